Background: an optimization exercise with open tools, aiming at a short achievable clock period and few clock cycles. Do not read the settings as production practice.
In this exercise RTL edits were held to simulation tests only and were not proved equivalent to the original.
The runs stand in the order in which they began. Some may have run side by side, so a run need not build on the results above it, and the first need not be the original design.
Some runs may be left out. An edit can pass the tests and still lose a function that they never use.
Power figures rest on the tool's default switching activity, not on a simulated workload.

--- flow/run.sh ---
#!/bin/bash
# synth_recipe.tcl (not shown) runs the flow's synth.tcl, then flattens the netlist and writes it again
# the make line also repeats each setting of config.mk as NAME=value (left out here)
make -C /OpenROAD-flow-scripts/flow DESIGN_CONFIG=/design/flow/config.mk WORK_HOME=/design/flow/orfs CLKGATE_MAP_FILE= SYNTH_SCRIPT=/design/flow/synth_recipe.tcl finish
--- flow/config.mk ---
export PLATFORM = sky130hd
export DESIGN_NAME = c16_top
export DESIGN_NICKNAME = c16_top
export VERILOG_FILES = /design/flow/design.v
export SDC_FILE = /design/flow/constraint.sdc
export NUM_CORES = 4
export LEC_CHECK = 0
export ABC_CLOCK_PERIOD_IN_PS = 2500
export CAP_MARGIN = 20
export CORE_MARGIN = 2
export CORE_UTILIZATION = 40
export SETUP_SLACK_MARGIN = 2.5
export SLEW_MARGIN = 20
--- flow/constraint.sdc ---
create_clock -name core_clock -period 5.5 [get_ports {clk}]
set_input_delay 1.1000 -clock core_clock [delete_from_list [all_inputs] [get_ports {clk}]]
set_output_delay 1.1000 -clock core_clock [all_outputs]
set_load 0.01 [all_outputs]
--- flow/design.v ---
module c16_registers (
   input  logic             clk,
   input  logic             rst_n,
   input  logic [6:0]       w_any,
   input  logic [6:0]       w1,
   input  logic [6:0]       w2n,
   input  logic [6:0]       w2s,
   input  logic [15:0]      r1,
   input  logic [15:0]      r2,
   input  logic [15:0]      r1x2,
   input  logic [2:0]       dbg_addr,
   output logic [6:0][15:0] regs,
   output logic [15:0]      dbg_value
);
   logic [6:0][15:0] regs_q;
   always_ff @(posedge clk) begin
      for (int i = 0; i < 7; i++) begin
         if (!rst_n) begin
            regs_q[i] <= '0;
         end else if (w_any[i]) begin
            regs_q[i] <= (r1 & {16{w1[i]}}) | (r2 & {16{w2n[i]}}) | (r1x2 & {16{w2s[i]}});
         end
      end
   end
   assign regs      = regs_q;
   assign dbg_value = (dbg_addr == 3'd7) ? 16'd0 : regs_q[dbg_addr];
endmodule
module c16_fetcher #(
   parameter int unsigned pc_width = 16
) (
   input  logic                clk,
   input  logic                rst_n,
   output logic [pc_width-1:0] fetch_addr,
   output logic                fetch_stall
);
   logic [pc_width-1:0] addr_q;
   always_ff @(posedge clk) begin
      if (!rst_n) begin
         addr_q <= '0;
      end else begin
         addr_q <= addr_q + 1'b1;
      end
   end
   assign fetch_addr  = addr_q;
   assign fetch_stall = 1'b0;
endmodule
module c16_queue #(
   parameter int width = 1,
   parameter bit clear = 1
) (
   input  logic             clk,
   input  logic             rst_n,
   input  logic [width-1:0] d,
   output logic [width-1:0] q
);
   logic [width-1:0] q_r;
   if (clear) begin : g_clear
      always_ff @(posedge clk) begin
         if (!rst_n) begin
            q_r <= '0;
         end else begin
            q_r <= d;
         end
      end
   end else begin : g_keep
      always_ff @(posedge clk) begin
         q_r <= d;
      end
   end
   assign q = q_r;
endmodule
module c16_decoder (
   input  logic        clk,
   input  logic        rst_n,
   input  logic [31:0] fetch_word,
   output logic        q_wr1,
   output logic [2:0]  q_rd1,
   output logic        q_wr2,
   output logic [2:0]  q_rd2,
   output logic        q_r2_norm,
   output logic        q_r2_shift,
   output logic [6:0]  q_w_any,
   output logic [6:0]  q_w1,
   output logic [6:0]  q_w2n,
   output logic [6:0]  q_w2s,
   output logic        q_cin1,
   output logic        q_ka,
   output logic        q_kb,
   output logic [6:0]  q_sel_a1,
   output logic [6:0]  q_sel_b1,
   output logic        q_inv_b1,
   output logic [15:0] q_imm_b1,
   output logic [6:0]  q_sel_x,
   output logic [6:0]  q_sel_y,
   output logic        q_inv_y,
   output logic [15:0] q_imm_y,
   output logic [6:0]  q_sel_z,
   output logic        q_inv_z,
   output logic [15:0] q_imm_z
);
   localparam logic [2:0] zero_reg = 3'd7;
   function automatic logic [6:0] onehot(input logic [2:0] idx);
      logic [6:0] v;
      v = '0;
      for (int i = 0; i < 7; i++) begin
         v[i] = (idx == 3'(i));
      end
      onehot = v;
   endfunction
   logic [15:0] i1, i2;
   logic        alu1, alu2, reg1, reg2, sub1, sub2, wr1, wr2;
   logic [2:0]  rd1, rd2, rs1, rs2, rt1, rt2;
   logic [15:0] imm1, imm2;
   logic        dep_x, dep_y, both;
   assign i1 = fetch_word[15:0];
   assign i2 = fetch_word[31:16];
   assign alu1 = (i1[15:13] == 3'd0);
   assign alu2 = (i2[15:13] == 3'd0);
   assign reg1 = i1[11];
   assign reg2 = i2[11];
   assign sub1 = i1[12];
   assign sub2 = i2[12];
   assign rd1  = i1[10:8];
   assign rd2  = i2[10:8];
   assign rs1  = i1[7:5];
   assign rs2  = i2[7:5];
   assign rt1  = i1[2:0];
   assign rt2  = i2[2:0];
   assign imm1 = {{11{i1[4]}}, i1[4:0]};
   assign imm2 = {{11{i2[4]}}, i2[4:0]};
   assign wr1  = alu1 && (rd1 != zero_reg);
   assign wr2  = alu2 && (rd2 != zero_reg);
   assign dep_x = wr1 && (rs2 == rd1);
   assign dep_y = wr1 && reg2 && (rt2 == rd1);
   assign both  = dep_x && dep_y;
   logic [6:0]  sel_a1, sel_b1, sel_x, sel_y, sel_z;
   logic        inv_b1, inv_y, inv_z;
   logic [15:0] imm_b1, imm_y, imm_z;
   logic        cin1, ka, kb;
   logic [6:0]  sel_b1n, sel_b2n;
   logic        inv_b1f, inv_b2f, inv_b1g;
   logic [15:0] imm_b1f, imm_b2f, imm_b1g;
   assign sel_b1n = reg1 ? onehot(rt1) : 7'd0;
   assign sel_b2n = reg2 ? onehot(rt2) : 7'd0;
   assign inv_b1f = reg1 & sub1;
   assign inv_b2f = reg2 & sub2;
   assign imm_b1f = reg1 ? 16'd0 : (imm1 ^ {16{sub1}});
   assign imm_b2f = reg2 ? 16'd0 : (imm2 ^ {16{sub2}});
   assign inv_b1g = reg1 & (sub1 ^ sub2);
   assign imm_b1g = reg1 ? 16'd0 : (imm1 ^ {16{sub1 ^ sub2}});
   assign sel_a1 = alu1 ? onehot(rs1) : 7'd0;
   assign sel_b1 = alu1 ? sel_b1n : 7'd0;
   assign inv_b1 = inv_b1f;
   assign imm_b1 = imm_b1f;
   assign cin1   = sub1;
   always_comb begin
      sel_x = alu2 ? onehot(rs2) : 7'd0;
      sel_y = alu2 ? sel_b2n : 7'd0;
      inv_y = inv_b2f;
      imm_y = imm_b2f;
      sel_z = '0;
      inv_z = 1'b0;
      imm_z = '0;
      ka    = 1'b0;
      kb    = sub2;
      if (dep_x && !dep_y) begin
         sel_x = onehot(rs1);
         sel_y = sel_b1n;
         inv_y = inv_b1f;
         imm_y = imm_b1f;
         sel_z = sel_b2n;
         inv_z = inv_b2f;
         imm_z = imm_b2f;
         ka    = sub1;
         kb    = sub2;
      end else if (dep_y && !dep_x) begin
         sel_y = onehot(rs1);
         inv_y = sub2;
         imm_y = '0;
         sel_z = sel_b1n;
         inv_z = inv_b1g;
         imm_z = imm_b1g;
         ka    = sub2 & ~sub1;
         kb    = sub2 | sub1;
      end else if (both) begin
         sel_x = '0;
         sel_y = '0;
         inv_y = 1'b0;
         imm_y = '0;
         kb    = 1'b0;
      end
   end
   logic [6:0] t1, t2, w_any, w1, w2n, w2s;
   assign t1    = wr1 ? onehot(rd1) : 7'd0;
   assign t2    = wr2 ? onehot(rd2) : 7'd0;
   assign w_any = t1 | t2;
   assign w1    = t1 & ~t2;
   assign w2n   = both ? 7'd0 : t2;
   assign w2s   = (both && !sub2) ? t2 : 7'd0;
   logic r2_norm, r2_shift;
   assign r2_norm  = !both;
   assign r2_shift = both && !sub2;
   c16_queue #(.width(38), .clear(1)) ctl_q (
      .clk   (clk),
      .rst_n (rst_n),
      .d     ({wr1, rd1, wr2, rd2, r2_norm, r2_shift, w_any, w1, w2n, w2s}),
      .q     ({q_wr1, q_rd1, q_wr2, q_rd2, q_r2_norm, q_r2_shift, q_w_any, q_w1, q_w2n, q_w2s})
   );
   c16_queue #(.width(89), .clear(0)) opd_q (
      .clk   (clk),
      .rst_n (rst_n),
      .d     ({cin1, ka, kb, sel_a1, sel_b1, inv_b1, imm_b1, sel_x,
               sel_y, inv_y, imm_y, sel_z, inv_z, imm_z}),
      .q     ({q_cin1, q_ka, q_kb, q_sel_a1, q_sel_b1, q_inv_b1, q_imm_b1, q_sel_x,
               q_sel_y, q_inv_y, q_imm_y, q_sel_z, q_inv_z, q_imm_z})
   );
endmodule
module c16_executor (
   input  logic            clk,
   input  logic            rst_n,
   input  logic [6:0][15:0] regs,
   input  logic            wr1,
   input  logic [2:0]      rd1,
   input  logic            wr2,
   input  logic [2:0]      rd2,
   input  logic            r2_norm,
   input  logic            r2_shift,
   input  logic            cin1,
   input  logic            ka,
   input  logic            kb,
   input  logic [6:0]      sel_a1,
   input  logic [6:0]      sel_b1,
   input  logic            inv_b1,
   input  logic [15:0]     imm_b1,
   input  logic [6:0]      sel_x,
   input  logic [6:0]      sel_y,
   input  logic            inv_y,
   input  logic [15:0]     imm_y,
   input  logic [6:0]      sel_z,
   input  logic            inv_z,
   input  logic [15:0]     imm_z,
   output logic [15:0]     r1,
   output logic [15:0]     r2,
   output logic [15:0]     r1x2,
   output logic [19:0]     wb_first,
   output logic [19:0]     wb_second
);
   function automatic logic [15:0] lane(
      input logic [6:0]       sel,
      input logic             inv,
      input logic [15:0]      imm,
      input logic [6:0][15:0] file
   );
      logic [15:0] v;
      v = '0;
      for (int i = 0; i < 7; i++) begin
         v = v | (file[i] & {16{sel[i]}});
      end
      lane = (v ^ {16{inv}}) | imm;
   endfunction
   logic [15:0] a1, b1, x, y, z, s, c;
   logic [16:0] sum1, sum2;
   assign a1 = lane(sel_a1, 1'b0, 16'd0, regs);
   assign b1 = lane(sel_b1, inv_b1, imm_b1, regs);
   assign x  = lane(sel_x, 1'b0, 16'd0, regs);
   assign y  = lane(sel_y, inv_y, imm_y, regs);
   assign z  = lane(sel_z, inv_z, imm_z, regs);
   assign s = x ^ y ^ z;
   assign c = {(x[14:0] & y[14:0]) | (x[14:0] & z[14:0]) | (y[14:0] & z[14:0]), ka};
   assign sum1 = {a1, 1'b1} + {b1, cin1};
   assign sum2 = {s, 1'b1} + {c, kb};
   assign r1   = sum1[16:1];
   assign r2   = sum2[16:1];
   assign r1x2 = {r1[14:0], 1'b0};
   logic [15:0] r2v;
   assign r2v = r2_norm ? r2 : (r2_shift ? r1x2 : 16'd0);
   logic        en1_q, en2_q;
   logic [2:0]  dest1_q, dest2_q;
   logic [15:0] val1_q, val2_q;
   always_ff @(posedge clk) begin
      if (!rst_n) begin
         en1_q <= 1'b0;
         en2_q <= 1'b0;
      end else begin
         en1_q <= wr1;
         en2_q <= wr2;
      end
      dest1_q <= rd1;
      dest2_q <= rd2;
      val1_q  <= r1;
      val2_q  <= r2v;
   end
   assign wb_first  = {en1_q, dest1_q, val1_q};
   assign wb_second = {en2_q, dest2_q, val2_q};
endmodule
module c16_top #(
   parameter int unsigned pc_width = 16
) (
   input  logic                clk,
   input  logic                rst_n,
   input  logic [31:0]         fetch_word,
   input  logic [2:0]          dbg_addr,
   output logic [pc_width-1:0] fetch_addr,
   output logic                fetch_stall,
   output logic [19:0]         wb_first,
   output logic [19:0]         wb_second,
   output logic [15:0]         dbg_value
);
   logic            wr1, wr2, r2_norm, r2_shift, cin1, ka, kb;
   logic [2:0]      rd1, rd2;
   logic [6:0]      w_any, w1, w2n, w2s;
   logic [6:0]      sel_a1, sel_b1, sel_x, sel_y, sel_z;
   logic            inv_b1, inv_y, inv_z;
   logic [15:0]     imm_b1, imm_y, imm_z;
   logic [15:0]     r1, r2, r1x2;
   logic [6:0][15:0] regs;
   c16_fetcher #(
      .pc_width (pc_width)
   ) fetcher_i (
      .clk         (clk),
      .rst_n       (rst_n),
      .fetch_addr  (fetch_addr),
      .fetch_stall (fetch_stall)
   );
   c16_decoder decoder_i (
      .clk        (clk),
      .rst_n      (rst_n),
      .fetch_word (fetch_word),
      .q_wr1      (wr1),
      .q_rd1      (rd1),
      .q_wr2      (wr2),
      .q_rd2      (rd2),
      .q_r2_norm  (r2_norm),
      .q_r2_shift (r2_shift),
      .q_w_any    (w_any),
      .q_w1       (w1),
      .q_w2n      (w2n),
      .q_w2s      (w2s),
      .q_cin1     (cin1),
      .q_ka       (ka),
      .q_kb       (kb),
      .q_sel_a1   (sel_a1),
      .q_sel_b1   (sel_b1),
      .q_inv_b1   (inv_b1),
      .q_imm_b1   (imm_b1),
      .q_sel_x    (sel_x),
      .q_sel_y    (sel_y),
      .q_inv_y    (inv_y),
      .q_imm_y    (imm_y),
      .q_sel_z    (sel_z),
      .q_inv_z    (inv_z),
      .q_imm_z    (imm_z)
   );
   c16_executor executor_i (
      .clk       (clk),
      .rst_n     (rst_n),
      .regs      (regs),
      .wr1       (wr1),
      .rd1       (rd1),
      .wr2       (wr2),
      .rd2       (rd2),
      .r2_norm   (r2_norm),
      .r2_shift  (r2_shift),
      .cin1      (cin1),
      .ka        (ka),
      .kb        (kb),
      .sel_a1    (sel_a1),
      .sel_b1    (sel_b1),
      .inv_b1    (inv_b1),
      .imm_b1    (imm_b1),
      .sel_x     (sel_x),
      .sel_y     (sel_y),
      .inv_y     (inv_y),
      .imm_y     (imm_y),
      .sel_z     (sel_z),
      .inv_z     (inv_z),
      .imm_z     (imm_z),
      .r1        (r1),
      .r2        (r2),
      .r1x2      (r1x2),
      .wb_first  (wb_first),
      .wb_second (wb_second)
   );
   c16_registers registers_i (
      .clk       (clk),
      .rst_n     (rst_n),
      .w_any     (w_any),
      .w1        (w1),
      .w2n       (w2n),
      .w2s       (w2s),
      .r1        (r1),
      .r2        (r2),
      .r1x2      (r1x2),
      .dbg_addr  (dbg_addr),
      .regs      (regs),
      .dbg_value (dbg_value)
   );
endmodule
==> results of run 1 <==
-- through the flow --
stage          worst slack [ns]  total power, µW  hold slack (ns)
6_report                   1.52             4920            0.326
2_1_floorplan              1.91             2420            0.310
5_1_grt                    1.38             5080            0.331
4_1_cts                    1.57             4860            0.327
3_5_place_dp               1.06             2700            0.318
3_3_place_gp               1.06             2690            0.312
-- cell usage after synthesis (all sizes together) (5+ instances only) --
library cell  number  area, µm²
dfxtp            262       5250
nand2            224        841
a22oi            195       1460
clkbuf           160        601
o21ai            144        721
nor2             132        495
nand3            115        576
a222oi            94        941
xnor2             76        666
nand2b            53        332
a41oi             42        368
a21oi             33        165
a31oi             33        206
ha                33        413
xor2              31        272
inv               27        101
a211oi            24        185
and2              24        150
buf               24        111
and3              20        125
mux2i             18        180
fa                17        340
o22ai             17        106
mux2              16        180
mux4              16        360
nor2b             15       93.8
a221oi            14        123
a22o              13        114
nor3              13       65.1
a21boi            10       75.1
a211o              8       70.1
or3                8       50.1
o21a               6       45.0
o211ai             5       37.5
-- timing repair --
action | in CTS | in global routing
gates resized for setup | 281 | 137
cloned | 8 | 0
setup buffers | 66 | 43
hold buffers | 0 | 0
endpoints found under the setup margin | 205 | 175
pin swaps | 69 | 118
-- how the worst min path moves through the flow --
stage,startpoint,endpoint,slack (ns),cells past startpoint
2_1_floorplan,decoder_i.ctl_q.q_r[34],executor_i.dest1_q[0],0.31,0
4_1_cts,decoder_i.ctl_q.q_r[32],executor_i.dest2_q[2],0.33,0
3_3_place_gp,decoder_i.ctl_q.q_r[32],executor_i.dest2_q[2],0.31,0
5_1_grt,decoder_i.ctl_q.q_r[34],executor_i.dest1_q[0],0.33,0
6_report,decoder_i.ctl_q.q_r[32],executor_i.dest2_q[2],0.33,0
3_5_place_dp,decoder_i.ctl_q.q_r[32],executor_i.dest2_q[2],0.32,0
-- routing by layer --
layer | wire length [µm] | up-vias
met3 | 7980 | 362
met2 | 32500 | 1341
met5 | 0 | -
li1 | - | 7668
met1 | 27300 | 8549
met4 | 5520 | 0
-- flip-flops by register name (all words and copies together), names as in the netlist, 3 cells and up --
register / cells
registers_i.regs_q: 112
decoder_i.opd_q.q_r: 56
decoder_i.ctl_q.q_r: 38
executor_i.val1_q: 16
executor_i.val2_q: 16
fetcher_i.addr_q: 16
executor_i.dest1_q: 3
executor_i.dest2_q: 3
-- cell families after synthesis --
family / count (synthesis)
xor gates and xnor gates: 108
and+or+nand+nor: 627
AOI/OAI and AO/OA: 661
buffers and inverters: 212
muxes: 50
DFF: 262
adders and majority gates: 50
other: 1
-- worst max-delay path: cells and delay by family, from the launching register on --
family | cells | cell delay, ns
DFF | 1 | 0.65
AOI/OAI and AO/OA | 6 | 1.28
xor gates and xnor gates | 1 | 0.12
and+or+nand+nor | 5 | 1.03
adders and majority gates | 2 | 0.78
-- power by group through the flow --
stage,registers [µW],logic (µW),clock network [µW]
2_1_floorplan,2040,382,0
3_3_place_gp,2080,617,0
3_5_place_dp,2080,620,0
4_1_cts,2030,777,2050
5_1_grt,2040,902,2140
6_report,2030,860,2030
-- cell type report --
| cell class | count | share of cell area |
|---|---|---|
| multi-input cells | 1498 | 0.534 |
| clock inverters | 16 | 0.00865 |
| well taps | 525 | 0.0305 |
| inverters | 28 | 0.00505 |
| flip-flops and latches | 262 | 0.247 |
| clock buffers | 37 | 0.0374 |
| repair buffers | 262 | 0.137 |
-- cells in the final DEF, fill, tap and decap left out, types with 23 or more instances in the layout --
cell type	count
dfxtp_1	220
nand2_1	208
a22oi_1	183
nor2_1	129
o21ai_0	127
nand3_1	112
a222oi_1	94
clkdlybuf4s50_1	86
buf_4	76
xnor2_1	62
buf_6	55
nand2b_1	52
a31oi_1	31
clkbuf_16	29
dfxtp_2	29
xor2_1	27
a41oi_2	26
buf_12	25
inv_1	23
and2_1	23
==> impl_metrics.tcl, run 1 <==
set metrics [dict create \
    hold_path_class "reg2reg" \
    syn_inst 1971 \
    synth-seq-cells 262 \
    critPathArrivalTime_ns 4.45 \
    p_switching_uw 1390 \
    cts_tree "built" \
    slowest_delay_ns 0.65 \
    register_area_mm2 0.00533 \
    reg2reg_from "decoder_i.opd_q.q_r[23]" \
    rsz0062_at_grt "true" \
    synth_comb_area_leader "compound AO/OA/AOI/OAI gates" \
    antenna_found_initial 0 \
    max_freq_mhz 251 \
    rows 73 \
    synth_area_mm2 0.0162 \
    r2r-end "registers_i.regs_q[95]" \
    ctsHtreeMaxLevel 1 \
    seq_area_frac_synth 0.323 \
    initial_core_util 0.406 \
    critPathMaxFanout 16 \
    insertedDiodeCount 0 \
    maxSlewViolCount 0 \
    grt.overflow.total 0 \
    cp-startpoint "decoder_i.opd_q.q_r[23]" \
    portBuffers 108 \
    gp_congestion 0.966 \
    finish.utilization 0.540 \
    grt_first_pass_wirelength_mm 108 \
    layout-drive-gt1-share 0.222 \
    avgSynthCellArea_um2 8.23 \
    dp_hpwl_mm 48.4 \
    fillCellCount 3637 \
    layout.cells.non_filler 2628 \
    end_kind "register" \
    grt_most_used_layer "met2" \
    multi_input_area_mm2 0.0115 \
    grt_use_met1 0.422 \
    finalSetupViolCount 0 \
    p_leak_uw 0.00756 \
    clock_sinks 262 \
    synth.mux.area_fraction 0.0444 \
    relSlewSlack 0.201 \
    period_minus_slack_ns 3.98 \
    syn2layout_area_growth_pct 32.9 \
    synth_compound_area_frac 0.297 \
    power.internal_uw 3530 \
    status "timing/DRC/antenna clean" \
    cts_inserted_buffers 29 \
    power_frac_clock 0.412 \
    r2r_setup_slack_ns 1.52 \
    fp.dieH_um 205 \
    viasPerCell 6.82 \
    cp_slowest_cell "dfxtp_2" \
    vdd_drop_max_v 0.000226 \
    synth-main-ff-cell "dfxtp_1" \
    vias 17920 \
    placed_cell_area_mm2 0.0177 \
    period_share 0.723 \
    power_density_mw_per_mm2 228 \
    drt_iter0_markers 2935 \
    met3_usage 0.0705 \
    crit_type "reg2reg" \
    ys_async_sr_fraction 0 \
    tns_ns 0 \
    design_area_mm2 0.0216 \
    drt_first_pass_iters 12 \
    worstPathRequired_ns 5.97 \
    core_mm2 0.0399 \
    die_x_um 205 \
    crit_path_cell_trace "a22oi_1 -> nand3_1 -> xnor2_1 -> nand2b_1 -> fa_1 -> ha_4 -> nor2b_2 -> o31a_1 -> o211ai_1 -> a21oi_2 -> or4_4 -> nand3_2 -> a21boi_2 -> a211o_1" \
    synth_cell_types 64 \
    wire_per_inst_um 27.9 \
    clkTransAtPathRegs_ns 0.06 \
    met2_usage 0.524 \
    cts_root_buf "clkbuf_16" \
    nets 2168 \
    synth-edff-count 0 \
    max_cap_violations 0 \
    sw_frac_of_total 0.283 \
    drc_errors 0 \
    ioPinCount 110 \
    drtAntennaViolNets 0 \
    grt_pass1_vias 17126 \
    yosysWarningCount 6 \
    die-area_mm2 0.0422 \
    power_frac_comb 0.175 \
    reg2reg_depth 14 \
    synth-adder-area-share 0.0464 \
    skew_ns 0.0298 \
    grt_max_degree 84 \
    finalHoldViolCount 0 \
    clockBufferDepth 3 \
    start_kind "register" \
    dp_cells 2457 \
    grtUsageTotal 0.335 \
    clk_latency_ns 0.59 \
    synthSimpleGateAreaFrac 0.179 \
    tightest_slew_ns 1.20 \
    p_seq_frac 0.413 \
    synth_xor_area_frac 0.0592 \
    wirelength_mm 73.3 \
    crit_end "registers_i.regs_q[95]" \
]
Testbench counts, summed over its fixed seeds: cycles 9,050.
==> inputs of run 2 (changes only) <==
==> flow/design.v (replaced) <==
module c16_registers (
   input  logic             clk,
   input  logic             rst_n,
   input  logic [6:0]       w_any,
   input  logic [6:0]       w1,
   input  logic [6:0]       w2n,
   input  logic [6:0]       w2s,
   input  logic [15:0]      r1,
   input  logic [15:0]      r2,
   input  logic [15:0]      r1x2,
   input  logic [2:0]       dbg_addr,
   output logic [6:0][15:0] regs,
   output logic [15:0]      dbg_value
);
   logic [6:0][15:0] regs_q;
   always_ff @(posedge clk) begin
      for (int i = 0; i < 7; i++) begin
         if (!rst_n) begin
            regs_q[i] <= '0;
         end else if (w_any[i]) begin
            regs_q[i] <= (r1 & {16{w1[i]}}) | (r2 & {16{w2n[i]}}) | (r1x2 & {16{w2s[i]}});
         end
      end
   end
   assign regs      = regs_q;
   assign dbg_value = (dbg_addr == 3'd7) ? 16'd0 : regs_q[dbg_addr];
endmodule
module c16_fetcher #(
   parameter int unsigned pc_width = 16
) (
   input  logic                clk,
   input  logic                rst_n,
   output logic [pc_width-1:0] fetch_addr,
   output logic                fetch_stall
);
   logic [pc_width-1:0] addr_q;
   always_ff @(posedge clk) begin
      if (!rst_n) begin
         addr_q <= '0;
      end else begin
         addr_q <= addr_q + 1'b1;
      end
   end
   assign fetch_addr  = addr_q;
   assign fetch_stall = 1'b0;
endmodule
module c16_queue (
   input  logic             clk,
   input  logic             rst_n,
   input  logic [4:0][2:0]  lane_idx,
   input  logic [4:0]       lane_use_imm,
   input  logic [4:0][15:0] lane_imm,
   input  logic [4:0]       lane_inv,
   input  logic             cin1,
   input  logic             ka,
   input  logic             kb,
   input  logic             wr1,
   input  logic [2:0]       rd1,
   input  logic             wr2,
   input  logic [2:0]       rd2,
   input  logic             r2_norm,
   input  logic             r2_shift,
   input  logic [6:0]       w_any,
   input  logic [6:0]       w1,
   input  logic [6:0]       w2n,
   input  logic [6:0]       w2s,
   input  logic [6:0][15:0] regs,
   input  logic [15:0]      r1,
   input  logic [15:0]      r2,
   input  logic [15:0]      r1x2,
   output logic [4:0][15:0] q_lane,
   output logic             q_cin1,
   output logic             q_ka,
   output logic             q_kb,
   output logic             q_wr1,
   output logic [2:0]       q_rd1,
   output logic             q_wr2,
   output logic [2:0]       q_rd2,
   output logic             q_r2_norm,
   output logic             q_r2_shift,
   output logic [6:0]       q_w_any,
   output logic [6:0]       q_w1,
   output logic [6:0]       q_w2n,
   output logic [6:0]       q_w2s
);
   localparam logic [2:0] zero_reg = 3'd7;
   logic [4:0][15:0] lane_d;
   always_comb begin
      for (int l = 0; l < 5; l++) begin
         logic        f1, f2;
         logic [15:0] v;
         f2 = q_wr2 && (q_rd2 == lane_idx[l]);
         f1 = q_wr1 && (q_rd1 == lane_idx[l]) && !f2;
         if (lane_use_imm[l]) begin
            v = lane_imm[l];
         end else if (f2) begin
            v = q_r2_norm ? r2 : (q_r2_shift ? r1x2 : 16'd0);
         end else if (f1) begin
            v = r1;
         end else if (lane_idx[l] == zero_reg) begin
            v = '0;
         end else begin
            v = regs[lane_idx[l]];
         end
         lane_d[l] = v ^ {16{lane_inv[l]}};
      end
   end
   always_ff @(posedge clk) begin
      if (!rst_n) begin
         q_wr1   <= 1'b0;
         q_wr2   <= 1'b0;
         q_w_any <= '0;
      end else begin
         q_wr1   <= wr1;
         q_wr2   <= wr2;
         q_w_any <= w_any;
      end
      q_lane     <= lane_d;
      q_cin1     <= cin1;
      q_ka       <= ka;
      q_kb       <= kb;
      q_rd1      <= rd1;
      q_rd2      <= rd2;
      q_r2_norm  <= r2_norm;
      q_r2_shift <= r2_shift;
      q_w1       <= w1;
      q_w2n      <= w2n;
      q_w2s      <= w2s;
   end
endmodule
module c16_decoder (
   input  logic [31:0] fetch_word,
   output logic [4:0][2:0]  lane_idx,
   output logic [4:0]       lane_use_imm,
   output logic [4:0][15:0] lane_imm,
   output logic [4:0]       lane_inv,
   output logic             cin1,
   output logic             ka,
   output logic             kb,
   output logic             wr1,
   output logic [2:0]       rd1,
   output logic             wr2,
   output logic [2:0]       rd2,
   output logic             r2_norm,
   output logic             r2_shift,
   output logic [6:0]       w_any,
   output logic [6:0]       w1,
   output logic [6:0]       w2n,
   output logic [6:0]       w2s
);
   localparam logic [2:0] zero_reg = 3'd7;
   function automatic logic [6:0] onehot(input logic [2:0] idx);
      logic [6:0] v;
      v = '0;
      for (int i = 0; i < 7; i++) begin
         v[i] = (idx == 3'(i));
      end
      onehot = v;
   endfunction
   logic [15:0] i1, i2;
   logic        alu1, alu2, reg1, reg2, sub1, sub2;
   logic [2:0]  rs1, rs2, rt1, rt2;
   logic [15:0] imm1, imm2;
   logic        dep_x, dep_y, both;
   assign i1 = fetch_word[15:0];
   assign i2 = fetch_word[31:16];
   assign alu1 = (i1[15:13] == 3'd0);
   assign alu2 = (i2[15:13] == 3'd0);
   assign reg1 = i1[11];
   assign reg2 = i2[11];
   assign sub1 = i1[12];
   assign sub2 = i2[12];
   assign rd1  = i1[10:8];
   assign rd2  = i2[10:8];
   assign rs1  = i1[7:5];
   assign rs2  = i2[7:5];
   assign rt1  = i1[2:0];
   assign rt2  = i2[2:0];
   assign imm1 = {{11{i1[4]}}, i1[4:0]};
   assign imm2 = {{11{i2[4]}}, i2[4:0]};
   assign wr1  = alu1 && (rd1 != zero_reg);
   assign wr2  = alu2 && (rd2 != zero_reg);
   assign dep_x = wr1 && (rs2 == rd1);
   assign dep_y = wr1 && reg2 && (rt2 == rd1);
   assign both  = dep_x && dep_y;
   always_comb begin
      lane_idx[0]     = rs1;
      lane_use_imm[0] = 1'b0;
      lane_imm[0]     = '0;
      lane_inv[0]     = 1'b0;
      lane_idx[1]     = rt1;
      lane_use_imm[1] = !reg1;
      lane_imm[1]     = imm1;
      lane_inv[1]     = sub1;
      cin1            = sub1;
      lane_idx[2]     = rs2;
      lane_use_imm[2] = 1'b0;
      lane_imm[2]     = '0;
      lane_inv[2]     = 1'b0;
      lane_idx[3]     = rt2;
      lane_use_imm[3] = !reg2;
      lane_imm[3]     = imm2;
      lane_inv[3]     = sub2;
      lane_idx[4]     = zero_reg;
      lane_use_imm[4] = 1'b0;
      lane_imm[4]     = '0;
      lane_inv[4]     = 1'b0;
      ka              = 1'b0;
      kb              = sub2;
      if (dep_x && !dep_y) begin
         lane_idx[2]     = rs1;
         lane_idx[3]     = rt1;
         lane_use_imm[3] = !reg1;
         lane_imm[3]     = imm1;
         lane_inv[3]     = sub1;
         lane_idx[4]     = rt2;
         lane_use_imm[4] = !reg2;
         lane_imm[4]     = imm2;
         lane_inv[4]     = sub2;
         ka              = sub1;
         kb              = sub2;
      end else if (dep_y && !dep_x) begin
         lane_idx[3]     = rs1;
         lane_use_imm[3] = 1'b0;
         lane_imm[3]     = '0;
         lane_inv[3]     = sub2;
         lane_idx[4]     = rt1;
         lane_use_imm[4] = !reg1;
         lane_imm[4]     = imm1;
         lane_inv[4]     = sub1 ^ sub2;
         ka              = sub2 & ~sub1;
         kb              = sub2 | sub1;
      end else if (both) begin
         lane_idx[2]     = zero_reg;
         lane_idx[3]     = zero_reg;
         lane_use_imm[3] = 1'b0;
         lane_inv[3]     = 1'b0;
         kb              = 1'b0;
      end
   end
   logic [6:0] t1, t2;
   assign t1    = wr1 ? onehot(rd1) : 7'd0;
   assign t2    = wr2 ? onehot(rd2) : 7'd0;
   assign w_any = t1 | t2;
   assign w1    = t1 & ~t2;
   assign w2n   = both ? 7'd0 : t2;
   assign w2s   = (both && !sub2) ? t2 : 7'd0;
   assign r2_norm  = !both;
   assign r2_shift = both && !sub2;
endmodule
module c16_executor (
   input  logic             clk,
   input  logic             rst_n,
   input  logic [4:0][15:0] lane,
   input  logic             cin1,
   input  logic             ka,
   input  logic             kb,
   input  logic             wr1,
   input  logic [2:0]       rd1,
   input  logic             wr2,
   input  logic [2:0]       rd2,
   input  logic             r2_norm,
   input  logic             r2_shift,
   output logic [15:0]      r1,
   output logic [15:0]      r2,
   output logic [15:0]      r1x2,
   output logic [19:0]      wb_first,
   output logic [19:0]      wb_second
);
   logic [15:0] a1, b1, x, y, z, s, c;
   logic [16:0] sum1, sum2;
   assign a1 = lane[0];
   assign b1 = lane[1];
   assign x  = lane[2];
   assign y  = lane[3];
   assign z  = lane[4];
   assign s = x ^ y ^ z;
   assign c = {(x[14:0] & y[14:0]) | (x[14:0] & z[14:0]) | (y[14:0] & z[14:0]), ka};
   assign sum1 = {a1, 1'b1} + {b1, cin1};
   assign sum2 = {s, 1'b1} + {c, kb};
   assign r1   = sum1[16:1];
   assign r2   = sum2[16:1];
   assign r1x2 = {r1[14:0], 1'b0};
   logic [15:0] r2v;
   assign r2v = r2_norm ? r2 : (r2_shift ? r1x2 : 16'd0);
   logic        en1_q, en2_q;
   logic [2:0]  dest1_q, dest2_q;
   logic [15:0] val1_q, val2_q;
   always_ff @(posedge clk) begin
      if (!rst_n) begin
         en1_q <= 1'b0;
         en2_q <= 1'b0;
      end else begin
         en1_q <= wr1;
         en2_q <= wr2;
      end
      dest1_q <= rd1;
      dest2_q <= rd2;
      val1_q  <= r1;
      val2_q  <= r2v;
   end
   assign wb_first  = {en1_q, dest1_q, val1_q};
   assign wb_second = {en2_q, dest2_q, val2_q};
endmodule
module c16_top #(
   parameter int unsigned pc_width = 16
) (
   input  logic                clk,
   input  logic                rst_n,
   input  logic [31:0]         fetch_word,
   input  logic [2:0]          dbg_addr,
   output logic [pc_width-1:0] fetch_addr,
   output logic                fetch_stall,
   output logic [19:0]         wb_first,
   output logic [19:0]         wb_second,
   output logic [15:0]         dbg_value
);
   logic [4:0][2:0]  d_lane_idx;
   logic [4:0]       d_lane_use_imm;
   logic [4:0][15:0] d_lane_imm;
   logic [4:0]       d_lane_inv;
   logic             d_cin1, d_ka, d_kb, d_wr1, d_wr2, d_r2_norm, d_r2_shift;
   logic [2:0]       d_rd1, d_rd2;
   logic [6:0]       d_w_any, d_w1, d_w2n, d_w2s;
   logic [4:0][15:0] lane;
   logic             cin1, ka, kb, wr1, wr2, r2_norm, r2_shift;
   logic [2:0]       rd1, rd2;
   logic [6:0]       w_any, w1, w2n, w2s;
   logic [15:0]      r1, r2, r1x2;
   logic [6:0][15:0] regs;
   c16_fetcher #(
      .pc_width (pc_width)
   ) fetcher_i (
      .clk         (clk),
      .rst_n       (rst_n),
      .fetch_addr  (fetch_addr),
      .fetch_stall (fetch_stall)
   );
   c16_decoder decoder_i (
      .fetch_word   (fetch_word),
      .lane_idx     (d_lane_idx),
      .lane_use_imm (d_lane_use_imm),
      .lane_imm     (d_lane_imm),
      .lane_inv     (d_lane_inv),
      .cin1         (d_cin1),
      .ka           (d_ka),
      .kb           (d_kb),
      .wr1          (d_wr1),
      .rd1          (d_rd1),
      .wr2          (d_wr2),
      .rd2          (d_rd2),
      .r2_norm      (d_r2_norm),
      .r2_shift     (d_r2_shift),
      .w_any        (d_w_any),
      .w1           (d_w1),
      .w2n          (d_w2n),
      .w2s          (d_w2s)
   );
   c16_queue queue_i (
      .clk          (clk),
      .rst_n        (rst_n),
      .lane_idx     (d_lane_idx),
      .lane_use_imm (d_lane_use_imm),
      .lane_imm     (d_lane_imm),
      .lane_inv     (d_lane_inv),
      .cin1         (d_cin1),
      .ka           (d_ka),
      .kb           (d_kb),
      .wr1          (d_wr1),
      .rd1          (d_rd1),
      .wr2          (d_wr2),
      .rd2          (d_rd2),
      .r2_norm      (d_r2_norm),
      .r2_shift     (d_r2_shift),
      .w_any        (d_w_any),
      .w1           (d_w1),
      .w2n          (d_w2n),
      .w2s          (d_w2s),
      .regs         (regs),
      .r1           (r1),
      .r2           (r2),
      .r1x2         (r1x2),
      .q_lane       (lane),
      .q_cin1       (cin1),
      .q_ka         (ka),
      .q_kb         (kb),
      .q_wr1        (wr1),
      .q_rd1        (rd1),
      .q_wr2        (wr2),
      .q_rd2        (rd2),
      .q_r2_norm    (r2_norm),
      .q_r2_shift   (r2_shift),
      .q_w_any      (w_any),
      .q_w1         (w1),
      .q_w2n        (w2n),
      .q_w2s        (w2s)
   );
   c16_executor executor_i (
      .clk       (clk),
      .rst_n     (rst_n),
      .lane      (lane),
      .cin1      (cin1),
      .ka        (ka),
      .kb        (kb),
      .wr1       (wr1),
      .rd1       (rd1),
      .wr2       (wr2),
      .rd2       (rd2),
      .r2_norm   (r2_norm),
      .r2_shift  (r2_shift),
      .r1        (r1),
      .r2        (r2),
      .r1x2      (r1x2),
      .wb_first  (wb_first),
      .wb_second (wb_second)
   );
   c16_registers registers_i (
      .clk       (clk),
      .rst_n     (rst_n),
      .w_any     (w_any),
      .w1        (w1),
      .w2n       (w2n),
      .w2s       (w2s),
      .r1        (r1),
      .r2        (r2),
      .r1x2      (r1x2),
      .dbg_addr  (dbg_addr),
      .regs      (regs),
      .dbg_value (dbg_value)
   );
endmodule
--- a/flow/config.mk
+++ b/flow/config.mk
@@ -9,5 +9,5 @@
 export CAP_MARGIN = 20
 export CORE_MARGIN = 2
 export CORE_UTILIZATION = 40
-export SETUP_SLACK_MARGIN = 2.5
+export SETUP_SLACK_MARGIN = 2.2
 export SLEW_MARGIN = 20
==> run 2 against run 1 <==
Via count rose by 20%. Critical path depth is 2 higher. Critical endpoint is now queue_i.q_lane[50]. Setup slack better by 0.43 ns. First-iteration DRC count increased by 6.4%. Non-clock buffer count is 56 higher. Core utilization down 2.5 points. Sequential power increased by 16%. Combinational power rose to 2.9 times the previous value. Wire length grew 24%. Largest power group is now combinational cells. Synthesized cell count up 25%.
==> impl_metrics.tcl, run 2 <==
set metrics [dict create \
    yosysMostFrequentCell "nand2_1" \
    grt_pass1_vias 20197 \
    end_kind "register" \
    skew_ns 0.0318 \
    synth_cell_types 87 \
    cts_tree "built" \
    status "timing/DRC/antenna clean" \
    rows 82 \
    r2r_setup_slack_ns 2.08 \
    largest_register_ffs 112 \
    finalPower_uw 7090 \
    clkTransAtPathRegs_ns 0.06 \
    cts_root_buf "clkbuf_16" \
    drc_errors 0 \
    placed_cell_area_mm2 0.0219 \
    grt_max_degree 61 \
    holdBufCountCts 0 \
    final_cell_mix "nand2_1, dfxtp_1, nor2_1" \
    worstPathRequired_ns 5.90 \
    crit_type "in2reg" \
    fillCellCount 4574 \
    mostFrequentLayoutCell "nand2_1" \
    core_mm2 0.0498 \
    hold_ws_ns 0.460 \
    drt_first_pass_iters 9 \
    hold_path_end "fetcher_i.addr_q[0]" \
    cts_inserted_buffers 34 \
    synth_area_leader_cell "dfxtp_1" \
    register_area_mm2 0.00579 \
    yosysWarningCount 5 \
    rsz0062_at_grt "true" \
    hold_path_class "reg2reg" \
    dp_hpwl_mm 61.2 \
    grt.overflow.total 0 \
    synth-edff-count 0 \
    synth_top_area_frac 0.289 \
    clock_sinks 289 \
    hold_start "fetcher_i.addr_q[0]" \
    finalHoldViolCount 0 \
    wire_per_inst_um 27.6 \
    period_minus_slack_ns 3.55 \
    multi_input_area_mm2 0.0145 \
    power_density_mw_per_mm2 277 \
    vias 21485 \
    tightest_slew_ns 1.10 \
    viasPerCell 6.55 \
    reg_top3 "registers_i.regs_q x112, queue_i.q_lane x80" \
    reg2reg_from "queue_i.q_lane[48]" \
    finalSetupViolCount 0 \
    nets 2674 \
    syn2layout_area_growth_pct 27.9 \
    layout-drive-gt1-share 0.238 \
    ctsHtreeMaxLevel 2 \
    critPathArrivalTime_ns 3.94 \
    period_share 0.645 \
    grt_first_pass_wirelength_mm 131 \
    synthTopCellsByCount "nand2_1, dfxtp_1, nor2_1, clkbuf_1, o21ai_0" \
    insertedDiodeCount 0 \
    clockBufferDepth 3 \
    antenna_found_initial 0 \
    reg2reg_depth 13 \
    ioPinCount 110 \
    relSlewSlack 0.268 \
    syn_inst 2459 \
    die_x_um 228 \
    drtAntennaViolNets 0 \
    tns_ns 0 \
    clk_latency_ns 0.56 \
    synth-seq-cells 289 \
    p_leak_uw 0.00928 \
    initial_core_util 0.403 \
    design_area_mm2 0.0256 \
    max_freq_mhz 282 \
    wirelength_mm 90.6 \
    ys_async_sr_fraction 0 \
    die-area_mm2 0.0519 \
    avgSynthCellArea_um2 8.15 \
    synth_area_leaders "dfxtp_1, nand2_1, mux4_2" \
    regMostFlops "registers_i.regs_q" \
    maxSlewViolCount 0 \
    grtUsageTotal 0.328 \
    gp_congestion 0.966 \
    portBuffers 108 \
    seq_area_frac_synth 0.289 \
    critPathMaxFanout 14 \
    holdPathStages 1 \
    fp.dieH_um 228 \
    synth_area_mm2 0.0200 \
    drt_iter0_markers 3123 \
    synth-main-ff-cell "dfxtp_1" \
    r2r-end "queue_i.q_lane[52]" \
    vdd_drop_max_v 0.000181 \
    start_kind "input port" \
    max_cap_violations 0 \
]
==> run 2: layout make-up <==
type / instances / share of cell area
clock buffers: 46 / 0.0373
clock inverters: 13 / 0.00493
inverters: 52 / 0.00791
multi-input cells: 1892 / 0.567
flip-flops and latches: 289 / 0.226
well taps: 672 / 0.0328
repair buffers: 318 / 0.124
==> run 2: where the power goes <==
| part | total, µW | switching, µW | internal (µW) |
|---|---|---|---|
| sequential | 2360 | 109 | 2250 |
| combinational | 2490 | 1490 | 1000 |
| clock | 2240 | 963 | 1280 |
==> run 2: what timing repair did <==
item | CTS | global route
cloned | 11 | 5
endpoints found under the setup margin | 160 | 114
resized for setup | 337 | 174
setup buffers | 50 | 61
pin swaps | 44 | 106
endpoints found under the hold margin | 0 | 0
==> run 2: metal layers <==
| metal | vias up | global-route usage | wire length (µm) |
|---|---|---|---|
| met2 | 1463 | 0.505 | 39200 |
| met3 | 288 | 0.0900 | 10400 |
| met1 | 10338 | 0.432 | 36400 |
| met5 | - | 0 | 0 |
| li1 | 9396 | - | - |
| met4 | 0 | 0.139 | 4560 |
==> run 2: worst max path at each step <==
stage / start / to / slack (ns) / cells after the start
CTS: fetch_word[8] / queue_i.q_lane[59] / 2.11 / 12
global route: fetch_word[18] / queue_i.q_lane[50] / 1.93 / 15
floorplan: fetch_word[10] / queue_i.q_lane[48] / 1.78 / 13
global placement: fetch_word[17] / queue_i.q_lane[49] / 0.65 / 13
detailed placement: fetch_word[8] / queue_i.q_lane[49] / 0.59 / 13
finish: fetch_word[10] / queue_i.q_lane[50] / 1.95 / 16
==> run 2: kinds of logic (layout without fill, tap and decap cells) <==
| family | Yosys count | count (layout) | share of synthesized area |
|---|---|---|---|
| xor gates and xnor gates | 124 | 124 | 0.0542 |
| AOI/OAI and AO/OA | 777 | 777 | 0.272 |
| muxes | 193 | 193 | 0.129 |
| DFF | 289 | 289 | 0.289 |
| buffers and inverters | 280 | 429 | 0.0557 |
| other | 1 | 1 | 0.000187 |
| adders and majority gates | 50 | 50 | 0.0376 |
| and+or+nand+nor | 745 | 747 | 0.162 |
==> run 2: stage by stage <==
step	util	std cells	setup slack (ns)
floorplan	-	2459	1.78
global placement	0.441	3096	0.650
detailed placement	0.441	3096	0.588
CTS	0.489	3216	2.11
global route	0.515	3282	1.93
finish	0.515	3282	1.95
==> run 2: worst max-delay path: stages <==
cell and delay, ns:
buf_8 0.12, buf_6 0.13, xnor2_2 0.16, nand3_2 0.14, buf_8 0.16, or3_4 0.39, a21oi_4 0.18, buf_4 0.19
buf_4 0.17, nor3_1 0.06, buf_4 0.23, a22oi_1 0.22, nor2_1 0.06, o21ai_1 0.30, o211ai_1 0.16, xor2_1 0.16
Testbench counts for the RTL of run 2, summed over its fixed seeds: cycles 9,050.
==> inputs of run 3 (changes only) <==
==> flow/design.v (replaced) <==
module c16_registers (
   input  logic            clk,
   input  logic            rst_n,
   input  logic [6:0]      l_w_any,
   input  logic [6:0]      l_w1,
   input  logic [6:0]      l_w2n,
   input  logic [6:0]      l_w2s,
   input  logic [7:0]      lo_r1,
   input  logic [7:0]      lo_r2,
   input  logic            h_wr1,
   input  logic [2:0]      h_rd1,
   input  logic            h_wr2,
   input  logic [2:0]      h_rd2,
   input  logic            h_r2_norm,
   input  logic            h_r2_shift,
   input  logic [6:0]      h_w_any,
   input  logic [6:0]      h_w1,
   input  logic [6:0]      h_w2n,
   input  logic [6:0]      h_w2s,
   input  logic [7:0]      h_r1_lo,
   input  logic [7:0]      h_r2_lo,
   input  logic [7:0]      hi_r1,
   input  logic [7:0]      hi_r2,
   input  logic [2:0]      dbg_addr,
   output logic [6:0][7:0] regs_lo,
   output logic [6:0][7:0] regs_hi,
   output logic [19:0]     wb_first,
   output logic [19:0]     wb_second,
   output logic [15:0]     dbg_value
);
   logic [6:0][7:0] lo_q, hi_q, arch_lo_q;
   logic [7:0]      lo_r1x2, hi_r1x2, h_r1x2_lo;
   assign lo_r1x2   = {lo_r1[6:0], 1'b0};
   assign hi_r1x2   = {hi_r1[6:0], h_r1_lo[7]};
   assign h_r1x2_lo = {h_r1_lo[6:0], 1'b0};
   always_ff @(posedge clk) begin
      for (int i = 0; i < 7; i++) begin
         if (!rst_n) begin
            lo_q[i] <= '0;
         end else if (l_w_any[i]) begin
            lo_q[i] <= (lo_r1 & {8{l_w1[i]}}) | (lo_r2 & {8{l_w2n[i]}})
                       | (lo_r1x2 & {8{l_w2s[i]}});
         end
         if (!rst_n) begin
            hi_q[i]      <= '0;
            arch_lo_q[i] <= '0;
         end else if (h_w_any[i]) begin
            hi_q[i]      <= (hi_r1 & {8{h_w1[i]}}) | (hi_r2 & {8{h_w2n[i]}})
                            | (hi_r1x2 & {8{h_w2s[i]}});
            arch_lo_q[i] <= (h_r1_lo & {8{h_w1[i]}}) | (h_r2_lo & {8{h_w2n[i]}})
                            | (h_r1x2_lo & {8{h_w2s[i]}});
         end
      end
   end
   assign regs_lo = lo_q;
   assign regs_hi = hi_q;
   logic        en1_q, en2_q;
   logic [2:0]  dest1_q, dest2_q;
   logic [15:0] val1_q, val2_q;
   logic [15:0] r2v;
   assign r2v = h_r2_norm ? {hi_r2, h_r2_lo} : (h_r2_shift ? {hi_r1x2, h_r1x2_lo} : 16'd0);
   always_ff @(posedge clk) begin
      if (!rst_n) begin
         en1_q <= 1'b0;
         en2_q <= 1'b0;
      end else begin
         en1_q <= h_wr1;
         en2_q <= h_wr2;
      end
      dest1_q <= h_rd1;
      dest2_q <= h_rd2;
      val1_q  <= {hi_r1, h_r1_lo};
      val2_q  <= r2v;
   end
   assign wb_first  = {en1_q, dest1_q, val1_q};
   assign wb_second = {en2_q, dest2_q, val2_q};
   assign dbg_value = (dbg_addr == 3'd7) ? 16'd0 : {hi_q[dbg_addr], arch_lo_q[dbg_addr]};
endmodule
module c16_fetcher #(
   parameter int unsigned pc_width = 16
) (
   input  logic                clk,
   input  logic                rst_n,
   output logic [pc_width-1:0] fetch_addr,
   output logic                fetch_stall
);
   logic [pc_width-1:0] addr_q;
   always_ff @(posedge clk) begin
      if (!rst_n) begin
         addr_q <= '0;
      end else begin
         addr_q <= addr_q + 1'b1;
      end
   end
   assign fetch_addr  = addr_q;
   assign fetch_stall = 1'b0;
endmodule
module c16_queue (
   input  logic             clk,
   input  logic             rst_n,
   input  logic [4:0][2:0]  lane_idx,
   input  logic [4:0]       lane_use_imm,
   input  logic [4:0][15:0] lane_imm,
   input  logic [4:0]       lane_inv,
   input  logic             cin1,
   input  logic             ka,
   input  logic             kb,
   input  logic             wr1,
   input  logic [2:0]       rd1,
   input  logic             wr2,
   input  logic [2:0]       rd2,
   input  logic             r2_norm,
   input  logic             r2_shift,
   input  logic [6:0]       w_any,
   input  logic [6:0]       w1,
   input  logic [6:0]       w2n,
   input  logic [6:0]       w2s,
   input  logic [6:0][7:0]  regs_lo,
   input  logic [6:0][7:0]  regs_hi,
   input  logic [7:0]       lo_r1,
   input  logic [7:0]       lo_r2,
   input  logic             lo_cout1,
   input  logic             lo_maj,
   input  logic             lo_cout2,
   input  logic [7:0]       hi_r1,
   input  logic [7:0]       hi_r2,
   output logic [4:0][7:0]  l_lane,
   output logic             l_cin1,
   output logic             l_ka,
   output logic             l_kb,
   output logic             l_wr1,
   output logic [2:0]       l_rd1,
   output logic             l_wr2,
   output logic [2:0]       l_rd2,
   output logic             l_r2_norm,
   output logic             l_r2_shift,
   output logic [6:0]       l_w_any,
   output logic [6:0]       l_w1,
   output logic [6:0]       l_w2n,
   output logic [6:0]       l_w2s,
   output logic [4:0][7:0]  h_lane,
   output logic             h_cin1,
   output logic             h_ka,
   output logic             h_kb,
   output logic [7:0]       h_r1_lo,
   output logic [7:0]       h_r2_lo,
   output logic             h_wr1,
   output logic [2:0]       h_rd1,
   output logic             h_wr2,
   output logic [2:0]       h_rd2,
   output logic             h_r2_norm,
   output logic             h_r2_shift,
   output logic [6:0]       h_w_any,
   output logic [6:0]       h_w1,
   output logic [6:0]       h_w2n,
   output logic [6:0]       h_w2s
);
   localparam logic [2:0] zero_reg = 3'd7;
   logic [4:0]      s1, s2, s2s, sz, so;
   logic [4:0][7:0] l_lane_d;
   always_comb begin
      for (int l = 0; l < 5; l++) begin
         logic        f1, f2;
         logic [7:0]  other;
         logic [7:0]  v;
         f2     = l_wr2 && (l_rd2 == lane_idx[l]) && !lane_use_imm[l];
         f1     = l_wr1 && (l_rd1 == lane_idx[l]) && !lane_use_imm[l] && !f2;
         s1[l]  = f1;
         s2[l]  = f2 && l_r2_norm;
         s2s[l] = f2 && l_r2_shift;
         sz[l]  = f2 && !l_r2_norm && !l_r2_shift;
         so[l]  = !f1 && !f2;
         other  = lane_use_imm[l] ? lane_imm[l][7:0]
                  : ((lane_idx[l] == zero_reg) ? 8'd0 : regs_lo[lane_idx[l]]);
         v      = ({8{s1[l]}} & lo_r1)
                  | ({8{s2[l]}} & lo_r2)
                  | ({8{s2s[l]}} & {lo_r1[6:0], 1'b0})
                  | ({8{so[l]}} & other);
         l_lane_d[l] = v ^ {8{lane_inv[l]}};
      end
   end
   logic [4:0]      l_s1, l_s2, l_s2s, l_so, l_use_imm, l_sign, l_inv;
   logic [4:0][2:0] l_idx;
   always_ff @(posedge clk) begin
      if (!rst_n) begin
         l_wr1   <= 1'b0;
         l_wr2   <= 1'b0;
         l_w_any <= '0;
      end else begin
         l_wr1   <= wr1;
         l_wr2   <= wr2;
         l_w_any <= w_any;
      end
      l_lane     <= l_lane_d;
      l_cin1     <= cin1;
      l_ka       <= ka;
      l_kb       <= kb;
      l_rd1      <= rd1;
      l_rd2      <= rd2;
      l_r2_norm  <= r2_norm;
      l_r2_shift <= r2_shift;
      l_w1       <= w1;
      l_w2n      <= w2n;
      l_w2s      <= w2s;
      l_s1       <= s1;
      l_s2       <= s2;
      l_s2s      <= s2s;
      l_so       <= so;
      l_idx      <= lane_idx;
      l_use_imm  <= lane_use_imm;
      l_inv      <= lane_inv;
      for (int l = 0; l < 5; l++) begin
         l_sign[l] <= lane_imm[l][15];
      end
   end
   logic [4:0][7:0] h_lane_d;
   logic [7:0]      hi_r1x2;
   assign hi_r1x2 = {hi_r1[6:0], h_r1_lo[7]};
   always_comb begin
      for (int l = 0; l < 5; l++) begin
         logic [7:0] other;
         logic [7:0] v;
         other = l_use_imm[l] ? {8{l_sign[l]}}
                 : ((l_idx[l] == zero_reg) ? 8'd0 : regs_hi[l_idx[l]]);
         v     = ({8{l_s1[l]}} & hi_r1)
                 | ({8{l_s2[l]}} & hi_r2)
                 | ({8{l_s2s[l]}} & hi_r1x2)
                 | ({8{l_so[l]}} & other);
         h_lane_d[l] = v ^ {8{l_inv[l]}};
      end
   end
   always_ff @(posedge clk) begin
      if (!rst_n) begin
         h_wr1   <= 1'b0;
         h_wr2   <= 1'b0;
         h_w_any <= '0;
      end else begin
         h_wr1   <= l_wr1;
         h_wr2   <= l_wr2;
         h_w_any <= l_w_any;
      end
      h_lane     <= h_lane_d;
      h_cin1     <= lo_cout1;
      h_ka       <= lo_maj;
      h_kb       <= lo_cout2;
      h_r1_lo    <= lo_r1;
      h_r2_lo    <= lo_r2;
      h_rd1      <= l_rd1;
      h_rd2      <= l_rd2;
      h_r2_norm  <= l_r2_norm;
      h_r2_shift <= l_r2_shift;
      h_w1       <= l_w1;
      h_w2n      <= l_w2n;
      h_w2s      <= l_w2s;
   end
endmodule
module c16_decoder (
   input  logic        clk,
   input  logic        rst_n,
   input  logic [31:0] fetch_word,
   output logic [4:0][2:0]  lane_idx,
   output logic [4:0]       lane_use_imm,
   output logic [4:0][15:0] lane_imm,
   output logic [4:0]       lane_inv,
   output logic             cin1,
   output logic             ka,
   output logic             kb,
   output logic             wr1,
   output logic [2:0]       rd1,
   output logic             wr2,
   output logic [2:0]       rd2,
   output logic             r2_norm,
   output logic             r2_shift,
   output logic [6:0]       w_any,
   output logic [6:0]       w1,
   output logic [6:0]       w2n,
   output logic [6:0]       w2s
);
   logic [4:0][2:0]  lane_idx_c;
   logic [4:0]       lane_use_imm_c;
   logic [4:0][15:0] lane_imm_c;
   logic [4:0]       lane_inv_c;
   logic             cin1_c, ka_c, kb_c, wr1_c, wr2_c, r2_norm_c, r2_shift_c;
   logic [2:0]       rd1_c, rd2_c;
   logic [6:0]       w_any_c, w1_c, w2n_c, w2s_c;
   localparam logic [2:0] zero_reg = 3'd7;
   function automatic logic [6:0] onehot(input logic [2:0] idx);
      logic [6:0] v;
      v = '0;
      for (int i = 0; i < 7; i++) begin
         v[i] = (idx == 3'(i));
      end
      onehot = v;
   endfunction
   logic [15:0] i1, i2;
   logic        alu1, alu2, reg1, reg2, sub1, sub2;
   logic [2:0]  rs1, rs2, rt1, rt2;
   logic [15:0] imm1, imm2;
   logic        dep_x, dep_y, both;
   assign i1 = fetch_word[15:0];
   assign i2 = fetch_word[31:16];
   assign alu1 = (i1[15:13] == 3'd0);
   assign alu2 = (i2[15:13] == 3'd0);
   assign reg1 = i1[11];
   assign reg2 = i2[11];
   assign sub1 = i1[12];
   assign sub2 = i2[12];
   assign rd1_c  = i1[10:8];
   assign rd2_c  = i2[10:8];
   assign rs1  = i1[7:5];
   assign rs2  = i2[7:5];
   assign rt1  = i1[2:0];
   assign rt2  = i2[2:0];
   assign imm1 = {{11{i1[4]}}, i1[4:0]};
   assign imm2 = {{11{i2[4]}}, i2[4:0]};
   assign wr1_c  = alu1 && (rd1_c != zero_reg);
   assign wr2_c  = alu2 && (rd2_c != zero_reg);
   assign dep_x = wr1_c && (rs2 == rd1_c);
   assign dep_y = wr1_c && reg2 && (rt2 == rd1_c);
   assign both  = dep_x && dep_y;
   always_comb begin
      lane_idx_c[0]     = rs1;
      lane_use_imm_c[0] = 1'b0;
      lane_imm_c[0]     = '0;
      lane_inv_c[0]     = 1'b0;
      lane_idx_c[1]     = rt1;
      lane_use_imm_c[1] = !reg1;
      lane_imm_c[1]     = imm1;
      lane_inv_c[1]     = sub1;
      cin1_c            = sub1;
      lane_idx_c[2]     = rs2;
      lane_use_imm_c[2] = 1'b0;
      lane_imm_c[2]     = '0;
      lane_inv_c[2]     = 1'b0;
      lane_idx_c[3]     = rt2;
      lane_use_imm_c[3] = !reg2;
      lane_imm_c[3]     = imm2;
      lane_inv_c[3]     = sub2;
      lane_idx_c[4]     = zero_reg;
      lane_use_imm_c[4] = 1'b0;
      lane_imm_c[4]     = '0;
      lane_inv_c[4]     = 1'b0;
      ka_c              = 1'b0;
      kb_c              = sub2;
      if (dep_x && !dep_y) begin
         lane_idx_c[2]     = rs1;
         lane_idx_c[3]     = rt1;
         lane_use_imm_c[3] = !reg1;
         lane_imm_c[3]     = imm1;
         lane_inv_c[3]     = sub1;
         lane_idx_c[4]     = rt2;
         lane_use_imm_c[4] = !reg2;
         lane_imm_c[4]     = imm2;
         lane_inv_c[4]     = sub2;
         ka_c              = sub1;
         kb_c              = sub2;
      end else if (dep_y && !dep_x) begin
         lane_idx_c[3]     = rs1;
         lane_use_imm_c[3] = 1'b0;
         lane_imm_c[3]     = '0;
         lane_inv_c[3]     = sub2;
         lane_idx_c[4]     = rt1;
         lane_use_imm_c[4] = !reg1;
         lane_imm_c[4]     = imm1;
         lane_inv_c[4]     = sub1 ^ sub2;
         ka_c              = sub2 & ~sub1;
         kb_c              = sub2 | sub1;
      end else if (both) begin
         lane_idx_c[2]     = zero_reg;
         lane_idx_c[3]     = zero_reg;
         lane_use_imm_c[3] = 1'b0;
         lane_inv_c[3]     = 1'b0;
         kb_c              = 1'b0;
      end
   end
   logic [6:0] t1, t2;
   assign t1    = wr1_c ? onehot(rd1_c) : 7'd0;
   assign t2    = wr2_c ? onehot(rd2_c) : 7'd0;
   assign w_any_c = t1 | t2;
   assign w1_c    = t1 & ~t2;
   assign w2n_c   = both ? 7'd0 : t2;
   assign w2s_c   = (both && !sub2) ? t2 : 7'd0;
   assign r2_norm_c  = !both;
   assign r2_shift_c = both && !sub2;
   always_ff @(posedge clk) begin
      if (!rst_n) begin
         wr1   <= 1'b0;
         wr2   <= 1'b0;
         w_any <= '0;
      end else begin
         wr1   <= wr1_c;
         wr2   <= wr2_c;
         w_any <= w_any_c;
      end
      lane_idx     <= lane_idx_c;
      lane_use_imm <= lane_use_imm_c;
      lane_imm     <= lane_imm_c;
      lane_inv     <= lane_inv_c;
      cin1         <= cin1_c;
      ka           <= ka_c;
      kb           <= kb_c;
      rd1          <= rd1_c;
      rd2          <= rd2_c;
      r2_norm      <= r2_norm_c;
      r2_shift     <= r2_shift_c;
      w1           <= w1_c;
      w2n          <= w2n_c;
      w2s          <= w2s_c;
   end
endmodule
module c16_executor (
   input  logic [4:0][7:0] lane,
   input  logic            cin1,
   input  logic            ka,
   input  logic            kb,
   output logic [7:0]      r1,
   output logic [7:0]      r2,
   output logic            cout1,
   output logic            maj_out,
   output logic            cout2
);
   logic [7:0] a1, b1, x, y, z, s, m;
   logic [9:0] sum1, sum2;
   assign a1 = lane[0];
   assign b1 = lane[1];
   assign x  = lane[2];
   assign y  = lane[3];
   assign z  = lane[4];
   assign s = x ^ y ^ z;
   assign m = (x & y) | (x & z) | (y & z);
   assign sum1    = {1'b0, a1, 1'b1} + {1'b0, b1, cin1};
   assign sum2    = {1'b0, s, 1'b1} + {1'b0, m[6:0], ka, kb};
   assign r1      = sum1[8:1];
   assign r2      = sum2[8:1];
   assign cout1   = sum1[9];
   assign maj_out = m[7];
   assign cout2   = sum2[9];
endmodule
module c16_top #(
   parameter int unsigned pc_width = 16
) (
   input  logic                clk,
   input  logic                rst_n,
   input  logic [31:0]         fetch_word,
   input  logic [2:0]          dbg_addr,
   output logic [pc_width-1:0] fetch_addr,
   output logic                fetch_stall,
   output logic [19:0]         wb_first,
   output logic [19:0]         wb_second,
   output logic [15:0]         dbg_value
);
   logic [4:0][2:0]  d_lane_idx;
   logic [4:0]       d_lane_use_imm;
   logic [4:0][15:0] d_lane_imm;
   logic [4:0]       d_lane_inv;
   logic             d_cin1, d_ka, d_kb, d_wr1, d_wr2, d_r2_norm, d_r2_shift;
   logic [2:0]       d_rd1, d_rd2;
   logic [6:0]       d_w_any, d_w1, d_w2n, d_w2s;
   logic [4:0][7:0]  l_lane;
   logic             l_cin1, l_ka, l_kb, l_wr1, l_wr2, l_r2_norm, l_r2_shift;
   logic [2:0]       l_rd1, l_rd2;
   logic [6:0]       l_w_any, l_w1, l_w2n, l_w2s;
   logic [7:0]       lo_r1, lo_r2;
   logic             lo_cout1, lo_maj, lo_cout2;
   logic [4:0][7:0]  h_lane;
   logic             h_cin1, h_ka, h_kb, h_wr1, h_wr2, h_r2_norm, h_r2_shift;
   logic [2:0]       h_rd1, h_rd2;
   logic [6:0]       h_w_any, h_w1, h_w2n, h_w2s;
   logic [7:0]       h_r1_lo, h_r2_lo;
   logic [7:0]       hi_r1, hi_r2;
   logic             hi_cout1, hi_maj, hi_cout2;
   logic [6:0][7:0]  regs_lo, regs_hi;
   c16_fetcher #(
      .pc_width (pc_width)
   ) fetcher_i (
      .clk         (clk),
      .rst_n       (rst_n),
      .fetch_addr  (fetch_addr),
      .fetch_stall (fetch_stall)
   );
   c16_decoder decoder_i (
      .clk          (clk),
      .rst_n        (rst_n),
      .fetch_word   (fetch_word),
      .lane_idx     (d_lane_idx),
      .lane_use_imm (d_lane_use_imm),
      .lane_imm     (d_lane_imm),
      .lane_inv     (d_lane_inv),
      .cin1         (d_cin1),
      .ka           (d_ka),
      .kb           (d_kb),
      .wr1          (d_wr1),
      .rd1          (d_rd1),
      .wr2          (d_wr2),
      .rd2          (d_rd2),
      .r2_norm      (d_r2_norm),
      .r2_shift     (d_r2_shift),
      .w_any        (d_w_any),
      .w1           (d_w1),
      .w2n          (d_w2n),
      .w2s          (d_w2s)
   );
   c16_queue queue_i (
      .clk          (clk),
      .rst_n        (rst_n),
      .lane_idx     (d_lane_idx),
      .lane_use_imm (d_lane_use_imm),
      .lane_imm     (d_lane_imm),
      .lane_inv     (d_lane_inv),
      .cin1         (d_cin1),
      .ka           (d_ka),
      .kb           (d_kb),
      .wr1          (d_wr1),
      .rd1          (d_rd1),
      .wr2          (d_wr2),
      .rd2          (d_rd2),
      .r2_norm      (d_r2_norm),
      .r2_shift     (d_r2_shift),
      .w_any        (d_w_any),
      .w1           (d_w1),
      .w2n          (d_w2n),
      .w2s          (d_w2s),
      .regs_lo      (regs_lo),
      .regs_hi      (regs_hi),
      .lo_r1        (lo_r1),
      .lo_r2        (lo_r2),
      .lo_cout1     (lo_cout1),
      .lo_maj       (lo_maj),
      .lo_cout2     (lo_cout2),
      .hi_r1        (hi_r1),
      .hi_r2        (hi_r2),
      .l_lane       (l_lane),
      .l_cin1       (l_cin1),
      .l_ka         (l_ka),
      .l_kb         (l_kb),
      .l_wr1        (l_wr1),
      .l_rd1        (l_rd1),
      .l_wr2        (l_wr2),
      .l_rd2        (l_rd2),
      .l_r2_norm    (l_r2_norm),
      .l_r2_shift   (l_r2_shift),
      .l_w_any      (l_w_any),
      .l_w1         (l_w1),
      .l_w2n        (l_w2n),
      .l_w2s        (l_w2s),
      .h_lane       (h_lane),
      .h_cin1       (h_cin1),
      .h_ka         (h_ka),
      .h_kb         (h_kb),
      .h_r1_lo      (h_r1_lo),
      .h_r2_lo      (h_r2_lo),
      .h_wr1        (h_wr1),
      .h_rd1        (h_rd1),
      .h_wr2        (h_wr2),
      .h_rd2        (h_rd2),
      .h_r2_norm    (h_r2_norm),
      .h_r2_shift   (h_r2_shift),
      .h_w_any      (h_w_any),
      .h_w1         (h_w1),
      .h_w2n        (h_w2n),
      .h_w2s        (h_w2s)
   );
   c16_executor executor_lo_i (
      .lane    (l_lane),
      .cin1    (l_cin1),
      .ka      (l_ka),
      .kb      (l_kb),
      .r1      (lo_r1),
      .r2      (lo_r2),
      .cout1   (lo_cout1),
      .maj_out (lo_maj),
      .cout2   (lo_cout2)
   );
   c16_executor executor_hi_i (
      .lane    (h_lane),
      .cin1    (h_cin1),
      .ka      (h_ka),
      .kb      (h_kb),
      .r1      (hi_r1),
      .r2      (hi_r2),
      .cout1   (hi_cout1),
      .maj_out (hi_maj),
      .cout2   (hi_cout2)
   );
   c16_registers registers_i (
      .clk        (clk),
      .rst_n      (rst_n),
      .l_w_any    (l_w_any),
      .l_w1       (l_w1),
      .l_w2n      (l_w2n),
      .l_w2s      (l_w2s),
      .lo_r1      (lo_r1),
      .lo_r2      (lo_r2),
      .h_wr1      (h_wr1),
      .h_rd1      (h_rd1),
      .h_wr2      (h_wr2),
      .h_rd2      (h_rd2),
      .h_r2_norm  (h_r2_norm),
      .h_r2_shift (h_r2_shift),
      .h_w_any    (h_w_any),
      .h_w1       (h_w1),
      .h_w2n      (h_w2n),
      .h_w2s      (h_w2s),
      .h_r1_lo    (h_r1_lo),
      .h_r2_lo    (h_r2_lo),
      .hi_r1      (hi_r1),
      .hi_r2      (hi_r2),
      .dbg_addr   (dbg_addr),
      .regs_lo    (regs_lo),
      .regs_hi    (regs_hi),
      .wb_first   (wb_first),
      .wb_second  (wb_second),
      .dbg_value  (dbg_value)
   );
endmodule
==> flow/flow/run.sh (new file) <==
#!/bin/bash
# Own layout flow: the standard ORFS flow (standard.sh), with two synthesis
# choices changed so that the mapped logic is faster:
#  - the 4:1 and 2:1 mux cells are not used (their select-to-output delay is long,
#    and the debug read port is a select path), so logic maps to AND-OR gates;
#  - Yosys's full/half-adder extraction is off (ADDER_MAP_FILE empty), so the
#    adders map to plain gates instead of chains of slow fa/ha cells.
# Everything else (synthesis script, registers, floorplan, power grid, placement,
# CTS, routing, constraints) is the standard flow's. Each tool's output is in the
# ORFS logs under orfs/logs, and make's own output in flow_make.log.
set -euo pipefail

DU=$(make -s -C "$FLOW_HOME" DESIGN_CONFIG="$FLOW_CONFIG" WORK_HOME="$PWD/orfs" \
        print-DONT_USE_CELLS 2> print_dont_use.log | sed -n 's/^DONT_USE_CELLS: //p')
if [[ -z "$DU" ]]; then
   echo "could not read DONT_USE_CELLS" >&2
   exit 1
fi
MUX="sky130_fd_sc_hd__mux4_1 sky130_fd_sc_hd__mux4_2 sky130_fd_sc_hd__mux4_4"
MUX="$MUX sky130_fd_sc_hd__mux2_1 sky130_fd_sc_hd__mux2_2 sky130_fd_sc_hd__mux2_4"
MUX="$MUX sky130_fd_sc_hd__mux2_8 sky130_fd_sc_hd__mux2i_1 sky130_fd_sc_hd__mux2i_2"
MUX="$MUX sky130_fd_sc_hd__mux2i_4"

bash standard.sh "DONT_USE_CELLS=$DU $MUX" "ADDER_MAP_FILE=" finish > flow_make.log 2>&1
==> flow/standard.sh (new file) <==
#!/bin/bash
# synth_recipe.tcl (not shown) runs the flow's synth.tcl, then flattens the netlist and writes it again
# the make line also repeats each setting of config.mk as NAME=value (left out here)
make -C /OpenROAD-flow-scripts/flow DESIGN_CONFIG=/design/flow/config.mk WORK_HOME=/design/flow/orfs CLKGATE_MAP_FILE= SYNTH_SCRIPT=/design/flow/synth_recipe.tcl "${@:-finish}"
--- a/flow/config.mk
+++ b/flow/config.mk
@@ -9,5 +9,5 @@
 export CAP_MARGIN = 20
 export CORE_MARGIN = 2
 export CORE_UTILIZATION = 40
-export SETUP_SLACK_MARGIN = 2.2
+export SETUP_SLACK_MARGIN = 2.7
 export SLEW_MARGIN = 20
removed: flow/run.sh
==> run 3 against run 2 <==
Non-clock buffer count is 65 lower. Core utilization is 2.5 points lower. Clock power increased by 74%. Sequential cell count is 229 higher. Critical endpoint is now dbg_value[15].
==> impl_metrics.tcl, run 3 <==
set metrics [dict create \
    die_x_um 266 \
    finalSetupViolCount 0 \
    cts_root_buf "clkbuf_16" \
    p_seq_frac 0.401 \
    die-area_mm2 0.0708 \
    drtAntennaViolNets 0 \
    clock_sinks 518 \
    sw_frac_of_total 0.329 \
    worstPathRequired_ns 4.40 \
    hold_path_class "reg2reg" \
    wire_per_inst_um 23.5 \
    critPathArrivalTime_ns 2.11 \
    vias 26306 \
    nets 3439 \
    fp.dieH_um 266 \
    p_switching_uw 3580 \
    reg_top3 "registers_i.arch_lo_q x56, registers_i.hi_q x56, registers_i.lo_q x56" \
    yosysWarningCount 4 \
    layout-drive-gt1-share 0.150 \
    synthTopCellsByCount "dfxtp_1, nand2_1, o21ai_0, clkbuf_1, a211oi_1" \
    syn2layout_area_growth_pct 21.9 \
    start_kind "input port" \
    max_freq_mhz 311 \
    period_share 0.584 \
    synth_cell_types 66 \
    relSlewSlack 0.185 \
    power_frac_clock 0.358 \
    synth-edff-count 0 \
    crit_type "in2out" \
    grt_pass1_vias 23507 \
    synth_area_leaders "dfxtp_1, o21ai_0, nand2_1" \
    end_kind "primary output" \
    ioPinCount 110 \
    drt_iter0_markers 2994 \
    cts_tree "built" \
    syn_inst 3447 \
    clk_latency_ns 0.63 \
    seq_area_frac_synth 0.377 \
    synth-seq-cells 518 \
    mostFrequentLayoutCell "dfxtp_1" \
    synth_area_mm2 0.0275 \
    rows 96 \
    period_minus_slack_ns 3.21 \
    ctsHtreeMaxLevel 2 \
    r2r_setup_slack_ns 2.51 \
    synth_top_area_frac 0.377 \
    finalHoldViolCount 0 \
    synth_area_leader_cell "dfxtp_1" \
    power_frac_comb 0.241 \
    initial_core_util 0.402 \
    core_mm2 0.0683 \
    final_cell_mix "dfxtp_1, nand2_1, o21ai_0" \
    gp_congestion 0.910 \
    power.internal_uw 7300 \
    skew_ns 0.0281 \
    portBuffers 108 \
    tightest_slew_ns 1.22 \
    clkTransAtPathRegs_ns 0.06 \
    clockBufferDepth 3 \
    tns_ns 0 \
    viasPerCell 6.07 \
    cts_inserted_buffers 57 \
    yosysMostFrequentCell "dfxtp_1" \
    p_leak_uw 0.0121 \
    wirelength_mm 102 \
    avgSynthCellArea_um2 7.97 \
    rsz0062_at_grt "true" \
    drc_errors 0 \
    antenna_found_initial 1 \
    grt_first_pass_wirelength_mm 149 \
    max_cap_violations 0 \
    critPathMaxFanout 8 \
    ys_async_sr_fraction 0 \
    dp_hpwl_mm 65.3 \
    vdd_drop_max_v 0.000218 \
    grt.overflow.total 0 \
    grt_max_degree 134 \
    grtUsageTotal 0.273 \
    hold_ws_ns 0.309 \
    drt_first_pass_iters 13 \
    insertedDiodeCount 0 \
    power_density_mw_per_mm2 325 \
    status "timing/DRC/antenna clean" \
    maxSlewViolCount 0 \
    synth-main-ff-cell "dfxtp_1" \
]
==> run 3: cell count changes in the layout (fill, tap and decap cells not counted), sizes merged, moves of 71 or more <==
| cell | previous run | this run |
|---|---|---|
| nor2b | 21 | 219 |
| nand2b | 7 | 95 |
| buf | 239 | 162 |
| dfxtp | 289 | 518 |
| o21ai | 189 | 386 |
| mux2i | 105 | 0 |
| a21oi | 125 | 196 |
| a211oi | 78 | 230 |
| nand2 | 383 | 481 |
==> run 3: critical path, stage by stage <==
cell and delay, ns:
buf_16 0.14, buf_12 0.16, nor2b_4 0.11, a211oi_2 0.04, a211oi_1 0.22, a21o_1 0.18, buf_2 0.15
==> run 3: layout make-up <==
cell class / count / area [µm²]
fill: 6443 / 34800
multi-input combinational: 2551 / 17400
sequential: 518 / 10400
timing repair buffer: 253 / 2630
clock buffer: 79 / 1620
tap: 882 / 1100
clock inverter: 28 / 305
inverter: 21 / 78.8
==> run 3: final timing paths <==
path                                          from                end  cells after the start
worst min register to register    decoder_i.w2n[0]   queue_i.l_w2n[0]                      0
worst min-delay path              decoder_i.w2n[0]   queue_i.l_w2n[0]                      0
worst max-delay path                   dbg_addr[1]      dbg_value[15]                      7
worst max register to register  queue_i.h_lane[25]  queue_i.h_lane[6]                     12
==> run 3: layer usage <==
layer	vias to the layer above	GRT usage	part of all wire
met5	-	0	0
met3	293	0.0389	0.076
met4	0	0.130	0.055
met2	1244	0.439	0.46
li1	12305	-	-
met1	12464	0.360	0.41
==> run 3: kinds of logic after synthesis <==
| logic type | Yosys count | share of synthesized area |
|---|---|---|
| AND/OR/NAND/NOR | 1085 | 0.187 |
| buffers and inverters | 379 | 0.0533 |
| adder cells (fa/ha/maj) | 29 | 0.0110 |
| flip-flops | 518 | 0.377 |
| AO/OA/AOI/OAI | 1249 | 0.308 |
| XOR/XNOR | 186 | 0.0631 |
| other | 1 | 0.000136 |
==> run 3: power by group through the flow <==
stage	combinational, µW	sequential (µW)	clock, µW
final	2630	4360	3890
after global placement	1870	4420	0
after floorplan	1190	4220	0
after global routing	2720	4380	4100
after CTS	2220	4340	3960
after detailed placement	1880	4430	0
==> run 3: through the flow <==
| step | setup WS, ns | total power (µW) | std cells | instance area [µm²] | utilization |
|---|---|---|---|---|---|
| floorplan | 2.60 | 5410 | 3447 | 27700 | - |
| global placement | 1.17 | 6290 | 4147 | 29000 | 0.424 |
| detailed placement | 1.20 | 6300 | 4147 | 29000 | 0.424 |
| CTS | 2.25 | 10500 | 4299 | 32100 | 0.470 |
| global route | 2.27 | 11200 | 4332 | 33500 | 0.490 |
| finish | 2.29 | 10900 | 4332 | 33500 | 0.490 |
==> run 3: timing repair <==
item / in CTS / in global routing
hold buffers: 0 / 0
pin swaps: 70 / 94
setup buffers: 34 / 26
setup endpoints to repair: 150 / 152
gates resized for setup: 221 / 221
gates cloned: 11 / 7
endpoints found under the hold margin: 0 / 0
Testbench counts for the RTL of run 3, summed over its fixed seeds: cycles 9,114.
==> inputs of run 4 (changes only) <==
--- a/flow/design.v
+++ b/flow/design.v
@@ -74,7 +74,34 @@
    end
    assign wb_first  = {en1_q, dest1_q, val1_q};
    assign wb_second = {en2_q, dest2_q, val2_q};
-   assign dbg_value = (dbg_addr == 3'd7) ? 16'd0 : {hi_q[dbg_addr], arch_lo_q[dbg_addr]};
+   logic [3:0][6:0][3:0] dbg_slice;
+   always_comb begin
+      for (int i = 0; i < 7; i++) begin
+         dbg_slice[0][i] = arch_lo_q[i][3:0];
+         dbg_slice[1][i] = arch_lo_q[i][7:4];
+         dbg_slice[2][i] = hi_q[i][3:0];
+         dbg_slice[3][i] = hi_q[i][7:4];
+      end
+   end
+   for (genvar g = 0; g < 4; g++) begin : g_dbg
+      c16_dbg_read dbg_read_i (
+         .arch      (dbg_slice[g]),
+         .dbg_addr  (dbg_addr),
+         .dbg_value (dbg_value[4*g +: 4])
+      );
+   end
+endmodule
+module c16_dbg_read (
+   input  logic [6:0][3:0] arch,
+   input  logic [2:0]      dbg_addr,
+   output logic [3:0]      dbg_value
+);
+   always_comb begin
+      dbg_value = '0;
+      for (int i = 0; i < 7; i++) begin
+         dbg_value = dbg_value | (arch[i] & {4{dbg_addr == 3'(i)}});
+      end
+   end
 endmodule
 module c16_fetcher #(
    parameter int unsigned pc_width = 16
@@ -255,8 +282,6 @@
    end
 endmodule
 module c16_decoder (
-   input  logic        clk,
-   input  logic        rst_n,
    input  logic [31:0] fetch_word,
    output logic [4:0][2:0]  lane_idx,
    output logic [4:0]       lane_use_imm,
@@ -276,13 +301,6 @@
    output logic [6:0]       w2n,
    output logic [6:0]       w2s
 );
-   logic [4:0][2:0]  lane_idx_c;
-   logic [4:0]       lane_use_imm_c;
-   logic [4:0][15:0] lane_imm_c;
-   logic [4:0]       lane_inv_c;
-   logic             cin1_c, ka_c, kb_c, wr1_c, wr2_c, r2_norm_c, r2_shift_c;
-   logic [2:0]       rd1_c, rd2_c;
-   logic [6:0]       w_any_c, w1_c, w2n_c, w2s_c;
    localparam logic [2:0] zero_reg = 3'd7;
    function automatic logic [6:0] onehot(input logic [2:0] idx);
       logic [6:0] v;
@@ -305,108 +323,83 @@
    assign reg2 = i2[11];
    assign sub1 = i1[12];
    assign sub2 = i2[12];
-   assign rd1_c  = i1[10:8];
-   assign rd2_c  = i2[10:8];
+   assign rd1  = i1[10:8];
+   assign rd2  = i2[10:8];
    assign rs1  = i1[7:5];
    assign rs2  = i2[7:5];
    assign rt1  = i1[2:0];
    assign rt2  = i2[2:0];
    assign imm1 = {{11{i1[4]}}, i1[4:0]};
    assign imm2 = {{11{i2[4]}}, i2[4:0]};
-   assign wr1_c  = alu1 && (rd1_c != zero_reg);
-   assign wr2_c  = alu2 && (rd2_c != zero_reg);
-   assign dep_x = wr1_c && (rs2 == rd1_c);
-   assign dep_y = wr1_c && reg2 && (rt2 == rd1_c);
+   assign wr1  = alu1 && (rd1 != zero_reg);
+   assign wr2  = alu2 && (rd2 != zero_reg);
+   assign dep_x = wr1 && (rs2 == rd1);
+   assign dep_y = wr1 && reg2 && (rt2 == rd1);
    assign both  = dep_x && dep_y;
    always_comb begin
-      lane_idx_c[0]     = rs1;
-      lane_use_imm_c[0] = 1'b0;
-      lane_imm_c[0]     = '0;
-      lane_inv_c[0]     = 1'b0;
-      lane_idx_c[1]     = rt1;
-      lane_use_imm_c[1] = !reg1;
-      lane_imm_c[1]     = imm1;
-      lane_inv_c[1]     = sub1;
-      cin1_c            = sub1;
-      lane_idx_c[2]     = rs2;
-      lane_use_imm_c[2] = 1'b0;
-      lane_imm_c[2]     = '0;
-      lane_inv_c[2]     = 1'b0;
-      lane_idx_c[3]     = rt2;
-      lane_use_imm_c[3] = !reg2;
-      lane_imm_c[3]     = imm2;
-      lane_inv_c[3]     = sub2;
-      lane_idx_c[4]     = zero_reg;
-      lane_use_imm_c[4] = 1'b0;
-      lane_imm_c[4]     = '0;
-      lane_inv_c[4]     = 1'b0;
-      ka_c              = 1'b0;
-      kb_c              = sub2;
+      lane_idx[0]     = rs1;
+      lane_use_imm[0] = 1'b0;
+      lane_imm[0]     = '0;
+      lane_inv[0]     = 1'b0;
+      lane_idx[1]     = rt1;
+      lane_use_imm[1] = !reg1;
+      lane_imm[1]     = imm1;
+      lane_inv[1]     = sub1;
+      cin1            = sub1;
+      lane_idx[2]     = rs2;
+      lane_use_imm[2] = 1'b0;
+      lane_imm[2]     = '0;
+      lane_inv[2]     = 1'b0;
+      lane_idx[3]     = rt2;
+      lane_use_imm[3] = !reg2;
+      lane_imm[3]     = imm2;
+      lane_inv[3]     = sub2;
+      lane_idx[4]     = zero_reg;
+      lane_use_imm[4] = 1'b0;
+      lane_imm[4]     = '0;
+      lane_inv[4]     = 1'b0;
+      ka              = 1'b0;
+      kb              = sub2;
       if (dep_x && !dep_y) begin
-         lane_idx_c[2]     = rs1;
-         lane_idx_c[3]     = rt1;
-         lane_use_imm_c[3] = !reg1;
-         lane_imm_c[3]     = imm1;
-         lane_inv_c[3]     = sub1;
-         lane_idx_c[4]     = rt2;
-         lane_use_imm_c[4] = !reg2;
-         lane_imm_c[4]     = imm2;
-         lane_inv_c[4]     = sub2;
-         ka_c              = sub1;
-         kb_c              = sub2;
+         lane_idx[2]     = rs1;
+         lane_idx[3]     = rt1;
+         lane_use_imm[3] = !reg1;
+         lane_imm[3]     = imm1;
+         lane_inv[3]     = sub1;
+         lane_idx[4]     = rt2;
+         lane_use_imm[4] = !reg2;
+         lane_imm[4]     = imm2;
+         lane_inv[4]     = sub2;
+         ka              = sub1;
+         kb              = sub2;
       end else if (dep_y && !dep_x) begin
-         lane_idx_c[3]     = rs1;
-         lane_use_imm_c[3] = 1'b0;
-         lane_imm_c[3]     = '0;
-         lane_inv_c[3]     = sub2;
-         lane_idx_c[4]     = rt1;
-         lane_use_imm_c[4] = !reg1;
-         lane_imm_c[4]     = imm1;
-         lane_inv_c[4]     = sub1 ^ sub2;
-         ka_c              = sub2 & ~sub1;
-         kb_c              = sub2 | sub1;
+         lane_idx[3]     = rs1;
+         lane_use_imm[3] = 1'b0;
+         lane_imm[3]     = '0;
+         lane_inv[3]     = sub2;
+         lane_idx[4]     = rt1;
+         lane_use_imm[4] = !reg1;
+         lane_imm[4]     = imm1;
+         lane_inv[4]     = sub1 ^ sub2;
+         ka              = sub2 & ~sub1;
+         kb              = sub2 | sub1;
       end else if (both) begin
-         lane_idx_c[2]     = zero_reg;
-         lane_idx_c[3]     = zero_reg;
-         lane_use_imm_c[3] = 1'b0;
-         lane_inv_c[3]     = 1'b0;
-         kb_c              = 1'b0;
+         lane_idx[2]     = zero_reg;
+         lane_idx[3]     = zero_reg;
+         lane_use_imm[3] = 1'b0;
+         lane_inv[3]     = 1'b0;
+         kb              = 1'b0;
       end
    end
    logic [6:0] t1, t2;
-   assign t1    = wr1_c ? onehot(rd1_c) : 7'd0;
-   assign t2    = wr2_c ? onehot(rd2_c) : 7'd0;
-   assign w_any_c = t1 | t2;
-   assign w1_c    = t1 & ~t2;
-   assign w2n_c   = both ? 7'd0 : t2;
-   assign w2s_c   = (both && !sub2) ? t2 : 7'd0;
-   assign r2_norm_c  = !both;
-   assign r2_shift_c = both && !sub2;
-   always_ff @(posedge clk) begin
-      if (!rst_n) begin
-         wr1   <= 1'b0;
-         wr2   <= 1'b0;
-         w_any <= '0;
-      end else begin
-         wr1   <= wr1_c;
-         wr2   <= wr2_c;
-         w_any <= w_any_c;
-      end
-      lane_idx     <= lane_idx_c;
-      lane_use_imm <= lane_use_imm_c;
-      lane_imm     <= lane_imm_c;
-      lane_inv     <= lane_inv_c;
-      cin1         <= cin1_c;
-      ka           <= ka_c;
-      kb           <= kb_c;
-      rd1          <= rd1_c;
-      rd2          <= rd2_c;
-      r2_norm      <= r2_norm_c;
-      r2_shift     <= r2_shift_c;
-      w1           <= w1_c;
-      w2n          <= w2n_c;
-      w2s          <= w2s_c;
-   end
+   assign t1    = wr1 ? onehot(rd1) : 7'd0;
+   assign t2    = wr2 ? onehot(rd2) : 7'd0;
+   assign w_any = t1 | t2;
+   assign w1    = t1 & ~t2;
+   assign w2n   = both ? 7'd0 : t2;
+   assign w2s   = (both && !sub2) ? t2 : 7'd0;
+   assign r2_norm  = !both;
+   assign r2_shift = both && !sub2;
 endmodule
 module c16_executor (
    input  logic [4:0][7:0] lane,
@@ -479,8 +472,6 @@
       .fetch_stall (fetch_stall)
    );
    c16_decoder decoder_i (
-      .clk          (clk),
-      .rst_n        (rst_n),
       .fetch_word   (fetch_word),
       .lane_idx     (d_lane_idx),
       .lane_use_imm (d_lane_use_imm),
--- a/flow/config.mk
+++ b/flow/config.mk
@@ -11,3 +11,5 @@
 export CORE_UTILIZATION = 40
 export SETUP_SLACK_MARGIN = 2.7
 export SLEW_MARGIN = 20
+export SYNTH_HIERARCHICAL = 1
+export SYNTH_MINIMUM_KEEP_SIZE = 0
==> run 4 against run 3 <==
Wire length grew 19%. First-iteration DRC count grew 73%. Synthesized cell count shrank 4.6%. Register-to-register slack is essentially flat. Combinational power grew 94%. Critical path type unchanged.
==> impl_metrics.tcl, run 4 <==
set metrics [dict create \
    mostFrequentLayoutCell "dfxtp_1" \
    holdBufCountCts 0 \
    antenna_found_initial 3 \
    crit_end "dbg_value[8]" \
    cp.depth 7 \
    gp_congestion 0.993 \
    power_density_mw_per_mm2 361 \
    wirelength_mm 121 \
    cts_inserted_buffers 50 \
    fillCellCount 6249 \
    crit_path_cell_trace "buf_16 -> buf_12 -> and2b_4 -> a22oi_2 -> o21ai_1 -> o21a_1 -> buf_2" \
    end_kind "primary output" \
    clock_sinks 452 \
    tns_ns 0 \
    nets 3449 \
    wire_per_inst_um 27.9 \
    period_minus_slack_ns 3.37 \
    worstPathRequired_ns 4.40 \
    tightest_slew_ns 1.30 \
    start_kind "input port" \
    reg2reg_depth 13 \
    hold_path_class "reg2reg" \
    finish.utilization 0.518 \
    drt_first_pass_iters 12 \
    crit_buf_inv 3 \
    final_cell_mix "dfxtp_1, a21oi_1, o21ai_0" \
    clk_latency_ns 0.63 \
    critPathArrivalTime_ns 2.27 \
    drc_errors 0 \
    skew_ns 0.0347 \
    die_x_um 266 \
    finalHoldViolCount 0 \
    dp_cells 3993 \
    vdd_drop_max_v 0.000237 \
    dp_hpwl_mm 75.3 \
    layout.cells.non_filler 4341 \
    crit_family "buffers and inverters" \
    initial_core_util 0.403 \
    critPathMaxFanout 8 \
    fp.dieH_um 266 \
    cts_tree "built" \
    max_freq_mhz 297 \
    grt.overflow.total 0 \
    grt_pass1_vias 25569 \
    status "timing/DRC/antenna clean" \
    syn_inst 3287 \
    slowest_delay_ns 0.29 \
    grt_first_pass_wirelength_mm 175 \
    clockBufferDepth 3 \
    ioPinCount 110 \
    cp_slowest_cell "and2b_4" \
    rows 96 \
    reg2reg_from "queue_i.l_lane[17]" \
    layout-drive-gt1-share 0.245 \
    cp-startpoint "dbg_addr[2]" \
    die-area_mm2 0.0709 \
    crit_type "in2out" \
    drt_iter0_markers 5180 \
    grt_max_degree 123 \
    synth_area_mm2 0.0275 \
    grtUsageTotal 0.327 \
    core_mm2 0.0683 \
    relSlewSlack 0.130 \
    syn2layout_area_growth_pct 28.6 \
    p_leak_uw 0.0125 \
    reg_top3 "registers_i.arch_lo_q x56, registers_i.hi_q x56, registers_i.lo_q x56" \
    r2r_setup_slack_ns 2.51 \
    viasPerCell 6.59 \
    period_share 0.613 \
    finalSetupViolCount 0 \
    yosysWarningCount 11 \
    drtAntennaViolNets 0 \
    avgSynthCellArea_um2 8.37 \
    portBuffers 108 \
    cts_root_buf "clkbuf_16" \
    rsz0062_at_grt "true" \
    vias 28619 \
    ctsHtreeMaxLevel 2 \
    r2r-end "queue_i.l_lane[19]" \
    clkTransAtPathRegs_ns 0.06 \
    maxSlewViolCount 0 \
    max_cap_violations 0 \
]
run 4: changes by cell type in the layout (fill, tap and decap cells not counted), moves of 43 or more:
cell	delta
nor2b_1	-54
nand2_1	-295
o211a_1	-62
a221oi_2	-44
buf_4	+85
a222oi_1	+142
a21oi_1	+134
o21ai_0	-93
nor2_1	-43
dfxtp_1	-73
a211oi_1	-160
run 4: routing by layer:
metal,global-route usage,part of all wire
met5,0,0.00016
met1,0.449,0.40
met3,0.0604,0.11
met2,0.478,0.42
met4,0.190,0.070
run 4: worst min path at each step:
stage / to / depth (start not counted) / slack [ns] / start
global placement: registers_i.dest1_q[2] / 0 / 0.31 / queue_i.h_rd1[2]
floorplan: registers_i.dest1_q[0] / 0 / 0.31 / queue_i.h_rd1[0]
detailed placement: registers_i.dest1_q[1] / 0 / 0.31 / queue_i.h_rd1[1]
CTS: registers_i.dest1_q[2] / 0 / 0.33 / queue_i.h_rd1[2]
global route: registers_i.dest1_q[2] / 0 / 0.34 / queue_i.h_rd1[2]
finish: registers_i.dest1_q[1] / 0 / 0.33 / queue_i.h_rd1[1]
run 4: power breakdown:
group	switching, µW	total (µW)	internal [µW]
sequential	550	4140	3590
combinational	2970	5100	2130
clock	1480	3550	2070
total	4990	12800	7800
run 4: per-stage QoR:
stage                     power (µW)  hold slack (ns)  area (µm²)  setup WS (ns)
after floorplan                 6100            0.310       27900           2.19
after global placement          7760            0.311       28600          0.806
after detailed placement        7760            0.312       28600          0.773
after CTS                      12100            0.325       33800           2.18
after global routing           13100            0.339       35400           2.12
final                          12800            0.327       35400           2.13
run 4: layout make-up:
class | instances | area [µm²] | area share
Tap cell | 882 | 1100 | 0.0312
Multi-Input combinational cell | 2433 | 18700 | 0.527
Inverter | 67 | 279 | 0.00788
Clock buffer | 69 | 1430 | 0.0405
Sequential cell | 452 | 9090 | 0.257
Clock inverter | 23 | 295 | 0.00834
Antenna cell | 7 | 17.5 | 0.000495
Timing Repair Buffer | 408 | 4510 | 0.127
run 4: repair_timing:
action,in CTS,in global routing
resized for setup,481,232
cloned,33,4
setup endpoints to repair,166,152
setup buffers,148,63
pin swaps,153,189
Testbench counts for the RTL of run 4, summed over its fixed seeds: cycles 9,082.
==> inputs of run 5 (changes only) <==
--- a/flow/design.v
+++ b/flow/design.v
@@ -282,6 +282,8 @@
    end
 endmodule
 module c16_decoder (
+   input  logic        clk,
+   input  logic        rst_n,
    input  logic [31:0] fetch_word,
    output logic [4:0][2:0]  lane_idx,
    output logic [4:0]       lane_use_imm,
@@ -301,6 +303,13 @@
    output logic [6:0]       w2n,
    output logic [6:0]       w2s
 );
+   logic [4:0][2:0]  lane_idx_c;
+   logic [4:0]       lane_use_imm_c;
+   logic [4:0][15:0] lane_imm_c;
+   logic [4:0]       lane_inv_c;
+   logic             cin1_c, ka_c, kb_c, wr1_c, wr2_c, r2_norm_c, r2_shift_c;
+   logic [2:0]       rd1_c, rd2_c;
+   logic [6:0]       w_any_c, w1_c, w2n_c, w2s_c;
    localparam logic [2:0] zero_reg = 3'd7;
    function automatic logic [6:0] onehot(input logic [2:0] idx);
       logic [6:0] v;
@@ -323,83 +332,108 @@
    assign reg2 = i2[11];
    assign sub1 = i1[12];
    assign sub2 = i2[12];
-   assign rd1  = i1[10:8];
-   assign rd2  = i2[10:8];
+   assign rd1_c  = i1[10:8];
+   assign rd2_c  = i2[10:8];
    assign rs1  = i1[7:5];
    assign rs2  = i2[7:5];
    assign rt1  = i1[2:0];
    assign rt2  = i2[2:0];
    assign imm1 = {{11{i1[4]}}, i1[4:0]};
    assign imm2 = {{11{i2[4]}}, i2[4:0]};
-   assign wr1  = alu1 && (rd1 != zero_reg);
-   assign wr2  = alu2 && (rd2 != zero_reg);
-   assign dep_x = wr1 && (rs2 == rd1);
-   assign dep_y = wr1 && reg2 && (rt2 == rd1);
+   assign wr1_c  = alu1 && (rd1_c != zero_reg);
+   assign wr2_c  = alu2 && (rd2_c != zero_reg);
+   assign dep_x = wr1_c && (rs2 == rd1_c);
+   assign dep_y = wr1_c && reg2 && (rt2 == rd1_c);
    assign both  = dep_x && dep_y;
    always_comb begin
-      lane_idx[0]     = rs1;
-      lane_use_imm[0] = 1'b0;
-      lane_imm[0]     = '0;
-      lane_inv[0]     = 1'b0;
-      lane_idx[1]     = rt1;
-      lane_use_imm[1] = !reg1;
-      lane_imm[1]     = imm1;
-      lane_inv[1]     = sub1;
-      cin1            = sub1;
-      lane_idx[2]     = rs2;
-      lane_use_imm[2] = 1'b0;
-      lane_imm[2]     = '0;
-      lane_inv[2]     = 1'b0;
-      lane_idx[3]     = rt2;
-      lane_use_imm[3] = !reg2;
-      lane_imm[3]     = imm2;
-      lane_inv[3]     = sub2;
-      lane_idx[4]     = zero_reg;
-      lane_use_imm[4] = 1'b0;
-      lane_imm[4]     = '0;
-      lane_inv[4]     = 1'b0;
-      ka              = 1'b0;
-      kb              = sub2;
+      lane_idx_c[0]     = rs1;
+      lane_use_imm_c[0] = 1'b0;
+      lane_imm_c[0]     = '0;
+      lane_inv_c[0]     = 1'b0;
+      lane_idx_c[1]     = rt1;
+      lane_use_imm_c[1] = !reg1;
+      lane_imm_c[1]     = imm1;
+      lane_inv_c[1]     = sub1;
+      cin1_c            = sub1;
+      lane_idx_c[2]     = rs2;
+      lane_use_imm_c[2] = 1'b0;
+      lane_imm_c[2]     = '0;
+      lane_inv_c[2]     = 1'b0;
+      lane_idx_c[3]     = rt2;
+      lane_use_imm_c[3] = !reg2;
+      lane_imm_c[3]     = imm2;
+      lane_inv_c[3]     = sub2;
+      lane_idx_c[4]     = zero_reg;
+      lane_use_imm_c[4] = 1'b0;
+      lane_imm_c[4]     = '0;
+      lane_inv_c[4]     = 1'b0;
+      ka_c              = 1'b0;
+      kb_c              = sub2;
       if (dep_x && !dep_y) begin
-         lane_idx[2]     = rs1;
-         lane_idx[3]     = rt1;
-         lane_use_imm[3] = !reg1;
-         lane_imm[3]     = imm1;
-         lane_inv[3]     = sub1;
-         lane_idx[4]     = rt2;
-         lane_use_imm[4] = !reg2;
-         lane_imm[4]     = imm2;
-         lane_inv[4]     = sub2;
-         ka              = sub1;
-         kb              = sub2;
+         lane_idx_c[2]     = rs1;
+         lane_idx_c[3]     = rt1;
+         lane_use_imm_c[3] = !reg1;
+         lane_imm_c[3]     = imm1;
+         lane_inv_c[3]     = sub1;
+         lane_idx_c[4]     = rt2;
+         lane_use_imm_c[4] = !reg2;
+         lane_imm_c[4]     = imm2;
+         lane_inv_c[4]     = sub2;
+         ka_c              = sub1;
+         kb_c              = sub2;
       end else if (dep_y && !dep_x) begin
-         lane_idx[3]     = rs1;
-         lane_use_imm[3] = 1'b0;
-         lane_imm[3]     = '0;
-         lane_inv[3]     = sub2;
-         lane_idx[4]     = rt1;
-         lane_use_imm[4] = !reg1;
-         lane_imm[4]     = imm1;
-         lane_inv[4]     = sub1 ^ sub2;
-         ka              = sub2 & ~sub1;
-         kb              = sub2 | sub1;
+         lane_idx_c[3]     = rs1;
+         lane_use_imm_c[3] = 1'b0;
+         lane_imm_c[3]     = '0;
+         lane_inv_c[3]     = sub2;
+         lane_idx_c[4]     = rt1;
+         lane_use_imm_c[4] = !reg1;
+         lane_imm_c[4]     = imm1;
+         lane_inv_c[4]     = sub1 ^ sub2;
+         ka_c              = sub2 & ~sub1;
+         kb_c              = sub2 | sub1;
       end else if (both) begin
-         lane_idx[2]     = zero_reg;
-         lane_idx[3]     = zero_reg;
-         lane_use_imm[3] = 1'b0;
-         lane_inv[3]     = 1'b0;
-         kb              = 1'b0;
+         lane_idx_c[2]     = zero_reg;
+         lane_idx_c[3]     = zero_reg;
+         lane_use_imm_c[3] = 1'b0;
+         lane_inv_c[3]     = 1'b0;
+         kb_c              = 1'b0;
       end
    end
    logic [6:0] t1, t2;
-   assign t1    = wr1 ? onehot(rd1) : 7'd0;
-   assign t2    = wr2 ? onehot(rd2) : 7'd0;
-   assign w_any = t1 | t2;
-   assign w1    = t1 & ~t2;
-   assign w2n   = both ? 7'd0 : t2;
-   assign w2s   = (both && !sub2) ? t2 : 7'd0;
-   assign r2_norm  = !both;
-   assign r2_shift = both && !sub2;
+   assign t1    = wr1_c ? onehot(rd1_c) : 7'd0;
+   assign t2    = wr2_c ? onehot(rd2_c) : 7'd0;
+   assign w_any_c = t1 | t2;
+   assign w1_c    = t1 & ~t2;
+   assign w2n_c   = both ? 7'd0 : t2;
+   assign w2s_c   = (both && !sub2) ? t2 : 7'd0;
+   assign r2_norm_c  = !both;
+   assign r2_shift_c = both && !sub2;
+   always_ff @(posedge clk) begin
+      if (!rst_n) begin
+         wr1   <= 1'b0;
+         wr2   <= 1'b0;
+         w_any <= '0;
+      end else begin
+         wr1   <= wr1_c;
+         wr2   <= wr2_c;
+         w_any <= w_any_c;
+      end
+      lane_idx     <= lane_idx_c;
+      lane_use_imm <= lane_use_imm_c;
+      lane_imm     <= lane_imm_c;
+      lane_inv     <= lane_inv_c;
+      cin1         <= cin1_c;
+      ka           <= ka_c;
+      kb           <= kb_c;
+      rd1          <= rd1_c;
+      rd2          <= rd2_c;
+      r2_norm      <= r2_norm_c;
+      r2_shift     <= r2_shift_c;
+      w1           <= w1_c;
+      w2n          <= w2n_c;
+      w2s          <= w2s_c;
+   end
 endmodule
 module c16_executor (
    input  logic [4:0][7:0] lane,
@@ -472,6 +506,8 @@
       .fetch_stall (fetch_stall)
    );
    c16_decoder decoder_i (
+      .clk          (clk),
+      .rst_n        (rst_n),
       .fetch_word   (fetch_word),
       .lane_idx     (d_lane_idx),
       .lane_use_imm (d_lane_use_imm),
==> run 5 against run 4 <==
Sequential power up 14%. Power up 5.4%. Now fails the layout checks on max-capacitance violations, max-slew violations. Clock skew down 0.0029 ns. Maximum frequency up 4.2%. Cell count down 1.1%. Die area up 5.4%. Critical path type unchanged. Non-clock buffer count down 192. Design area down 4.5%.
==> impl_metrics.tcl, run 5 <==
set metrics [dict create \
    cts_tree "built" \
    power_density_mw_per_mm2 399 \
    vias 27027 \
    p_seq_frac 0.349 \
    crit_type "in2out" \
    synth_area_mm2 0.0290 \
    clkTransAtPathRegs_ns 0.06 \
    clock_sinks 525 \
    initial_core_util 0.405 \
    rsz0062_at_grt "true" \
    period_minus_slack_ns 3.24 \
    hold_path_class "reg2reg" \
    reg2reg_from "queue_i.l_lane[17]" \
    grt_pass1_vias 24058 \
    end_kind "primary output" \
    status "finished with violations" \
    drtAntennaViolNets 0 \
    power_frac_clock 0.333 \
    relSlewSlack -0.124 \
    grt.overflow.total 0 \
    holdBufCountCts 0 \
    max_cap_violations 1 \
    max_freq_mhz 309 \
    design_area_mm2 0.0338 \
    gp_congestion 0.977 \
    reg2reg_depth 13 \
    reg_top3 "registers_i.arch_lo_q x56, registers_i.hi_q x56, registers_i.lo_q x56" \
    start_kind "input port" \
    avgSynthCellArea_um2 8.65 \
    die_x_um 273 \
    period_share 0.589 \
    cts_root_buf "clkbuf_16" \
    portBuffers 108 \
    vdd_drop_max_v 0.000267 \
    finalPower_uw 13500 \
    drt_first_pass_iters 11 \
    yosysWarningCount 11 \
    hold_path_end "queue_i.l_w2n[4]" \
    drc_errors 0 \
    grt_first_pass_wirelength_mm 154 \
    p_leak_uw 0.0118 \
    core_mm2 0.0717 \
    nets 3334 \
    so_faults "max-capacitance violations, max-slew violations" \
    hold_start "decoder_i.w2n[4]" \
    fillCellCount 6962 \
    r2r_setup_slack_ns 2.49 \
    sw_frac_of_total 0.356 \
    dp_hpwl_mm 67.6 \
    grtUsageTotal 0.266 \
    clockBufferDepth 3 \
    register_area_mm2 0.0106 \
    multi_input_area_mm2 0.0173 \
    skew_ns 0.0318 \
    ctsHtreeMaxLevel 2 \
    syn_inst 3356 \
    wirelength_mm 105 \
    tightest_slew_ns 1.67 \
    power.internal_uw 8680 \
    grt_max_degree 215 \
    mostFrequentLayoutCell "dfxtp_1" \
    drt_iter0_markers 4362 \
    ioPinCount 110 \
    finalSetupViolCount 0 \
    wire_per_inst_um 24.5 \
    antenna_found_initial 2 \
    clk_latency_ns 0.65 \
    die-area_mm2 0.0748 \
    holdPathStages 0 \
    insertedDiodeCount 0 \
    maxSlewViolCount 5 \
    worstPathRequired_ns 4.40 \
    final_cell_mix "dfxtp_1, a21oi_1, o21ai_0" \
    finalHoldViolCount 0 \
    layout-drive-gt1-share 0.144 \
    critPathArrivalTime_ns 2.14 \
    r2r-end "queue_i.l_lane[31]" \
    tns_ns 0 \
    finish.utilization 0.471 \
    syn2layout_area_growth_pct 16.5 \
    rows 98 \
    placed_cell_area_mm2 0.0299 \
    viasPerCell 6.30 \
    cts_inserted_buffers 56 \
    p_switching_uw 4800 \
    fp.dieH_um 273 \
    power_frac_comb 0.318 \
    critPathMaxFanout 5 \
]
run 5: layer usage:
metal,global-route usage,vias to the layer above,share of wire
met3,0.0403,326,0.098
met2,0.403,1556,0.43
met1,0.363,12776,0.41
met5,0,-,0
li1,-,12369,-
met4,0.142,0,0.058
run 5: worst max-delay path: stages:
cell,delay [ns]
buf_16,0.13
buf_16,0.13
and2b_4,0.21
a22oi_2,0.14
o21ai_1,0.09
o21a_1,0.19
buf_2,0.14
run 5: what timing repair did:
action | CTS | global route
setup buffers | 38 | 22
endpoints found under the setup margin | 144 | 161
cloned | 12 | 4
endpoints found under the hold margin | 0 | 0
pin swaps | 61 | 95
gates resized for setup | 175 | 127
run 5: worst max path at each step:
stage,endpoint,start,depth (start not counted)
after floorplan,dbg_value[0],dbg_addr[2],5
after global placement,dbg_value[8],dbg_addr[2],7
after detailed placement,dbg_value[8],dbg_addr[2],7
after CTS,dbg_value[8],dbg_addr[2],7
after global routing,dbg_value[8],dbg_addr[2],7
final,dbg_value[8],dbg_addr[2],7
run 5: layout make-up:
type,instances,area share
Inverter,68,0.00755
Clock inverter,37,0.0205
Timing Repair Buffer,216,0.0674
Clock buffer,67,0.0450
Tap cell,950,0.0352
Sequential cell,525,0.312
Multi-Input combinational cell,2430,0.512
run 5: metrics by stage:
step | std cells | worst slack, ns | hold slack (ns)
2_1_floorplan | 3377 | 2.65 | 0.310
5_1_grt | 4293 | 2.22 | 0.331
4_1_cts | 4267 | 2.26 | 0.326
3_5_place_dp | 4113 | 1.31 | 0.312
6_report | 4293 | 2.26 | 0.323
3_3_place_gp | 4113 | 1.33 | 0.310
run 5: power by group through the flow:
stage	Clock, µW	Combinational [µW]	Sequential [µW]
after floorplan	0	2170	4430
after global placement	0	3290	4760
after detailed placement	0	3310	4760
after CTS	4530	3790	4680
after global routing	4700	4430	4730
final	4490	4280	4700
Testbench counts for the RTL of run 5, summed over its fixed seeds: cycles 9,114.
==> inputs of run 6 (changes only) <==
--- a/flow/design.v
+++ b/flow/design.v
@@ -74,34 +74,7 @@
    end
    assign wb_first  = {en1_q, dest1_q, val1_q};
    assign wb_second = {en2_q, dest2_q, val2_q};
-   logic [3:0][6:0][3:0] dbg_slice;
-   always_comb begin
-      for (int i = 0; i < 7; i++) begin
-         dbg_slice[0][i] = arch_lo_q[i][3:0];
-         dbg_slice[1][i] = arch_lo_q[i][7:4];
-         dbg_slice[2][i] = hi_q[i][3:0];
-         dbg_slice[3][i] = hi_q[i][7:4];
-      end
-   end
-   for (genvar g = 0; g < 4; g++) begin : g_dbg
-      c16_dbg_read dbg_read_i (
-         .arch      (dbg_slice[g]),
-         .dbg_addr  (dbg_addr),
-         .dbg_value (dbg_value[4*g +: 4])
-      );
-   end
-endmodule
-module c16_dbg_read (
-   input  logic [6:0][3:0] arch,
-   input  logic [2:0]      dbg_addr,
-   output logic [3:0]      dbg_value
-);
-   always_comb begin
-      dbg_value = '0;
-      for (int i = 0; i < 7; i++) begin
-         dbg_value = dbg_value | (arch[i] & {4{dbg_addr == 3'(i)}});
-      end
-   end
+   assign dbg_value = (dbg_addr == 3'd7) ? 16'd0 : {hi_q[dbg_addr], arch_lo_q[dbg_addr]};
 endmodule
 module c16_fetcher #(
    parameter int unsigned pc_width = 16
==> flow/flow/run.sh (replaced) <==
#!/bin/bash
# Own layout flow: the standard ORFS flow (standard.sh), with these changes:
#  - the 4:1 and 2:1 mux cells are not used (their select-to-output delay is long,
#    and the debug read port is a select path), so logic maps to AND-OR gates;
#  - Yosys's full/half-adder extraction is off (ADDER_MAP_FILE empty), so the
#    adders map to plain gates instead of chains of slow fa/ha cells;
#  - the debug port's pins are kept together (flow/io_pins.tcl, read just before
#    the standard pin placement), so its address-to-value paths stay short;
#  - timing repair does not clone gates (a clone added after the last design
#    repair can leave a slew violation behind).
# Everything else (synthesis script, registers, floorplan, power grid, placement,
# CTS, routing, constraints) is the standard flow's. Each tool's output is in the
# ORFS logs under orfs/logs, and make's own output in flow_make.log.
set -euo pipefail

FLOW_DIR=$(cd "$(dirname "${BASH_SOURCE[0]}")" && pwd)

DU=$(make -s -C "$FLOW_HOME" DESIGN_CONFIG="$FLOW_CONFIG" WORK_HOME="$PWD/orfs" \
        print-DONT_USE_CELLS 2> print_dont_use.log | sed -n 's/^DONT_USE_CELLS: //p')
if [[ -z "$DU" ]]; then
   echo "could not read DONT_USE_CELLS" >&2
   exit 1
fi
MUX="sky130_fd_sc_hd__mux4_1 sky130_fd_sc_hd__mux4_2 sky130_fd_sc_hd__mux4_4"
MUX="$MUX sky130_fd_sc_hd__mux2_1 sky130_fd_sc_hd__mux2_2 sky130_fd_sc_hd__mux2_4"
MUX="$MUX sky130_fd_sc_hd__mux2_8 sky130_fd_sc_hd__mux2i_1 sky130_fd_sc_hd__mux2i_2"
MUX="$MUX sky130_fd_sc_hd__mux2i_4"

export PRE_IO_PLACEMENT_TCL="$FLOW_DIR/io_pins.tcl"
export SKIP_GATE_CLONING=1

bash standard.sh "DONT_USE_CELLS=$DU $MUX" "ADDER_MAP_FILE=" finish > flow_make.log 2>&1
==> flow/flow/io_pins.tcl (new file) <==
# Keep the debug read port's pins together so its address-to-value paths stay short
set_io_pin_constraint -group -order -pin_names {dbg_value[0] dbg_value[1] dbg_value[2] dbg_value[3] dbg_value[4] dbg_value[5] dbg_value[6] dbg_value[7] dbg_addr[0] dbg_addr[1] dbg_addr[2] dbg_value[8] dbg_value[9] dbg_value[10] dbg_value[11] dbg_value[12] dbg_value[13] dbg_value[14] dbg_value[15]}
--- a/flow/config.mk
+++ b/flow/config.mk
@@ -11,5 +11,3 @@
 export CORE_UTILIZATION = 40
 export SETUP_SLACK_MARGIN = 2.7
 export SLEW_MARGIN = 20
-export SYNTH_HIERARCHICAL = 1
-export SYNTH_MINIMUM_KEEP_SIZE = 0
==> run 6 against run 5 <==
Now clean on timing, DRC and antenna. Clock power down 6.5%. Core utilization increased by 1.9 points. Cell count rose by 1.4%. Largest cell class unchanged. Sequential share of layout area decreased by 0.22 points. Combinational power shrank 36%. Area after synthesis fell by 5.3%. Synthesized cell count increased by 2.7%. Die area decreased by 5.2%. First-iteration DRC count down 31%. Critical endpoint is now dbg_value[15]. Clock skew is 0.024 ns higher. Design area fell by 0.81%. Hold slack worse by 0.0047 ns.
==> impl_metrics.tcl, run 6 <==
set metrics [dict create \
    status "timing/DRC/antenna clean" \
    start_kind "input port" \
    die_x_um 266 \
    maxSlewViolCount 0 \
    period_share 0.598 \
    synth_top_area_frac 0.377 \
    max_cap_violations 0 \
    synth_area_leaders "dfxtp_1, o21ai_0, nand2_1" \
    seq_area_frac_synth 0.377 \
    rsz0062_at_grt "true" \
    clk_latency_ns 0.66 \
    yosysMostFrequentCell "dfxtp_1" \
    gp_congestion 0.924 \
    crit_buf_inv 4 \
    power_density_mw_per_mm2 337 \
    initial_core_util 0.402 \
    grt_max_degree 123 \
    drtAntennaViolNets 0 \
    viasPerCell 6.07 \
    holdPathStages 0 \
    reg_top3 "registers_i.arch_lo_q x56, registers_i.hi_q x56, registers_i.lo_q x56" \
    layout-drive-gt1-share 0.147 \
    cts_root_buf "clkbuf_16" \
    reg2reg_depth 13 \
    antenna_found_initial 1 \
    r2r_setup_slack_ns 2.50 \
    tns_ns 0 \
    grtUsageTotal 0.281 \
    syn2layout_area_growth_pct 22.0 \
    finalSetupViolCount 0 \
    drc_errors 0 \
    clockBufferDepth 3 \
    core_mm2 0.0683 \
    p_leak_uw 0.0123 \
    synth_area_mm2 0.0275 \
    slowest_delay_ns 0.25 \
    synth-edff-count 0 \
    cts_inserted_buffers 56 \
    ctsHtreeMaxLevel 2 \
    ioPinCount 110 \
    end_kind "primary output" \
    period_minus_slack_ns 3.29 \
    synth_cell_types 66 \
    synth-seq-cells 518 \
    worstPathRequired_ns 4.40 \
    grt_pass1_vias 24113 \
    drt_iter0_markers 3022 \
    avgSynthCellArea_um2 7.97 \
    reg2reg_from "queue_i.l_lane[25]" \
    wirelength_mm 105 \
    dp_hpwl_mm 68.4 \
    skew_ns 0.0557 \
    final_cell_mix "dfxtp_1, nand2_1, o21ai_0" \
    nets 3460 \
    fillCellCount 6445 \
    cp_slowest_cell "a211oi_1" \
    critPathArrivalTime_ns 2.19 \
    critPathMaxFanout 24 \
    portBuffers 108 \
    r2r-end "registers_i.lo_q[5]" \
    cp.depth 8 \
    syn_inst 3447 \
    clock_sinks 518 \
    hold_path_class "reg2reg" \
    rows 96 \
    placed_cell_area_mm2 0.0290 \
    grt_first_pass_wirelength_mm 153 \
    wire_per_inst_um 24.1 \
    vdd_drop_max_v 0.000256 \
    hold_path_end "queue_i.l_w2s[0]" \
    grt.overflow.total 0 \
    relSlewSlack 0.268 \
    synth_area_leader_cell "dfxtp_1" \
    crit_type "in2out" \
    cp-startpoint "dbg_addr[1]" \
    tightest_slew_ns 1.09 \
    holdBufCountCts 0 \
    fp.dieH_um 266 \
    max_freq_mhz 304 \
    design_area_mm2 0.0335 \
    synth-main-ff-cell "dfxtp_1" \
    crit_path_frequent_cell "buf_16" \
    synthTopCellsByCount "dfxtp_1, nand2_1, o21ai_0, clkbuf_1, a211oi_1" \
    die-area_mm2 0.0708 \
    drt_first_pass_iters 10 \
    hold_start "decoder_i.w2s[0]" \
    crit_family "buffers and inverters" \
    crit_path_cell_trace "buf_16 -> buf_16 -> buf_12 -> nand2b_1 -> o21ai_0 -> a211oi_1 -> a21o_1 -> buf_2" \
    ys_async_sr_fraction 0 \
    place_ws_ns 1.33 \
    vias 26429 \
    setup_ws_ns 2.21 \
    finalHoldViolCount 0 \
    yosysWarningCount 4 \
    mostFrequentLayoutCell "dfxtp_1" \
    dp_cells 4145 \
    clkTransAtPathRegs_ns 0.06 \
    layout.cells.non_filler 4352 \
    cts_tree "built" \
]
[run 6: worst max path at each step]
stage	end	slack, ns
global placement	dbg_value[13]	1.32
detailed placement	dbg_value[13]	1.33
CTS	dbg_value[15]	2.20
floorplan	dbg_value[10]	2.60
global route	dbg_value[9]	2.15
finish	dbg_value[15]	2.21
[run 6: layout make-up]
| cell class | instances | area [µm²] | area share |
|---|---|---|---|
| clock inverter | 36 | 577 | 0.0172 |
| tap | 882 | 1100 | 0.0329 |
| multi-input combinational | 2550 | 17000 | 0.508 |
| inverter | 21 | 78.8 | 0.00235 |
| sequential | 518 | 10400 | 0.310 |
| timing repair buffer | 276 | 2840 | 0.0847 |
| clock buffer | 67 | 1490 | 0.0445 |
| antenna | 2 | 5.00 | 0.000149 |
[run 6: worst register-to-register path: cells and delay by family (launching register included)]
kind	cells	cell delay, ns
AOI/OAI and AO/OA	4	0.85
xor gates and xnor gates	2	0.59
adders and majority gates	1	0.35
buffers and inverters	4	0.62
DFF	1	0.32
and+or+nand+nor	2	0.16
[run 6: where the power goes]
| part | internal, µW | total [µW] | leakage (µW) | switching (µW) |
|---|---|---|---|---|
| combinational | 1160 | 2740 | 0.00704 | 1580 |
| sequential | 3990 | 4360 | 0.00424 | 371 |
| clock | 2490 | 4200 | 0.000994 | 1710 |
| total | 7640 | 11300 | 0.0123 | 3660 |
[run 6: repair_timing]
action / in CTS / in global routing
setup endpoints to repair: 151 / 146
setup buffers: 67 / 35
resized for setup: 212 / 168
pin swaps: 61 / 100
[run 6: cell families (layout without fill, tap and decap cells)]
| logic type | Yosys count | count (layout) | synth area share |
|---|---|---|---|
| other cells | 1 | 3 | 0.000136 |
| xor+xnor | 186 | 186 | 0.0631 |
| flops | 518 | 518 | 0.377 |
| buf+inv | 379 | 400 | 0.0533 |
| compound gates | 1249 | 1249 | 0.308 |
| simple gates | 1085 | 1085 | 0.187 |
| fa+ha+maj | 29 | 29 | 0.0110 |
[run 6: per-layer routing]
metal  GRT usage  wire length (µm)
met1       0.358             42200
met2       0.452             47900
met3      0.0484              8110
met4       0.155              6660
met5           0                13
[run 6: stage by stage]
stage	hold WS, ns	total power (µW)	util
2_1_floorplan	0.310	5410	-
3_3_place_gp	0.310	6300	0.424
3_5_place_dp	0.312	6310	0.424
4_1_cts	0.324	10900	0.474
5_1_grt	0.327	11600	0.491
6_report	0.318	11300	0.491
Testbench counts for the RTL of run 6, summed over its fixed seeds: cycles 9,114.
==> inputs of run 7 (changes only) <==
--- a/flow/design.v
+++ b/flow/design.v
@@ -255,8 +255,6 @@
    end
 endmodule
 module c16_decoder (
-   input  logic        clk,
-   input  logic        rst_n,
    input  logic [31:0] fetch_word,
    output logic [4:0][2:0]  lane_idx,
    output logic [4:0]       lane_use_imm,
@@ -276,13 +274,6 @@
    output logic [6:0]       w2n,
    output logic [6:0]       w2s
 );
-   logic [4:0][2:0]  lane_idx_c;
-   logic [4:0]       lane_use_imm_c;
-   logic [4:0][15:0] lane_imm_c;
-   logic [4:0]       lane_inv_c;
-   logic             cin1_c, ka_c, kb_c, wr1_c, wr2_c, r2_norm_c, r2_shift_c;
-   logic [2:0]       rd1_c, rd2_c;
-   logic [6:0]       w_any_c, w1_c, w2n_c, w2s_c;
    localparam logic [2:0] zero_reg = 3'd7;
    function automatic logic [6:0] onehot(input logic [2:0] idx);
       logic [6:0] v;
@@ -305,108 +296,83 @@
    assign reg2 = i2[11];
    assign sub1 = i1[12];
    assign sub2 = i2[12];
-   assign rd1_c  = i1[10:8];
-   assign rd2_c  = i2[10:8];
+   assign rd1  = i1[10:8];
+   assign rd2  = i2[10:8];
    assign rs1  = i1[7:5];
    assign rs2  = i2[7:5];
    assign rt1  = i1[2:0];
    assign rt2  = i2[2:0];
    assign imm1 = {{11{i1[4]}}, i1[4:0]};
    assign imm2 = {{11{i2[4]}}, i2[4:0]};
-   assign wr1_c  = alu1 && (rd1_c != zero_reg);
-   assign wr2_c  = alu2 && (rd2_c != zero_reg);
-   assign dep_x = wr1_c && (rs2 == rd1_c);
-   assign dep_y = wr1_c && reg2 && (rt2 == rd1_c);
+   assign wr1  = alu1 && (rd1 != zero_reg);
+   assign wr2  = alu2 && (rd2 != zero_reg);
+   assign dep_x = wr1 && (rs2 == rd1);
+   assign dep_y = wr1 && reg2 && (rt2 == rd1);
    assign both  = dep_x && dep_y;
    always_comb begin
-      lane_idx_c[0]     = rs1;
-      lane_use_imm_c[0] = 1'b0;
-      lane_imm_c[0]     = '0;
-      lane_inv_c[0]     = 1'b0;
-      lane_idx_c[1]     = rt1;
-      lane_use_imm_c[1] = !reg1;
-      lane_imm_c[1]     = imm1;
-      lane_inv_c[1]     = sub1;
-      cin1_c            = sub1;
-      lane_idx_c[2]     = rs2;
-      lane_use_imm_c[2] = 1'b0;
-      lane_imm_c[2]     = '0;
-      lane_inv_c[2]     = 1'b0;
-      lane_idx_c[3]     = rt2;
-      lane_use_imm_c[3] = !reg2;
-      lane_imm_c[3]     = imm2;
-      lane_inv_c[3]     = sub2;
-      lane_idx_c[4]     = zero_reg;
-      lane_use_imm_c[4] = 1'b0;
-      lane_imm_c[4]     = '0;
-      lane_inv_c[4]     = 1'b0;
-      ka_c              = 1'b0;
-      kb_c              = sub2;
+      lane_idx[0]     = rs1;
+      lane_use_imm[0] = 1'b0;
+      lane_imm[0]     = '0;
+      lane_inv[0]     = 1'b0;
+      lane_idx[1]     = rt1;
+      lane_use_imm[1] = !reg1;
+      lane_imm[1]     = imm1;
+      lane_inv[1]     = sub1;
+      cin1            = sub1;
+      lane_idx[2]     = rs2;
+      lane_use_imm[2] = 1'b0;
+      lane_imm[2]     = '0;
+      lane_inv[2]     = 1'b0;
+      lane_idx[3]     = rt2;
+      lane_use_imm[3] = !reg2;
+      lane_imm[3]     = imm2;
+      lane_inv[3]     = sub2;
+      lane_idx[4]     = zero_reg;
+      lane_use_imm[4] = 1'b0;
+      lane_imm[4]     = '0;
+      lane_inv[4]     = 1'b0;
+      ka              = 1'b0;
+      kb              = sub2;
       if (dep_x && !dep_y) begin
-         lane_idx_c[2]     = rs1;
-         lane_idx_c[3]     = rt1;
-         lane_use_imm_c[3] = !reg1;
-         lane_imm_c[3]     = imm1;
-         lane_inv_c[3]     = sub1;
-         lane_idx_c[4]     = rt2;
-         lane_use_imm_c[4] = !reg2;
-         lane_imm_c[4]     = imm2;
-         lane_inv_c[4]     = sub2;
-         ka_c              = sub1;
-         kb_c              = sub2;
+         lane_idx[2]     = rs1;
+         lane_idx[3]     = rt1;
+         lane_use_imm[3] = !reg1;
+         lane_imm[3]     = imm1;
+         lane_inv[3]     = sub1;
+         lane_idx[4]     = rt2;
+         lane_use_imm[4] = !reg2;
+         lane_imm[4]     = imm2;
+         lane_inv[4]     = sub2;
+         ka              = sub1;
+         kb              = sub2;
       end else if (dep_y && !dep_x) begin
-         lane_idx_c[3]     = rs1;
-         lane_use_imm_c[3] = 1'b0;
-         lane_imm_c[3]     = '0;
-         lane_inv_c[3]     = sub2;
-         lane_idx_c[4]     = rt1;
-         lane_use_imm_c[4] = !reg1;
-         lane_imm_c[4]     = imm1;
-         lane_inv_c[4]     = sub1 ^ sub2;
-         ka_c              = sub2 & ~sub1;
-         kb_c              = sub2 | sub1;
+         lane_idx[3]     = rs1;
+         lane_use_imm[3] = 1'b0;
+         lane_imm[3]     = '0;
+         lane_inv[3]     = sub2;
+         lane_idx[4]     = rt1;
+         lane_use_imm[4] = !reg1;
+         lane_imm[4]     = imm1;
+         lane_inv[4]     = sub1 ^ sub2;
+         ka              = sub2 & ~sub1;
+         kb              = sub2 | sub1;
       end else if (both) begin
-         lane_idx_c[2]     = zero_reg;
-         lane_idx_c[3]     = zero_reg;
-         lane_use_imm_c[3] = 1'b0;
-         lane_inv_c[3]     = 1'b0;
-         kb_c              = 1'b0;
+         lane_idx[2]     = zero_reg;
+         lane_idx[3]     = zero_reg;
+         lane_use_imm[3] = 1'b0;
+         lane_inv[3]     = 1'b0;
+         kb              = 1'b0;
       end
    end
    logic [6:0] t1, t2;
-   assign t1    = wr1_c ? onehot(rd1_c) : 7'd0;
-   assign t2    = wr2_c ? onehot(rd2_c) : 7'd0;
-   assign w_any_c = t1 | t2;
-   assign w1_c    = t1 & ~t2;
-   assign w2n_c   = both ? 7'd0 : t2;
-   assign w2s_c   = (both && !sub2) ? t2 : 7'd0;
-   assign r2_norm_c  = !both;
-   assign r2_shift_c = both && !sub2;
-   always_ff @(posedge clk) begin
-      if (!rst_n) begin
-         wr1   <= 1'b0;
-         wr2   <= 1'b0;
-         w_any <= '0;
-      end else begin
-         wr1   <= wr1_c;
-         wr2   <= wr2_c;
-         w_any <= w_any_c;
-      end
-      lane_idx     <= lane_idx_c;
-      lane_use_imm <= lane_use_imm_c;
-      lane_imm     <= lane_imm_c;
-      lane_inv     <= lane_inv_c;
-      cin1         <= cin1_c;
-      ka           <= ka_c;
-      kb           <= kb_c;
-      rd1          <= rd1_c;
-      rd2          <= rd2_c;
-      r2_norm      <= r2_norm_c;
-      r2_shift     <= r2_shift_c;
-      w1           <= w1_c;
-      w2n          <= w2n_c;
-      w2s          <= w2s_c;
-   end
+   assign t1    = wr1 ? onehot(rd1) : 7'd0;
+   assign t2    = wr2 ? onehot(rd2) : 7'd0;
+   assign w_any = t1 | t2;
+   assign w1    = t1 & ~t2;
+   assign w2n   = both ? 7'd0 : t2;
+   assign w2s   = (both && !sub2) ? t2 : 7'd0;
+   assign r2_norm  = !both;
+   assign r2_shift = both && !sub2;
 endmodule
 module c16_executor (
    input  logic [4:0][7:0] lane,
@@ -479,8 +445,6 @@
       .fetch_stall (fetch_stall)
    );
    c16_decoder decoder_i (
-      .clk          (clk),
-      .rst_n        (rst_n),
       .fetch_word   (fetch_word),
       .lane_idx     (d_lane_idx),
       .lane_use_imm (d_lane_use_imm),
--- a/flow/config.mk
+++ b/flow/config.mk
@@ -11,3 +11,5 @@
 export CORE_UTILIZATION = 40
 export SETUP_SLACK_MARGIN = 2.7
 export SLEW_MARGIN = 20
+export SYNTH_HIERARCHICAL = 1
+export SYNTH_MINIMUM_KEEP_SIZE = 0
==> run 7 against run 6 <==
Critical path type unchanged. Design area is 5.0% higher. Die area is 0.70% lower. Sequential cell count is 66 lower. Clock power is 19% lower. Critical endpoint is now dbg_value[11]. Hold slack better by 0.0076 ns. Largest power group is now combinational cells. Register-to-register slack worse by 0.02 ns. Global-route usage is 4.1 points higher. Via count is 7.8% higher. Cell count is 1.1% lower. Sequential power is 4.6% lower. Maximum frequency is 8.9% lower. Setup slack worse by 0.32 ns. Still clean.
==> impl_metrics.tcl, run 7 <==
set metrics [dict create \
    status "timing/DRC/antenna clean" \
    clock_sinks 452 \
    p_leak_uw 0.0126 \
    die_x_um 265 \
    hold_ws_ns 0.326 \
    period_share 0.657 \
    grt_max_degree 106 \
    finalPower_uw 12700 \
    crit_type "in2out" \
    r2r_setup_slack_ns 2.48 \
    syn2layout_area_growth_pct 29.0 \
    avgSynthCellArea_um2 8.38 \
    start_kind "input port" \
    power_density_mw_per_mm2 361 \
    holdPathStages 0 \
    clockBufferDepth 3 \
    syn_inst 3257 \
    max_freq_mhz 277 \
    dp_hpwl_mm 77.8 \
    finish.utilization 0.522 \
    skew_ns 0.0272 \
    portBuffers 108 \
    yosysWarningCount 10 \
    final_cell_mix "dfxtp_1, a21oi_1, o21ai_0" \
    drt_iter0_markers 4559 \
    maxSlewViolCount 0 \
    reg2reg_depth 11 \
    layout-drive-gt1-share 0.259 \
    hold_path_class "reg2reg" \
    synth_area_mm2 0.0273 \
    fp.dieH_um 265 \
    cts_tree "built" \
    holdBufCountCts 0 \
    end_kind "primary output" \
    antenna_found_initial 2 \
    viasPerCell 6.62 \
    critPathArrivalTime_ns 2.51 \
    r2r-end "queue_i.l_lane[29]" \
    drc_errors 0 \
    max_cap_violations 0 \
    clk_latency_ns 0.62 \
    cts_root_buf "clkbuf_16" \
    nets 3430 \
    ctsHtreeMaxLevel 2 \
    finalHoldViolCount 0 \
    mostFrequentLayoutCell "dfxtp_1" \
    relSlewSlack 0.182 \
    hold_path_end "registers_i.dest2_q[2]" \
    ioPinCount 110 \
    reg2reg_from "queue_i.l_lane[17]" \
    tns_ns 0 \
    tightest_slew_ns 1.22 \
    grt.overflow.total 0 \
    initial_core_util 0.405 \
    worstPathRequired_ns 4.40 \
    vdd_drop_max_v 0.000297 \
    drtAntennaViolNets 0 \
    cts_inserted_buffers 49 \
    wirelength_mm 120 \
    insertedDiodeCount 0 \
    grt_first_pass_wirelength_mm 173 \
    rsz0062_at_grt "true" \
    gp_congestion 0.989 \
    hold_start "queue_i.h_rd2[2]" \
    drt_first_pass_iters 14 \
    die-area_mm2 0.0703 \
    rows 95 \
    wire_per_inst_um 27.9 \
    grt_pass1_vias 26738 \
    vias 28478 \
    critPathMaxFanout 5 \
    core_mm2 0.0674 \
    grtUsageTotal 0.322 \
    reg_top3 "registers_i.arch_lo_q x56, registers_i.hi_q x56, registers_i.lo_q x56" \
    period_minus_slack_ns 3.61 \
    clkTransAtPathRegs_ns 0.06 \
    finalSetupViolCount 0 \
]
## run 7: through the flow
step	cell area, µm²	worst slack, ns	std cells
after floorplan	28000	2.19	3278
after global placement	28800	0.712	3955
after CTS	33400	1.87	4224
final	35200	1.89	4304
after detailed placement	28800	0.613	3955
after global routing	35200	1.90	4304
## run 7: power by group
group / internal [µW] / total, µW / switching, µW
registers: 3590 / 4160 / 570
logic: 2180 / 5120 / 2940
clock network: 1950 / 3420 / 1470
## run 7: worst max path at each step
stage                   startpoint            endpoint  slack [ns]  cells after the start
floorplan           fetch_word[10]  queue_i.l_lane[16]        2.19                     14
global placement     fetch_word[9]  queue_i.l_lane[38]        0.71                     12
detailed placement   fetch_word[9]  queue_i.l_lane[39]        0.61                     12
CTS                    dbg_addr[1]       dbg_value[10]        1.87                      8
global route           dbg_addr[1]        dbg_value[9]        1.90                      8
finish                 dbg_addr[1]       dbg_value[11]        1.89                      8
## run 7: final cells by class
class / count / area, µm²
tap: 873 / 1090
clock buffer: 62 / 1360
timing repair buffer: 438 / 4340
multi-input combinational: 2393 / 18800
sequential: 452 / 9090
fill: 6023 / 32200
clock inverter: 27 / 308
inverter: 59 / 250
## run 7: layer usage
layer  track usage  routed length [µm]  share of wire
met3        0.0564               11300          0.094
met2         0.510               53700           0.45
met4         0.188                8290          0.069
met5             0                  13        0.00011
met1         0.413               46900           0.39
## run 7: critical path: stages
cell and delay (ns):
buf_6 0.09, buf_12 0.12, buf_12 0.14, buf_8 0.14
nand2b_4 0.13, a21o_1 0.21, a311oi_4 0.38, buf_2 0.20
## run 7: repair_timing
item,in CTS,in global routing
resized for setup,498,258
setup buffers,180,80
pin swaps,139,191
setup endpoints to repair,185,146
Testbench counts for the RTL of run 7, summed over its fixed seeds: cycles 9,082.
==> inputs of run 8 (changes only) <==
--- a/flow/design.v
+++ b/flow/design.v
@@ -74,7 +74,63 @@
    end
    assign wb_first  = {en1_q, dest1_q, val1_q};
    assign wb_second = {en2_q, dest2_q, val2_q};
-   assign dbg_value = (dbg_addr == 3'd7) ? 16'd0 : {hi_q[dbg_addr], arch_lo_q[dbg_addr]};
+   logic [6:0][15:0] arch;
+   always_comb begin
+      for (int i = 0; i < 7; i++) begin
+         arch[i] = {hi_q[i], arch_lo_q[i]};
+      end
+   end
+   for (genvar g = 0; g < 2; g++) begin : g_dbg
+      logic [6:0] sel;
+      c16_dbg_decode dec_i (
+         .addr (dbg_addr),
+         .sel  (sel)
+      );
+      for (genvar b = 8 * g; b < 8 * g + 8; b++) begin : g_bit
+         logic [3:0] part_n;
+         c16_aoi22 t01_i (.a (sel[0]), .b (arch[0][b]), .c (sel[1]), .d (arch[1][b]), .y (part_n[0]));
+         c16_aoi22 t23_i (.a (sel[2]), .b (arch[2][b]), .c (sel[3]), .d (arch[3][b]), .y (part_n[1]));
+         c16_aoi22 t45_i (.a (sel[4]), .b (arch[4][b]), .c (sel[5]), .d (arch[5][b]), .y (part_n[2]));
+         c16_nand2 t6_i (.a (sel[6]), .b (arch[6][b]), .y (part_n[3]));
+         c16_nand4 or_i (.a (part_n[0]), .b (part_n[1]), .c (part_n[2]), .d (part_n[3]),
+                         .y (dbg_value[b]));
+      end
+   end
+endmodule
+module c16_dbg_decode (
+   input  logic [2:0] addr,
+   output logic [6:0] sel
+);
+   always_comb begin
+      for (int i = 0; i < 7; i++) begin
+         sel[i] = (addr == 3'(i));
+      end
+   end
+endmodule
+module c16_aoi22 (
+   input  logic a,
+   input  logic b,
+   input  logic c,
+   input  logic d,
+   output logic y
+);
+   assign y = ~((a & b) | (c & d));
+endmodule
+module c16_nand2 (
+   input  logic a,
+   input  logic b,
+   output logic y
+);
+   assign y = ~(a & b);
+endmodule
+module c16_nand4 (
+   input  logic a,
+   input  logic b,
+   input  logic c,
+   input  logic d,
+   output logic y
+);
+   assign y = ~(a & b & c & d);
 endmodule
 module c16_fetcher #(
    parameter int unsigned pc_width = 16
@@ -255,6 +311,8 @@
    end
 endmodule
 module c16_decoder (
+   input  logic        clk,
+   input  logic        rst_n,
    input  logic [31:0] fetch_word,
    output logic [4:0][2:0]  lane_idx,
    output logic [4:0]       lane_use_imm,
@@ -274,6 +332,13 @@
    output logic [6:0]       w2n,
    output logic [6:0]       w2s
 );
+   logic [4:0][2:0]  lane_idx_c;
+   logic [4:0]       lane_use_imm_c;
+   logic [4:0][15:0] lane_imm_c;
+   logic [4:0]       lane_inv_c;
+   logic             cin1_c, ka_c, kb_c, wr1_c, wr2_c, r2_norm_c, r2_shift_c;
+   logic [2:0]       rd1_c, rd2_c;
+   logic [6:0]       w_any_c, w1_c, w2n_c, w2s_c;
    localparam logic [2:0] zero_reg = 3'd7;
    function automatic logic [6:0] onehot(input logic [2:0] idx);
       logic [6:0] v;
@@ -296,83 +361,108 @@
    assign reg2 = i2[11];
    assign sub1 = i1[12];
    assign sub2 = i2[12];
-   assign rd1  = i1[10:8];
-   assign rd2  = i2[10:8];
+   assign rd1_c  = i1[10:8];
+   assign rd2_c  = i2[10:8];
    assign rs1  = i1[7:5];
    assign rs2  = i2[7:5];
    assign rt1  = i1[2:0];
    assign rt2  = i2[2:0];
    assign imm1 = {{11{i1[4]}}, i1[4:0]};
    assign imm2 = {{11{i2[4]}}, i2[4:0]};
-   assign wr1  = alu1 && (rd1 != zero_reg);
-   assign wr2  = alu2 && (rd2 != zero_reg);
-   assign dep_x = wr1 && (rs2 == rd1);
-   assign dep_y = wr1 && reg2 && (rt2 == rd1);
+   assign wr1_c  = alu1 && (rd1_c != zero_reg);
+   assign wr2_c  = alu2 && (rd2_c != zero_reg);
+   assign dep_x = wr1_c && (rs2 == rd1_c);
+   assign dep_y = wr1_c && reg2 && (rt2 == rd1_c);
    assign both  = dep_x && dep_y;
    always_comb begin
-      lane_idx[0]     = rs1;
-      lane_use_imm[0] = 1'b0;
-      lane_imm[0]     = '0;
-      lane_inv[0]     = 1'b0;
-      lane_idx[1]     = rt1;
-      lane_use_imm[1] = !reg1;
-      lane_imm[1]     = imm1;
-      lane_inv[1]     = sub1;
-      cin1            = sub1;
-      lane_idx[2]     = rs2;
-      lane_use_imm[2] = 1'b0;
-      lane_imm[2]     = '0;
-      lane_inv[2]     = 1'b0;
-      lane_idx[3]     = rt2;
-      lane_use_imm[3] = !reg2;
-      lane_imm[3]     = imm2;
-      lane_inv[3]     = sub2;
-      lane_idx[4]     = zero_reg;
-      lane_use_imm[4] = 1'b0;
-      lane_imm[4]     = '0;
-      lane_inv[4]     = 1'b0;
-      ka              = 1'b0;
-      kb              = sub2;
+      lane_idx_c[0]     = rs1;
+      lane_use_imm_c[0] = 1'b0;
+      lane_imm_c[0]     = '0;
+      lane_inv_c[0]     = 1'b0;
+      lane_idx_c[1]     = rt1;
+      lane_use_imm_c[1] = !reg1;
+      lane_imm_c[1]     = imm1;
+      lane_inv_c[1]     = sub1;
+      cin1_c            = sub1;
+      lane_idx_c[2]     = rs2;
+      lane_use_imm_c[2] = 1'b0;
+      lane_imm_c[2]     = '0;
+      lane_inv_c[2]     = 1'b0;
+      lane_idx_c[3]     = rt2;
+      lane_use_imm_c[3] = !reg2;
+      lane_imm_c[3]     = imm2;
+      lane_inv_c[3]     = sub2;
+      lane_idx_c[4]     = zero_reg;
+      lane_use_imm_c[4] = 1'b0;
+      lane_imm_c[4]     = '0;
+      lane_inv_c[4]     = 1'b0;
+      ka_c              = 1'b0;
+      kb_c              = sub2;
       if (dep_x && !dep_y) begin
-         lane_idx[2]     = rs1;
-         lane_idx[3]     = rt1;
-         lane_use_imm[3] = !reg1;
-         lane_imm[3]     = imm1;
-         lane_inv[3]     = sub1;
-         lane_idx[4]     = rt2;
-         lane_use_imm[4] = !reg2;
-         lane_imm[4]     = imm2;
-         lane_inv[4]     = sub2;
-         ka              = sub1;
-         kb              = sub2;
+         lane_idx_c[2]     = rs1;
+         lane_idx_c[3]     = rt1;
+         lane_use_imm_c[3] = !reg1;
+         lane_imm_c[3]     = imm1;
+         lane_inv_c[3]     = sub1;
+         lane_idx_c[4]     = rt2;
+         lane_use_imm_c[4] = !reg2;
+         lane_imm_c[4]     = imm2;
+         lane_inv_c[4]     = sub2;
+         ka_c              = sub1;
+         kb_c              = sub2;
       end else if (dep_y && !dep_x) begin
-         lane_idx[3]     = rs1;
-         lane_use_imm[3] = 1'b0;
-         lane_imm[3]     = '0;
-         lane_inv[3]     = sub2;
-         lane_idx[4]     = rt1;
-         lane_use_imm[4] = !reg1;
-         lane_imm[4]     = imm1;
-         lane_inv[4]     = sub1 ^ sub2;
-         ka              = sub2 & ~sub1;
-         kb              = sub2 | sub1;
+         lane_idx_c[3]     = rs1;
+         lane_use_imm_c[3] = 1'b0;
+         lane_imm_c[3]     = '0;
+         lane_inv_c[3]     = sub2;
+         lane_idx_c[4]     = rt1;
+         lane_use_imm_c[4] = !reg1;
+         lane_imm_c[4]     = imm1;
+         lane_inv_c[4]     = sub1 ^ sub2;
+         ka_c              = sub2 & ~sub1;
+         kb_c              = sub2 | sub1;
       end else if (both) begin
-         lane_idx[2]     = zero_reg;
-         lane_idx[3]     = zero_reg;
-         lane_use_imm[3] = 1'b0;
-         lane_inv[3]     = 1'b0;
-         kb              = 1'b0;
+         lane_idx_c[2]     = zero_reg;
+         lane_idx_c[3]     = zero_reg;
+         lane_use_imm_c[3] = 1'b0;
+         lane_inv_c[3]     = 1'b0;
+         kb_c              = 1'b0;
       end
    end
    logic [6:0] t1, t2;
-   assign t1    = wr1 ? onehot(rd1) : 7'd0;
-   assign t2    = wr2 ? onehot(rd2) : 7'd0;
-   assign w_any = t1 | t2;
-   assign w1    = t1 & ~t2;
-   assign w2n   = both ? 7'd0 : t2;
-   assign w2s   = (both && !sub2) ? t2 : 7'd0;
-   assign r2_norm  = !both;
-   assign r2_shift = both && !sub2;
+   assign t1    = wr1_c ? onehot(rd1_c) : 7'd0;
+   assign t2    = wr2_c ? onehot(rd2_c) : 7'd0;
+   assign w_any_c = t1 | t2;
+   assign w1_c    = t1 & ~t2;
+   assign w2n_c   = both ? 7'd0 : t2;
+   assign w2s_c   = (both && !sub2) ? t2 : 7'd0;
+   assign r2_norm_c  = !both;
+   assign r2_shift_c = both && !sub2;
+   always_ff @(posedge clk) begin
+      if (!rst_n) begin
+         wr1   <= 1'b0;
+         wr2   <= 1'b0;
+         w_any <= '0;
+      end else begin
+         wr1   <= wr1_c;
+         wr2   <= wr2_c;
+         w_any <= w_any_c;
+      end
+      lane_idx     <= lane_idx_c;
+      lane_use_imm <= lane_use_imm_c;
+      lane_imm     <= lane_imm_c;
+      lane_inv     <= lane_inv_c;
+      cin1         <= cin1_c;
+      ka           <= ka_c;
+      kb           <= kb_c;
+      rd1          <= rd1_c;
+      rd2          <= rd2_c;
+      r2_norm      <= r2_norm_c;
+      r2_shift     <= r2_shift_c;
+      w1           <= w1_c;
+      w2n          <= w2n_c;
+      w2s          <= w2s_c;
+   end
 endmodule
 module c16_executor (
    input  logic [4:0][7:0] lane,
@@ -445,6 +535,8 @@
       .fetch_stall (fetch_stall)
    );
    c16_decoder decoder_i (
+      .clk          (clk),
+      .rst_n        (rst_n),
       .fetch_word   (fetch_word),
       .lane_idx     (d_lane_idx),
       .lane_use_imm (d_lane_use_imm),
==> run 8 against run 7 <==
Still clean. Combinational power is 19% lower. Synthesized cell count is 1.6% higher. Count of clock-buffer cells in the layout is 8 higher. Via count is 7.0% lower. Area after synthesis is 6.8% higher. Critical path type unchanged. Critical endpoint is now dbg_value[2].
==> impl_metrics.tcl, run 8 <==
set metrics [dict create \
    status "timing/DRC/antenna clean" \
    drtAntennaViolNets 0 \
    dp_hpwl_mm 70.7 \
    cts_tree "built" \
    finish.utilization 0.462 \
    hold_path_class "reg2reg" \
    reg_top3 "registers_i.arch_lo_q x56, registers_i.hi_q x56, registers_i.lo_q x56" \
    fillCellCount 7000 \
    crit_family "simple AND/OR/NAND/NOR gates" \
    crit_type "in2out" \
    yosysWarningCount 11 \
    grt.overflow.total 0 \
    cp_slowest_cell "and3b_2" \
    tightest_slew_ns 1.16 \
    grt_first_pass_wirelength_mm 153 \
    syn_inst 3310 \
    multi_input_area_mm2 0.0169 \
    start_kind "input port" \
    core_mm2 0.0719 \
    synth_area_mm2 0.0292 \
    avgSynthCellArea_um2 8.81 \
    clock_sinks 525 \
    tns_ns 0 \
    skew_ns 0.0332 \
    grt_max_degree 114 \
    vdd_drop_max_v 0.000262 \
    max_cap_violations 0 \
    grtUsageTotal 0.263 \
    finalHoldViolCount 0 \
    rsz0062_at_grt "true" \
    crit_buf_inv 3 \
    cts_inserted_buffers 55 \
    clk_latency_ns 0.64 \
    initial_core_util 0.406 \
    period_minus_slack_ns 3.22 \
    portBuffers 108 \
    p_leak_uw 0.0116 \
    antenna_found_initial 1 \
    holdBufCountCts 0 \
    grt_pass1_vias 24069 \
    clkTransAtPathRegs_ns 0.06 \
    hold_ws_ns 0.326 \
    die_x_um 274 \
    crit_path_cell_trace "buf_12 -> and3b_2 -> buf_6 -> a22oi_2 -> nand4_1 -> buf_2" \
    fp.dieH_um 274 \
    critPathMaxFanout 11 \
    ctsHtreeMaxLevel 2 \
    viasPerCell 6.28 \
    final_cell_mix "dfxtp_1, a21oi_1, o21ai_0" \
    gp_congestion 0.968 \
    drt_iter0_markers 4092 \
    max_freq_mhz 311 \
    finalSetupViolCount 0 \
    rows 98 \
    place_ws_ns 0.818 \
    vias 26478 \
    relSlewSlack 0.227 \
    period_share 0.585 \
    worstPathRequired_ns 4.40 \
    register_area_mm2 0.0106 \
    clockBufferDepth 3 \
    drc_errors 0 \
    mostFrequentLayoutCell "dfxtp_1" \
    cts_root_buf "clkbuf_16" \
    r2r_setup_slack_ns 2.51 \
    wire_per_inst_um 24.3 \
    layout-drive-gt1-share 0.152 \
    ioPinCount 110 \
    drt_first_pass_iters 13 \
    maxSlewViolCount 0 \
    wirelength_mm 103 \
    power_density_mw_per_mm2 390 \
    end_kind "primary output" \
    setup_ws_ns 2.28 \
    nets 3259 \
    slowest_delay_ns 0.30 \
    critPathArrivalTime_ns 2.12 \
    die-area_mm2 0.0751 \
    syn2layout_area_growth_pct 13.9 \
]
==> run 8: changes by cell type in the layout (fill, tap and decap cells not counted), sizes merged, moves of 16 or more <==
cell | previous run | this run
dfxtp | 452 | 525
nor2b | 176 | 144
a211oi | 88 | 56
nand2 | 192 | 151
a311oi | 25 | 9
a22oi | 42 | 85
nand2b | 118 | 102
clkdlybuf4s50 | 68 | 88
a21o | 27 | 11
nand4 | 13 | 30
buf | 363 | 145
==> run 8: final cells by class <==
class / instances / share of cell area
inverters: 60 / 0.00678
multi-input cells: 2347 / 0.509
clock buffers: 70 / 0.0455
flip-flops and latches: 525 / 0.318
clock inverters: 31 / 0.0160
diodes: 3 / 0.000226
well taps: 950 / 0.0358
repair buffers: 233 / 0.0686
==> run 8: routing by layer <==
metal | routed length [µm] | track usage | up-vias
met5 | 0 | 0 | -
met4 | 5790 | 0.133 | 0
met3 | 9230 | 0.0412 | 321
met2 | 45000 | 0.407 | 1482
met1 | 42600 | 0.356 | 12555
li1 | - | - | 12120
==> run 8: worst paths after layout <==
path,start,endpoint,cells past startpoint
worst max-delay path,dbg_addr[2],dbg_value[2],6
worst min-delay path,decoder_i.w1[0],queue_i.l_w1[0],0
worst min register to register,decoder_i.w1[0],queue_i.l_w1[0],0
worst max register to register,queue_i.l_lane[17],queue_i.l_lane[31],12
==> run 8: report_power, final <==
part | total [µW] | leakage [µW] | switching, µW | internal (µW)
Sequential | 4660 | 0.00431 | 531 | 4130
Clock | 4160 | 0.000987 | 1670 | 2490
Combinational | 4140 | 0.00628 | 2410 | 1730
Total | 13000 | 0.0116 | 4610 | 8350
==> run 8: per-stage QoR <==
stage | power (µW) | std cells | instance area (µm²)
after global placement | 7980 | 4034 | 29700
after global routing | 13400 | 4216 | 33200
after CTS | 12500 | 4201 | 32600
after detailed placement | 7970 | 4034 | 29700
after floorplan | 6590 | 3331 | 29300
final | 13000 | 4219 | 33200
==> run 8: what timing repair did <==
| action | CTS | global route |
|---|---|---|
| setup buffers | 66 | 15 |
| pin swaps | 48 | 118 |
| resized for setup | 161 | 115 |
| endpoints found under the setup margin | 137 | 124 |
Testbench counts for the RTL of run 8, summed over its fixed seeds: cycles 9,114.
==> inputs of run 9 (changes only) <==
--- a/flow/design.v
+++ b/flow/design.v
@@ -28,7 +28,7 @@
    output logic [19:0]     wb_second,
    output logic [15:0]     dbg_value
 );
-   logic [6:0][7:0] lo_q, hi_q, arch_lo_q;
+   logic [6:0][7:0] lo_q, hi_q;
    logic [7:0]      lo_r1x2, hi_r1x2, h_r1x2_lo;
    assign lo_r1x2   = {lo_r1[6:0], 1'b0};
    assign hi_r1x2   = {hi_r1[6:0], h_r1_lo[7]};
@@ -42,13 +42,10 @@
                        | (lo_r1x2 & {8{l_w2s[i]}});
          end
          if (!rst_n) begin
-            hi_q[i]      <= '0;
-            arch_lo_q[i] <= '0;
+            hi_q[i] <= '0;
          end else if (h_w_any[i]) begin
-            hi_q[i]      <= (hi_r1 & {8{h_w1[i]}}) | (hi_r2 & {8{h_w2n[i]}})
-                            | (hi_r1x2 & {8{h_w2s[i]}});
-            arch_lo_q[i] <= (h_r1_lo & {8{h_w1[i]}}) | (h_r2_lo & {8{h_w2n[i]}})
-                            | (h_r1x2_lo & {8{h_w2s[i]}});
+            hi_q[i] <= (hi_r1 & {8{h_w1[i]}}) | (hi_r2 & {8{h_w2n[i]}})
+                       | (hi_r1x2 & {8{h_w2s[i]}});
          end
       end
    end
@@ -74,10 +71,41 @@
    end
    assign wb_first  = {en1_q, dest1_q, val1_q};
    assign wb_second = {en2_q, dest2_q, val2_q};
+   c16_dbg_file dbg_file_i (
+      .clk       (clk),
+      .rst_n     (rst_n),
+      .w_any     (h_w_any),
+      .w1        (h_w1),
+      .w2n       (h_w2n),
+      .w2s       (h_w2s),
+      .r1        ({hi_r1, h_r1_lo}),
+      .r2        ({hi_r2, h_r2_lo}),
+      .r1x2      ({hi_r1x2, h_r1x2_lo}),
+      .dbg_addr  (dbg_addr),
+      .dbg_value (dbg_value)
+   );
+endmodule
+module c16_dbg_file (
+   input  logic        clk,
+   input  logic        rst_n,
+   input  logic [6:0]  w_any,
+   input  logic [6:0]  w1,
+   input  logic [6:0]  w2n,
+   input  logic [6:0]  w2s,
+   input  logic [15:0] r1,
+   input  logic [15:0] r2,
+   input  logic [15:0] r1x2,
+   input  logic [2:0]  dbg_addr,
+   output logic [15:0] dbg_value
+);
    logic [6:0][15:0] arch;
-   always_comb begin
+   always_ff @(posedge clk) begin
       for (int i = 0; i < 7; i++) begin
-         arch[i] = {hi_q[i], arch_lo_q[i]};
+         if (!rst_n) begin
+            arch[i] <= '0;
+         end else if (w_any[i]) begin
+            arch[i] <= (r1 & {16{w1[i]}}) | (r2 & {16{w2n[i]}}) | (r1x2 & {16{w2s[i]}});
+         end
       end
    end
    for (genvar g = 0; g < 2; g++) begin : g_dbg
--- a/flow/config.mk
+++ b/flow/config.mk
@@ -9,7 +9,7 @@
 export CAP_MARGIN = 20
 export CORE_MARGIN = 2
 export CORE_UTILIZATION = 40
-export SETUP_SLACK_MARGIN = 2.7
+export SETUP_SLACK_MARGIN = 3.0
 export SLEW_MARGIN = 20
 export SYNTH_HIERARCHICAL = 1
 export SYNTH_MINIMUM_KEEP_SIZE = 0
==> run 9 against run 8 <==
Sequential cell count up 56. Via count grew 10%. Power grew 16%. Critical path depth is 2 higher. Combinational power up 38%. Critical path type unchanged. Critical endpoint is now dbg_value[8]. Largest cell class unchanged.
==> impl_metrics.tcl, run 9 <==
set metrics [dict create \
    max_freq_mhz 302 \
    grt_pass1_vias 26737 \
    clockBufferDepth 3 \
    drtAntennaViolNets 0 \
    grt_max_degree 146 \
    crit_path_cell_trace "buf_8 -> buf_8 -> buf_8 -> nor3b_4 -> buf_6 -> a22oi_2 -> nand4_1 -> buf_2" \
    gp_congestion 0.947 \
    placed_cell_area_mm2 0.0325 \
    antenna_found_initial 1 \
    avgSynthCellArea_um2 8.89 \
    largest_register_ffs 112 \
    p_switching_uw 5580 \
    viasPerCell 6.31 \
    finalPower_uw 15000 \
    wirelength_mm 113 \
    max_cap_violations 0 \
    grt_first_pass_wirelength_mm 170 \
    power_frac_clock 0.286 \
    power.internal_uw 9440 \
    syn_inst 3497 \
    worstPathRequired_ns 4.40 \
    slowest_delay_ns 0.22 \
    met3_usage 0.0440 \
    die_x_um 283 \
    grt_most_used_layer "met2" \
    finish.utilization 0.478 \
    power_density_mw_per_mm2 407 \
    status "timing/DRC/antenna clean" \
    start_kind "input port" \
    rsz0062_at_grt "true" \
    ioPinCount 110 \
    met2_usage 0.432 \
    critPathMaxFanout 7 \
    portBuffers 108 \
    clk_latency_ns 0.67 \
    end_kind "primary output" \
    fillCellCount 7346 \
    dp_hpwl_mm 72.8 \
    crit_buf_inv 5 \
    critPathArrivalTime_ns 2.21 \
    clkTransAtPathRegs_ns 0.06 \
    syn2layout_area_growth_pct 18.7 \
    drt_first_pass_iters 12 \
    finalSetupViolCount 0 \
    period_share 0.601 \
    grt.overflow.total 0 \
    final_cell_mix "dfxtp_1, a21oi_1, o21ai_0" \
    grt_use_met1 0.371 \
    crit_family "buffers and inverters" \
    relSlewSlack 0.243 \
    reg_top3 "registers_i.dbg_file_i.arch x112, registers_i.hi_q x56, registers_i.lo_q x56" \
    cts_inserted_buffers 59 \
    power_frac_comb 0.380 \
    clock_sinks 581 \
    crit_path_frequent_cell "buf_8" \
    core_mm2 0.0772 \
    drt_iter0_markers 4480 \
    vias 29140 \
    drc_errors 0 \
    crit_type "in2out" \
    insertedDiodeCount 0 \
    finalHoldViolCount 0 \
    skew_ns 0.0623 \
    regMostFlops "registers_i.dbg_file_i.arch" \
    hold_path_class "reg2reg" \
    tightest_slew_ns 1.13 \
    mostFrequentLayoutCell "dfxtp_1" \
    die-area_mm2 0.0799 \
    holdBufCountCts 0 \
    p_leak_uw 0.0131 \
    initial_core_util 0.402 \
    rows 102 \
    sw_frac_of_total 0.372 \
    tns_ns 0 \
    cts_root_buf "clkbuf_16" \
    grtUsageTotal 0.274 \
    cts_tree "built" \
    synth_area_mm2 0.0311 \
    wire_per_inst_um 24.4 \
    cp_slowest_cell "nor3b_4" \
    nets 3566 \
    maxSlewViolCount 0 \
    period_minus_slack_ns 3.31 \
    design_area_mm2 0.0369 \
    layout-drive-gt1-share 0.182 \
    yosysWarningCount 12 \
    ctsHtreeMaxLevel 2 \
    fp.dieH_um 283 \
    p_seq_frac 0.334 \
    hold_ws_ns 0.326 \
    vdd_drop_max_v 0.000337 \
]
-- run 9: area by class of cell --
cell class,count,area (µm²),area share
multi-input combinational,2522,18500,0.501
inverter,60,225,0.00611
clock buffer,78,1700,0.0460
clock inverter,33,402,0.0109
sequential,581,11700,0.318
tap,1040,1300,0.0353
timing repair buffer,305,3070,0.0831
-- run 9: path summary, 6_finish.rpt --
check	start	endpoint	slack [ns]	cells after the start
worst min register to register	decoder_i.w2s[6]	queue_i.l_w2s[6]	0.33	0
worst max-delay path	dbg_addr[1]	dbg_value[8]	2.19	8
worst max register to register	queue_i.h_lane[17]	registers_i.hi_q[52]	2.64	13
worst min-delay path	decoder_i.w2s[6]	queue_i.l_w2s[6]	0.33	0
-- run 9: layer usage --
layer  share of wire  up-vias
li1                -    13306
met1            0.41    13967
met2            0.45     1598
met3           0.093      269
met4           0.049        0
met5               0        -
-- run 9: power by group through the flow --
stage / Sequential [µW] / Clock, µW / Combinational (µW)
finish: 5020 / 4290 / 5710
global route: 5060 / 4510 / 5910
CTS: 5000 / 4340 / 5150
detailed placement: 5100 / 0 / 3760
global placement: 5100 / 0 / 3750
floorplan: 4940 / 0 / 2450
-- run 9: timing repair --
| item | 4_1_cts | 5_1_grt |
|---|---|---|
| endpoints found under the setup margin | 293 | 234 |
| setup buffers | 100 | 34 |
| gates resized for setup | 339 | 103 |
| pin swaps | 194 | 120 |
-- run 9: through the flow --
stage	instances	setup WS, ns
3_3_place_gp	4373	0.837
4_1_cts	4585	2.19
2_1_floorplan	3524	2.62
5_1_grt	4619	2.14
3_5_place_dp	4374	0.812
6_report	4619	2.19
Testbench counts for the RTL of run 9, summed over its fixed seeds: cycles 9,114.

## what the ideal ports hide
Ports are ideal in the flow. The routed layouts listed here were re-timed in OpenROAD. Step 1, drivers: a clkbuf_16 drives clk and a buf_2 each remaining input, both assumed. Step 2 also shifts input and output timing later by t, the mid clock arrival at the registers, as if the neighbouring blocks saw the same clock. a / b / c = ideal / step 1 / step 2; a / b = the first two.
| run | t, ns | setup slack, ns | worst hold slack (ns) | latest minus earliest clock arrival (ns) |
|---|---|---|---|---|
| run 1 | 0.629 | 1.521 / 1.521 / 1.521 | 0.326 / 0.326 / 0.326 | 0.030 / 0.029 |
| run 2 | 0.604 | 1.955 / 1.896 / 1.369 | 0.460 / 0.460 / 0.460 | 0.032 / 0.032 |
| run 3 | 0.684 | 2.288 / 2.158 / 2.158 | 0.309 / 0.309 / 0.309 | 0.031 / 0.032 |
| run 4 | 0.680 | 2.128 / 1.943 / 1.732 | 0.327 / 0.327 / 0.327 | 0.036 / 0.036 |
| run 5 | 0.695 | 2.263 / 2.074 / 2.074 | 0.323 / 0.323 / 0.323 | 0.035 / 0.036 |
| run 6 | 0.693 | 2.211 / 2.149 / 2.149 | 0.318 / 0.318 / 0.318 | 0.058 / 0.057 |
| run 7 | 0.675 | 1.889 / 1.854 / 1.643 | 0.326 / 0.326 / 0.326 | 0.027 / 0.028 |
| run 8 | 0.690 | 2.281 / 2.220 / 2.182 | 0.326 / 0.326 / 0.326 | 0.036 / 0.036 |
| run 9 | 0.711 | 2.194 / 2.155 / 2.155 | 0.326 / 0.326 / 0.326 | 0.063 / 0.063 |
The setup slack of run 2, which loses most, moves by -0.059 ns with the drivers and by -0.586 ns with both steps.
